From an optimization exercise on the open Yosys and OpenROAD flow, aimed at small area, a short achievable clock period and few clock cycles per item; shortcuts taken in it are not production practice.
Where RTL was checked, it was by simulation tests only, not by an equivalence proof against the original.
The runs stand in the order in which they began. Some may have run side by side, so a run need not build on the results above it, and the first need not be the original design.
Some runs may be left out. An edit can pass the tests and still lose a function that they never use.
Only the layout flow was run in runs 9, 10, 12, 14, 17, 18, 20 to 22 and 24; the RTL was not checked for function there.
No activity file was given, so power comes from the tool's default toggle rates.

**flow/design.v**
```verilog
`default_nettype none
package unary_data_pkg;
    typedef logic signed [8-1:0] ifm_t;     
    typedef logic        [8-2:0] mag_t;     
    typedef logic signed [24-1:0] psum_t;
    typedef logic        [8-2:0] win_cnt_t;  
    localparam int unsigned WIN_LEN = 2 ** (8 - 1);
endpackage
`default_nettype wire
`default_nettype none
module unary_row_top
(
    input  wire logic                    clk,
    input  wire logic                    rst_n_i,
    input  wire logic                    start_i,
    input  wire unary_data_pkg::ifm_t                    ifm_i,
    input  wire logic                    wght_load_i,
    input  wire logic                    wght_sign_i,
    input  wire unary_data_pkg::mag_t                    wght_abs_i,
    input  wire logic                    wght_clr_i,
    input  wire unary_data_pkg::psum_t [4-1:0] bias_i,
    output logic                         busy_o,
    output unary_data_pkg::psum_t [4-1:0]      result_o,
    output logic                         result_valid_o
);
    logic                                     valid_q;
    logic                                     go;
    logic [4-1:0]                   wght_sign_q;
    unary_data_pkg::mag_t [4-1:0]   wght_abs_q;
    logic                                     ifm_sign;
    unary_data_pkg::mag_t                     ifm_mag;
    function automatic logic [6:0] win_count(input logic [6:0] a, input logic [6:0] w);
        logic [6:0] r;
        logic [6:0] hit;
        logic [6:0] sum;
        logic       gt;
        for (int k = 0; k < 7; k++) r[k] = w[6-k];
        gt = 1'b0;
        for (int k = 0; k < 7; k++) begin
            hit[k] = r[k] & (a[k] | gt);
            gt     = (a[k] & ~r[k]) | (~(a[k] ^ r[k]) & gt);
        end
        sum = '0;
        for (int k = 0; k < 7; k++) sum = sum + ({7{r[k]}} & (a >> (k + 1))) + 7'(hit[k]);
        win_count = sum;
    endfunction
    assign go = start_i && !valid_q;   
    always_ff @(posedge clk or negedge rst_n_i) begin
        if (!rst_n_i) valid_q <= 1'b0;
        else          valid_q <= go;
    end
    assign busy_o         = valid_q;
    assign result_valid_o = valid_q;
    always_ff @(posedge clk or negedge rst_n_i) begin
        if (!rst_n_i) begin
            wght_sign_q <= '0;
            wght_abs_q  <= '0;
        end else if (wght_clr_i) begin
            wght_sign_q <= '0;
            wght_abs_q  <= '0;
        end else if (wght_load_i) begin
            wght_sign_q <= {wght_sign_q[4-2:0], wght_sign_i};
            wght_abs_q  <= {wght_abs_q[4-2:0], wght_abs_i};
        end
    end
    assign ifm_sign = ifm_i[8-1];
    assign ifm_mag  = ifm_sign ? unary_data_pkg::mag_t'(-ifm_i) : unary_data_pkg::mag_t'(ifm_i);
    always_ff @(posedge clk or negedge rst_n_i) begin
        if (!rst_n_i) begin
            result_o <= '0;
        end else if (go) begin
            for (int c = 0; c < 4; c++) begin
                logic [6:0] cnt;
                logic       neg;
                cnt = win_count(ifm_mag, wght_abs_q[c]);
                neg = ifm_sign ^ wght_sign_q[c];
                result_o[c] <= bias_i[c] + {{(24-7){neg}}, cnt ^ {7{neg}}} + unary_data_pkg::psum_t'(neg);
            end
        end
    end
endmodule
`default_nettype wire
```
**flow/run.sh**
```bash
#!/bin/bash
# synth_recipe.tcl (not shown) runs the flow's synth.tcl, then flattens the netlist and writes it again
# the make line also repeats each setting of config.mk as NAME=value (left out here)
make -C /OpenROAD-flow-scripts/flow DESIGN_CONFIG=/design/flow/config.mk WORK_HOME=/design/flow/orfs CLKGATE_MAP_FILE= SYNTH_SCRIPT=/design/flow/synth_recipe.tcl finish
```
**flow/config.mk**
```make
export PLATFORM = sky130hd
export DESIGN_NAME = unary_row_top
export DESIGN_NICKNAME = unary_row_top
export VERILOG_FILES = /design/flow/design.v
export SDC_FILE = /design/flow/constraint.sdc
export NUM_CORES = 4
export LEC_CHECK = 0
export CAP_MARGIN = 20
export CORE_MARGIN = 2
export CORE_UTILIZATION = 40
export SLEW_MARGIN = 20
```
**flow/constraint.sdc**
```tcl
create_clock -name core_clock -period 5.0 [get_ports {clk}]
set_input_delay 1.0000 -clock core_clock [delete_from_list [all_inputs] [get_ports {clk}]]
set_output_delay 1.0000 -clock core_clock [all_outputs]
set_load 0.01 [all_outputs]
```
==> impl_results.md, run 1 <==
- Worst EP required: 5300 ps
- Outcome: complete, but fails checks
- Final setup fails: 96
- Multi-input logic area: 11140 um^2
- Syn-to-layout area delta: 48.01%
- F_max: 0.1332 GHz
- Antenna violations before repair: 1
- Peak supply drop: 0.2723 mV
- Compound-Gate Fraction of Synth Area: 0.1883
- Synth top area share: 0.2367
- Clk sinks: 129
- Clock Tree Buf Depth: 2
- CP peak stage delay: 490 ps
- Crit path top cell by count: a21o_1
- H-tree depth: 4
- Vias post-DR: 12672
- RSZ-0062 raised after global routing: yes
- Setup TNS: -197690 ps
- Main combinational cell family by area after synthesis: adder cells
- Worst-path fanout max: 5
- Clock buffer count from CTS: 17
- Seq. cell area: 3228 um^2
- Global route overflow: 0
- Fin worst setup slack: -2509 ps
- Netlist cell types: 68
- DRT iter0 DRCs: 513
- DIE WIDTH: 188.7 um
- Nets: 2348
- Post-synthesis xor/xnor area fraction: 0.09651
- Area leader, netlist: dfrtp_1
- Slowest stage cell, crit path: fa_1
- Worst Setup Path Type: input port to register
- Part of the cycle the worst path needs: 1.502
- Synthesized cell area: 13640 um^2
- R2R setup slack: -1710 ps
- Total GRT Usage: 0.2211
- Max-slew headroom: 0.3397
- Hold buffer count at CTS: 0
- CP Launch Type: input port
- Failing Checks: negative setup slack
- CTS tree: done
- Yosys reg bits: 129
- Root Buffer: clkbuf_16
- Commonest cells in the netlist: nand2_1, ha_1, inv_1
- Primary FF master, synth: dfrtp_1
- Final WL: 39.92 mm
- Tmin final: 7509 ps
- WHS: 472.3 ps
- Drt via density: 5.170
- Top-count cell post-synth: nand2_1
- Pwr per Cell Area: 287.2 nW/um^2
- CTS clock-pin slew for the worst setup and hold paths: 60 ps
- Hold Fails Final Rpt: 0
- Vias in the first global route: 12742
- Adder-cell share of the synthesized area: 0.2563
- Die area: 35590 um^2
- Clock Skews: 9.470 ps
- Max_cap viols: 0
- Number of synthesized flops with an enable pin: 0
- Asr flop ratio synth: 1.000
- Crit path arrival time: 7810 ps
- Initial core utilization: 0.4067
- Register area share after synthesis: 0.2367
- I/O pin count: 215
- DP Wirelength: 30.17 mm
- Top cells by area in the synthesized netlist: dfrtp_1, ha_1, fa_1
- Die height: 188.7 um
- Slew @ Worst Pin: 990.4 ps
- Row count: 67
- Syn_area_per_cell: 8.594 um^2
- Share of cells above drive strength 1: 0.2448
- Total Power: 5798 uW
- Post-route ant nets: 0
- Lkg Pwr: 0.009427 uW
- Core area: 33530 um^2
- Multiplexer share of the synthesized area: 0.02743
- Worst skew pair latency: 450 ps
- Slew Viols, Final: 0
- Simple-gate portion of the synthesized area: 0.1396
- Pin count of the biggest net entering global routing: 76
- Synth Net Count: 1945
- Syn. warnings: 1
- Routed len/inst: 16.29 um
- Input/output buffers: 214
- # fillers: 2891
- # DRC: 0
- Gpl congestion: 0.9022
- Critical Path End Type: register
- Drt pass-1 iters: 5
- Gate Count Post-Synth: 1587
- First-pass GRT wire length: 63.71 mm
- Worst Hold Class: register to register
==> metrics by stage <==
step | worst slack, ps | utilization | cells | area [um^2]
3_3_place_gp | -3389 | 0.5309 | 2361 | 17800
4_1_cts | -2595 | 0.5817 | 2444 | 19510
3_5_place_dp | -3567 | 0.5307 | 2361 | 17800
5_1_grt | -2794 | 0.6020 | 2451 | 20190
6_report | -2509 | 0.6020 | 2451 | 20190
2_1_floorplan | -2585 | - | 1587 | 14010
==> where the power goes <==
group	internal (uW)	switching, uW	leakage, uW
logic	1630	1470	0.00752
registers	1270	140	0.00163
clock network	777	509	0.000277
total	3680	2120	0.00943
==> area by class of cell <==
type / instances / area share
Sequential cell: 129 / 0.1599
Timing Repair Buffer: 448 / 0.2050
Clock buffer: 17 / 0.02107
Multi-Input combinational cell: 1260 / 0.5519
Inverter: 134 / 0.02603
Antenna cell: 1 / 0.0001240
Tap cell: 448 / 0.02777
Clock inverter: 14 / 0.008182
==> routing by layer <==
metal | share of wire | wire (um) | track usage
met4 | 0.015 | 607 | 0.05859
met3 | 0.035 | 1378 | 0.02496
met5 | 0 | 0 | 0
met1 | 0.46 | 18470 | 0.2983
met2 | 0.49 | 19460 | 0.3764
==> path summary, 6_finish.rpt <==
check / from / to / cells past startpoint
min in group asynchronous: rst_n_i / result_o[80] / 1
min reg2reg: result_o[12] / result_o[12] / 2
min: result_o[12] / result_o[12] / 2
max in group asynchronous: rst_n_i / wght_abs_q[22] / 2
max reg2reg: wght_abs_q[5] / result_o[22] / 30
max: ifm_i[1] / result_o[22] / 36
==> timing repair <==
item	in CTS	in global routing
setup buffers	58	30
pin swaps	118	144
resized for setup	155	137
setup endpoints to repair	96	96
==> placed cells by master, fill, tap and decap left out, types with 11 or more instances in the layout <==
| master | netlist | final |
|---|---|---|
| dfrtp_1 | 129 | 129 |
| fa_1 | 64 | 52 |
| o21ai_0 | 103 | 55 |
| buf_6 | 0 | 54 |
| ha_1 | 177 | 161 |
| a21oi_2 | 0 | 25 |
| fa_2 | 0 | 12 |
| clkdlybuf4s50_1 | 0 | 206 |
| xor2_1 | 48 | 42 |
| ha_4 | 0 | 16 |
| nor2b_1 | 19 | 17 |
| nor2_1 | 72 | 68 |
| nand2_1 | 221 | 212 |
| a21o_1 | 57 | 56 |
| buf_4 | 2 | 178 |
| o21ai_2 | 0 | 21 |
| xnor2_1 | 91 | 55 |
| clkbuf_16 | 0 | 17 |
| o21bai_1 | 13 | 11 |
| mux2i_1 | 34 | 34 |
| a21oi_1 | 77 | 48 |
| nand2b_1 | 20 | 18 |
| and2_1 | 27 | 27 |
| inv_1 | 133 | 129 |
| xnor2_2 | 0 | 34 |
| nand4_1 | 15 | 15 |
| o21ai_1 | 66 | 84 |
==> critical path: cells and delay by family <==
family	cells	cell delay [ps]
compound gates	12	1690
xor+xnor	2	300
fa+ha+maj	9	3350
buf+inv	9	830
simple gates	4	620
==> sequential cells by signal (all words and copies together) (netlist names) <==
name and cells:
valid_q 1, result_o 96, wght_abs_q 28, wght_sign_q 4
==> cells by family (layout without fill, tap and decap cells) <==
family                   count (synthesis)  after routing
AO/OA/AOI/OAI                          417            417
XOR/XNOR                               143            143
adder cells (fa/ha/maj)                241            241
buffers and inverters                  198            613
flip-flops                             129            129
multiplexers                            37             37
other                                    0              1
AND/OR/NAND/NOR                        422            422
Testbench counts, summed over its fixed seeds: cycles 2,304, items 1,024.
==> run 2: changes to the inputs <==
--- a/flow/design.v
+++ b/flow/design.v
@@ -8,2 +8,148 @@
 endpackage
+`default_nettype wire
+`default_nettype none
+module unary_col
+(
+    input  wire logic [6:0] y,
+    input  wire logic       sa_e,
+    input  wire logic       n,
+    input  wire logic [6:0] w,
+    input  wire logic [6:0] bias_lo,
+    output logic [6:0]      lo,
+    output logic            c
+);
+    logic [6:0] r;
+    logic [6:0] h;
+    logic [6:0] bx;
+    logic [5:0][5:0] pp;
+    always_comb begin
+        for (int k = 0; k < 7; k++) r[k] = w[6-k];
+    end
+    assign bx = bias_lo ^ {7{n}};
+    logic [6:0] gen0, prop0;
+    logic [6:0] gen1, prop1, gen2, prop2, gen3;
+    logic [7:0] gt;
+    assign gen0  = y & ~r;
+    assign prop0 = y | ~r;
+    for (genvar k = 0; k < 7; k++) begin : g_ks
+        assign gen1[k]  = (k >= 1) ? gen0[k]  | (prop0[k] & gen0[k >= 1 ? k-1 : 0])  : gen0[k] | (prop0[k] & sa_e);
+        assign prop1[k] = (k >= 1) ? prop0[k] & prop0[k >= 1 ? k-1 : 0] : 1'b0;
+        assign gen2[k]  = (k >= 2) ? gen1[k]  | (prop1[k] & gen1[k >= 2 ? k-2 : 0])  : gen1[k] | (prop1[k] & sa_e);
+        assign prop2[k] = (k >= 2) ? prop1[k] & prop1[k >= 2 ? k-2 : 0] : 1'b0;
+        assign gen3[k]  = (k >= 4) ? gen2[k]  | (prop2[k] & gen2[k >= 4 ? k-4 : 0])  : gen2[k] | (prop2[k] & sa_e);
+    end
+    assign gt = {gen3, sa_e};
+    for (genvar k = 0; k < 7; k++) begin : g_hit
+        assign h[k] = r[k] & (y[k] | gt[k]);
+    end
+    for (genvar k = 0; k < 6; k++) begin : g_pp
+        for (genvar j = 0; j < 6 - k; j++) begin : g_col
+            assign pp[k][j] = r[k] & y[j+k+1];
+        end
+        for (genvar j = 6 - k; j < 6; j++) begin : g_pad
+            assign pp[k][j] = 1'b0;
+        end
+    end
+    wire fs0, fc0;
+    assign fs0 = pp[0][0] ^ pp[1][0] ^ pp[2][0];
+    assign fc0 = (pp[0][0] & pp[1][0]) | (pp[2][0] & (pp[0][0] ^ pp[1][0]));
+    wire fs1, fc1;
+    assign fs1 = pp[3][0] ^ pp[4][0] ^ pp[5][0];
+    assign fc1 = (pp[3][0] & pp[4][0]) | (pp[5][0] & (pp[3][0] ^ pp[4][0]));
+    wire fs2, fc2;
+    assign fs2 = fs0 ^ fs1 ^ h[0];
+    assign fc2 = (fs0 & fs1) | (h[0] & (fs0 ^ fs1));
+    wire fs3, fc3;
+    assign fs3 = h[1] ^ h[2] ^ h[3];
+    assign fc3 = (h[1] & h[2]) | (h[3] & (h[1] ^ h[2]));
+    wire fs4, fc4;
+    assign fs4 = h[4] ^ h[5] ^ h[6];
+    assign fc4 = (h[4] & h[5]) | (h[6] & (h[4] ^ h[5]));
+    wire hs0, hc0;
+    assign hs0 = fs2 ^ fs3;
+    assign hc0 = fs2 & fs3;
+    wire fs5, fc5;
+    assign fs5 = bx[1] ^ pp[0][1] ^ pp[1][1];
+    assign fc5 = (bx[1] & pp[0][1]) | (pp[1][1] & (bx[1] ^ pp[0][1]));
+    wire fs6, fc6;
+    assign fs6 = pp[2][1] ^ pp[3][1] ^ pp[4][1];
+    assign fc6 = (pp[2][1] & pp[3][1]) | (pp[4][1] & (pp[2][1] ^ pp[3][1]));
+    wire fs7, fc7;
+    assign fs7 = fc0 ^ fc1 ^ fs5;
+    assign fc7 = (fc0 & fc1) | (fs5 & (fc0 ^ fc1));
+    wire fs8, fc8;
+    assign fs8 = fs6 ^ fc2 ^ fc3;
+    assign fc8 = (fs6 & fc2) | (fc3 & (fs6 ^ fc2));
+    wire fs9, fc9;
+    assign fs9 = fc4 ^ fs7 ^ hc0;
+    assign fc9 = (fc4 & fs7) | (hc0 & (fc4 ^ fs7));
+    wire fs10, fc10;
+    assign fs10 = bx[2] ^ pp[0][2] ^ pp[1][2];
+    assign fc10 = (bx[2] & pp[0][2]) | (pp[1][2] & (bx[2] ^ pp[0][2]));
+    wire fs11, fc11;
+    assign fs11 = pp[2][2] ^ pp[3][2] ^ fc5;
+    assign fc11 = (pp[2][2] & pp[3][2]) | (fc5 & (pp[2][2] ^ pp[3][2]));
+    wire fs12, fc12;
+    assign fs12 = fc6 ^ fs10 ^ fc7;
+    assign fc12 = (fc6 & fs10) | (fc7 & (fc6 ^ fs10));
+    wire fs13, fc13;
+    assign fs13 = fs11 ^ fc8 ^ fs12;
+    assign fc13 = (fs11 & fc8) | (fs12 & (fs11 ^ fc8));
+    wire fs14, fc14;
+    assign fs14 = bx[3] ^ pp[0][3] ^ pp[1][3];
+    assign fc14 = (bx[3] & pp[0][3]) | (pp[1][3] & (bx[3] ^ pp[0][3]));
+    wire fs15, fc15;
+    assign fs15 = pp[2][3] ^ fc10 ^ fs14;
+    assign fc15 = (pp[2][3] & fc10) | (fs14 & (pp[2][3] ^ fc10));
+    wire fs16, fc16;
+    assign fs16 = fc11 ^ fs15 ^ fc12;
+    assign fc16 = (fc11 & fs15) | (fc12 & (fc11 ^ fs15));
+    wire fs17, fc17;
+    assign fs17 = bx[4] ^ pp[0][4] ^ pp[1][4];
+    assign fc17 = (bx[4] & pp[0][4]) | (pp[1][4] & (bx[4] ^ pp[0][4]));
+    wire fs18, fc18;
+    assign fs18 = fc14 ^ fs17 ^ fc15;
+    assign fc18 = (fc14 & fs17) | (fc15 & (fc14 ^ fs17));
+    wire fs19, fc19;
+    assign fs19 = bx[5] ^ pp[0][5] ^ fc17;
+    assign fc19 = (bx[5] & pp[0][5]) | (fc17 & (bx[5] ^ pp[0][5]));
+    logic [7:0] ra, rb, pg, pk;
+    logic [7:0] cg1, cp1, cg2, cp2, cg3;
+    logic [8:0] cy;
+    assign ra = {1'b0, bx[6], fs19, fs18, fc13, fc9, fs8, fs4};
+    assign rb = {1'b0, fc19, fc18, fc16, fs16, fs13, fs9, hs0};
+    assign pg = ra & rb;
+    assign pk = ra ^ rb;
+    for (genvar j = 0; j < 8; j++) begin : g_cpa
+        assign cg1[j] = (j >= 1) ? pg[j]  | (pk[j]  & pg[j >= 1 ? j-1 : 0])  : pg[j] | (pk[j] & bx[0]);
+        assign cp1[j] = (j >= 1) ? pk[j]  & pk[j >= 1 ? j-1 : 0] : 1'b0;
+        assign cg2[j] = (j >= 2) ? cg1[j] | (cp1[j] & cg1[j >= 2 ? j-2 : 0]) : cg1[j] | (cp1[j] & bx[0]);
+        assign cp2[j] = (j >= 2) ? cp1[j] & cp1[j >= 2 ? j-2 : 0] : 1'b0;
+        assign cg3[j] = (j >= 4) ? cg2[j] | (cp2[j] & cg2[j >= 4 ? j-4 : 0]) : cg2[j] | (cp2[j] & bx[0]);
+    end
+    assign cy = {cg3, bx[0]};
+    assign lo = (pk[6:0] ^ {7{n}}) ^ cy[6:0];
+    assign c  = cy[7];
+endmodule
+`default_nettype wire
+`default_nettype none
+module psum_hi
+#(
+    parameter int W = 24 - 7
+)
+(
+    input  wire logic [W-1:0] b,
+    input  wire logic [W-1:0] q,
+    input  wire logic         n,
+    input  wire logic         cy,
+    input  wire logic         go,
+    output logic [W-1:0]      d
+);
+    logic [W:0] qg;
+    always_comb begin
+        qg[0] = go;
+        for (int i = 0; i < W; i++) qg[i+1] = qg[i] & (b[i] ^ n);
+    end
+    assign d = (go ? b : q) ^ ({W{cy}} & qg[W-1:0]);
+endmodule
 `default_nettype wire
@@ -25,2 +171,3 @@
 );
+    localparam int HI = 24 - 7;   
     logic                                     valid_q;
@@ -30,18 +177,5 @@
     logic                                     ifm_sign;
-    unary_data_pkg::mag_t                     ifm_mag;
-    function automatic logic [6:0] win_count(input logic [6:0] a, input logic [6:0] w);
-        logic [6:0] r;
-        logic [6:0] hit;
-        logic [6:0] sum;
-        logic       gt;
-        for (int k = 0; k < 7; k++) r[k] = w[6-k];
-        gt = 1'b0;
-        for (int k = 0; k < 7; k++) begin
-            hit[k] = r[k] & (a[k] | gt);
-            gt     = (a[k] & ~r[k]) | (~(a[k] ^ r[k]) & gt);
-        end
-        sum = '0;
-        for (int k = 0; k < 7; k++) sum = sum + ({7{r[k]}} & (a >> (k + 1))) + 7'(hit[k]);
-        win_count = sum;
-    endfunction
+    logic                                     sa_e;
+    logic [6:0]                               y;
+    unary_data_pkg::psum_t [4-1:0]  res;
     assign go = start_i && !valid_q;   
@@ -66,15 +200,21 @@
     assign ifm_sign = ifm_i[8-1];
-    assign ifm_mag  = ifm_sign ? unary_data_pkg::mag_t'(-ifm_i) : unary_data_pkg::mag_t'(ifm_i);
+    assign sa_e     = ifm_sign;
+    assign y        = ifm_i[8-2:0] ^ {7{sa_e}};
+    for (genvar c = 0; c < 4; c++) begin : g_col
+        logic          n, cy, m;
+        logic [6:0]    lo;
+        assign n = ifm_sign ^ wght_sign_q[c];
+        unary_col i_col (
+            .y(y), .sa_e(sa_e), .n(n), .w(wght_abs_q[c]),
+            .bias_lo(bias_i[c][6:0]), .lo(lo), .c(cy)
+        );
+        psum_hi i_hi (
+            .b(bias_i[c][24-1:7]), .q(result_o[c][24-1:7]),
+            .n(n), .cy(cy), .go(go), .d(res[c][24-1:7])
+        );
+        assign res[c][6:0] = go ? lo : result_o[c][6:0];
+    end
     always_ff @(posedge clk or negedge rst_n_i) begin
-        if (!rst_n_i) begin
-            result_o <= '0;
-        end else if (go) begin
-            for (int c = 0; c < 4; c++) begin
-                logic [6:0] cnt;
-                logic       neg;
-                cnt = win_count(ifm_mag, wght_abs_q[c]);
-                neg = ifm_sign ^ wght_sign_q[c];
-                result_o[c] <= bias_i[c] + {{(24-7){neg}}, cnt ^ {7{neg}}} + unary_data_pkg::psum_t'(neg);
-            end
-        end
+        if (!rst_n_i)  result_o <= '0;
+        else           result_o <= res;   
     end
--- a/flow/config.mk
+++ b/flow/config.mk
@@ -9,3 +9,4 @@
 export CORE_MARGIN = 2
-export CORE_UTILIZATION = 40
+export CORE_UTILIZATION = 60
+export PLACE_DENSITY = 0.75
 export SLEW_MARGIN = 20
==> run 2 against run 1 <==
Compared with the run above: clock skew hardly changed; critical endpoint is now result_o[46]; maximum frequency is 49% higher; still fails the layout checks on negative setup slack; combinational power is 33% lower; utilization is 26 points higher.
==> impl_results.md, run 2 <==
- Outcome: complete, but fails checks
- Failing Checks: negative setup slack
- Placed Area: 15550 um^2
- Met2 usage: 0.5696
- H-tree depth: 4
- Biggest regs: result_o x96, wght_abs_q x28, wght_sign_q x4
- Worst EP required: 5320 ps
- Syn_area_per_cell: 9.004 um^2
- Worst Hold Class: register to register
- Synthesized cell area: 12070 um^2
- Worst-path fanout max: 7
- Total GRT Usage: 0.3305
- Slew Viols, Final: 0
- # fillers: 1123
- Worst r2r src: wght_abs_q[27]
- Fin worst setup slack: -25.01 ps
- Yosys reg bits: 129
- Vias post-DR: 11251
- Input/output buffers: 214
- Worst skew pair latency: 440 ps
- Synth top area share: 0.2676
- Pwr per Cell Area: 281.1 nW/um^2
- Top cells by area in the synthesized netlist: dfrtp_1, fa_1, xnor2_1
- Worst Reg-to-Reg Cells: 18
- Finished Cell Area: 16810 um^2
- CTS tree: done
- Initial core utilization: 0.6159
- Top-count cell post-synth: nand2_1
- Final setup fails: 4
- Commonest non-fill, non-tap cell in the layout: clkdlybuf4s50_1
- Gate Count Post-Synth: 1340
- CTS clock-pin slew for the worst setup and hold paths: 70 ps
- Final WL: 36.54 mm
- Slowest stage cell, crit path: fa_1
- Asr flop ratio synth: 1.000
- Share of cells above drive strength 1: 0.1882
- CP peak stage delay: 580 ps
- Clock Tree Buf Depth: 2
- Worst setup path endpoint: result_o[46]
- Clock Skews: 9.676 ps
- Die area: 21260 um^2
- Max-slew headroom: 0.3375
- DIE WIDTH: 145.8 um
- Root Buffer: clkbuf_16
- Area leader, netlist: dfrtp_1
- Clk sinks: 129
- Hold Fails Final Rpt: 0
- F_max: 0.1990 GHz
- Die height: 145.8 um
- RSZ-0062 raised after global routing: yes
- Synth Net Count: 1570
- DP Wirelength: 25.07 mm
- CP Launch Type: input port
- DRT iter0 DRCs: 886
- # DRC: 0
- R2r endpoint: result_o[94]
- Core area: 19590 um^2
- GR Util met3: 0.08370
- Largest register FFs: 96
- Setup TNS: -86.49 ps
- Routed len/inst: 18.89 um
- Clock buffer count from CTS: 17
- Commonest cells in the netlist: nand2_1, dfrtp_1, inv_1
- Critical Path End Type: register
- Post-route ant nets: 0
- Peak supply drop: 0.2546 mV
- First-pass GRT wire length: 56.83 mm
- Slew @ Worst Pin: 993.8 ps
- Syn. warnings: 3
- Most frequent cells in the layout: clkdlybuf4s50_1, nand2_1, buf_4
- Worst Setup Path Type: input port to register
- Antenna violations before repair: 0
- Nets: 1885
- Top reg by flops: result_o
- Syn-to-layout area delta: 39.37%
- Hold buffer count at CTS: 0
- Register area share after synthesis: 0.2676
- Global route overflow: 0
- Crit path top cell by count: fa_1
- Primary FF master, synth: dfrtp_1
- Tmin final: 5025 ps
- Gpl congestion: 0.9288
- Lkg Pwr: 0.007338 uW
- I/O pin count: 215
- Crit path arrival time: 5340 ps
- Number of synthesized flops with an enable pin: 0
- Drt via density: 5.817
- Ordered cell list for the critical path: buf_12, buf_12, buf_8, buf_6, xor2_4, xnor2_2, fa_1, fa_2, inv_2, fa_1, inv_2, fa_1, inv_1, ha_2, nand3_2, o31ai_4, buf_6, nand4_1, xor2_1
- M1 GR Usage: 0.4009
- Max_cap viols: 0
- Setup crit start: ifm_i[7]
- Netlist cell types: 79
- Vias in the first global route: 11497
- Pin count of the biggest net entering global routing: 99
- Most Crowded Layer GR: met2
- Part of the cycle the worst path needs: 1.005
- R2R setup slack: 320 ps
- Dpl ws: -677.4 ps
- Drt pass-1 iters: 6
- Row count: 51
## run 2: changes by cell type in the layout (fill, tap and decap cells not counted), sizes merged, moves of 13 or more
cell   before  now
xnor2      92  124
a21oi      77   44
buf       239  162
nor2b      19    6
o21ai     169   64
nand3      13   39
nor2       72   85
mux2i      34  100
a21o       57   15
ha        177   33
nand2     221  156
fa         64   80
## run 2: area by class of cell
class / count / area [um^2] / area share
multi-input cells: 1011 / 8696 / 0.5172
clock inverters: 14 / 163.9 / 0.009748
clock buffers: 18 / 439.2 / 0.02612
inverters: 124 / 465.4 / 0.02768
well taps: 265 / 331.6 / 0.01972
flip-flops and latches: 129 / 3228 / 0.1920
diodes: 1 / 2.502 / 0.0001488
repair buffers: 372 / 3488 / 0.2075
## run 2: per-layer routing
metal	up-vias	part of all wire	wire, um
li1	5118	-	-
met1	5517	0.39	14080
met2	518	0.50	18370
met3	98	0.082	2983
met4	0	0.030	1108
met5	-	0	0
## run 2: report_power, final
part           internal, uW  switching (uW)  total (uW)
Sequential             1210             112        1320
Combinational          1080            1000        2080
Clock                   763             563        1330
## run 2: cell families after synthesis
family | share of synthesized area
xor+xnor | 0.1378
fa+ha+maj | 0.1695
simple gates | 0.1620
buf+inv | 0.06554
mux | 0.08389
compound gates | 0.1138
flops | 0.2676
## run 2: how the worst min path moves through the flow
stage,from,to,slack [ps],cells after the start
2_1_floorplan,wght_abs_q[21],wght_abs_q[21],510,2
3_5_place_dp,result_o[5],result_o[5],470,2
3_3_place_gp,result_o[28],result_o[28],460,2
5_1_grt,result_o[6],result_o[6],500,2
4_1_cts,result_o[5],result_o[5],490,2
6_report,result_o[3],result_o[3],480,2
## run 2: timing repair
action | in CTS | in global routing
resized for setup | 35 | 79
pin swaps | 15 | 60
setup buffers | 14 | 13
gates cloned | 0 | 4
setup endpoints to repair | 61 | 66
## run 2: per-stage QoR
step           hold slack [ps]  utilization  total power (uW)  std cells
3_5_place_dp             471.9       0.7939              3218       1872
5_1_grt                  504.7       0.8582              4951       1933
3_3_place_gp             461.1       0.7942              3152       1872
4_1_cts                  486.7       0.8355              4581       1918
2_1_floorplan            508.4            -              2359       1340
6_report                 481.6       0.8583              4726       1934
## run 2: worst max-delay path, delay by kind of cell
family                     cells  cell delay (ps)
adders and majority gates      5             2270
buffers and inverters          8              910
xor gates and xnor gates       3              570
AOI/OAI and AO/OA              1              350
and+or+nand+nor                2              220
Testbench counts for the RTL of run 2, summed over its fixed seeds: cycles 2,304, items 1,024.
==> run 3: changes to the inputs <==
--- a/flow/config.mk
+++ b/flow/config.mk
@@ -9,4 +9,5 @@
 export CORE_MARGIN = 2
-export CORE_UTILIZATION = 60
-export PLACE_DENSITY = 0.75
+export CORE_UTILIZATION = 40
+export SETUP_SLACK_MARGIN = 0.1
 export SLEW_MARGIN = 20
+export TNS_END_PERCENT = 100
==> run 3 against run 2 <==
Compared with the run above: now clean on timing, DRC and antenna; routed wire length fell by 5.7%; total power barely moved; worst hold slack got worse by 5.3 ps; maximum frequency rose by 1.9%; utilization fell by 27 points; clock skew barely moved; via count fell by 6.0%; final cell count rose by 6.8%; global-route usage fell by 11 points; die area rose by 48%; flip-flop and latch count did not move; clock power barely moved; critical path type unchanged; largest power group unchanged; highest routed layer unchanged.
==> impl_results.md, run 3 <==
- Outcome: no timing/DRC/antenna violations
- Layout Utilization: 0.5857
- DIE WIDTH: 177.7 um
- CTS tree: done
- Worst setup path endpoint: result_o[92]
- # fillers: 2664
- Antenna violations before repair: 0
- Number of synthesized flops with an enable pin: 0
- Routed len/inst: 16.68 um
- Finished Cell Area: 17360 um^2
- Worst EP required: 5300 ps
- Hold Fails Final Rpt: 0
- Asr flop ratio synth: 1.000
- Final WL: 34.47 mm
- Biggest regs: result_o x96, wght_abs_q x28, wght_sign_q x4
- Register area share after synthesis: 0.2676
- Total Power: 4724 uW
- First-pass GRT wire length: 55.29 mm
- Worst skew pair latency: 430 ps
- Top reg by flops: result_o
- Core area: 29640 um^2
- Synth Net Count: 1570
- Syn_area_per_cell: 9.004 um^2
- Tmin final: 4931 ps
- Crit path arrival time: 5230 ps
- R2r endpoint: result_o[92]
- Total GRT Usage: 0.2225
- Drt via density: 5.121
- Die height: 177.7 um
- Vias in the first global route: 10768
- Pin count of the biggest net entering global routing: 88
- Input/output buffers: 214
- Synth top area share: 0.2676
- Final setup fails: 0
- Netlist cell types: 79
- Row count: 63
- Drt pass-1 iters: 5
- F_max: 0.2028 GHz
- Nets: 1894
- RSZ-0062 raised after global routing: yes
- WP depth: 22
- Part of the cycle the worst path needs: 0.9861
- Ordered cell list for the critical path: buf_8, buf_12, buf_4, xor2_1, buf_4, buf_4, nand2_1, fa_1, inv_1, fa_1, ha_4, inv_2, fa_1, inv_2, ha_4, a21o_1, a31oi_4, or4_4, a21oi_4, buf_6, nand3_2, xor2_1
- Yosys reg bits: 129
- Global route overflow: 0
- Area leader, netlist: dfrtp_1
- Worst-path fanout max: 5
- Pwr per Cell Area: 272.2 nW/um^2
- WP buf/inv: 9
- R2R setup slack: 380 ps
- Clock Skews: 9.283 ps
- Clk sinks: 129
- # DRC: 0
- CTS clock-pin slew for the worst setup and hold paths: 60 ps
- Clock buffer count from CTS: 17
- Syn. warnings: 3
- H-tree depth: 4
- Most frequent cells in the layout: clkdlybuf4s50_1, nand2_1, buf_4
- Share of cells above drive strength 1: 0.2082
- Worst r2r src: wght_abs_q[27]
- Max-slew headroom: 0.3683
- Worst Setup Path Type: input port to register
- Gate Count Post-Synth: 1340
- HP Start: result_o[73]
- Commonest cells in the netlist: nand2_1, dfrtp_1, inv_1
- Vias post-DR: 10580
- Top-count cell post-synth: nand2_1
- Synthesized cell area: 12070 um^2
- Critical Path End Type: register
- Peak supply drop: 0.1917 mV
- Lkg Pwr: 0.007491 uW
- Root Buffer: clkbuf_16
- CP peak stage delay: 550 ps
- DRT iter0 DRCs: 468
- Diodes inserted: 0
- Slowest stage cell, crit path: fa_1
- Gpl congestion: 0.9009
- Commonest non-fill, non-tap cell in the layout: clkdlybuf4s50_1
- Syn-to-layout area delta: 43.87%
- Slew Viols, Final: 0
- Initial core utilization: 0.4071
- Slew @ Worst Pin: 947.6 ps
- Setup crit start: ifm_i[7]
- Die area: 31570 um^2
- Max_cap viols: 0
- Primary FF master, synth: dfrtp_1
- Post-route ant nets: 0
- Worst Hold Class: register to register
- Largest register FFs: 96
- DP Wirelength: 25.51 mm
- CP Launch Type: input port
- Placed Area: 15810 um^2
- Worst Reg-to-Reg Cells: 19
- Top cells by area in the synthesized netlist: dfrtp_1, fa_1, xnor2_1
- I/O pin count: 215
- Setup TNS: 0 ps
- Clock Tree Buf Depth: 2
- Worst path top cell family by delay: adder cells
## run 3: worst min-delay path: stages (launching register included)
cell and delay (ps):
dfrtp_1 340, nand2_1 50, o21ai_0 60
## run 3: cell families after synthesis
| logic type | count (synthesis) | synth area share |
|---|---|---|
| xor gates and xnor gates | 179 | 0.1378 |
| adders and majority gates | 116 | 0.1695 |
| DFF | 129 | 0.2676 |
| buffers and inverters | 200 | 0.06554 |
| AOI/OAI and AO/OA | 203 | 0.1138 |
| and+or+nand+nor | 412 | 0.1620 |
| muxes | 101 | 0.08389 |
## run 3: timing repair
action | CTS | global route
endpoints found under the setup margin | 77 | 74
hold buffers | 0 | 0
resized for setup | 63 | 85
setup buffers | 23 | 9
gates cloned | 4 | 1
pin swaps | 45 | 62
## run 3: area by class of cell
cell class	count	area (um^2)	share of cell area
timing repair buffer	381	3682	0.2121
clock inverter	14	178.9	0.01031
clock buffer	17	425.4	0.02451
tap	390	488.0	0.02811
multi-input combinational	1011	8890	0.5121
sequential	129	3228	0.1860
inverter	124	465.4	0.02681
## run 3: power breakdown
part	switching (uW)	internal, uW	leakage [uW]
Sequential	109	1210	0.00159
Combinational	969	1120	0.00561
Clock	528	791	0.000292
Total	1610	3120	0.00749
## run 3: per-stage QoR
step | hold slack (ps) | setup slack [ps] | instances
floorplan | 508.4 | -264.0 | 1340
global placement | 463.8 | -524.1 | 2000
detailed placement | 470.3 | -584.7 | 2000
CTS | 483.6 | 86.10 | 2056
global route | 491.0 | -58.38 | 2066
finish | 476.3 | 69.44 | 2066
## run 3: how the worst min path moves through the flow
stage | cells past startpoint | slack [ps] | to
2_1_floorplan | 2 | 510 | wght_abs_q[21]
3_5_place_dp | 2 | 470 | result_o[51]
5_1_grt | 2 | 490 | result_o[27]
3_3_place_gp | 2 | 460 | result_o[28]
4_1_cts | 2 | 480 | result_o[51]
6_report | 2 | 480 | result_o[73]
## run 3: per-layer routing
layer | up-vias | global-route usage | wire length, um
li1 | 5124 | - | -
met1 | 5129 | 0.2871 | 14880
met2 | 283 | 0.3674 | 16610
met3 | 44 | 0.05163 | 2163
met4 | 0 | 0.07343 | 808
met5 | - | 0 | 0
==> run 4: changes to the inputs <==
==> flow/flow/run.sh (new file) <==
#!/bin/bash
# The standard layout (standard.sh: the standard flow's synthesis and ORFS flow), except
# that the port buffers are the smallest buffer, sky130_fd_sc_hd__buf_1,
# rather than the cell buffer_ports picks by default. Repair may still
# resize them. The full output goes to standard.log.
set -o pipefail
export BUFFER_PORTS_ARGS="-buffer_cell sky130_fd_sc_hd__buf_1"
bash standard.sh > standard.log 2>&1
==> flow/standard.sh (new file) <==
#!/bin/bash
# synth_recipe.tcl (not shown) runs the flow's synth.tcl, then flattens the netlist and writes it again
# the make line also repeats each setting of config.mk as NAME=value (left out here)
make -C /OpenROAD-flow-scripts/flow DESIGN_CONFIG=/design/flow/config.mk WORK_HOME=/design/flow/orfs CLKGATE_MAP_FILE= SYNTH_SCRIPT=/design/flow/synth_recipe.tcl "${@:-finish}"
--- a/flow/config.mk
+++ b/flow/config.mk
@@ -10,4 +10,3 @@
 export CORE_UTILIZATION = 40
-export SETUP_SLACK_MARGIN = 0.1
+export CTS_BUF_LIST = sky130_fd_sc_hd__clkbuf_4 sky130_fd_sc_hd__clkbuf_8
 export SLEW_MARGIN = 20
-export TNS_END_PERCENT = 100
removed: flow/run.sh
==> run 4 against run 3 <==
Compared with the run above: maximum frequency up 2.4%; area after synthesis unchanged; non-clock buffer count shrank 37; synthesized cell count unchanged; final cell count decreased by 1.7%; die area did not move; largest power group unchanged; critical path type unchanged; utilization is 8.3 points lower; still clean on timing, DRC and antenna; worst hold slack better by 3.4 ps; critical path depth down 1.
==> impl_results.md, run 4 <==
- Hold Fails Final Rpt: 0
- CTS tree: done
- DRT iter0 DRCs: 628
- Clock power frac: 0.240
- Worst skew pair latency: 470 ps
- Clock Skews: 14.24 ps
- Max_cap viols: 0
- Pwr per Cell Area: 256.2 nW/um^2
- Most frequent cells in the layout: buf_1, nand2_1, dfrtp_1
- Commonest non-fill, non-tap cell in the layout: buf_1
- Part of the cycle the worst path needs: 0.9632
- Outcome: no timing/DRC/antenna violations
- Die height: 177.7 um
- F_max: 0.2076 GHz
- Synth top area share: 0.2676
- Biggest regs: result_o x96, wght_abs_q x28, wght_sign_q x4
- Row count: 63
- Syn_area_per_cell: 9.004 um^2
- Core area: 29640 um^2
- Drt pass-1 iters: 5
- Top reg by flops: result_o
- Routed len/inst: 15.82 um
- Synthesized cell area: 12070 um^2
- Max-slew headroom: 0.2761
- Asr flop ratio synth: 1.000
- Net Sw Frac: 0.3775
- P_sw: 1440 uW
- Hold buffer count at CTS: 0
- Total GRT Usage: 0.2105
- Vias in the first global route: 10319
- Nets: 1857
- CTS clock-pin slew for the worst setup and hold paths: 80 ps
- H-tree depth: 4
- Clock buffer count from CTS: 17
- Crit path arrival time: 5120 ps
- Diodes inserted: 0
- Combinational Power Share: 0.415
- Clk sinks: 129
- Final WL: 32.11 mm
- Worst Hold Class: register to register
- Pin count of the biggest net entering global routing: 130
- Critical Path End Type: register
- Clock Tree Buf Depth: 2
- Lkg Pwr: 0.006461 uW
- Gate Count Post-Synth: 1340
- Syn-to-layout area delta: 23.41%
- Antenna violations before repair: 1
- Placed Area: 14410 um^2
- Yosys reg bits: 129
- Worst Setup Path Type: input port to register
- Worst EP required: 5310 ps
- Number of synthesized flops with an enable pin: 0
- Top-count cell post-synth: nand2_1
- Sequential share of power: 0.345
- Peak supply drop: 0.1455 mV
- Largest register FFs: 96
- DP Wirelength: 24.36 mm
- Tmin final: 4816 ps
- # DRC: 0
- Top cells by area in the synthesized netlist: dfrtp_1, fa_1, xnor2_1
- Vias post-DR: 10417
- RSZ-0062 raised after global routing: no
- First-pass GRT wire length: 52.87 mm
- Input/output buffers: 214
- Post-route ant nets: 0
- Commonest cells in the netlist: nand2_1, dfrtp_1, inv_1
- Primary FF master, synth: dfrtp_1
- I/O pin count: 215
- Share of cells above drive strength 1: 0.1384
- DIE WIDTH: 177.7 um
- Root Buffer: clkbuf_8
- Final setup fails: 0
- Die area: 31570 um^2
- Slew Viols, Final: 0
- Synth Net Count: 1570
- Worst-path fanout max: 18
- Netlist cell types: 79
- Layout Utilization: 0.5024
- Register area share after synthesis: 0.2676
- CP Launch Type: input port
- Area leader, netlist: dfrtp_1
- Syn. warnings: 3
- Drt via density: 5.132
- Internal power consumption: 2375 uW
- Total Power: 3815 uW
- Slew @ Worst Pin: 1086 ps
- Global route overflow: 0
- Initial core utilization: 0.4071
- Gpl congestion: 0.8750
- Finished Cell Area: 14890 um^2
## run 4: cell types whose count changed in the layout (fill, tap and decap cells not counted), moves of 10 or more
cell / delta
nand2_1: +13
buf_1: +211
clkbuf_16: -16
clkdlybuf4s50_1: -203
buf_6: -20
buf_4: -11
nand2_2: -10
clkbuf_8: +21
## run 4: cell families (layout without fill, tap and decap cells)
logic type / count (synthesis) / in the layout / share of synthesized area
buffers and inverters: 200 / 500 / 0.06554
muxes: 101 / 101 / 0.08389
and+or+nand+nor: 412 / 412 / 0.1620
DFF: 129 / 129 / 0.2676
xor gates and xnor gates: 179 / 179 / 0.1378
adders and majority gates: 116 / 116 / 0.1695
AOI/OAI and AO/OA: 203 / 203 / 0.1138
## run 4: worst paths after layout
kind                                startpoint            to  slack, ps  depth (start not counted)
min in group asynchronous              rst_n_i  result_o[25]        680                          2
max in group asynchronous              rst_n_i  result_o[10]       3770                          2
worst max-delay path                  ifm_i[7]   result_o[7]        180                         21
worst min-delay path              result_o[51]  result_o[51]        480                          2
worst max register to register  wght_abs_q[27]  result_o[85]        520                         18
worst min register to register    result_o[51]  result_o[51]        480                          2
## run 4: per-stage QoR
step,worst slack (ps),hold slack (ps),cells,setup TNS (ps)
after floorplan,-264.0,508.4,1340,-7308
after global placement,-343.3,460.0,1994,-17780
after detailed placement,-431.3,468.1,1994,-24550
after CTS,80.88,486.5,2026,0
after global routing,2.155,503.3,2030,0
final,183.9,479.7,2030,0
## run 4: timing repair
item	in CTS	in global routing
hold endpoints to repair	0	0
endpoints found under the setup margin	0	67
gates resized for setup	0	10
setup buffers	0	3
## run 4: per-layer routing
metal / share of wire / track usage / wire length (um)
met1: 0.45 / 0.2819 / 14590
met2: 0.47 / 0.3412 / 15030
met3: 0.061 / 0.05099 / 1969
met4: 0.016 / 0.05362 / 505
met5: 0.00040 / 0 / 13
## run 4: power by group through the flow
stage                     sequential (uW)  clock (uW)  combinational, uW
after floorplan                      1390           0                966
after global placement               1330           0               1560
after detailed placement             1340           0               1590
after CTS                            1320         953               1600
after global routing                 1340         991               1770
final                                1320         915               1580
## run 4: layout make-up
| cell class | count | area, um^2 |
|---|---|---|
| Clock buffer | 21 | 289.0 |
| Clock inverter | 11 | 105.1 |
| Fill cell | 2947 | 14750 |
| Inverter | 124 | 465.4 |
| Multi-Input combinational cell | 1011 | 8408 |
| Sequential cell | 129 | 3228 |
| Tap cell | 390 | 488.0 |
| Timing Repair Buffer | 344 | 1906 |
## run 4: worst max-delay path: stages
cell and delay [ps]:
buf_4 180, buf_12 180, buf_4 150, xor2_4 200, buf_4 170, nand2_1 70
fa_1 480, inv_1 50, fa_1 520, ha_1 150, inv_1 40, fa_1 470
inv_1 40, ha_1 280, or3_1 330, o21ai_2 100, nor2_4 60, a31oi_4 210
buf_12 180, xor2_1 150, o21ai_0 80
==> run 5: changes to the inputs <==
--- a/flow/config.mk
+++ b/flow/config.mk
@@ -11,2 +11,3 @@
 export CTS_BUF_LIST = sky130_fd_sc_hd__clkbuf_4 sky130_fd_sc_hd__clkbuf_8
+export GPL_TIMING_DRIVEN = 0
 export SLEW_MARGIN = 20
==> run 5 against run 4 <==
Compared with the run above: the layout now fails its checks (negative setup slack); synthesized cell count did not move; routed wire length grew 15%; first-iteration DRC count down 23%; sequential share of layout area shrank 1.3 points; worst hold slack barely moved; clock skew rose by 8.0 ps; cell area rose by 6.2%; die area is the same; critical path depth unchanged; sequential power barely moved; total power up 4.9%.
==> impl_results.md, run 5 <==
- Net Sw Frac: 0.3884
- Biggest regs: result_o x96, wght_abs_q x28, wght_sign_q x4
- Nets: 1882
- Pwr per Cell Area: 252.9 nW/um^2
- Vias post-DR: 10856
- Critical Path End Type: register
- Pin count of the biggest net entering global routing: 31
- Synth Net Count: 1570
- Synth top area share: 0.2676
- Routed len/inst: 17.91 um
- Most frequent cells in the layout: buf_1, nand2_1, dfrtp_1
- Max_cap viols: 0
- Syn_area_per_cell: 9.004 um^2
- Synthesized cell area: 12070 um^2
- Clock power frac: 0.237
- Top-count cell post-synth: nand2_1
- Outcome: complete, but fails checks
- Netlist cell types: 79
- Syn. warnings: 3
- CTS tree: done
- Total GRT Usage: 0.2372
- # DRC: 0
- Top cells by area in the synthesized netlist: dfrtp_1, fa_1, xnor2_1
- Clk sinks: 129
- Slowest stage cell, crit path: fa_1
- Asr flop ratio synth: 1.000
- DP Wirelength: 27.08 mm
- Tmin final: 5013 ps
- Part of the cycle the worst path needs: 1.003
- H-tree depth: 4
- Crit path arrival time: 5380 ps
- Diodes inserted: 0
- Hold Fails Final Rpt: 0
- Failing Checks: negative setup slack
- Lkg Pwr: 0.006661 uW
- P_sw: 1554 uW
- Area leader, netlist: dfrtp_1
- WHS: 479.9 ps
- GR Util met3: 0.05013
- DRT iter0 DRCs: 483
- Gate Count Post-Synth: 1340
- Clock buffer count from CTS: 17
- Row count: 63
- I/O pin count: 215
- Worst skew pair latency: 460 ps
- Slew Viols, Final: 0
- Fin worst setup slack: -12.83 ps
- Gpl congestion: 0.8781
- Initial core utilization: 0.4071
- Top reg by flops: result_o
- Worst Hold Class: register to register
- Input/output buffers: 209
- Post-Place Cells: 1943
- Most Crowded Layer GR: met2
- CP Launch Type: input port
- DIE WIDTH: 177.7 um
- Final WL: 36.78 mm
- Layout Utilization: 0.5337
- Drt via density: 5.285
- CTS clock-pin slew for the worst setup and hold paths: 80 ps
- F_max: 0.1995 GHz
- Primary FF master, synth: dfrtp_1
- Number of synthesized flops with an enable pin: 0
- Worst Setup Path Type: input port to register
- Slew @ Worst Pin: 1070 ps
- Drt pass-1 iters: 5
- M1 GR Usage: 0.3178
- First-pass GRT wire length: 57.90 mm
- Commonest non-fill, non-tap cell in the layout: buf_1
- Ordered cell list for the critical path: buf_16, buf_16, buf_16, xor2_4, buf_8, buf_12, nand2_4, fa_1, inv_2, fa_1, ha_4, inv_2, fa_1, inv_2, ha_4, a21o_1, a31oi_4, or4_4, a21oi_4, and3_4, xnor2_2
- Post-route ant nets: 0
- Global route overflow: 0
- Register area share after synthesis: 0.2676
- Internal power consumption: 2447 uW
- Root Buffer: clkbuf_8
- RSZ-0062 raised after global routing: yes
- Peak supply drop: 0.1508 mV
- Final setup fails: 2
- R2R setup slack: 230 ps
- Share of cells above drive strength 1: 0.1803
- Worst-path fanout max: 7
- Die height: 177.7 um
- Met2 usage: 0.3831
- Combinational Power Share: 0.436
- Clock Skews: 22.22 ps
- Worst EP required: 5370 ps
- CP peak stage delay: 560 ps
- Syn-to-layout area delta: 31.10%
- Clock Tree Buf Depth: 2
- Commonest cells in the netlist: nand2_1, dfrtp_1, inv_1
- Antenna violations before repair: 3
- Die area: 31570 um^2
- # fillers: 2806
- Sequential share of power: 0.326
- Largest register FFs: 96
- Vias in the first global route: 10789
- Cell Count, Final, Fillers Out: 2054
- Max-slew headroom: 0.2869
- Yosys reg bits: 129
- Core area: 29640 um^2
-- run 5: cell counts after synthesis --
Identical to the previous run, type by type.
-- run 5: cells by family after synthesis --
family          count (synthesis)  synth area share
compound gates                203            0.1138
xor+xnor                      179            0.1378
fa+ha+maj                     116            0.1695
buf+inv                       200           0.06554
flops                         129            0.2676
mux                           101           0.08389
simple gates                  412            0.1620
-- run 5: cell type report --
cell class	count	area, um^2	share of cell area
tap	390	488.0	0.03085
multi-input combinational	1011	9035	0.5712
clock buffer	19	261.5	0.01653
buffer	72	491.7	0.03109
clock inverter	12	133.9	0.008464
timing repair buffer	297	1708	0.1080
sequential	129	3228	0.2041
inverter	124	471.7	0.02982
-- run 5: layer usage --
metal | share of wire | vias to the layer above
li1 | - | 5111
met1 | 0.44 | 5335
met2 | 0.47 | 342
met3 | 0.065 | 66
met4 | 0.028 | 2
met5 | 0.00035 | -
-- run 5: what timing repair did --
| action | CTS | global route |
|---|---|---|
| setup endpoints to repair | 81 | 74 |
| gates cloned | 3 | 1 |
| pin swaps | 29 | 77 |
| setup buffers | 52 | 28 |
| resized for setup | 73 | 116 |
| hold buffers | 0 | 0 |
-- run 5: critical path, delay by kind of cell --
kind	cells	cell delay, ps
xor gates and xnor gates	2	290
buffers and inverters	8	790
AOI/OAI and AO/OA	3	490
and+or+nand+nor	3	760
adders and majority gates	5	2030
-- run 5: path summary, 6_finish.rpt --
| check | endpoint | from | cells after the start |
|---|---|---|---|
| setup reg to reg | result_o[94] | wght_sign_q[3] | 16 |
| min in group asynchronous | result_o[36] | rst_n_i | 1 |
| hold reg to reg | result_o[27] | result_o[27] | 2 |
| setup / recovery | result_o[94] | ifm_i[7] | 21 |
| max in group asynchronous | result_o[49] | rst_n_i | 3 |
| hold / removal | result_o[27] | result_o[27] | 2 |
-- run 5: metrics by stage --
step | power [uW] | TNS [ps] | worst slack (ps) | area, um^2
2_1_floorplan | 2359 | -7308 | -264.0 | 12460
3_3_place_gp | 2790 | -525590 | -3548 | 13730
3_5_place_dp | 2825 | -71420 | -1115 | 13810
4_1_cts | 3886 | -42.70 | -20.48 | 15080
5_1_grt | 4274 | -3007 | -119.9 | 15820
6_report | 4001 | -22.89 | -12.83 | 15820
-- run 5: power by group through the flow --
stage	clock network, uW	registers, uW	logic [uW]
floorplan	0	1390	966
global placement	0	1320	1470
detailed placement	0	1320	1500
CTS	964	1310	1610
global route	1010	1330	1930
finish	949	1310	1750
==> run 6: changes to the inputs <==
--- a/flow/config.mk
+++ b/flow/config.mk
@@ -7,3 +7,3 @@
 export LEC_CHECK = 0
-export CAP_MARGIN = 20
+export CAP_MARGIN = 0
 export CORE_MARGIN = 2
@@ -12,2 +12,2 @@
 export GPL_TIMING_DRIVEN = 0
-export SLEW_MARGIN = 20
+export SLEW_MARGIN = 0
==> run 6 against run 5 <==
Compared with the run above: first-iteration DRC count rose by 9.5%; clock skew fell by 4.8 ps; non-clock buffer count fell by 11; synthesized cell count did not move; flip-flop and latch count did not move; global-route usage fell by 0.38 points; maximum frequency fell by 0.63%; critical path depth fell by 1; cell area fell by 2.2%; sequential power barely moved; the layout still fails its checks (negative setup slack).
==> impl_results.md, run 6 <==
- Outcome: complete, but fails checks
- Failing Checks: negative setup slack
- Number of synthesized flops with an enable pin: 0
- Clk sinks: 129
- Root Buffer: clkbuf_8
- Hold buffer count at CTS: 0
- Max_cap viols: 0
- Hold Fails Final Rpt: 0
- Fin worst setup slack: -44.42 ps
- First-pass GRT wire length: 56.91 mm
- Top-count cell post-synth: nand2_1
- Synthesized cell area: 12070 um^2
- DIE WIDTH: 177.7 um
- Slew Viols, Final: 0
- Syn. warnings: 3
- Final WL: 36.21 mm
- Worst skew pair latency: 460 ps
- Worst Hold Class: input port to async pin
- Area leader, netlist: dfrtp_1
- Register area share after synthesis: 0.2676
- Critical Path End Type: register
- Pin count of the biggest net entering global routing: 39
- Largest register FFs: 96
- Synth top area share: 0.2676
- Max-slew headroom: 0.3156
- Commonest non-fill, non-tap cell in the layout: buf_1
- Post-route ant nets: 0
- Peak supply drop: 0.1361 mV
- Die area: 31570 um^2
- Worst-path fanout max: 7
- Top cells by area in the synthesized netlist: dfrtp_1, fa_1, xnor2_1
- I/O pin count: 215
- CTS tree: done
- Nets: 1871
- Core area: 29640 um^2
- H-tree depth: 4
- RSZ-0062 raised after global routing: yes
- F_max: 0.1982 GHz
- Gate Count Post-Synth: 1340
- Input/output buffers: 209
- CTS clock-pin slew for the worst setup and hold paths: 90 ps
- Most frequent cells in the layout: buf_1, nand2_1, dfrtp_1
- Total GRT Usage: 0.2334
- Die height: 177.7 um
- Syn_area_per_cell: 9.004 um^2
- Netlist cell types: 79
- Slew @ Worst Pin: 1027 ps
- Biggest regs: result_o x96, wght_abs_q x28, wght_sign_q x4
- Drt via density: 5.248
- Final setup fails: 3
- Lkg Pwr: 0.006522 uW
- Top reg by flops: result_o
- Total Power: 3943 uW
- Vias post-DR: 10721
- Antenna violations before repair: 2
- Worst r2r src: wght_sign_q[3]
- Worst EP required: 5390 ps
- Pwr per Cell Area: 254.8 nW/um^2
- Crit path arrival time: 5430 ps
- Vias in the first global route: 10671
- Part of the cycle the worst path needs: 1.009
- Diodes inserted: 0
- Synth Net Count: 1570
- Routed len/inst: 17.72 um
- Dpl ws: -1130 ps
- Worst Setup Path Type: input port to register
- Asr flop ratio synth: 1.000
- Clock Skews: 17.43 ps
- Setup crit start: ifm_i[7]
- Syn-to-layout area delta: 28.25%
- Primary FF master, synth: dfrtp_1
- Global route overflow: 0
- Row count: 63
- Share of cells above drive strength 1: 0.1603
- Clock buffer count from CTS: 17
- Commonest cells in the netlist: nand2_1, dfrtp_1, inv_1
- DRT iter0 DRCs: 529
- DP Wirelength: 27.00 mm
- # DRC: 0
- Gpl congestion: 0.8781
- CP Launch Type: input port
- Yosys reg bits: 129
- Tmin final: 5044 ps
- Initial core utilization: 0.4071
- Drt pass-1 iters: 5
- Clock Tree Buf Depth: 2
-- run 6: stage by stage --
| stage | utilization | std cells | instance area (um^2) | setup TNS (ps) | hold WS [ps] |
|---|---|---|---|---|---|
| 2_1_floorplan | - | 1340 | 12460 | -7308 | 508.4 |
| 3_3_place_gp | 0.4632 | 1939 | 13730 | -525590 | 464.7 |
| 3_5_place_dp | 0.4659 | 1943 | 13810 | -71210 | 468.9 |
| 4_1_cts | 0.5022 | 2016 | 14890 | 0 | 347.2 |
| 5_1_grt | 0.5221 | 2043 | 15470 | -968.4 | 348.5 |
| 6_report | 0.5221 | 2043 | 15470 | -84.08 | 372.9 |
-- run 6: routing by layer --
layer | up-vias | track usage | wire [um]
met1 | 5196 | 0.3035 | 15600
li1 | 5098 | - | -
met2 | 366 | 0.3745 | 16860
met3 | 59 | 0.06577 | 2716
met5 | - | 0 | 13
met4 | 2 | 0.07650 | 1022
-- run 6: logic make-up (layout without fill, tap and decap cells) --
group	Yosys count	after routing	share of synthesized area
simple gates	412	412	0.1620
compound gates	203	203	0.1138
buf+inv	200	513	0.06554
xor+xnor	179	179	0.1378
flops	129	129	0.2676
fa+ha+maj	116	116	0.1695
mux	101	101	0.08389
-- run 6: where the power goes --
group	switching [uW]	leakage, uW	internal (uW)
sequential	96.6	0.00159	1210
combinational	960	0.00475	751
clock	466	0.000183	460
-- run 6: timing repair --
item | CTS | global route
resized for setup | 59 | 98
setup endpoints to repair | 80 | 73
pin swaps | 21 | 45
gates cloned | 3 | 0
setup buffers | 40 | 33
-- run 6: area by class of cell --
class                           instances  area (um^2)
Fill cell                            2881        14160
Multi-Input combinational cell       1011         8836
Sequential cell                       129         3228
Timing Repair Buffer                  287         1577
Tap cell                              390        488.0
Buffer                                 71        478.0
Inverter                              124        474.2
Clock buffer                           19        255.2
Clock inverter                         12        137.6
-- run 6: worst paths after layout --
path / endpoint / slack, ps / depth (start not counted)
worst max-delay path: result_o[94] / -40 / 20
worst min-delay path: result_o[25] / 370 / 1
worst max register to register: result_o[94] / 170 / 16
worst min register to register: result_o[48] / 480 / 2
max in group asynchronous: result_o[11] / 3920 / 3
min in group core_clock: result_o[48] / 480 / 2
-- run 6: critical path, cell delays in order --
cell     delay (ps)
buf_16          130
buf_16          150
buf_12          150
buf_12          130
xor2_4          270
nand2_1         120
fa_1            510
inv_1            50
fa_1            490
ha_2            170
inv_2            40
fa_1            540
inv_2            50
ha_4            270
a21o_1          160
a31oi_4          60
or4_4           470
a21oi_4         290
and3_4          260
xnor2_2         100
==> run 7: changes to the inputs <==
--- a/flow/config.mk
+++ b/flow/config.mk
@@ -7,7 +7,6 @@
 export LEC_CHECK = 0
-export CAP_MARGIN = 0
+export CAP_MARGIN = 20
 export CORE_MARGIN = 2
-export CORE_UTILIZATION = 40
+export CORE_UTILIZATION = 55
 export CTS_BUF_LIST = sky130_fd_sc_hd__clkbuf_4 sky130_fd_sc_hd__clkbuf_8
-export GPL_TIMING_DRIVEN = 0
-export SLEW_MARGIN = 0
+export SLEW_MARGIN = 20
==> run 7 against run 6 <==
Compared with the run above: now clean on timing, DRC and antenna; maximum frequency increased by 3.1%; combinational power shrank 7%; sequential power hardly changed; total power down 3.3%; critical path type unchanged.
==> impl_results.md, run 7 <==
- Core area: 21690 um^2
- Critical Path End Type: register
- Clock buffer count from CTS: 17
- DP Wirelength: 24.05 mm
- Input/output buffers: 214
- Area leader, netlist: dfrtp_1
- Netlist cell types: 79
- Outcome: no timing/DRC/antenna violations
- Synth top area share: 0.2676
- Root Buffer: clkbuf_8
- Slew @ Worst Pin: 1008 ps
- Primary FF master, synth: dfrtp_1
- Peak supply drop: 0.1824 mV
- Global route overflow: 0
- RSZ-0062 raised after global routing: no
- Worst-path fanout max: 8
- HP Start: result_o[76]
- Dpl ws: -386.5 ps
- Fin worst setup slack: 109.0 ps
- Worst EP required: 5390 ps
- Clock Tree Buf Depth: 2
- Nets: 1857
- Worst Hold Class: register to register
- Gate Count Post-Synth: 1340
- Commonest non-fill, non-tap cell in the layout: buf_1
- H-tree depth: 4
- Max-slew headroom: 0.3278
- Lkg Pwr: 0.006450 uW
- Synth Net Count: 1570
- Yosys reg bits: 129
- Most frequent cells in the layout: buf_1, nand2_1, dfrtp_1
- R2R setup slack: 470 ps
- # DRC: 0
- Post-Place Cells: 1884
- Initial core utilization: 0.5563
- Total GRT Usage: 0.2797
- Die height: 152.1 um
- Slew Viols, Final: 0
- Vias in the first global route: 10579
- Hold Path Depth: 2
- Part of the cycle the worst path needs: 0.9782
- Syn-to-layout area delta: 22.12%
- Hold Fails Final Rpt: 0
- CTS clock-pin slew for the worst setup and hold paths: 100 ps
- DRT iter0 DRCs: 558
- Clock Skews: 18.88 ps
- Syn_area_per_cell: 9.004 um^2
- Worst Setup Path Type: input port to register
- Gpl congestion: 0.9031
- CTS tree: done
- Final setup fails: 0
- Worst Hold End: result_o[76]
- Hold buffer count at CTS: 0
- WHS: 481.8 ps
- R2r endpoint: result_o[94]
- Vias post-DR: 10456
- Antenna violations before repair: 1
- Commonest cells in the netlist: nand2_1, dfrtp_1, inv_1
- Synthesized cell area: 12070 um^2
- Largest register FFs: 96
- Drt via density: 5.443
- Worst Reg-to-Reg Cells: 18
- Top reg by flops: result_o
- Crit path arrival time: 5280 ps
- Row count: 54
- Worst r2r src: wght_abs_q[26]
- Routed len/inst: 16.38 um
- DIE WIDTH: 152.1 um
- Tmin final: 4891 ps
- Biggest regs: result_o x96, wght_abs_q x28, wght_sign_q x4
- Top cells by area in the synthesized netlist: dfrtp_1, fa_1, xnor2_1
- CP Launch Type: input port
- Setup TNS: 0 ps
- Post-route ant nets: 0
- Asr flop ratio synth: 1.000
- Clk sinks: 129
- Drt pass-1 iters: 5
- Number of synthesized flops with an enable pin: 0
- Worst skew pair latency: 460 ps
- Share of cells above drive strength 1: 0.1445
- Final WL: 31.46 mm
- First-pass GRT wire length: 52.99 mm
- Pin count of the biggest net entering global routing: 76
- Pwr per Cell Area: 258.8 nW/um^2
- Total Power: 3813 uW
- Cell Count, Final, Fillers Out: 1921
- I/O pin count: 215
- Syn. warnings: 3
- Register area share after synthesis: 0.2676
- Max_cap viols: 0
- Top-count cell post-synth: nand2_1
- Die area: 23140 um^2
- F_max: 0.2045 GHz
==> run 7: cell counts after synthesis <==
No cell type changed its count.
==> run 7: cell families after synthesis <==
logic type / Yosys count / synth area share
muxes: 101 / 0.08389
and+or+nand+nor: 412 / 0.1620
buffers and inverters: 200 / 0.06554
xor gates and xnor gates: 179 / 0.1378
DFF: 129 / 0.2676
AOI/OAI and AO/OA: 203 / 0.1138
adders and majority gates: 116 / 0.1695
==> run 7: layout make-up <==
| type | instances | area (um^2) |
|---|---|---|
| Antenna cell | 1 | 2.502 |
| Clock buffer | 17 | 234.0 |
| Clock inverter | 15 | 141.4 |
| Fill cell | 1853 | 6954 |
| Inverter | 124 | 465.4 |
| Multi-Input combinational cell | 1011 | 8428 |
| Sequential cell | 129 | 3228 |
| Tap cell | 280 | 350.3 |
| Timing Repair Buffer | 344 | 1884 |
==> run 7: metal layers <==
| layer | up-vias | track usage | share of wire |
|---|---|---|---|
| met5 | - | 0 | 0 |
| met4 | 0 | 0.08011 | 0.023 |
| met3 | 51 | 0.05505 | 0.055 |
| met2 | 291 | 0.4653 | 0.48 |
| met1 | 5065 | 0.3742 | 0.44 |
| li1 | 5049 | - | - |
==> run 7: where the power goes <==
group	internal, uW	leakage (uW)	switching, uW	total (uW)
Combinational	713	0.00467	882	1590
Sequential	1210	0.00159	106	1320
Clock	367	0.000184	535	903
==> run 7: how the worst max path moves through the flow <==
stage	from	to	slack, ps	cells past startpoint
2_1_floorplan	ifm_i[7]	result_o[85]	-260	21
5_1_grt	ifm_i[7]	result_o[7]	10	21
3_5_place_dp	ifm_i[7]	result_o[85]	-390	21
6_report	ifm_i[7]	result_o[94]	110	19
3_3_place_gp	ifm_i[7]	result_o[93]	-320	21
4_1_cts	ifm_i[7]	result_o[85]	100	21
==> run 7: stage by stage <==
step | utilization | instance area, um^2
after floorplan | - | 12460
after global placement | 0.6567 | 14240
after detailed placement | 0.6567 | 14240
after CTS | 0.6740 | 14620
after global routing | 0.6794 | 14730
final | 0.6794 | 14730
==> run 7: critical path, cell delays in order <==
cell and delay [ps]:
clkbuf_4 180, buf_12 180, buf_12 120, xor2_4 230, nand2_2 90, fa_1 530, inv_1 60, fa_1 540
ha_1 150, inv_1 50, fa_1 500, inv_2 50, ha_4 280, a21o_1 150, a31oi_4 60, or4_4 490
a21oi_4 280, and3_4 230, xnor2_1 100
==> run 7: repair_timing <==
action | in CTS | in global routing
setup endpoints to repair | 0 | 51
setup buffers | 0 | 3
gates resized for setup | 0 | 20
==> run 8: changes to the inputs <==
--- a/flow/config.mk
+++ b/flow/config.mk
@@ -9,4 +9,5 @@
 export CORE_MARGIN = 2
-export CORE_UTILIZATION = 55
+export CORE_UTILIZATION = 40
 export CTS_BUF_LIST = sky130_fd_sc_hd__clkbuf_4 sky130_fd_sc_hd__clkbuf_8
+export PLACE_DENSITY = 0.7
 export SLEW_MARGIN = 20
==> run 8 against run 7 <==
Compared with the run above: still clean on timing, DRC and antenna; clock skew decreased by 2.4 ps; flip-flop and latch count unchanged; final cell count increased by 6.0%; worst setup slack improved by 65 ps; non-clock buffer count increased by 8; sequential share of layout area decreased by 0.40 points; area after synthesis unchanged; synthesized cell count unchanged; via count increased by 0.31%; largest cell class unchanged.
==> impl_results.md, run 8 <==
- Outcome: no timing/DRC/antenna violations
- Peak supply drop: 0.2026 mV
- Routed len/inst: 15.58 um
- Asr flop ratio synth: 1.000
- Hold Fails Final Rpt: 0
- Number of synthesized flops with an enable pin: 0
- Area leader, netlist: dfrtp_1
- Worst Setup Path Type: input port to register
- WP buf/inv: 7
- Slew Viols, Final: 0
- Top routing layer in use: met4
- Clock buffer count from CTS: 17
- Max-slew headroom: 0.3023
- Register area share after synthesis: 0.2676
- Pin count of the biggest net entering global routing: 78
- Layout Utilization: 0.5063
- Post-route ant nets: 0
- Synth Net Count: 1570
- P_sw: 1430 uW
- Commonest cells in the netlist: nand2_1, dfrtp_1, inv_1
- Worst Hold Class: register to register
- DIE WIDTH: 177.7 um
- Gpl congestion: 0.9093
- Routed wl met2: 15.28 mm
- Slowest stage cell, crit path: fa_1
- Worst-path fanout max: 7
- WHS: 481.5 ps
- First-pass GRT wire length: 51.40 mm
- Largest register FFs: 96
- Internal power consumption: 2512 uW
- Vias post-DR: 10488
- Dpl ws: -373.4 ps
- Post-Route M1 WL: 13.83 mm
- Syn_area_per_cell: 9.004 um^2
- Row count: 63
- Worst EP required: 5390 ps
- Ordered cell list for the critical path: clkbuf_4, buf_12, xor2_4, buf_4, buf_12, nand2_1, fa_1, inv_1, fa_1, ha_1, inv_1, fa_1, inv_1, ha_4, nand4b_1, a21oi_4, o2111ai_2, nor4b_4, xnor2_1
- Slew @ Worst Pin: 1047 ps
- Fin worst setup slack: 173.9 ps
- Yosys reg bits: 129
- Synth top area share: 0.2676
- Hold buffer count at CTS: 0
- Syn-to-layout area delta: 24.38%
- Crit path arrival time: 5210 ps
- Clock power frac: 0.260
- Clk sinks: 129
- Final setup fails: 0
- Global route overflow: 0
- Root Buffer: clkbuf_8
- Most frequent cells in the layout: buf_1, nand2_1, dfrtp_1
- Core area: 29640 um^2
- H-tree depth: 4
- Post-Place Cells: 2003
- Synthesized cell area: 12070 um^2
- Critical Path End Type: register
- Lkg Pwr: 0.006537 uW
- Total GRT Usage: 0.2040
- CTS tree: done
- Drt via density: 5.149
- Initial core utilization: 0.4071
- Share of cells above drive strength 1: 0.1427
- Gate Count Post-Synth: 1340
- Clock Tree Buf Depth: 2
- CTS clock-pin slew for the worst setup and hold paths: 80 ps
- Primary FF master, synth: dfrtp_1
- # DRC: 0
- Die height: 177.7 um
- Commonest non-fill, non-tap cell in the layout: buf_1
- I/O pin count: 215
- Sequential share of power: 0.334
- Tmin final: 4826 ps
- Worst skew pair latency: 460 ps
- Part of the cycle the worst path needs: 0.9652
- Diodes inserted: 0
- Clock Skews: 16.45 ps
- F_max: 0.2072 GHz
- Worst path top cell family by delay: adder cells
- CP Launch Type: input port
- CP peak stage delay: 540 ps
- DRT iter0 DRCs: 563
- Pwr per Cell Area: 262.7 nW/um^2
- Input/output buffers: 214
- Final WL: 31.73 mm
- Nets: 1865
- Cell Count, Final, Fillers Out: 2037
- Combinational Power Share: 0.406
- Netlist cell types: 79
- Antenna violations before repair: 0
- Die area: 31570 um^2
- Top cells by area in the synthesized netlist: dfrtp_1, fa_1, xnor2_1
- Vias in the first global route: 10455
- Biggest regs: result_o x96, wght_abs_q x28, wght_sign_q x4
- Syn. warnings: 3
- Top-count cell post-synth: nand2_1
- DP Wirelength: 24.42 mm
- Top reg by flops: result_o
- Max_cap viols: 0
- RSZ-0062 raised after global routing: no
- Drt pass-1 iters: 7
- Metal3 WL: 2.032 mm
- Net Sw Frac: 0.3628
## run 8: what timing repair did
item,4_1_cts,5_1_grt
setup buffers,0,2
resized for setup,0,10
setup endpoints to repair,0,38
## run 8: layout make-up
| cell class | instances | area [um^2] |
|---|---|---|
| Clock buffer | 21 | 270.3 |
| Clock inverter | 10 | 158.9 |
| Fill cell | 2835 | 14630 |
| Inverter | 124 | 465.4 |
| Multi-Input combinational cell | 1011 | 8418 |
| Sequential cell | 129 | 3228 |
| Tap cell | 390 | 488.0 |
| Timing Repair Buffer | 352 | 1978 |
## run 8: logic make-up (layout without fill, tap and decap cells)
family,Yosys count,count (layout),share of synthesized area
buffers and inverters,200,507,0.06554
DFF,129,129,0.2676
adders and majority gates,116,116,0.1695
AOI/OAI and AO/OA,203,203,0.1138
xor gates and xnor gates,179,179,0.1378
and+or+nand+nor,412,412,0.1620
muxes,101,101,0.08389
## run 8: per-layer routing
layer | GRT usage | up-vias
li1 | - | 5071
met1 | 0.2621 | 5040
met2 | 0.3466 | 335
met3 | 0.04220 | 42
met4 | 0.05772 | 0
met5 | 0 | -
## run 8: worst paths after layout
| check | from | to | slack, ps | cells past startpoint |
|---|---|---|---|---|
| worst max-delay path | ifm_i[7] | result_o[68] | 170 | 19 |
| worst min-delay path | result_o[1] | result_o[1] | 480 | 2 |
| max in group asynchronous | rst_n_i | result_o[29] | 3310 | 2 |
| worst min register to register | result_o[1] | result_o[1] | 480 | 2 |
| min in group asynchronous | rst_n_i | result_o[60] | 580 | 1 |
| worst max register to register | wght_abs_q[12] | result_o[47] | 600 | 17 |
## run 8: power groups by stage
| stage | sequential (uW) | clock [uW] | combinational [uW] |
|---|---|---|---|
| final | 1320 | 1020 | 1600 |
| after global routing | 1340 | 1090 | 1790 |
| after CTS | 1320 | 1040 | 1610 |
| after detailed placement | 1340 | 0 | 1610 |
| after global placement | 1330 | 0 | 1570 |
| after floorplan | 1390 | 0 | 966 |
## run 8: per-stage QoR
| step | area, um^2 | TNS [ps] | total power [uW] |
|---|---|---|---|
| 2_1_floorplan | 12460 | -7308 | 2359 |
| 3_3_place_gp | 14470 | -14120 | 2906 |
| 3_5_place_dp | 14470 | -18330 | 2943 |
| 4_1_cts | 14900 | 0 | 3977 |
| 5_1_grt | 15010 | 0 | 4220 |
| 6_report | 15010 | 0 | 3943 |
## run 8: worst reg2reg max path, delay by kind of cell (launching register included)
kind            cells  cell delay [ps]
fa+ha+maj           4             1720
flops               1              570
buf+inv             2              240
simple gates        3              450
compound gates      7             1140
xor+xnor            1              180
==> run 9: changes to the inputs <==
--- a/flow/design.v
+++ b/flow/design.v
@@ -178,3 +178,3 @@
     logic                                     sa_e;
-    logic [6:0]                               y;
+    logic [6:0]                               y;   
     unary_data_pkg::psum_t [4-1:0]  res;
@@ -200,4 +200,11 @@
     assign ifm_sign = ifm_i[8-1];
-    assign sa_e     = ifm_sign;
-    assign y        = ifm_i[8-2:0] ^ {7{sa_e}};
+    assign sa_e     = 1'b0;
+    always_comb begin
+        logic below;   
+        below = 1'b0;
+        for (int j = 0; j < 7; j++) begin
+            y[j]  = ifm_i[j] ^ (ifm_sign & below);
+            below = below | ifm_i[j];
+        end
+    end
     for (genvar c = 0; c < 4; c++) begin : g_col
--- a/flow/config.mk
+++ b/flow/config.mk
@@ -11,3 +11,2 @@
 export CTS_BUF_LIST = sky130_fd_sc_hd__clkbuf_4 sky130_fd_sc_hd__clkbuf_8
-export PLACE_DENSITY = 0.7
 export SLEW_MARGIN = 20
==> run 9 against run 8 <==
Compared with the run above: the layout now fails its checks (negative setup slack); worst hold slack lost 8.1 ps; global-route usage grew 1.2 points; cell area grew 3.3%; sequential power about the same; via count shrank 1.7%; maximum frequency is 7.4% lower; total power shrank 0.41%; combinational power grew 9%; critical path depth increased by 3; worst setup slack worse by 380 ps; count of clock-buffer cells in the layout shrank 3; highest routed layer is now met5; utilization up 1.9 points.
==> impl_results.md, run 9 <==
- Outcome: complete, but fails checks
- Failing Checks: negative setup slack
- First-pass GRT wire length: 53.30 mm
- Input/output buffers: 214
- Commonest cells in the netlist: nand2_1, dfrtp_1, xnor2_1
- Clock Tree Buf Depth: 2
- Initial core utilization: 0.4042
- Pwr per Cell Area: 253.3 nW/um^2
- Clock buffer count from CTS: 17
- Syn-to-layout area delta: 30.09%
- I/O pin count: 215
- Primary FF master, synth: dfrtp_1
- DRT iter0 DRCs: 473
- Final setup fails: 65
- Net Sw Frac: 0.3983
- Number of synthesized flops with an enable pin: 0
- Area leader, netlist: dfrtp_1
- Setup crit start: ifm_i[3]
- Worst r2r src: wght_abs_q[6]
- WHS: 473.4 ps
- Crit path top cell by count: inv_2
- Worst setup path endpoint: result_o[21]
- Combinational Power Share: 0.444
- Synth Net Count: 1509
- Synthesized cell area: 11920 um^2
- Dpl ws: -731.3 ps
- Internal power consumption: 2362 uW
- Worst Hold Class: input port to async pin
- Nets: 1835
- Antenna violations before repair: 1
- Yosys reg bits: 129
- Ordered cell list for the critical path: buf_6, or4_4, o21ai_4, xnor2_4, buf_12, buf_8, nand2_4, fa_2, inv_2, fa_2, ha_4, inv_2, fa_1, inv_2, ha_4, a21oi_2, o21ai_2, a31o_4, a21oi_4, buf_8, nor3_1, xnor2_1
- Gpl congestion: 0.9103
- Total GRT Usage: 0.2156
- Syn. warnings: 3
- Netlist cell types: 78
- Register area share after synthesis: 0.2709
- Pin count of the biggest net entering global routing: 65
- Part of the cycle the worst path needs: 1.042
- Post-route ant nets: 0
- Final WL: 33.17 mm
- Vias in the first global route: 10289
- Critical Path End Type: register
- F_max: 0.1919 GHz
- Slew @ Worst Pin: 1110 ps
- Hold Fails Final Rpt: 0
- # DRC: 0
- Commonest non-fill, non-tap cell in the layout: buf_1
- # fillers: 2756
- Worst EP required: 5340 ps
- Worst skew pair latency: 470 ps
- Top reg by flops: result_o
- Slowest stage cell, crit path: or4_4
- WP buf/inv: 7
- Multi-input logic area: 8703 um^2
- Peak supply drop: 0.1406 mV
- Max-slew headroom: 0.2601
- Sequential share of power: 0.336
- Die height: 176.6 um
- Synth top area share: 0.2709
- P_sw: 1564 uW
- Row count: 63
- Drt via density: 5.130
- CTS tree: done
- CTS clock-pin slew for the worst setup and hold paths: 100 ps
- Clock Skews: 22.34 ps
- Drt pass-1 iters: 5
- H-tree depth: 4
- CP peak stage delay: 580 ps
- Tmin final: 5211 ps
- Slew Viols, Final: 0
- Core area: 29480 um^2
- Syn_area_per_cell: 9.309 um^2
- Top cells by area in the synthesized netlist: dfrtp_1, fa_1, xnor2_1
- Crit path arrival time: 5550 ps
- R2R setup slack: 500 ps
- Gate Count Post-Synth: 1280
- R2r endpoint: result_o[21]
- RSZ-0062 raised after global routing: yes
- Global route overflow: 0
- Most frequent cells in the layout: buf_1, buf_4, dfrtp_1
- Worst-path fanout max: 7
- Worst path top cell family by delay: adder cells
- WP depth: 22
- DP Wirelength: 24.90 mm
- Lkg Pwr: 0.006710 uW
- Routed len/inst: 16.50 um
- Vias post-DR: 10311
- Hold buffer count at CTS: 0
- Asr flop ratio synth: 1.000
- Max_cap viols: 0
- Clock power frac: 0.220
- Clk sinks: 129
- Worst Reg-to-Reg Cells: 16
- Root Buffer: clkbuf_8
- Biggest regs: result_o x96, wght_abs_q x28, wght_sign_q x4
- Largest register FFs: 96
- Share of cells above drive strength 1: 0.2261
- Top-count cell post-synth: nand2_1
- Fin worst setup slack: -210.6 ps
- Seq. cell area: 3228 um^2
- DIE WIDTH: 176.6 um
- CP Launch Type: input port
- Die area: 31180 um^2
- Worst Setup Path Type: input port to register
## run 9: cell types whose count changed after synthesis, sizes merged, moves of 10 or more
cell / before / now
nand2: 156 / 144
buf: 25 / 35
clkbuf: 51 / 40
a21oi: 44 / 23
nor2: 85 / 65
## run 9: metrics by stage
stage | utilization | setup TNS, ps | total power, uW | cells | instance area [um^2]
finish | 0.5258 | -6179 | 3926 | 2010 | 15500
global route | 0.5257 | -17230 | 4202 | 2009 | 15500
floorplan | - | -29590 | 2330 | 1280 | 12230
detailed placement | 0.4842 | -46870 | 2945 | 1949 | 14270
global placement | 0.4842 | -41100 | 2911 | 1949 | 14270
CTS | 0.5086 | -2608 | 3870 | 1997 | 14990
## run 9: power by group through the flow
| stage | clock network [uW] | logic, uW | registers (uW) |
|---|---|---|---|
| 3_3_place_gp | 0 | 1580 | 1330 |
| 4_1_cts | 893 | 1660 | 1320 |
| 5_1_grt | 932 | 1930 | 1340 |
| 3_5_place_dp | 0 | 1610 | 1340 |
| 2_1_floorplan | 0 | 937 | 1390 |
| 6_report | 865 | 1740 | 1320 |
## run 9: cells by family (layout without fill, tap and decap cells)
family | count (synthesis) | after routing | synth area share
other | 0 | 1 | 0
and+or+nand+nor | 372 | 372 | 0.1517
adders and majority gates | 112 | 112 | 0.1680
xor gates and xnor gates | 181 | 181 | 0.1400
buffers and inverters | 196 | 535 | 0.06889
muxes | 103 | 103 | 0.08779
DFF | 129 | 129 | 0.2709
AOI/OAI and AO/OA | 187 | 187 | 0.1127
## run 9: final cells by class
class	instances	area share
clock inverter	14	0.006942
timing repair buffer	382	0.1468
antenna	1	0.0001614
tap	390	0.03148
clock buffer	18	0.01558
multi-input combinational	955	0.5615
inverter	121	0.02930
sequential	129	0.2083
## run 9: metal layers
metal | track usage | wire length, um | up-vias
li1 | - | - | 4956
met1 | 0.2881 | 14990 | 5040
met2 | 0.3561 | 15990 | 274
met3 | 0.03768 | 1563 | 39
met4 | 0.06749 | 614 | 2
met5 | 0 | 13 | -
## run 9: repair_timing
item | in CTS | in global routing
hold endpoints to repair | 0 | 0
gates resized for setup | 57 | 85
setup buffers | 16 | 14
endpoints found under the setup margin | 62 | 82
pin swaps | 23 | 64
## run 9: how the worst min path moves through the flow
stage	from	endpoint	slack, ps	cells after the start
after CTS	rst_n_i	result_o[85]	460	1
after detailed placement	result_o[0]	result_o[0]	470	2
after floorplan	wght_abs_q[21]	wght_abs_q[21]	490	2
after global routing	rst_n_i	result_o[85]	490	1
after global placement	result_o[0]	result_o[0]	460	2
final	rst_n_i	result_o[85]	470	1
==> run 10: changes to the inputs <==
--- a/flow/design.v
+++ b/flow/design.v
@@ -28,15 +28,26 @@
     assign bx = bias_lo ^ {7{n}};
-    logic [6:0] gen0, prop0;
-    logic [6:0] gen1, prop1, gen2, prop2, gen3;
-    logic [7:0] gt;
-    assign gen0  = y & ~r;
-    assign prop0 = y | ~r;
-    for (genvar k = 0; k < 7; k++) begin : g_ks
-        assign gen1[k]  = (k >= 1) ? gen0[k]  | (prop0[k] & gen0[k >= 1 ? k-1 : 0])  : gen0[k] | (prop0[k] & sa_e);
-        assign prop1[k] = (k >= 1) ? prop0[k] & prop0[k >= 1 ? k-1 : 0] : 1'b0;
-        assign gen2[k]  = (k >= 2) ? gen1[k]  | (prop1[k] & gen1[k >= 2 ? k-2 : 0])  : gen1[k] | (prop1[k] & sa_e);
-        assign prop2[k] = (k >= 2) ? prop1[k] & prop1[k >= 2 ? k-2 : 0] : 1'b0;
-        assign gen3[k]  = (k >= 4) ? gen2[k]  | (prop2[k] & gen2[k >= 4 ? k-4 : 0])  : gen2[k] | (prop2[k] & sa_e);
-    end
-    assign gt = {gen3, sa_e};
+    logic [7:0] gg0, gp0, gg1, gp1, gg2, gp2, gt;
+    assign gg0 = {y & ~r, sa_e};
+    assign gp0 = {y | ~r, 1'b0};
+    for (genvar i = 0; i < 8; i++) begin : g_ks
+        if (i >= 1) begin : g_l1
+            assign gg1[i] = gg0[i] | (gp0[i] & gg0[i-1]);
+            assign gp1[i] = gp0[i] & gp0[i-1];
+        end else begin : g_l1p
+            assign gg1[i] = gg0[i];
+            assign gp1[i] = gp0[i];
+        end
+        if (i >= 2) begin : g_l2
+            assign gg2[i] = gg1[i] | (gp1[i] & gg1[i-2]);
+            assign gp2[i] = gp1[i] & gp1[i-2];
+        end else begin : g_l2p
+            assign gg2[i] = gg1[i];
+            assign gp2[i] = gp1[i];
+        end
+        if (i >= 4) begin : g_l3
+            assign gt[i] = gg2[i] | (gp2[i] & gg2[i-4]);
+        end else begin : g_l3p
+            assign gt[i] = gg2[i];
+        end
+    end
     for (genvar k = 0; k < 7; k++) begin : g_hit
@@ -115,19 +126,33 @@
     assign fc19 = (bx[5] & pp[0][5]) | (fc17 & (bx[5] ^ pp[0][5]));
-    logic [7:0] ra, rb, pg, pk;
-    logic [7:0] cg1, cp1, cg2, cp2, cg3;
-    logic [8:0] cy;
+    logic [7:0] ra, rb;
+    logic [6:0] pk;
+    logic [8:0] cg0, cp0, cg1, cp1, cg2, cp2, cy;
     assign ra = {1'b0, bx[6], fs19, fs18, fc13, fc9, fs8, fs4};
     assign rb = {1'b0, fc19, fc18, fc16, fs16, fs13, fs9, hs0};
-    assign pg = ra & rb;
-    assign pk = ra ^ rb;
-    for (genvar j = 0; j < 8; j++) begin : g_cpa
-        assign cg1[j] = (j >= 1) ? pg[j]  | (pk[j]  & pg[j >= 1 ? j-1 : 0])  : pg[j] | (pk[j] & bx[0]);
-        assign cp1[j] = (j >= 1) ? pk[j]  & pk[j >= 1 ? j-1 : 0] : 1'b0;
-        assign cg2[j] = (j >= 2) ? cg1[j] | (cp1[j] & cg1[j >= 2 ? j-2 : 0]) : cg1[j] | (cp1[j] & bx[0]);
-        assign cp2[j] = (j >= 2) ? cp1[j] & cp1[j >= 2 ? j-2 : 0] : 1'b0;
-        assign cg3[j] = (j >= 4) ? cg2[j] | (cp2[j] & cg2[j >= 4 ? j-4 : 0]) : cg2[j] | (cp2[j] & bx[0]);
-    end
-    assign cy = {cg3, bx[0]};
+    assign pk  = ra[6:0] ^ rb[6:0];
+    assign cg0 = {ra & rb, bx[0]};
+    assign cp0 = {ra ^ rb, 1'b0};
+    for (genvar i = 0; i < 9; i++) begin : g_cpa
+        if (i >= 1) begin : g_l1
+            assign cg1[i] = cg0[i] | (cp0[i] & cg0[i-1]);
+            assign cp1[i] = cp0[i] & cp0[i-1];
+        end else begin : g_l1p
+            assign cg1[i] = cg0[i];
+            assign cp1[i] = cp0[i];
+        end
+        if (i >= 2) begin : g_l2
+            assign cg2[i] = cg1[i] | (cp1[i] & cg1[i-2]);
+            assign cp2[i] = cp1[i] & cp1[i-2];
+        end else begin : g_l2p
+            assign cg2[i] = cg1[i];
+            assign cp2[i] = cp1[i];
+        end
+        if (i >= 4) begin : g_l3
+            assign cy[i] = cg2[i] | (cp2[i] & cg2[i-4]);
+        end else begin : g_l3p
+            assign cy[i] = cg2[i];
+        end
+    end
     assign lo = (pk[6:0] ^ {7{n}}) ^ cy[6:0];
-    assign c  = cy[7];
+    assign c  = cy[7];   
 endmodule
@@ -178,3 +203,3 @@
     logic                                     sa_e;
-    logic [6:0]                               y;   
+    logic [6:0]                               y;
     unary_data_pkg::psum_t [4-1:0]  res;
@@ -200,11 +225,4 @@
     assign ifm_sign = ifm_i[8-1];
-    assign sa_e     = 1'b0;
-    always_comb begin
-        logic below;   
-        below = 1'b0;
-        for (int j = 0; j < 7; j++) begin
-            y[j]  = ifm_i[j] ^ (ifm_sign & below);
-            below = below | ifm_i[j];
-        end
-    end
+    assign sa_e     = ifm_sign;
+    assign y        = ifm_i[8-2:0] ^ {7{sa_e}};
     for (genvar c = 0; c < 4; c++) begin : g_col
==> run 10 against run 9 <==
Compared with the run above: the run now finishes clean; worst setup slack better by 320 ps; critical endpoint is now result_o[87]; routed wire length up 0.25%; worst hold slack better by 7.3 ps; total power up 3.7%; final cell count up 2.6%; largest cell class unchanged; clock power up 23%; flip-flop and latch count unchanged; synthesized cell count up 4.4%.
==> impl_results.md, run 10 <==
- Worst r2r src: wght_abs_q[20]
- Clock buffer count from CTS: 17
- CTS tree: done
- Hold Fails Final Rpt: 0
- Area leader, netlist: dfrtp_1
- Netlist cell types: 70
- Input/output buffers: 214
- Asr flop ratio synth: 1.000
- Max-slew headroom: 0.2936
- Pwr per Cell Area: 262.0 nW/um^2
- Worst Setup Path Type: input port to register
- Most frequent cells in the layout: buf_1, nand2_1, buf_4
- Worst-path fanout max: 7
- Slowest stage cell, crit path: fa_1
- Global route overflow: 0
- I/O pin count: 215
- Crit path top cell by count: nor3_4
- Lkg Pwr: 0.006741 uW
- Slew @ Worst Pin: 1060 ps
- Peak supply drop: 0.2569 mV
- Top-count cell post-synth: nand2_1
- Die height: 176.9 um
- Top cells by area in the synthesized netlist: dfrtp_1, fa_1, xnor2_1
- Clock Skews: 14.93 ps
- Total GRT Usage: 0.2178
- Placed Area: 14680 um^2
- Primary FF master, synth: dfrtp_1
- Routed len/inst: 16.13 um
- Vias post-DR: 10455
- Synth top area share: 0.2698
- Final WL: 33.25 mm
- Worst EP required: 5400 ps
- Syn-to-layout area delta: 29.93%
- Vias in the first global route: 10533
- Simple-gate portion of the synthesized area: 0.1631
- DRT iter0 DRCs: 521
- Post-route ant nets: 0
- Outcome: no timing/DRC/antenna violations
- Commonest cells in the netlist: nand2_1, xnor2_1, dfrtp_1
- H-tree depth: 4
- Yosys reg bits: 129
- RSZ-0062 raised after global routing: yes
- Initial core utilization: 0.4047
- # fillers: 2796
- Number of synthesized flops with an enable pin: 0
- Adder-cell share of the synthesized area: 0.1734
- CTS clock-pin slew for the worst setup and hold paths: 90 ps
- Root Buffer: clkbuf_8
- Core area: 29560 um^2
- Crit path arrival time: 5290 ps
- Worst Reg-to-Reg Cells: 19
- Row count: 63
- Register area share after synthesis: 0.2698
- Biggest regs: result_o x96, wght_abs_q x28, wght_sign_q x4
- Syn_area_per_cell: 8.955 um^2
- Hold Path Depth: 2
- Clk sinks: 129
- DIE WIDTH: 176.9 um
- Worst Hold End: result_o[50]
- Multiplexer share of the synthesized area: 0.08555
- Worst skew pair latency: 480 ps
- Seq. cell area: 3228 um^2
- Max_cap viols: 0
- Post-synthesis xor/xnor area fraction: 0.1379
- Ordered cell list for the critical path: buf_1, inv_2, ha_4, buf_6, nor2b_4, nor3_4, nor4_2, maj3_1, o221a_2, a2111oi_4, a221oi_2, fa_2, fa_1, inv_2, ha_4, o21a_1, nor2_2, nor3_4, nor3b_2, or4_1, buf_6, nor3_4, xnor2_1
- Synth Net Count: 1566
- CP peak stage delay: 560 ps
- Pin count of the biggest net entering global routing: 78
- Synthesized cell area: 11960 um^2
- Die area: 31310 um^2
- F_max: 0.2044 GHz
- Slew Viols, Final: 0
- # DRC: 0
- DP Wirelength: 25.35 mm
- Main combinational cell family by area after synthesis: adder cells
- R2R setup slack: 540 ps
- Critical Path End Type: register
- Syn. warnings: 3
- Drt pass-1 iters: 5
- Compound-Gate Fraction of Synth Area: 0.1054
- Nets: 1888
- Worst Hold Class: register to register
- Finished Cell Area: 15540 um^2
- HP Start: result_o[50]
- Drt via density: 5.070
- Part of the cycle the worst path needs: 0.9784
- Share of cells above drive strength 1: 0.1981
- Gpl congestion: 0.8690
- Final setup fails: 0
- Top reg by flops: result_o
- Antenna violations before repair: 1
- Largest register FFs: 96
- R2r endpoint: result_o[71]
- Clock Tree Buf Depth: 2
- Commonest non-fill, non-tap cell in the layout: buf_1
- CP Launch Type: input port
- Gate Count Post-Synth: 1336
- Total Power: 4072 uW
- Multi-input logic area: 8693 um^2
- First-pass GRT wire length: 53.89 mm
- Hold buffer count at CTS: 0
- Tmin final: 4892 ps
-- run 10: cell types whose count changed after synthesis, moves of 7 or more --
cell	before	now
clkbuf_1	40	56
nor3_1	21	34
buf_2	14	6
nand2_1	144	151
nor2_1	64	88
a21oi_1	21	44
and3_1	14	7
or3_1	10	17
xor2_1	51	44
-- run 10: stage by stage --
step	hold WS [ps]	std cells	setup WS (ps)	util	setup TNS [ps]
global route	509.6	2062	-22.01	0.5259	-73.89
global placement	459.5	2016	-534.9	0.4967	-32070
floorplan	502.2	1336	-342.0	-	-10800
detailed placement	468.7	2016	-609.0	0.4967	-34160
CTS	489.2	2048	-1.828	0.5130	-1.828
finish	480.7	2062	108.2	0.5259	0
-- run 10: how the worst max path moves through the flow --
| stage | start | to | slack, ps | depth (start not counted) |
|---|---|---|---|---|
| after floorplan | ifm_i[7] | result_o[87] | -340 | 22 |
| after global placement | ifm_i[7] | result_o[87] | -530 | 23 |
| after global routing | ifm_i[7] | result_o[87] | -20 | 21 |
| after detailed placement | ifm_i[7] | result_o[87] | -610 | 23 |
| final | ifm_i[0] | result_o[87] | 110 | 23 |
| after CTS | ifm_i[7] | result_o[87] | -2 | 23 |
-- run 10: cells by family (layout without fill, tap and decap cells) --
logic type,Yosys count,count (layout)
XOR/XNOR,180,180
other,0,1
buffers and inverters,200,535
AO/OA/AOI/OAI,195,195
adder cells (fa/ha/maj),119,119
multiplexers,101,101
flip-flops,129,129
AND/OR/NAND/NOR,412,412
-- run 10: critical path: cells and delay by family --
kind / cells / cell delay [ps]
buffers and inverters: 5 / 550
AO/OA/AOI/OAI: 4 / 670
adder cells (fa/ha/maj): 5 / 1790
AND/OR/NAND/NOR: 8 / 1150
XOR/XNOR: 1 / 140
-- run 10: power by group --
part,total (uW),internal (uW),leakage (uW),switching [uW]
Clock,1060,549,0.000217,509
Combinational,1700,779,0.00493,922
Sequential,1310,1210,0.00159,105
Total,4070,2540,0.00674,1530
-- run 10: timing repair --
item	CTS	global route
setup buffers	0	10
pin swaps	5	28
endpoints found under the setup margin	14	66
resized for setup	11	55
cloned	0	3
endpoints found under the hold margin	0	0
-- run 10: metal layers --
layer | GRT usage | routed length [um] | vias to the layer above
li1 | - | - | 5086
met1 | 0.2819 | 14680 | 5110
met2 | 0.3705 | 16330 | 220
met3 | 0.04210 | 1514 | 39
met4 | 0.06095 | 730 | 0
met5 | 0 | 0 | -
-- run 10: area by class of cell --
cell class / count / area share
timing repair buffer: 378 / 0.1427
sequential: 129 / 0.2077
clock buffer: 17 / 0.01505
inverter: 125 / 0.03051
tap: 390 / 0.03139
antenna: 1 / 0.0001610
clock inverter: 15 / 0.01328
multi-input combinational: 1007 / 0.5592
==> run 11: changes to the inputs <==
==> flow/design.v: back to that of run 2 <==
==> flow/flow/run.sh (replaced) <==
#!/bin/bash
# The standard layout (standard.sh: the standard flow's synthesis and ORFS flow), except
# that the port buffers are the smallest buffer, sky130_fd_sc_hd__buf_1,
# rather than the cell buffer_ports picks by default, and clock tree synthesis
# uses larger sink clusters and no dummy loads; timing-driven placement does
# not keep its resizer changes. Repair may still resize the
# port buffers. The full output goes to standard.log.
set -o pipefail
export BUFFER_PORTS_ARGS="-buffer_cell sky130_fd_sc_hd__buf_1"
export GPL_KEEP_OVERFLOW=0
export CTS_ARGS="-sink_clustering_enable -repair_clock_nets -dont_use_dummy_load -buf_list {sky130_fd_sc_hd__clkbuf_4 sky130_fd_sc_hd__clkbuf_8} -sink_clustering_size 25 -sink_clustering_max_diameter 100"
bash standard.sh > standard.log 2>&1
==> run 11 against run 10 <==
Compared with the run above: register-to-register slack worse by 310 ps; synthesized cell count up 0.30%; worst hold slack worse by 4.6 ps; count of clock-buffer cells in the layout unchanged; sequential power about the same; routed wire length down 1.0%; maximum frequency down 3.8%; clock power down 35%; die area up 0.83%; now fails the layout checks on negative setup slack; sequential share of layout area up 0.84 points.
==> impl_results.md, run 11 <==
- Root Buffer: clkbuf_8
- Drt pass-1 iters: 6
- Yosys reg bits: 129
- Number of synthesized flops with an enable pin: 0
- Dpl ws: -1795 ps
- Largest register FFs: 96
- Worst skew pair latency: 470 ps
- Max-slew headroom: 0.4831
- Total GRT Usage: 0.2101
- Part of the cycle the worst path needs: 1.017
- Outcome: complete, but fails checks
- Commonest non-fill, non-tap cell in the layout: buf_1
- Syn-to-layout area delta: 23.83%
- Antenna violations before repair: 0
- Clk sinks: 129
- Pwr per Cell Area: 242.5 nW/um^2
- Row count: 63
- Final setup fails: 12
- I/O pin count: 215
- Worst setup path endpoint: result_o[94]
- HP Start: result_o[25]
- Setup TNS: -543.2 ps
- Tmin final: 5084 ps
- DP Wirelength: 23.22 mm
- Post-Place Cells: 1882
- Worst Hold Class: register to register
- Peak supply drop: 0.1241 mV
- Nets: 1812
- Failing Checks: negative setup slack
- Input/output buffers: 214
- Synth Net Count: 1570
- Gate Count Post-Synth: 1340
- Final WL: 32.91 mm
- Die area: 31570 um^2
- Biggest regs: result_o x96, wght_abs_q x28, wght_sign_q x4
- Synth top area share: 0.2676
- Top-count cell post-synth: nand2_1
- Clock Tree Buf Depth: 2
- Asr flop ratio synth: 1.000
- Syn. warnings: 3
- DRT iter0 DRCs: 561
- Setup crit start: ifm_i[7]
- Hold Fails Final Rpt: 0
- CTS clock-pin slew for the worst setup and hold paths: 70 ps
- DIE WIDTH: 177.7 um
- Register area share after synthesis: 0.2676
- Gpl congestion: 0.8385
- Core area: 29640 um^2
- Commonest cells in the netlist: nand2_1, dfrtp_1, inv_1
- Worst-path fanout max: 8
- # DRC: 0
- R2r endpoint: result_o[94]
- Global route overflow: 0
- Lkg Pwr: 0.006292 uW
- First-pass GRT wire length: 52.38 mm
- Post-route ant nets: 0
- Clock buffer count from CTS: 17
- R2R setup slack: 230 ps
- CTS tree: done
- Cell Count, Final, Fillers Out: 1971
- Primary FF master, synth: dfrtp_1
- RSZ-0062 raised after global routing: yes
- F_max: 0.1967 GHz
- Netlist cell types: 79
- Slew Viols, Final: 0
- Die height: 177.7 um
- Worst Reg-to-Reg Cells: 18
- Synthesized cell area: 12070 um^2
- Area leader, netlist: dfrtp_1
- Drt via density: 5.255
- Top reg by flops: result_o
- Share of cells above drive strength 1: 0.1297
- Worst EP required: 5340 ps
- Vias post-DR: 10357
- Slew @ Worst Pin: 774.8 ps
- Pin count of the biggest net entering global routing: 55
- Critical Path End Type: register
- Hold Path Depth: 2
- Crit path arrival time: 5430 ps
- Most frequent cells in the layout: buf_1, nand2_1, dfrtp_1
- Fin worst setup slack: -83.58 ps
- Initial core utilization: 0.4071
- Top cells by area in the synthesized netlist: dfrtp_1, fa_1, xnor2_1
- CP Launch Type: input port
- Max_cap viols: 0
- Clock Skews: 25.15 ps
- Vias in the first global route: 10253
- Routed len/inst: 16.70 um
- Worst Setup Path Type: input port to register
- H-tree depth: 4
- Syn_area_per_cell: 9.004 um^2
- Worst r2r src: wght_abs_q[27]
run 11: cell count changes after synthesis, moves of 5 or more:
cell / previous run / this run
nor3_1: 34 / 20
and3_1: 7 / 15
or3_1: 17 / 9
nand3_1: 32 / 39
xnor2_1: 130 / 123
nor4_1: 10 / 4
or4_1: 4 / 10
a41oi_1: 0 / 5
buf_2: 6 / 11
clkbuf_1: 56 / 51
nand2_1: 151 / 156
nand4_1: 9 / 14
o21ai_0: 62 / 57
run 11: power by group:
| group | internal (uW) | switching [uW] | total, uW |
|---|---|---|---|
| combinational | 715 | 894 | 1610 |
| sequential | 1210 | 112 | 1320 |
| clock | 299 | 392 | 691 |
run 11: cells by family (layout without fill, tap and decap cells):
family | Yosys count | count (layout) | share of synthesized area
compound gates | 203 | 203 | 0.1138
mux | 101 | 101 | 0.08389
simple gates | 412 | 412 | 0.1620
fa+ha+maj | 116 | 116 | 0.1695
buf+inv | 200 | 437 | 0.06554
flops | 129 | 129 | 0.2676
other cells | 0 | 1 | 0
xor+xnor | 179 | 182 | 0.1378
run 11: per-stage QoR:
step | area (um^2) | utilization | hold WS [ps] | power [uW]
after floorplan | 12460 | - | 508.4 | 2359
after global placement | 13310 | 0.4491 | 460.0 | 2752
after detailed placement | 13650 | 0.4606 | 468.3 | 2776
after CTS | 14440 | 0.4871 | 483.9 | 3556
after global routing | 14940 | 0.5040 | 503.3 | 3903
final | 14940 | 0.5041 | 476.0 | 3623
run 11: what timing repair did:
item / CTS / global route
gates resized for setup: 29 / 48
cloned: 3 / 4
pin swaps: 11 / 29
setup endpoints to repair: 86 / 76
setup buffers: 40 / 25
hold buffers: 0 / 0
run 11: layout make-up:
class | count | area (um^2)
fillers | 2912 | 14700
multi-input cells | 1014 | 8788
flip-flops and latches | 129 | 3228
repair buffers | 296 | 1730
well taps | 390 | 488.0
inverters | 124 | 469.2
clock buffers | 17 | 234.0
diodes | 1 | 2.502
run 11: worst min path at each step:
stage,to,slack [ps]
3_3_place_gp,result_o[25],460
6_report,result_o[25],480
4_1_cts,result_o[48],480
2_1_floorplan,wght_abs_q[21],510
3_5_place_dp,result_o[31],470
5_1_grt,result_o[4],500
run 11: worst max-delay path: stages:
cell and delay, ps:
buf_16 100, buf_16 120, buf_16 140, buf_8 110
nor3b_1 40, o21a_1 200, or4_4 540, a21o_1 210
nand2_2 80, fa_2 440, inv_2 80, ha_4 120
inv_2 30, fa_1 540, inv_2 40, ha_4 280
a21o_1 150, a31oi_4 50, or4_4 560, a21oi_4 290
and3_4 240, xnor2_2 60
run 11: layer usage:
metal / vias to the layer above / global-route usage / wire, um
met4: 0 / 0.05396 / 399
met3: 30 / 0.05441 / 2394
li1: 4950 / - / -
met1: 5057 / 0.2806 / 14420
met5: - / 0 / 0
met2: 320 / 0.3387 / 15700
Testbench counts for the RTL of run 11, summed over its fixed seeds: cycles 2,304, items 1,024.
==> run 12: changes to the inputs <==
--- a/flow/design.v
+++ b/flow/design.v
@@ -12,2 +12,3 @@
 (
+    input  wire logic [6:0] x,
     input  wire logic [6:0] y,
@@ -28,17 +29,44 @@
     assign bx = bias_lo ^ {7{n}};
-    logic [6:0] gen0, prop0;
-    logic [6:0] gen1, prop1, gen2, prop2, gen3;
-    logic [7:0] gt;
-    assign gen0  = y & ~r;
-    assign prop0 = y | ~r;
-    for (genvar k = 0; k < 7; k++) begin : g_ks
-        assign gen1[k]  = (k >= 1) ? gen0[k]  | (prop0[k] & gen0[k >= 1 ? k-1 : 0])  : gen0[k] | (prop0[k] & sa_e);
-        assign prop1[k] = (k >= 1) ? prop0[k] & prop0[k >= 1 ? k-1 : 0] : 1'b0;
-        assign gen2[k]  = (k >= 2) ? gen1[k]  | (prop1[k] & gen1[k >= 2 ? k-2 : 0])  : gen1[k] | (prop1[k] & sa_e);
-        assign prop2[k] = (k >= 2) ? prop1[k] & prop1[k >= 2 ? k-2 : 0] : 1'b0;
-        assign gen3[k]  = (k >= 4) ? gen2[k]  | (prop2[k] & gen2[k >= 4 ? k-4 : 0])  : gen2[k] | (prop2[k] & sa_e);
-    end
-    assign gt = {gen3, sa_e};
+    logic [6:0] cn_g, cn_p, cr_g, cr_p;
+    logic [6:0] cn_g1, cn_p1, cn_g2, cn_p2, cr_g1, cr_p1, cr_g2, cr_p2;
+    logic [7:0] cn, cr;
+    assign cn_g = x & ~r;
+    assign cn_p = x | ~r;
+    assign cr_g = x & r;
+    assign cr_p = x | r;
+    for (genvar i = 0; i < 7; i++) begin : g_ks
+        if (i >= 1) begin : g_l1
+            assign cn_g1[i] = cn_g[i] | (cn_p[i] & cn_g[i-1]);
+            assign cn_p1[i] = cn_p[i] & cn_p[i-1];
+            assign cr_g1[i] = cr_g[i] | (cr_p[i] & cr_g[i-1]);
+            assign cr_p1[i] = cr_p[i] & cr_p[i-1];
+        end else begin : g_l1p
+            assign cn_g1[i] = cn_g[i];
+            assign cn_p1[i] = cn_p[i];
+            assign cr_g1[i] = cr_g[i];
+            assign cr_p1[i] = cr_p[i];
+        end
+        if (i >= 2) begin : g_l2
+            assign cn_g2[i] = cn_g1[i] | (cn_p1[i] & cn_g1[i-2]);
+            assign cn_p2[i] = cn_p1[i] & cn_p1[i-2];
+            assign cr_g2[i] = cr_g1[i] | (cr_p1[i] & cr_g1[i-2]);
+            assign cr_p2[i] = cr_p1[i] & cr_p1[i-2];
+        end else begin : g_l2p
+            assign cn_g2[i] = cn_g1[i];
+            assign cn_p2[i] = cn_p1[i];
+            assign cr_g2[i] = cr_g1[i];
+            assign cr_p2[i] = cr_p1[i];
+        end
+        if (i >= 4) begin : g_l3
+            assign cn[i+1] = cn_g2[i] | (cn_p2[i] & cn_g2[i-4]);
+            assign cr[i+1] = cr_g2[i] | (cr_p2[i] & cr_g2[i-4]);
+        end else begin : g_l3p
+            assign cn[i+1] = cn_g2[i];
+            assign cr[i+1] = cr_g2[i];
+        end
+    end
+    assign cn[0] = 1'b0;
+    assign cr[0] = 1'b0;
     for (genvar k = 0; k < 7; k++) begin : g_hit
-        assign h[k] = r[k] & (y[k] | gt[k]);
+        assign h[k] = r[k] & (sa_e ? ~(x[k] & cr[k]) : (x[k] | cn[k]));
     end
@@ -207,3 +235,3 @@
         unary_col i_col (
-            .y(y), .sa_e(sa_e), .n(n), .w(wght_abs_q[c]),
+            .x(ifm_i[6:0]), .y(y), .sa_e(sa_e), .n(n), .w(wght_abs_q[c]),
             .bias_lo(bias_i[c][6:0]), .lo(lo), .c(cy)
==> flow/flow/run.sh (replaced) <==
#!/bin/bash
# The standard layout (standard.sh: the standard flow's synthesis and ORFS flow), except
# that the port buffers are the smallest buffer, sky130_fd_sc_hd__buf_1,
# rather than the cell buffer_ports picks by default, and clock tree synthesis
# uses larger sink clusters and no dummy loads. Repair may still resize the
# port buffers. The full output goes to standard.log.
set -o pipefail
export BUFFER_PORTS_ARGS="-buffer_cell sky130_fd_sc_hd__buf_1"
export CTS_ARGS="-sink_clustering_enable -repair_clock_nets -dont_use_dummy_load -buf_list {sky130_fd_sc_hd__clkbuf_4 sky130_fd_sc_hd__clkbuf_8} -sink_clustering_size 25 -sink_clustering_max_diameter 100"
bash standard.sh > standard.log 2>&1
==> run 12 against run 11 <==
Compared with the run above: still fails the layout checks on negative setup slack; total power is 0.71% higher; register-to-register slack got worse by 50 ps; die area rose by 0.53%; highest routed layer is now met5; maximum frequency is 1.6% higher; critical path type unchanged; global-route usage rose by 0.60 points; cell area grew 3.8%; worst setup slack better by 80 ps.
==> impl_results.md, run 12 <==
- Root Buffer: clkbuf_8
- CTS clock-pin slew for the worst setup and hold paths: 70 ps
- Outcome: complete, but fails checks
- Core area: 29720 um^2
- Max-slew headroom: 0.2577
- Global route overflow: 0
- Share of cells above drive strength 1: 0.1921
- Largest register FFs: 96
- DIE WIDTH: 178.1 um
- Commonest non-fill, non-tap cell in the layout: buf_1
- Asr flop ratio synth: 1.000
- WHS: 476.4 ps
- Vias post-DR: 10677
- Worst Hold End: result_o[32]
- Clock Tree Buf Depth: 2
- Die area: 31740 um^2
- Part of the cycle the worst path needs: 1.001
- Crit path arrival time: 5330 ps
- Clock power frac: 0.191
- Clk sinks: 129
- # DRC: 0
- Gate Count Post-Synth: 1351
- CTS tree: done
- Die height: 178.1 um
- Clock buffer count from CTS: 17
- Slew Viols, Final: 0
- Vias in the first global route: 10618
- Top-count cell post-synth: nand2_1
- Slew @ Worst Pin: 1113 ps
- Row count: 63
- P_sw: 1397 uW
- Netlist cell types: 69
- Drt pass-1 iters: 5
- Most Crowded Layer GR: met2
- Worst skew pair latency: 460 ps
- Initial core utilization: 0.4082
- Placed Area: 14670 um^2
- Antenna violations before repair: 2
- Worst r2r src: wght_abs_q[13]
- Tmin final: 5004 ps
- Number of synthesized flops with an enable pin: 0
- GR Util met3: 0.04412
- R2r endpoint: result_o[41]
- Combinational Power Share: 0.449
- Syn-to-layout area delta: 27.82%
- Synth top area share: 0.2661
- Fin worst setup slack: -3.643 ps
- Net Sw Frac: 0.3828
- Finished Cell Area: 15500 um^2
- H-tree depth: 4
- Hold Path Depth: 2
- Worst EP required: 5330 ps
- Primary FF master, synth: dfrtp_1
- Multi-input logic area: 8746 um^2
- Worst Hold Class: register to register
- Internal power consumption: 2252 uW
- Yosys reg bits: 129
- RSZ-0062 raised after global routing: yes
- Input/output buffers: 214
- Total GRT Usage: 0.2161
- Area leader, netlist: dfrtp_1
- Most frequent cells in the layout: buf_1, buf_4, nand2_1
- Synthesized cell area: 12130 um^2
- Commonest cells in the netlist: nand2_1, inv_1, dfrtp_1
- Nets: 1912
- Hold Fails Final Rpt: 0
- Lkg Pwr: 0.006830 uW
- Biggest regs: result_o x96, wght_abs_q x28, wght_sign_q x4
- Worst Reg-to-Reg Cells: 17
- I/O pin count: 215
- Worst Setup Path Type: input port to register
- F_max: 0.1999 GHz
- Worst-path fanout max: 6
- Cell Count, Final, Fillers Out: 2072
- M1 GR Usage: 0.2874
- Pin count of the biggest net entering global routing: 77
- Register area share after synthesis: 0.2661
- R2R setup slack: 180 ps
- First-pass GRT wire length: 54.29 mm
- Final setup fails: 2
- Pwr per Cell Area: 235.3 nW/um^2
- Post-Place Cells: 2024
- DRT iter0 DRCs: 385
- Syn. warnings: 3
- # fillers: 2809
- Clock Skews: 39.27 ps
- Failing Checks: negative setup slack
- CP Launch Type: input port
- Final WL: 34.17 mm
- Sequential share of power: 0.360
- Synth Net Count: 1580
- Dpl ws: -641.1 ps
- Max_cap viols: 0
- HP Start: result_o[32]
- Critical Path End Type: register
- Syn_area_per_cell: 8.979 um^2
- Top cells by area in the synthesized netlist: dfrtp_1, fa_1, xnor2_1
- DP Wirelength: 26.17 mm
- Met2 usage: 0.3624
- Gpl congestion: 0.9169
- Drt via density: 5.153
- Peak supply drop: 0.1703 mV
- Routed len/inst: 16.49 um
- Seq. cell area: 3228 um^2
- Post-route ant nets: 0
- Top reg by flops: result_o
[run 12: power groups by stage]
stage	logic, uW	clock network, uW	registers, uW
after global placement	1560	0	1330
after CTS	1590	730	1320
after floorplan	923	0	1390
after detailed placement	1580	0	1330
final	1640	696	1320
after global routing	1820	768	1340
[run 12: cells by family after synthesis]
family          after synthesis  share of synthesized area
buf+inv                     213                    0.06818
mux                          91                    0.07550
compound gates              205                     0.1145
flops                       129                     0.2661
xor+xnor                    174                     0.1303
fa+ha+maj                   132                     0.1815
simple gates                407                     0.1639
[run 12: critical path: stages]
cell and delay, ps:
buf_12 110, buf_12 140, buf_6 120, xor2_1 140
buf_4 200, nand2_2 80, fa_1 560, inv_2 40
fa_1 530, ha_2 180, inv_2 40, fa_1 510
inv_2 50, ha_4 250, a21o_1 140, a21oi_2 60
a211o_1 330, a221oi_2 320, buf_4 220, o2111ai_1 120
xor2_1 190
[run 12: timing repair]
item                       in CTS  in global routing
pin swaps                       3                 51
hold endpoints to repair        0                  0
cloned                          0                  2
setup endpoints to repair      21                 73
resized for setup              11                 74
hold buffers                    0                  0
setup buffers                   0                 28
[run 12: worst max-delay path by stage]
stage,end,start
global placement,result_o[36],ifm_i[0]
floorplan,result_o[16],ifm_i[7]
finish,result_o[19],ifm_i[7]
CTS,result_o[64],ifm_i[7]
global route,result_o[16],ifm_i[7]
detailed placement,result_o[43],ifm_i[0]
[run 12: metal layers]
metal	vias to the layer above	routed length (um)	share of wire
met5	-	16	0.00047
met4	2	548	0.016
met3	33	2074	0.061
met2	267	16490	0.48
met1	5181	15040	0.44
li1	5194	-	-
[run 12: area by class of cell]
type,count,area share
clock buffer,17,0.01509
tap,390,0.03147
antenna,1,0.0001614
inverter,131,0.03171
timing repair buffer,395,0.1493
sequential,129,0.2082
multi-input combinational,1009,0.5641
[run 12: stage by stage]
step             util  power (uW)  TNS, ps
4_1_cts        0.5032        3639        0
3_3_place_gp   0.4935        2886   -32310
2_1_floorplan       -        2318    -6045
5_1_grt        0.5217        3928    -2083
6_report       0.5217        3649   -4.566
3_5_place_dp   0.4935        2916   -37090
==> run 13: changes to the inputs <==
==> flow/design.v: back to that of run 2 <==
==> run 13 against run 12 <==
Compared with the run above: the run now finishes clean; first-iteration DRC count grew 68%; routed wire length shrank 6.4%; via count shrank 3.0%; critical path depth is the same; final cell count shrank 2.8%; maximum frequency grew 3.8%; cell area shrank 5.0%; sequential power is essentially flat; total power shrank 1.7%; flip-flop and latch count is the same; worst setup slack gained 180 ps; worst hold slack gained 2.3 ps; critical endpoint is now result_o[7]; highest routed layer unchanged.
==> impl_results.md, run 13 <==
- Outcome: no timing/DRC/antenna violations
- CTS clock-pin slew for the worst setup and hold paths: 60 ps
- Root Buffer: clkbuf_8
- Yosys reg bits: 129
- Row count: 63
- Primary FF master, synth: dfrtp_1
- Core area: 29640 um^2
- Vias post-DR: 10352
- HP Start: result_o[24]
- H-tree depth: 4
- Slew Viols, Final: 0
- I/O pin count: 215
- Synth top area share: 0.2676
- Syn-to-layout area delta: 22.13%
- Final WL: 31.98 mm
- # DRC: 0
- Largest register FFs: 96
- CTS tree: done
- Post-Route M1 WL: 14.42 mm
- Worst Reg-to-Reg Cells: 18
- Worst Hold Class: register to register
- Area leader, netlist: dfrtp_1
- R2r endpoint: result_o[92]
- Pin count of the biggest net entering global routing: 130
- Gpl congestion: 0.8750
- Die area: 31570 um^2
- Worst Hold End: result_o[24]
- Post-synthesis xor/xnor area fraction: 0.1378
- Vias in the first global route: 10315
- Crit path arrival time: 5110 ps
- Clk sinks: 129
- Part of the cycle the worst path needs: 0.9643
- Hold Fails Final Rpt: 0
- Setup crit start: ifm_i[7]
- Main combinational cell family by area after synthesis: adder cells
- Input/output buffers: 214
- Most frequent cells in the layout: buf_1, nand2_1, dfrtp_1
- Compound-Gate Fraction of Synth Area: 0.1138
- Nets: 1857
- Critical Path End Type: register
- Synthesized cell area: 12070 um^2
- DIE WIDTH: 177.7 um
- Metal3 WL: 2.046 mm
- Gate Count Post-Synth: 1340
- First-pass GRT wire length: 52.70 mm
- DRT iter0 DRCs: 647
- Biggest regs: result_o x96, wght_abs_q x28, wght_sign_q x4
- Global route overflow: 0
- Worst r2r src: wght_abs_q[27]
- Diodes inserted: 0
- Pwr per Cell Area: 243.4 nW/um^2
- Top cells by area in the synthesized netlist: dfrtp_1, fa_1, xnor2_1
- Layout Utilization: 0.4972
- Post-route ant nets: 0
- Top-count cell post-synth: nand2_1
- Clock buffer count from CTS: 17
- Asr flop ratio synth: 1.000
- Top routing layer in use: met5
- Fin worst setup slack: 178.3 ps
- Max-slew headroom: 0.2650
- CP Launch Type: input port
- Clock Tree Buf Depth: 2
- Hold buffer count at CTS: 0
- Worst skew pair latency: 460 ps
- Crit path top cell by count: buf_4
- Worst EP required: 5290 ps
- Multiplexer share of the synthesized area: 0.08390
- Die height: 177.7 um
- Final setup fails: 0
- Worst-path fanout max: 18
- R2R setup slack: 490 ps
- Slowest stage cell, crit path: fa_1
- Top reg by flops: result_o
- Antenna violations before repair: 1
- Register area share after synthesis: 0.2676
- Dpl ws: -431.3 ps
- Share of cells above drive strength 1: 0.1317
- Synth Net Count: 1570
- Drt via density: 5.137
- RSZ-0062 raised after global routing: no
- Simple-gate portion of the synthesized area: 0.1620
- Ordered cell list for the critical path: buf_4, buf_12, buf_4, buf_4, nand2_1, a311oi_1, maj3_1, buf_4, a21oi_1, o311ai_0, fa_1, fa_1, inv_1, ha_1, or3_1, o21ai_2, nor2_4, a31oi_4, buf_12, xor2_1, o21ai_0
- Routed wl met2: 14.93 mm
- Initial core utilization: 0.4071
- Peak supply drop: 0.1452 mV
- # fillers: 2959
- Routed len/inst: 15.87 um
- Adder-cell share of the synthesized area: 0.1694
- Worst Setup Path Type: input port to register
- Slew @ Worst Pin: 1103 ps
- Tmin final: 4822 ps
- F_max: 0.2074 GHz
- Total GRT Usage: 0.2097
- Syn_area_per_cell: 9.004 um^2
- Netlist cell types: 79
- Hold Path Depth: 2
- Number of synthesized flops with an enable pin: 0
- Max_cap viols: 0
- Commonest cells in the netlist: nand2_1, dfrtp_1, inv_1
- Lkg Pwr: 0.006395 uW
- Commonest non-fill, non-tap cell in the layout: buf_1
- Clock Skews: 24.15 ps
- DP Wirelength: 24.36 mm
- Syn. warnings: 3
- CP peak stage delay: 540 ps
- Drt pass-1 iters: 5
==> run 13: changes by cell type in the layout (fill, tap and decap cells not counted), sizes merged, moves of 6 or more <==
cell and delta:
o211ai -16, buf -49, inv -7, xor2 -18, xnor2 +22, a21oi +18, maj3 -17, nand4 -9
mux2i +13, and2 -8, nand2b +8, nor3 +6, nor2 +13
==> run 13: timing repair <==
| item | CTS | global route |
|---|---|---|
| setup buffers | 0 | 3 |
| resized for setup | 0 | 12 |
| endpoints found under the setup margin | 0 | 68 |
==> run 13: stage by stage <==
step                std cells  hold slack [ps]  total power (uW)  area [um^2]  setup TNS, ps
floorplan                1340            508.4              2359        12460          -7308
detailed placement       1994            468.1              2926        14410         -24550
global placement         1994            460.0              2896        14410         -17780
CTS                      2011            484.4              3633        14640              0
global route             2015            497.1              3866        14740              0
finish                   2015            478.7              3586        14740              0
==> run 13: how the worst max path moves through the flow <==
stage | end | slack (ps) | depth (start not counted)
2_1_floorplan | result_o[85] | -260 | 21
3_3_place_gp | result_o[7] | -340 | 20
3_5_place_dp | result_o[7] | -430 | 20
4_1_cts | result_o[7] | 60 | 20
6_report | result_o[7] | 180 | 21
5_1_grt | result_o[68] | 10 | 19
==> run 13: layout make-up <==
| class | count | area [um^2] | share of cell area |
|---|---|---|---|
| Multi-Input combinational cell | 1011 | 8413 | 0.5709 |
| Sequential cell | 129 | 3228 | 0.2191 |
| Timing Repair Buffer | 344 | 1907 | 0.1294 |
| Clock buffer | 17 | 234.0 | 0.01588 |
| Inverter | 124 | 465.4 | 0.03159 |
| Tap cell | 390 | 488.0 | 0.03312 |
==> run 13: cells by family after synthesis <==
group | Yosys count
buffers and inverters | 200
xor gates and xnor gates | 179
muxes | 101
adders and majority gates | 116
AOI/OAI and AO/OA | 203
and+or+nand+nor | 412
DFF | 129
==> run 13: power breakdown <==
part           internal [uW]  switching (uW)  total [uW]
logic                    718             867        1590
registers               1210             105        1320
clock network            299             385         684
total                   2230            1360        3590
==> run 13: critical path, delay by kind of cell <==
kind / cells / cell delay, ps
xor gates and xnor gates: 1 / 150
AOI/OAI and AO/OA: 6 / 790
and+or+nand+nor: 3 / 470
adders and majority gates: 4 / 1690
buffers and inverters: 7 / 980
==> run 13: per-layer routing <==
layer	vias to the layer above	global-route usage
li1	5030	-
met1	4986	0.2802
met2	294	0.3391
met3	40	0.05099
met4	2	0.05635
met5	-	0
Testbench counts for the RTL of run 13, summed over its fixed seeds: cycles 2,304, items 1,024.
==> run 14: changes to the inputs <==
--- a/flow/design.v
+++ b/flow/design.v
@@ -80,7 +80,7 @@
     wire fs8, fc8;
-    assign fs8 = fs6 ^ fc2 ^ fc3;
-    assign fc8 = (fs6 & fc2) | (fc3 & (fs6 ^ fc2));
+    assign fs8 = fs6 ^ fc2 ^ fs7;
+    assign fc8 = (fs6 & fc2) | (fs7 & (fs6 ^ fc2));
     wire fs9, fc9;
-    assign fs9 = fc4 ^ fs7 ^ hc0;
-    assign fc9 = (fc4 & fs7) | (hc0 & (fc4 ^ fs7));
+    assign fs9 = fc3 ^ fc4 ^ fs8;
+    assign fc9 = (fc3 & fc4) | (fs8 & (fc3 ^ fc4));
     wire fs10, fc10;
@@ -118,3 +118,3 @@
     logic [8:0] cy;
-    assign ra = {1'b0, bx[6], fs19, fs18, fc13, fc9, fs8, fs4};
+    assign ra = {1'b0, bx[6], fs19, fs18, fc13, fc9, hc0, fs4};
     assign rb = {1'b0, fc19, fc18, fc16, fs16, fs13, fs9, hs0};
==> run 14 against run 13 <==
Compared with the run above: the layout now fails its checks (negative setup slack); sequential share of layout area fell by 1.0 points; non-clock buffer count rose by 38; register-to-register slack got worse by 260 ps; sequential power barely moved; worst hold slack got worse by 3.0 ps; flip-flop and latch count did not move; final cell count fell by 0.89%; worst setup slack got worse by 410 ps.
==> impl_results.md, run 14 <==
- Finished Cell Area: 15460 um^2
- Max_cap viols: 0
- Netlist cell types: 67
- Synthesized cell area: 11830 um^2
- F_max: 0.1912 GHz
- Worst Setup Path Type: input port to register
- # DRC: 0
- Hold buffer count at CTS: 0
- Clk sinks: 129
- Slew Viols, Final: 0
- Clock buffer count from CTS: 17
- Ordered cell list for the critical path: clkbuf_16, buf_12, buf_12, xor2_4, buf_12, and2_4, fa_1, inv_2, fa_1, fa_1, fa_1, inv_2, ha_4, or3_4, o211ai_4, o21a_4, or3_4, buf_12, a2111oi_4, xnor2_1
- Root Buffer: clkbuf_8
- Peak supply drop: 0.1240 mV
- Placed Area: 14330 um^2
- Primary FF master, synth: dfrtp_1
- Register area share after synthesis: 0.2729
- H-tree depth: 4
- CP peak stage delay: 520 ps
- Final WL: 32.57 mm
- Top cells by area in the synthesized netlist: dfrtp_1, fa_1, xnor2_1
- Synth top area share: 0.2729
- Pin count of the biggest net entering global routing: 67
- Gate Count Post-Synth: 1286
- Setup TNS: -4614 ps
- Biggest regs: result_o x96, wght_abs_q x28, wght_sign_q x4
- Slew @ Worst Pin: 1044 ps
- Syn. warnings: 3
- Multi-input logic area: 8827 um^2
- Crit path arrival time: 5570 ps
- Commonest cells in the netlist: dfrtp_1, nand2_1, xnor2_1
- Top reg by flops: result_o
- Worst Hold Class: register to register
- Tmin final: 5229 ps
- Failing Checks: negative setup slack
- Syn-to-layout area delta: 30.69%
- Synth Net Count: 1516
- I/O pin count: 215
- Clock Skews: 24.94 ps
- Number of synthesized flops with an enable pin: 0
- Area leader, netlist: dfrtp_1
- Input/output buffers: 214
- Post-route ant nets: 0
- Critical Path End Type: register
- Row count: 62
- Routed len/inst: 16.31 um
- Total GRT Usage: 0.2127
- Initial core utilization: 0.4088
- Drt via density: 5.158
- Lkg Pwr: 0.006652 uW
- Max-slew headroom: 0.3041
- First-pass GRT wire length: 52.50 mm
- RSZ-0062 raised after global routing: yes
- Global route overflow: 0
- CP Launch Type: input port
- Final setup fails: 49
- Pwr per Cell Area: 236.5 nW/um^2
- Worst-path fanout max: 6
- Syn_area_per_cell: 9.198 um^2
- Die area: 30960 um^2
- DP Wirelength: 24.58 mm
- Worst path top cell family by delay: adder cells
- DRT iter0 DRCs: 597
- Commonest non-fill, non-tap cell in the layout: buf_1
- Vias post-DR: 10301
- Fin worst setup slack: -229.4 ps
- Nets: 1845
- Most frequent cells in the layout: buf_1, buf_4, dfrtp_1
- DIE WIDTH: 176.0 um
- Die height: 176.0 um
- Top-count cell post-synth: dfrtp_1
- WP buf/inv: 7
- Hold Fails Final Rpt: 0
- CTS tree: done
- Yosys reg bits: 129
- # fillers: 2671
- Part of the cycle the worst path needs: 1.046
- Seq. cell area: 3228 um^2
- Share of cells above drive strength 1: 0.2058
- Core area: 28940 um^2
- Slowest stage cell, crit path: fa_1
- Vias in the first global route: 10275
- Gpl congestion: 0.8958
- Drt pass-1 iters: 5
- Asr flop ratio synth: 1.000
- Diodes inserted: 0
- CTS clock-pin slew for the worst setup and hold paths: 80 ps
- Antenna violations before repair: 0
- Worst EP required: 5340 ps
- Outcome: complete, but fails checks
- Clock Tree Buf Depth: 2
- Largest register FFs: 96
- Worst skew pair latency: 460 ps
-- run 14: changes by cell type in the layout (fill, tap and decap cells not counted), sizes merged, moves of 9 or more --
cell	change
xnor2	-13
nand2	-33
or3	+11
inv	-19
buf	+40
o21ai	+9
xor2	+13
maj3	+21
-- run 14: path summary, 6_finish.rpt --
kind,start,end,slack [ps],depth (start not counted)
min in group asynchronous,rst_n_i,result_o[21],710,1
min,result_o[49],result_o[49],480,2
min reg2reg,result_o[49],result_o[49],480,2
max,ifm_i[7],result_o[71],-230,20
max in group asynchronous,rst_n_i,result_o[53],3350,2
max reg2reg,wght_abs_q[26],result_o[86],230,18
-- run 14: what timing repair did --
item,4_1_cts,5_1_grt
gates resized for setup,52,86
pin swaps,27,42
cloned,3,0
setup buffers,18,11
endpoints found under the setup margin,55,78
-- run 14: power by group --
| group | total (uW) | switching [uW] | internal (uW) | leakage [uW] |
|---|---|---|---|---|
| Combinational | 1660 | 901 | 761 | 0.00493 |
| Sequential | 1310 | 102 | 1210 | 0.00160 |
| Clock | 684 | 385 | 299 | 0.000122 |
-- run 14: kinds of logic (layout without fill, tap and decap cells) --
family                     count (synthesis)  count (layout)  share of synthesized area
and+or+nand+nor                          375             377                     0.1541
AOI/OAI and AO/OA                        193             193                     0.1065
buffers and inverters                    179             504                    0.05870
xor gates and xnor gates                 178             178                     0.1367
adders and majority gates                137             137                     0.1906
DFF                                      129             129                     0.2729
muxes                                     95              95                    0.08049
-- run 14: cell type report --
| cell class | instances | area share |
|---|---|---|
| multi-input cells | 980 | 0.5710 |
| flip-flops and latches | 129 | 0.2088 |
| repair buffers | 382 | 0.1484 |
| well taps | 384 | 0.03108 |
| inverters | 105 | 0.02550 |
| clock buffers | 17 | 0.01514 |
-- run 14: per-stage QoR --
stage               hold WS (ps)  instances  setup slack, ps  total power, uW    util
floorplan                  486.2       1286           -531.6             2291       -
global placement           461.5       1950           -636.1             2815  0.4952
detailed placement         469.8       1950           -724.3             2841  0.4952
CTS                        485.8       1988           -141.7             3592  0.5182
global route               499.1       1997           -320.4             3947  0.5342
finish                     475.7       1997           -229.4             3656  0.5342
-- run 14: worst reg2reg max path, cell delays in order (launching register included) --
cell and delay [ps]:
dfrtp_1 430, inv_1 90, maj3_1 190, o221ai_2 140, maj3_2 340, maj3_1 360
maj3_1 360, a21o_1 190, fa_2 400, fa_1 500, inv_2 50, ha_4 260
o21a_1 130, nor2_2 40, or2_1 250, o21ai_4 170, or4b_4 520, a21oi_2 150
xnor2_1 130
-- run 14: routing by layer --
layer  share of wire  GRT usage  up-vias
met3           0.053    0.03553       32
li1                -          -     4989
met2            0.47     0.3527      298
met4           0.012    0.04649        0
met1            0.46     0.2932     4982
met5               0          0        -
==> run 15: changes to the inputs <==
--- a/flow/design.v
+++ b/flow/design.v
@@ -80,7 +80,7 @@
     wire fs8, fc8;
-    assign fs8 = fs6 ^ fc2 ^ fs7;
-    assign fc8 = (fs6 & fc2) | (fs7 & (fs6 ^ fc2));
+    assign fs8 = fs6 ^ fs7 ^ fc2;
+    assign fc8 = (fs6 & fs7) | (fc2 & (fs6 ^ fs7));
     wire fs9, fc9;
-    assign fs9 = fc3 ^ fc4 ^ fs8;
-    assign fc9 = (fc3 & fc4) | (fs8 & (fc3 ^ fc4));
+    assign fs9 = fc3 ^ fc4 ^ hc0;
+    assign fc9 = (fc3 & fc4) | (hc0 & (fc3 ^ fc4));
     wire fs10, fc10;
@@ -95,4 +95,4 @@
     wire fs13, fc13;
-    assign fs13 = fs11 ^ fc8 ^ fs12;
-    assign fc13 = (fs11 & fc8) | (fs12 & (fs11 ^ fc8));
+    assign fs13 = fs11 ^ fs12 ^ fc8;
+    assign fc13 = (fs11 & fs12) | (fc8 & (fs11 ^ fs12));
     wire fs14, fc14;
@@ -118,4 +118,4 @@
     logic [8:0] cy;
-    assign ra = {1'b0, bx[6], fs19, fs18, fc13, fc9, hc0, fs4};
-    assign rb = {1'b0, fc19, fc18, fc16, fs16, fs13, fs9, hs0};
+    assign ra = {1'b0, bx[6], fs19, fs18, fs16, fc9, fs8, fs4};
+    assign rb = {1'b0, fc19, fc18, fc16, fc13, fs13, fs9, hs0};
     assign pg = ra & rb;
==> run 15 against run 14 <==
Compared with the run above: now clean on timing, DRC and antenna; final cell count decreased by 2.6%; utilization decreased by 3.0 points; register-to-register slack improved by 200 ps; synthesized cell count decreased by 1.9%; worst hold slack about the same; total power decreased by 2.8%; routed wire length decreased by 5.2%; maximum frequency increased by 7.9%; flip-flop and latch count unchanged; critical endpoint is now result_o[87].
==> impl_results.md, run 15 <==
- Max_cap viols: 0
- Placed Area: 14030 um^2
- Commonest non-fill, non-tap cell in the layout: buf_1
- F_max: 0.2063 GHz
- Worst skew pair latency: 450 ps
- Syn-to-layout area delta: 23.91%
- Biggest regs: result_o x96, wght_abs_q x28, wght_sign_q x4
- Worst-path fanout max: 15
- Die height: 175.1 um
- Outcome: no timing/DRC/antenna violations
- Tmin final: 4848 ps
- Die area: 30650 um^2
- Netlist cell types: 70
- Hold Fails Final Rpt: 0
- Synthesized cell area: 11710 um^2
- Initial core utilization: 0.4068
- Slew @ Worst Pin: 1007 ps
- Final WL: 30.87 mm
- CTS clock-pin slew for the worst setup and hold paths: 60 ps
- DRT iter0 DRCs: 592
- Pin count of the biggest net entering global routing: 55
- DP Wirelength: 23.87 mm
- Worst Reg-to-Reg Cells: 19
- Worst r2r src: wght_abs_q[19]
- Post-Place Cells: 1923
- Cell Count, Final, Fillers Out: 1946
- Routed len/inst: 15.86 um
- Critical Path End Type: register
- Share of cells above drive strength 1: 0.1608
- Finished Cell Area: 14510 um^2
- Asr flop ratio synth: 1.000
- Vias post-DR: 9841
- Clk sinks: 129
- Input/output buffers: 214
- Synth top area share: 0.2757
- Lkg Pwr: 0.006490 uW
- Syn_area_per_cell: 9.277 um^2
- Number of synthesized flops with an enable pin: 0
- Worst Setup Path Type: input port to register
- Register area share after synthesis: 0.2757
- Yosys reg bits: 129
- Root Buffer: clkbuf_8
- First-pass GRT wire length: 50.80 mm
- Worst EP required: 5350 ps
- WHS: 475.8 ps
- Setup TNS: 0 ps
- # DRC: 0
- Global route overflow: 0
- Gate Count Post-Synth: 1262
- HP Start: result_o[76]
- Post-route ant nets: 0
- CTS tree: done
- CP Launch Type: input port
- Setup crit start: ifm_i[7]
- Final setup fails: 0
- Part of the cycle the worst path needs: 0.9695
- Slew Viols, Final: 0
- Primary FF master, synth: dfrtp_1
- Clock Skews: 25.44 ps
- Hold Path Depth: 2
- Largest register FFs: 96
- H-tree depth: 4
- Peak supply drop: 0.1507 mV
- Layout Utilization: 0.5040
- Pwr per Cell Area: 244.9 nW/um^2
- Commonest cells in the netlist: nand2_1, dfrtp_1, xnor2_1
- Gpl congestion: 0.8946
- Drt pass-1 iters: 5
- Most frequent cells in the layout: buf_1, nand2_1, buf_4, dfrtp_1, xnor2_1
- Max-slew headroom: 0.3289
- Drt via density: 5.057
- Clock buffer count from CTS: 17
- Synth Net Count: 1492
- Top-count cell post-synth: nand2_1
- Row count: 62
- Core area: 28780 um^2
- Total GRT Usage: 0.2073
- Worst Hold Class: register to register
- Nets: 1793
- RSZ-0062 raised after global routing: yes
- Clock Tree Buf Depth: 2
- Vias in the first global route: 9926
- Antenna violations before repair: 1
- I/O pin count: 215
- DIE WIDTH: 175.1 um
- Crit path arrival time: 5200 ps
- Area leader, netlist: dfrtp_1
- Top cells by area in the synthesized netlist: dfrtp_1, fa_1, mux2i_1
- Syn. warnings: 3
- Top reg by flops: result_o
==> run 15: worst max-delay path: stages <==
cell and delay, ps:
buf_12 100, buf_8 200, xor2_4 210, nand2_1 140
fa_1 540, inv_1 60, fa_2 400, fa_2 600
fa_2 470, ha_4 180, a21o_1 200, a221oi_1 250
a21bo_2 300, nor3b_4 160, a21boi_4 160, nand2_1 100
xor2_1 150
==> run 15: kinds of logic (layout without fill, tap and decap cells) <==
kind of cell | after synthesis | in the layout | synth area share
AND/OR/NAND/NOR | 393 | 394 | 0.1644
XOR/XNOR | 184 | 184 | 0.1449
AO/OA/AOI/OAI | 169 | 169 | 0.09073
buffers and inverters | 161 | 459 | 0.05440
flip-flops | 129 | 129 | 0.2757
adder cells (fa/ha/maj) | 125 | 125 | 0.1823
multiplexers | 101 | 101 | 0.08753
other | 0 | 1 | 0
==> run 15: through the flow <==
stage               worst slack, ps  power [uW]
floorplan                    -381.4        2290
global placement             -493.8        2840
detailed placement           -541.3        2864
CTS                           35.91        3576
global route                 -35.89        3820
finish                        152.5        3552
==> run 15: repair_timing <==
| action | in CTS | in global routing |
|---|---|---|
| gates resized for setup | 9 | 34 |
| pin swaps | 4 | 21 |
| hold buffers | 0 | 0 |
| endpoints found under the setup margin | 16 | 59 |
| cloned | 1 | 0 |
| setup buffers | 1 | 3 |
==> run 15: worst paths after layout <==
path	to	slack [ps]
worst max-delay path	result_o[87]	150
worst min-delay path	result_o[76]	480
worst max register to register	result_o[68]	430
worst min register to register	result_o[76]	480
max in group asynchronous	wght_abs_q[17]	3460
min in group asynchronous	result_o[71]	580
==> run 15: cell type report <==
class                      instances  area, um^2
fill                            2777       14270
timing repair buffer             348        1871
inverter                          94       362.8
clock buffer                      17       234.0
tap                              384       480.5
multi-input combinational        973        8328
sequential                       129        3228
antenna                            1       2.502
==> run 15: power breakdown <==
part | switching, uW | internal (uW) | leakage (uW)
registers | 107 | 1210 | 0.00159
logic | 843 | 703 | 0.00477
clock network | 388 | 300 | 0.000122
total | 1340 | 2210 | 0.00649
==> run 15: layer usage <==
metal | vias to the layer above | track usage | wire length [um]
met1 | 4775 | 0.2728 | 13880
li1 | 4779 | - | -
met5 | - | 0 | 0
met4 | 0 | 0.05417 | 512
met2 | 250 | 0.3519 | 14900
met3 | 37 | 0.03742 | 1566
Testbench counts for the RTL of run 15, summed over its fixed seeds: cycles 2,304, items 1,024.
==> run 16: changes to the inputs <==
--- a/flow/flow/run.sh
+++ b/flow/flow/run.sh
@@ -8,3 +8,3 @@
 export BUFFER_PORTS_ARGS="-buffer_cell sky130_fd_sc_hd__buf_1"
-export CTS_ARGS="-sink_clustering_enable -repair_clock_nets -dont_use_dummy_load -buf_list {sky130_fd_sc_hd__clkbuf_4 sky130_fd_sc_hd__clkbuf_8} -sink_clustering_size 25 -sink_clustering_max_diameter 100"
+export CTS_ARGS="-sink_clustering_enable -repair_clock_nets -dont_use_dummy_load -buf_list {sky130_fd_sc_hd__clkbuf_8} -sink_clustering_size 40 -sink_clustering_max_diameter 150"
 bash standard.sh > standard.log 2>&1
==> run 16 against run 15 <==
Compared with the run above: still clean; clock power hardly changed; global-route usage unchanged; critical path depth stayed put; total power is the same; flip-flop and latch count is the same; sequential power is essentially flat; clock skew unchanged; count of clock-buffer cells in the layout stayed put; largest cell class unchanged; highest routed layer unchanged.
==> impl_results.md, run 16 <==
- Outcome: no timing/DRC/antenna violations
- Number of synthesized flops with an enable pin: 0
- Lkg Pwr: 0.006490 uW
- Critical Path End Type: register
- Vias in the first global route: 9926
- Share of cells above drive strength 1: 0.1608
- Area leader, netlist: dfrtp_1
- Top cells by area in the synthesized netlist: dfrtp_1, fa_1, mux2i_1
- Max-slew headroom: 0.3289
- CTS tree: done
- Peak supply drop: 0.1507 mV
- CP Launch Type: input port
- F_max: 0.2063 GHz
- Worst-path fanout max: 15
- Clock buffer count from CTS: 17
- Clk sinks: 129
- Post-Place Cells: 1923
- Gate Count Post-Synth: 1262
- Antenna violations before repair: 1
- Top reg by flops: result_o
- Synthesized cell area: 11710 um^2
- First-pass GRT wire length: 50.80 mm
- Total GRT Usage: 0.2073
- Syn-to-layout area delta: 23.91%
- Initial core utilization: 0.4068
- Netlist cell types: 70
- R2R setup slack: 430 ps
- Input/output buffers: 214
- # fillers: 2777
- Crit path top cell by count: fa_2
- Nets: 1793
- Slew Viols, Final: 0
- Met2 usage: 0.3519
- M1 GR Usage: 0.2728
- Max_cap viols: 0
- RSZ-0062 raised after global routing: yes
- I/O pin count: 215
- Syn. warnings: 3
- Cell Count, Final, Fillers Out: 1946
- Commonest non-fill, non-tap cell in the layout: buf_1
- Routed len/inst: 15.86 um
- Core area: 28780 um^2
- Post-route ant nets: 0
- Synth top area share: 0.2757
- WHS: 475.8 ps
- Commonest cells in the netlist: nand2_1, dfrtp_1, xnor2_1
- Drt via density: 5.057
- Register area share after synthesis: 0.2757
- Die height: 175.1 um
- Worst skew pair latency: 450 ps
- Synth Net Count: 1492
- Most Crowded Layer GR: met2
- Most frequent cells in the layout: buf_1, nand2_1, buf_4, dfrtp_1, xnor2_1
- DIE WIDTH: 175.1 um
- Final setup fails: 0
- Worst Setup Path Type: input port to register
- Ordered cell list for the critical path: buf_12, buf_8, xor2_4, nand2_1, fa_1, inv_1, fa_2, fa_2, fa_2, ha_4, a21o_1, a221oi_1, a21bo_2, nor3b_4, a21boi_4, nand2_1, xor2_1
- Worst EP required: 5350 ps
- Top-count cell post-synth: nand2_1
- DRT iter0 DRCs: 592
- Biggest regs: result_o x96, wght_abs_q x28, wght_sign_q x4
- Largest register FFs: 96
- Clock Tree Buf Depth: 2
- Pin count of the biggest net entering global routing: 55
- Drt pass-1 iters: 5
- Clock Skews: 25.44 ps
- Row count: 62
- Primary FF master, synth: dfrtp_1
- Slew @ Worst Pin: 1007 ps
- GR Util met3: 0.03742
- Hold Fails Final Rpt: 0
- Setup TNS: 0 ps
- DP Wirelength: 23.87 mm
- Slowest stage cell, crit path: fa_2
- Placed Area: 14030 um^2
- Yosys reg bits: 129
- Syn_area_per_cell: 9.277 um^2
- Worst Hold Class: register to register
- # DRC: 0
- Asr flop ratio synth: 1.000
- H-tree depth: 4
- Part of the cycle the worst path needs: 0.9695
- Final WL: 30.87 mm
- Die area: 30650 um^2
- Tmin final: 4848 ps
- Pwr per Cell Area: 244.9 nW/um^2
- CP peak stage delay: 600 ps
- Root Buffer: clkbuf_8
- CTS clock-pin slew for the worst setup and hold paths: 60 ps
- Gpl congestion: 0.8946
- Vias post-DR: 9841
- Crit path arrival time: 5200 ps
- Finished Cell Area: 14510 um^2
- Global route overflow: 0
-- run 16: where the power goes --
part | leakage, uW | internal (uW) | switching (uW)
Clock | 0.000122 | 300 | 388
Sequential | 0.00159 | 1210 | 107
Combinational | 0.00477 | 703 | 843
Total | 0.00649 | 2210 | 1340
-- run 16: cell families (layout without fill, tap and decap cells) --
kind of cell | after synthesis | in the layout | share of synthesized area
XOR/XNOR | 184 | 184 | 0.1449
buffers and inverters | 161 | 459 | 0.05440
other | 0 | 1 | 0
multiplexers | 101 | 101 | 0.08753
AO/OA/AOI/OAI | 169 | 169 | 0.09073
adder cells (fa/ha/maj) | 125 | 125 | 0.1823
flip-flops | 129 | 129 | 0.2757
AND/OR/NAND/NOR | 393 | 394 | 0.1644
-- run 16: path summary, 6_finish.rpt --
check / end / startpoint / cells after the start
setup / recovery: result_o[87] / ifm_i[7] / 17
hold / removal: result_o[76] / result_o[76] / 2
setup reg to reg: result_o[68] / wght_abs_q[19] / 19
hold reg to reg: result_o[76] / result_o[76] / 2
max in group asynchronous: wght_abs_q[17] / rst_n_i / 2
min in group asynchronous: result_o[71] / rst_n_i / 1
-- run 16: final cells by class --
cell class	count	area [um^2]	area share
tap	384	480.5	0.03312
timing repair buffer	348	1871	0.1289
multi-input combinational	973	8328	0.5741
sequential	129	3228	0.2225
inverter	94	362.8	0.02501
antenna	1	2.502	0.0001725
clock buffer	17	234.0	0.01613
-- run 16: worst max-delay path: cells and delay by family --
family | cells | cell delay (ps)
adders and majority gates | 5 | 2190
xor gates and xnor gates | 2 | 360
AOI/OAI and AO/OA | 4 | 910
and+or+nand+nor | 3 | 400
buffers and inverters | 3 | 360
-- run 16: stage by stage --
step	util	power, uW	worst slack [ps]
detailed placement	0.4876	2864	-541.3
CTS	0.4975	3576	35.91
global route	0.5040	3820	-35.89
finish	0.5040	3552	152.5
global placement	0.4876	2840	-493.8
floorplan	-	2290	-381.4
-- run 16: per-layer routing --
layer / part of all wire / vias to the layer above
li1: - / 4779
met1: 0.45 / 4775
met2: 0.48 / 250
met3: 0.051 / 37
met4: 0.017 / 0
met5: 0 / -
-- run 16: repair_timing --
item,in CTS,in global routing
setup buffers,1,3
gates resized for setup,9,34
cloned,1,0
setup endpoints to repair,16,59
hold buffers,0,0
pin swaps,4,21
==> run 17: changes to the inputs <==
--- a/flow/design.v
+++ b/flow/design.v
@@ -17,3 +17,4 @@
     input  wire logic [6:0] bias_lo,
-    output logic [6:0]      lo,
+    output logic [6:0]      lo_p,
+    output logic [6:0]      lo_c,
     output logic            c
@@ -130,3 +131,4 @@
     assign cy = {cg3, bx[0]};
-    assign lo = (pk[6:0] ^ {7{n}}) ^ cy[6:0];
+    assign lo_p = pk[6:0] ^ {7{n}};
+    assign lo_c = cy[6:0];
     assign c  = cy[7];
@@ -204,3 +206,3 @@
         logic          n, cy, m;
-        logic [6:0]    lo;
+        logic [6:0]    lo_p, lo_c;
         assign n = ifm_sign ^ wght_sign_q[c];
@@ -208,3 +210,3 @@
             .y(y), .sa_e(sa_e), .n(n), .w(wght_abs_q[c]),
-            .bias_lo(bias_i[c][6:0]), .lo(lo), .c(cy)
+            .bias_lo(bias_i[c][6:0]), .lo_p(lo_p), .lo_c(lo_c), .c(cy)
         );
@@ -214,3 +216,3 @@
         );
-        assign res[c][6:0] = go ? lo : result_o[c][6:0];
+        assign res[c][6:0] = (go ? lo_p : result_o[c][6:0]) ^ ({7{go}} & lo_c);
     end
--- a/flow/flow/run.sh
+++ b/flow/flow/run.sh
@@ -8,3 +8,7 @@
 export BUFFER_PORTS_ARGS="-buffer_cell sky130_fd_sc_hd__buf_1"
-export CTS_ARGS="-sink_clustering_enable -repair_clock_nets -dont_use_dummy_load -buf_list {sky130_fd_sc_hd__clkbuf_8} -sink_clustering_size 40 -sink_clustering_max_diameter 150"
+# Skip the generic ABC pass inside synth so the extracted adders keep their
+# polarity (fewer inverters between them); the registers come out the same
+# as in the standard synthesis.
+export SYNTH_ARGS=-noabc
+export CTS_ARGS="-sink_clustering_enable -repair_clock_nets -dont_use_dummy_load -buf_list {sky130_fd_sc_hd__clkbuf_4 sky130_fd_sc_hd__clkbuf_8} -sink_clustering_size 25 -sink_clustering_max_diameter 100"
 bash standard.sh > standard.log 2>&1
==> run 17 against run 16 <==
Compared with the run above: global-route usage increased by 0.94 points; utilization increased by 0.41 points; cell area up 0.28%; worst hold slack improved by 4.4 ps; flip-flop and latch count did not move; worst setup slack worse by 20 ps; critical endpoint is now result_o[56]; highest routed layer unchanged.
==> impl_results.md, run 17 <==
- Outcome: no timing/DRC/antenna violations
- Root Buffer: clkbuf_8
- Yosys reg bits: 129
- Commonest non-fill, non-tap cell in the layout: buf_1
- I/O pin count: 215
- Nets: 1717
- Worst Hold Class: register to register
- Vias post-DR: 9744
- Most frequent cells in the layout: buf_1, dfrtp_1, buf_4
- Biggest regs: result_o x96, wght_abs_q x28, wght_sign_q x4
- Clock Skews: 39.86 ps
- Setup crit start: ifm_i[7]
- Top-count cell post-synth: dfrtp_1
- Slew Viols, Final: 0
- Post-Place Cells: 1846
- Pwr per Cell Area: 245.9 nW/um^2
- Drt via density: 5.213
- DP Wirelength: 24.17 mm
- Syn. warnings: 3
- First-pass GRT wire length: 52.60 mm
- Asr flop ratio synth: 1.000
- CP peak stage delay: 520 ps
- Dpl ws: -541.9 ps
- Synth Net Count: 1425
- Netlist cell types: 76
- Gpl congestion: 0.8365
- CTS clock-pin slew for the worst setup and hold paths: 70 ps
- Clock Tree Buf Depth: 2
- Total GRT Usage: 0.2166
- Commonest cells in the netlist: dfrtp_1, xnor2_1, mux2i_1
- Cell Count, Final, Fillers Out: 1869
- Share of cells above drive strength 1: 0.1697
- Drt pass-1 iters: 5
- Input/output buffers: 214
- RSZ-0062 raised after global routing: yes
- Max_cap viols: 0
- # DRC: 0
- Final setup fails: 0
- DIE WIDTH: 174.2 um
- Slew @ Worst Pin: 1052 ps
- Part of the cycle the worst path needs: 0.9734
- Global route overflow: 0
- CTS tree: done
- Worst Setup Path Type: input port to register
- Area leader, netlist: dfrtp_1
- Top reg by flops: result_o
- WP buf/inv: 5
- Placed Area: 14090 um^2
- Finished Cell Area: 14550 um^2
- Initial core utilization: 0.4046
- Peak supply drop: 0.1293 mV
- Gate Count Post-Synth: 1195
- DRT iter0 DRCs: 473
- Max-slew headroom: 0.2984
- Clock buffer count from CTS: 17
- Top cells by area in the synthesized netlist: dfrtp_1, fa_1, xnor2_1
- Critical Path End Type: register
- CP Launch Type: input port
- Syn_area_per_cell: 9.692 um^2
- Row count: 62
- Antenna violations before repair: 0
- Layout Utilization: 0.5082
- Worst path top cell family by delay: adder cells
- Core area: 28630 um^2
- Hold Fails Final Rpt: 0
- Synthesized cell area: 11580 um^2
- Lkg Pwr: 0.006219 uW
- Largest register FFs: 96
- Final WL: 31.77 mm
- Die height: 174.2 um
- Post-route ant nets: 0
- Total Power: 3577 uW
- Crit path top cell by count: ha_4
- Pin count of the biggest net entering global routing: 83
- Routed len/inst: 17.00 um
- Crit path arrival time: 5240 ps
- Number of synthesized flops with an enable pin: 0
- Syn-to-layout area delta: 25.59%
- Slowest stage cell, crit path: fa_1
- R2R setup slack: 570 ps
- Vias in the first global route: 10035
- Diodes inserted: 0
- F_max: 0.2055 GHz
- Clk sinks: 129
- Ordered cell list for the critical path: buf_8, inv_6, ha_4, buf_4, nor2b_2, maj3_2, o21ai_4, maj3_2, a21boi_2, fa_1, ha_4, fa_1, ha_4, nand2_1, o21ai_2, a31o_4, o41ai_4, buf_4, clkbuf_16, or3_1, a31oi_1
- Fin worst setup slack: 132.9 ps
- Worst EP required: 5380 ps
- Primary FF master, synth: dfrtp_1
- H-tree depth: 4
- HP Start: result_o[3]
- Worst skew pair latency: 470 ps
- Die area: 30330 um^2
- Register area share after synthesis: 0.2787
- Worst-path fanout max: 9
- Worst r2r src: wght_abs_q[6]
- Tmin final: 4867 ps
- Synth top area share: 0.2787
run 17: cell types whose count changed after synthesis, sizes merged, moves of 10 or more:
cell	change
nor2b	+10
xor2	-14
a21o	-13
or3	+10
a21oi	-11
nor2	+22
nand2	-74
inv	-81
and2	+41
run 17: metal layers:
layer | track usage | vias up | routed length, um
met5 | 0 | - | 0
met4 | 0.06443 | 0 | 632
met3 | 0.05184 | 40 | 1808
met2 | 0.3609 | 225 | 15280
met1 | 0.2801 | 4760 | 14050
li1 | - | 4719 | -
run 17: worst reg2reg max path, delay by kind of cell (launching register included):
kind / cells / cell delay, ps
XOR/XNOR: 1 / 160
adder cells (fa/ha/maj): 6 / 1960
AO/OA/AOI/OAI: 6 / 1530
AND/OR/NAND/NOR: 1 / 210
flip-flops: 1 / 510
run 17: repair_timing:
item / 4_1_cts / 5_1_grt
gates resized for setup: 3 / 31
endpoints found under the setup margin: 9 / 66
pin swaps: 0 / 24
hold buffers: 0 / 0
cloned: 0 / 3
setup buffers: 0 / 3
run 17: final timing paths:
| path | to | cells after the start |
|---|---|---|
| worst max-delay path | result_o[56] | 21 |
| worst min-delay path | result_o[3] | 2 |
| worst max register to register | result_o[23] | 14 |
| worst min register to register | result_o[3] | 2 |
| max in group asynchronous | wght_abs_q[2] | 2 |
| min in group asynchronous | wght_abs_q[24] | 1 |
run 17: logic make-up (layout without fill, tap and decap cells):
group	count (synthesis)	in the layout	share of synthesized area
compound gates	179	180	0.1036
fa+ha+maj	127	127	0.1860
simple gates	406	406	0.1829
mux	94	94	0.08134
xor+xnor	175	175	0.1372
flops	129	129	0.2787
buf+inv	85	374	0.03025
run 17: through the flow:
step,TNS [ps],hold slack [ps]
5_1_grt,-6.581,511.8
4_1_cts,0,486.7
6_report,0,480.1
3_5_place_dp,-27070,472.6
2_1_floorplan,-13990,486.2
3_3_place_gp,-23180,463.6
run 17: final cells by class:
type,count,area [um^2]
inverter,14,57.56
sequential,129,3228
timing repair buffer,343,1899
multi-input combinational,982,8647
clock buffer,17,234.0
fill,2686,14080
tap,384,480.5
run 17: report_power, final:
part           total (uW)  internal, uW  switching, uW
clock network         687           299            388
registers            1310          1210            106
logic                1580           725            851
total                3580          2230           1340
==> run 18: changes to the inputs <==
--- a/flow/design.v
+++ b/flow/design.v
@@ -17,4 +17,3 @@
     input  wire logic [6:0] bias_lo,
-    output logic [6:0]      lo_p,
-    output logic [6:0]      lo_c,
+    output logic [6:0]      lo,
     output logic            c
@@ -131,4 +130,3 @@
     assign cy = {cg3, bx[0]};
-    assign lo_p = pk[6:0] ^ {7{n}};
-    assign lo_c = cy[6:0];
+    assign lo = (pk[6:0] ^ {7{n}}) ^ cy[6:0];
     assign c  = cy[7];
@@ -180,2 +178,3 @@
     logic                                     sa_e;
+    logic                                     ifm_min;
     logic [6:0]                               y;
@@ -203,2 +202,3 @@
     assign sa_e     = ifm_sign;
+    assign ifm_min  = ifm_sign & ~(|ifm_i[8-2:0]);
     assign y        = ifm_i[8-2:0] ^ {7{sa_e}};
@@ -206,7 +206,7 @@
         logic          n, cy, m;
-        logic [6:0]    lo_p, lo_c;
+        logic [6:0]    lo;
         assign n = ifm_sign ^ wght_sign_q[c];
         unary_col i_col (
-            .y(y), .sa_e(sa_e), .n(n), .w(wght_abs_q[c]),
-            .bias_lo(bias_i[c][6:0]), .lo_p(lo_p), .lo_c(lo_c), .c(cy)
+            .y(y), .sa_e(sa_e), .n(n), .w(wght_abs_q[c] & {7{~ifm_min}}),
+            .bias_lo(bias_i[c][6:0]), .lo(lo), .c(cy)
         );
@@ -216,3 +216,3 @@
         );
-        assign res[c][6:0] = (go ? lo_p : result_o[c][6:0]) ^ ({7{go}} & lo_c);
+        assign res[c][6:0] = go ? lo : result_o[c][6:0];
     end
--- a/flow/flow/run.sh
+++ b/flow/flow/run.sh
@@ -8,6 +8,2 @@
 export BUFFER_PORTS_ARGS="-buffer_cell sky130_fd_sc_hd__buf_1"
-# Skip the generic ABC pass inside synth so the extracted adders keep their
-# polarity (fewer inverters between them); the registers come out the same
-# as in the standard synthesis.
-export SYNTH_ARGS=-noabc
 export CTS_ARGS="-sink_clustering_enable -repair_clock_nets -dont_use_dummy_load -buf_list {sky130_fd_sc_hd__clkbuf_4 sky130_fd_sc_hd__clkbuf_8} -sink_clustering_size 25 -sink_clustering_max_diameter 100"
==> run 18 against run 17 <==
Compared with the run above: worst hold slack got worse by 5.4 ps; clock skew decreased by 7.5 ps; highest routed layer unchanged; register-to-register slack got worse by 40 ps; synthesized cell count increased by 16%; now fails the layout checks on negative setup slack; combinational power increased by 11%; worst setup slack got worse by 340 ps; area after synthesis increased by 6.9%; maximum frequency decreased by 6.5%; largest cell class unchanged; via count increased by 17%; non-clock buffer count increased by 64; flip-flop and latch count unchanged; cell area increased by 9.8%.
==> impl_results.md, run 18 <==
- Clock Tree Buf Depth: 2
- Tmin final: 5208 ps
- R2R setup slack: 530 ps
- Ordered cell list for the critical path: buf_6, or4_4, or3_4, and2_4, nand2_2, fa_1, fa_1, inv_1, ha_2, inv_2, fa_1, inv_2, ha_4, a21o_1, a21o_1, o21a_1, buf_6, o211ai_4, buf_6, a21oi_2, xnor2_1
- Vias post-DR: 11363
- Vias in the first global route: 11440
- Gate Count Post-Synth: 1392
- Worst Reg-to-Reg Cells: 21
- Input/output buffers: 214
- Commonest non-fill, non-tap cell in the layout: buf_1
- Synth Net Count: 1622
- First-pass GRT wire length: 59.95 mm
- Max-slew headroom: 0.4241
- Worst skew pair latency: 480 ps
- Routed len/inst: 17.57 um
- Final setup fails: 72
- I/O pin count: 215
- Net Sw Frac: 0.3899
- Peak supply drop: 0.2014 mV
- Root Buffer: clkbuf_8
- DP Wirelength: 28.02 mm
- Max_cap viols: 0
- Hold Fails Final Rpt: 0
- Primary FF master, synth: dfrtp_1
- Top-count cell post-synth: nand2_1
- RSZ-0062 raised after global routing: yes
- Internal power consumption: 2302 uW
- Drt via density: 5.350
- Pwr per Cell Area: 236.1 nW/um^2
- Clock buffer count from CTS: 17
- Die height: 179.9 um
- Total GRT Usage: 0.2304
- Top routing layer in use: met4
- Critical Path End Type: register
- HP Start: result_o[0]
- Synthesized cell area: 12380 um^2
- DIE WIDTH: 179.9 um
- P_sw: 1471 uW
- Post-route ant nets: 0
- Routed wl met2: 18.05 mm
- WHS: 474.7 ps
- Post-Route M1 WL: 15.94 mm
- Initial core utilization: 0.4057
- Syn. warnings: 3
- Worst-path fanout max: 8
- Netlist cell types: 83
- Area leader, netlist: dfrtp_1
- Syn_area_per_cell: 8.892 um^2
- CP Launch Type: input port
- Syn-to-layout area delta: 29.07%
- Core area: 30510 um^2
- Hold Path Depth: 2
- Seq. cell area: 3228 um^2
- Clk sinks: 129
- # DRC: 0
- Setup TNS: -6628 ps
- Top reg by flops: result_o
- Part of the cycle the worst path needs: 1.042
- Slowest stage cell, crit path: or4_4
- Pin count of the biggest net entering global routing: 82
- # fillers: 2908
- Row count: 64
- Register area share after synthesis: 0.2608
- Worst r2r src: wght_abs_q[13]
- Crit path arrival time: 5570 ps
- Yosys reg bits: 129
- Asr flop ratio synth: 1.000
- Clock Skews: 32.35 ps
- Share of cells above drive strength 1: 0.2146
- Combinational Power Share: 0.465
- Multi-input logic area: 9195 um^2
- Number of synthesized flops with an enable pin: 0
- Outcome: complete, but fails checks
- Top cells by area in the synthesized netlist: dfrtp_1, fa_1, xnor2_1
- Nets: 1956
- Sequential share of power: 0.348
- Slew Viols, Final: 0
- Metal3 WL: 1.880 mm
- Worst EP required: 5360 ps
- R2r endpoint: result_o[44]
- CTS tree: done
- DRT iter0 DRCs: 779
- Biggest regs: result_o x96, wght_abs_q x28, wght_sign_q x4
- Final WL: 37.33 mm
- Worst Hold End: result_o[0]
- Die area: 32370 um^2
- Dpl ws: -818.2 ps
- H-tree depth: 4
- Clock power frac: 0.187
- CP peak stage delay: 570 ps
- Most frequent cells in the layout: buf_1, buf_4, nand2_1
- Lkg Pwr: 0.006995 uW
- Synth top area share: 0.2608
- F_max: 0.1920 GHz
- Antenna violations before repair: 4
- Total Power: 3772 uW
- Largest register FFs: 96
- Worst Hold Class: register to register
- Failing Checks: negative setup slack
- Commonest cells in the netlist: nand2_1, dfrtp_1, xnor2_1
- Worst Setup Path Type: input port to register
- CTS clock-pin slew for the worst setup and hold paths: 80 ps
- Fin worst setup slack: -208.1 ps
- Slew @ Worst Pin: 862.9 ps
- Drt pass-1 iters: 5
- Gpl congestion: 0.9192
- Global route overflow: 0
-- run 18: cell types whose count changed in the layout (fill, tap and decap cells not counted), sizes merged, moves of 15 or more --
| cell | before | now |
|---|---|---|
| inv | 13 | 99 |
| and3 | 15 | 42 |
| and2 | 78 | 6 |
| buf | 339 | 404 |
| nand2 | 78 | 153 |
| nand3 | 27 | 53 |
| xor2 | 58 | 73 |
-- run 18: layout make-up --
type | count | area share
flip-flops and latches | 129 | 0.2021
well taps | 396 | 0.03101
clock buffers | 17 | 0.01464
diodes | 4 | 0.0006265
inverters | 99 | 0.02326
repair buffers | 407 | 0.1529
multi-input cells | 1072 | 0.5755
-- run 18: through the flow --
stage               instance area, um^2  utilization  cells
global placement                  14910       0.4887   2077
global route                      15980       0.5237   2124
detailed placement                14910       0.4887   2077
CTS                               15500       0.5079   2108
finish                            15980       0.5237   2124
floorplan                         12700            -   1392
-- run 18: worst max path at each step --
stage                         from           end  slack, ps  depth (start not counted)
final                     ifm_i[5]  result_o[44]       -210                         21
after global routing      ifm_i[5]  result_o[90]       -330                         21
after CTS                 ifm_i[5]  result_o[46]       -150                         20
after detailed placement  ifm_i[0]  result_o[86]       -820                         17
after global placement    ifm_i[0]  result_o[86]       -800                         17
after floorplan           ifm_i[0]  result_o[62]       -710                         23
-- run 18: cell families (layout without fill, tap and decap cells) --
| family | Yosys count | in the layout | synth area share |
|---|---|---|---|
| AOI/OAI and AO/OA | 244 | 245 | 0.1322 |
| buffers and inverters | 192 | 523 | 0.06287 |
| xor gates and xnor gates | 180 | 180 | 0.1331 |
| DFF | 129 | 129 | 0.2608 |
| and+or+nand+nor | 440 | 440 | 0.1719 |
| adders and majority gates | 119 | 119 | 0.1677 |
| other | 0 | 4 | 0 |
| muxes | 88 | 88 | 0.07136 |
-- run 18: power groups by stage --
stage	Clock, uW	Combinational [uW]	Sequential, uW
CTS	731	1690	1310
finish	705	1750	1310
floorplan	0	947	1390
detailed placement	0	1620	1330
global route	772	1930	1340
global placement	0	1600	1330
-- run 18: layer usage --
metal  vias to the layer above  track usage
li1                       5425            -
met4                         0       0.1011
met2                       331       0.3839
met5                         -            0
met1                      5525       0.2948
met3                        82      0.03849
-- run 18: timing repair --
action,CTS,global route
setup buffers,12,13
pin swaps,31,43
endpoints found under the setup margin,74,83
cloned,2,0
hold buffers,0,0
gates resized for setup,63,88
-- run 18: worst max-delay path, delay by kind of cell --
family / cells / cell delay [ps]
AND/OR/NAND/NOR: 4 / 1290
XOR/XNOR: 1 / 120
AO/OA/AOI/OAI: 5 / 810
buffers and inverters: 6 / 570
adder cells (fa/ha/maj): 5 / 1770
==> run 19: changes to the inputs <==
--- a/flow/design.v
+++ b/flow/design.v
@@ -178,3 +178,2 @@
     logic                                     sa_e;
-    logic                                     ifm_min;
     logic [6:0]                               y;
@@ -202,3 +201,2 @@
     assign sa_e     = ifm_sign;
-    assign ifm_min  = ifm_sign & ~(|ifm_i[8-2:0]);
     assign y        = ifm_i[8-2:0] ^ {7{sa_e}};
@@ -209,3 +207,3 @@
         unary_col i_col (
-            .y(y), .sa_e(sa_e), .n(n), .w(wght_abs_q[c] & {7{~ifm_min}}),
+            .y(y), .sa_e(sa_e), .n(n), .w(wght_abs_q[c]),
             .bias_lo(bias_i[c][6:0]), .lo(lo), .c(cy)
--- a/flow/config.mk
+++ b/flow/config.mk
@@ -11,2 +11,3 @@
 export CTS_BUF_LIST = sky130_fd_sc_hd__clkbuf_4 sky130_fd_sc_hd__clkbuf_8
+export GPL_ROUTABILITY_DRIVEN = 0
 export SLEW_MARGIN = 20
==> run 19 against run 18 <==
Compared with the run above: the run now finishes clean; combinational power shrank 11%; maximum frequency is 7.4% higher; cell area fell by 9.2%; first-iteration DRC count fell by 24%; area after synthesis is 5.4% lower; sequential power about the same; largest power group unchanged.
==> impl_results.md, run 19 <==
- Outcome: no timing/DRC/antenna violations
- Crit path arrival time: 5200 ps
- DP Wirelength: 23.87 mm
- Die area: 30650 um^2
- F_max: 0.2063 GHz
- Commonest non-fill, non-tap cell in the layout: buf_1
- Pin count of the biggest net entering global routing: 55
- Global route overflow: 0
- Combinational Power Share: 0.435
- Number of synthesized flops with an enable pin: 0
- Max-slew headroom: 0.3289
- Tmin final: 4848 ps
- Pwr per Cell Area: 244.9 nW/um^2
- Top-count cell post-synth: nand2_1
- RSZ-0062 raised after global routing: yes
- Hold Fails Final Rpt: 0
- Syn-to-layout area delta: 23.91%
- Worst Reg-to-Reg Cells: 19
- Routed len/inst: 15.86 um
- Metal3 WL: 1.566 mm
- R2R setup slack: 430 ps
- Largest register FFs: 96
- Synthesized cell area: 11710 um^2
- DIE WIDTH: 175.1 um
- Nets: 1793
- Vias in the first global route: 9926
- Drt via density: 5.057
- H-tree depth: 4
- Worst setup path endpoint: result_o[87]
- Yosys reg bits: 129
- HP Start: result_o[76]
- # DRC: 0
- I/O pin count: 215
- Drt pass-1 iters: 5
- Clk sinks: 129
- Final WL: 30.87 mm
- Worst r2r src: wght_abs_q[19]
- Slew @ Worst Pin: 1007 ps
- Hold buffer count at CTS: 0
- Gate Count Post-Synth: 1262
- Top reg by flops: result_o
- WHS: 475.8 ps
- Most frequent cells in the layout: buf_1, nand2_1, buf_4, dfrtp_1, xnor2_1
- Fin worst setup slack: 152.5 ps
- Initial core utilization: 0.4068
- Sequential share of power: 0.371
- CTS clock-pin slew for the worst setup and hold paths: 60 ps
- Net Sw Frac: 0.3769
- Share of cells above drive strength 1: 0.1608
- Netlist cell types: 70
- Post-route ant nets: 0
- Lkg Pwr: 0.006490 uW
- Layout Utilization: 0.5040
- Root Buffer: clkbuf_8
- Cell Count, Final, Fillers Out: 1946
- Row count: 62
- Core area: 28780 um^2
- R2r endpoint: result_o[68]
- Max_cap viols: 0
- Worst skew pair latency: 450 ps
- Slew Viols, Final: 0
- Synth Net Count: 1492
- Input/output buffers: 214
- Total GRT Usage: 0.2073
- Worst Hold Class: register to register
- Internal power consumption: 2213 uW
- Vias post-DR: 9841
- Worst Setup Path Type: input port to register
- Part of the cycle the worst path needs: 0.9695
- Biggest regs: result_o x96, wght_abs_q x28, wght_sign_q x4
- Routed wl met2: 14.90 mm
- Worst EP required: 5350 ps
- Final setup fails: 0
- Area leader, netlist: dfrtp_1
- Setup crit start: ifm_i[7]
- Clock Skews: 25.44 ps
- Post-Place Cells: 1923
- Synth top area share: 0.2757
- Clock buffer count from CTS: 17
- Syn_area_per_cell: 9.277 um^2
- Clock Tree Buf Depth: 2
- Syn. warnings: 3
- First-pass GRT wire length: 50.80 mm
- Top cells by area in the synthesized netlist: dfrtp_1, fa_1, mux2i_1
- Clock power frac: 0.194
- Register area share after synthesis: 0.2757
- Worst-path fanout max: 15
- Antenna violations before repair: 1
- Commonest cells in the netlist: nand2_1, dfrtp_1, xnor2_1
- Dpl ws: -541.3 ps
- Post-Route M1 WL: 13.88 mm
- Asr flop ratio synth: 1.000
- P_sw: 1339 uW
- CTS tree: done
- Critical Path End Type: register
- Hold Path Depth: 2
- CP Launch Type: input port
- Peak supply drop: 0.1507 mV
- # fillers: 2777
- Primary FF master, synth: dfrtp_1
- Die height: 175.1 um
- Top routing layer in use: met4
- DRT iter0 DRCs: 592
## run 19: cell types whose count changed after synthesis, moves of 11 or more
cell      change
nand3_1      -31
clkbuf_1     -11
and3_1       -26
nor2_1       -16
and2_1       +31
o21ai_1      -15
mux2i_1      +13
buf_2        -15
## run 19: metrics by stage
step                TNS [ps]  cell area [um^2]  total power, uW
floorplan             -16250             12070             2290
global placement      -30630             14030             2840
detailed placement    -33120             14030             2864
CTS                        0             14320             3576
global route          -172.5             14510             3820
finish                     0             14510             3552
## run 19: worst min path at each step
stage	end	slack, ps
floorplan	wght_abs_q[21]	490
finish	result_o[76]	480
detailed placement	result_o[76]	460
global placement	result_o[0]	460
global route	result_o[76]	490
CTS	result_o[76]	480
## run 19: critical path, stage by stage
cell and delay [ps]:
buf_12 100, buf_8 200, xor2_4 210, nand2_1 140, fa_1 540, inv_1 60, fa_2 400, fa_2 600
fa_2 470, ha_4 180, a21o_1 200, a221oi_1 250, a21bo_2 300, nor3b_4 160, a21boi_4 160, nand2_1 100
xor2_1 150
## run 19: area by class of cell
type,instances,area [um^2],area share
clock buffers,17,234.0,0.01613
inverters,94,362.8,0.02501
well taps,384,480.5,0.03312
flip-flops and latches,129,3228,0.2225
repair buffers,348,1871,0.1289
diodes,1,2.502,0.0001725
multi-input cells,973,8328,0.5741
## run 19: cells by family (layout without fill, tap and decap cells)
| kind of cell | Yosys count | count (layout) | synth area share |
|---|---|---|---|
| AND/OR/NAND/NOR | 393 | 394 | 0.1644 |
| XOR/XNOR | 184 | 184 | 0.1449 |
| AO/OA/AOI/OAI | 169 | 169 | 0.09073 |
| buffers and inverters | 161 | 459 | 0.05440 |
| flip-flops | 129 | 129 | 0.2757 |
| adder cells (fa/ha/maj) | 125 | 125 | 0.1823 |
| multiplexers | 101 | 101 | 0.08753 |
| other | 0 | 1 | 0 |
## run 19: per-layer routing
layer  vias to the layer above  global-route usage
li1                       4779                   -
met1                      4775              0.2728
met2                       250              0.3519
met3                        37             0.03742
met4                         0             0.05417
met5                         -                   0
## run 19: what timing repair did
action                     in CTS  in global routing
pin swaps                       4                 21
setup buffers                   1                  3
gates resized for setup         9                 34
cloned                          1                  0
setup endpoints to repair      16                 59
## run 19: power groups by stage
stage | Clock, uW | Combinational, uW | Sequential [uW]
final | 688 | 1550 | 1320
after global routing | 749 | 1730 | 1340
after CTS | 718 | 1540 | 1320
after detailed placement | 0 | 1530 | 1340
after global placement | 0 | 1510 | 1330
after floorplan | 0 | 897 | 1390
Testbench counts for the RTL of run 19, summed over its fixed seeds: cycles 2,304, items 1,024.
==> run 20: changes to the inputs <==
--- a/flow/design.v
+++ b/flow/design.v
@@ -147,8 +147,15 @@
 );
-    logic [W:0] qg;
+    logic [W:0] ones, zeros;   
+    logic       up, down;
     always_comb begin
-        qg[0] = go;
-        for (int i = 0; i < W; i++) qg[i+1] = qg[i] & (b[i] ^ n);
-    end
-    assign d = (go ? b : q) ^ ({W{cy}} & qg[W-1:0]);
+        ones[0]  = 1'b1;
+        zeros[0] = 1'b1;
+        for (int i = 0; i < W; i++) begin
+            ones[i+1]  = ones[i] & b[i];
+            zeros[i+1] = zeros[i] & ~b[i];
+        end
+    end
+    assign up   = go & cy & ~n;
+    assign down = go & cy & n;
+    assign d = (go ? b : q) ^ (({W{up}} & ones[W-1:0]) | ({W{down}} & zeros[W-1:0]));
 endmodule
--- a/flow/config.mk
+++ b/flow/config.mk
@@ -11,3 +11,2 @@
 export CTS_BUF_LIST = sky130_fd_sc_hd__clkbuf_4 sky130_fd_sc_hd__clkbuf_8
-export GPL_ROUTABILITY_DRIVEN = 0
 export SLEW_MARGIN = 20
==> run 20 against run 19 <==
Compared with the run above: the layout now fails its checks (negative setup slack); utilization up 0.75 points; worst setup slack got worse by 230 ps; non-clock buffer count increased by 15; area after synthesis is 3.1% higher; clock power up 1%.
==> impl_results.md, run 20 <==
- Outcome: complete, but fails checks
- Failing Checks: negative setup slack
- CP Launch Type: input port
- Top-count cell post-synth: nand2_1
- Asr flop ratio synth: 1.000
- Part of the cycle the worst path needs: 1.015
- Tmin final: 5073 ps
- Pin count of the biggest net entering global routing: 85
- Total GRT Usage: 0.2141
- Total Power: 3511 uW
- Fin worst setup slack: -72.88 ps
- Die area: 31570 um^2
- # DRC: 0
- Worst EP required: 5310 ps
- Biggest regs: result_o x96, wght_abs_q x28, wght_sign_q x4
- Max_cap viols: 0
- Gpl congestion: 0.8877
- Max-slew headroom: 0.3111
- Drt pass-1 iters: 5
- Slew Viols, Final: 0
- Peak supply drop: 0.1197 mV
- Final WL: 33.50 mm
- Area leader, netlist: dfrtp_1
- Global route overflow: 0
- Clk sinks: 129
- Worst Setup Path Type: input port to register
- CTS clock-pin slew for the worst setup and hold paths: 70 ps
- Vias in the first global route: 10455
- First-pass GRT wire length: 53.56 mm
- Slew @ Worst Pin: 1033 ps
- Worst skew pair latency: 460 ps
- Clock Skews: 21.13 ps
- Internal power consumption: 2189 uW
- Worst path top cell family by delay: adder cells
- Net Sw Frac: 0.3765
- DIE WIDTH: 177.7 um
- Post-route ant nets: 0
- Clock buffer count from CTS: 17
- Number of synthesized flops with an enable pin: 0
- Critical Path End Type: register
- Antenna violations before repair: 0
- Crit path arrival time: 5380 ps
- Syn-to-layout area delta: 25.66%
- Top reg by flops: result_o
- Nets: 1930
- WP buf/inv: 5
- Root Buffer: clkbuf_8
- Netlist cell types: 83
- Primary FF master, synth: dfrtp_1
- Seq. cell area: 3228 um^2
- Syn_area_per_cell: 8.630 um^2
- Post-Place Cells: 2059
- Most frequent cells in the layout: buf_1, nand2_1, buf_4
- Multi-input logic area: 8747 um^2
- Final setup fails: 17
- Cell Count, Final, Fillers Out: 2088
- Combinational Power Share: 0.431
- F_max: 0.1971 GHz
- Synth Net Count: 1628
- Drt via density: 5.065
- Synth top area share: 0.2676
- Diodes inserted: 0
- P_sw: 1322 uW
- WHS: 478.1 ps
- Vias post-DR: 10575
- Worst Hold Class: register to register
- Die height: 177.7 um
- Ordered cell list for the critical path: clkbuf_16, inv_8, ha_4, buf_6, nand2b_4, maj3_2, maj3_2, a221o_1, o2111ai_1, and4_1, nand3_2, fa_2, fa_1, inv_2, ha_4, a21o_1, a31oi_4, o31ai_4, a21oi_4, buf_8, a21oi_4, xnor2_1, o21ai_1
- Commonest non-fill, non-tap cell in the layout: buf_1
- Hold Fails Final Rpt: 0
- Input/output buffers: 214
- I/O pin count: 215
- Placed Area: 14520 um^2
- Share of cells above drive strength 1: 0.1985
- Top cells by area in the synthesized netlist: dfrtp_1, fa_1, xnor2_1
- Gate Count Post-Synth: 1398
- Pwr per Cell Area: 231.6 nW/um^2
- Finished Cell Area: 15160 um^2
- CP peak stage delay: 550 ps
- Commonest cells in the netlist: nand2_1, dfrtp_1, xnor2_1
- Core area: 29640 um^2
- H-tree depth: 4
- # fillers: 2859
- Syn. warnings: 3
- Synthesized cell area: 12070 um^2
- Routed len/inst: 16.04 um
- Initial core utilization: 0.4071
- RSZ-0062 raised after global routing: yes
- Clock Tree Buf Depth: 2
- Lkg Pwr: 0.006461 uW
- Worst-path fanout max: 9
- Slowest stage cell, crit path: fa_1
- Largest register FFs: 96
- DP Wirelength: 25.52 mm
- Register area share after synthesis: 0.2676
- Hold buffer count at CTS: 0
- Yosys reg bits: 129
- Sequential share of power: 0.371
- Clock power frac: 0.199
- CTS tree: done
- DRT iter0 DRCs: 629
- Setup TNS: -597.4 ps
- Row count: 63
## run 20: changes by cell type after synthesis, sizes merged, moves of 6 or more
cell / delta
nor2: +26
nand2: +57
inv: +14
nand2b: +6
mux2i: -58
xnor2: +11
xor2: -32
o21ai: +72
nand4: +6
clkbuf: +9
buf: +6
maj3: +7
a21oi: +8
## run 20: logic make-up after synthesis
kind of cell / after synthesis / share of synthesized area
and+or+nand+nor: 481 / 0.1884
AOI/OAI and AO/OA: 255 / 0.1284
buffers and inverters: 191 / 0.06367
xor gates and xnor gates: 163 / 0.1296
adders and majority gates: 132 / 0.1828
DFF: 129 / 0.2676
muxes: 47 / 0.03951
## run 20: power groups by stage
stage | Combinational, uW | Clock (uW) | Sequential (uW)
after global routing | 1690 | 773 | 1320
final | 1510 | 698 | 1300
after detailed placement | 1490 | 0 | 1320
after CTS | 1500 | 739 | 1300
after global placement | 1460 | 0 | 1320
after floorplan | 862 | 0 | 1370
## run 20: metrics by stage
stage                       util  setup slack, ps
after CTS                 0.5030           -21.50
after global placement    0.4899           -582.3
final                     0.5115           -72.88
after detailed placement  0.4899           -704.8
after floorplan                -           -406.1
after global routing      0.5115           -183.1
## run 20: path summary, 6_finish.rpt
kind / start / end / slack [ps] / depth (start not counted)
worst max-delay path: ifm_i[7] / result_o[81] / -70 / 23
worst max register to register: wght_abs_q[20] / result_o[67] / 350 / 21
min in group asynchronous: rst_n_i / wght_abs_q[2] / 720 / 1
max in group asynchronous: rst_n_i / wght_sign_q[3] / 3340 / 2
worst min-delay path: result_o[6] / result_o[6] / 480 / 2
worst min register to register: result_o[6] / result_o[6] / 480 / 2
## run 20: layout make-up
type / count / area share
multi-input combinational: 1080 / 0.5770
sequential: 129 / 0.2129
timing repair buffer: 363 / 0.1350
tap: 390 / 0.03219
inverter: 109 / 0.02748
clock buffer: 17 / 0.01543
## run 20: routing by layer
metal  up-vias  GRT usage  routed length (um)
met5         -          0                   0
met4         0    0.06284                 557
met3        36    0.03278                1710
met2       274     0.3524               15870
met1      5045     0.2912               15360
li1       5220          -                   -
## run 20: timing repair
action,in CTS,in global routing
setup buffers,6,4
gates resized for setup,19,52
pin swaps,7,32
hold endpoints to repair,0,0
endpoints found under the setup margin,72,73
gates cloned,1,3
## run 20: worst reg2reg max path: cells and delay by family (launching register included)
family	cells	cell delay (ps)
fa+ha+maj	5	1660
compound gates	10	1510
flops	1	510
buf+inv	4	370
simple gates	1	280
xor+xnor	1	140
==> run 21: changes to the inputs <==
--- a/flow/design.v
+++ b/flow/design.v
@@ -28,15 +28,24 @@
     assign bx = bias_lo ^ {7{n}};
-    logic [6:0] gen0, prop0;
-    logic [6:0] gen1, prop1, gen2, prop2, gen3;
+    logic [6:0] gen0, prop0, gen1, prop1, gen2, prop2, gen3;
     logic [7:0] gt;
+    logic [6:0] lg0, lp0, lg1, lp1, lg2, lp2, lt;
+    logic       e;
     assign gen0  = y & ~r;
     assign prop0 = y | ~r;
+    assign lg0   = ~y & r;
+    assign lp0   = ~y | r;
     for (genvar k = 0; k < 7; k++) begin : g_ks
-        assign gen1[k]  = (k >= 1) ? gen0[k]  | (prop0[k] & gen0[k >= 1 ? k-1 : 0])  : gen0[k] | (prop0[k] & sa_e);
-        assign prop1[k] = (k >= 1) ? prop0[k] & prop0[k >= 1 ? k-1 : 0] : 1'b0;
-        assign gen2[k]  = (k >= 2) ? gen1[k]  | (prop1[k] & gen1[k >= 2 ? k-2 : 0])  : gen1[k] | (prop1[k] & sa_e);
-        assign prop2[k] = (k >= 2) ? prop1[k] & prop1[k >= 2 ? k-2 : 0] : 1'b0;
-        assign gen3[k]  = (k >= 4) ? gen2[k]  | (prop2[k] & gen2[k >= 4 ? k-4 : 0])  : gen2[k] | (prop2[k] & sa_e);
-    end
-    assign gt = {gen3, sa_e};
+        assign gen1[k]  = (k >= 1) ? gen0[k]  | (prop0[k] & gen0[k >= 1 ? k-1 : 0])  : gen0[k];
+        assign prop1[k] = (k >= 1) ? prop0[k] & prop0[k >= 1 ? k-1 : 0] : prop0[k];
+        assign gen2[k]  = (k >= 2) ? gen1[k]  | (prop1[k] & gen1[k >= 2 ? k-2 : 0])  : gen1[k];
+        assign prop2[k] = (k >= 2) ? prop1[k] & prop1[k >= 2 ? k-2 : 0] : prop1[k];
+        assign gen3[k]  = (k >= 4) ? gen2[k]  | (prop2[k] & gen2[k >= 4 ? k-4 : 0])  : gen2[k];
+        assign lg1[k] = (k <= 5) ? lg0[k] | (lp0[k] & lg0[k <= 5 ? k+1 : 6]) : lg0[k];
+        assign lp1[k] = (k <= 5) ? lp0[k] & lp0[k <= 5 ? k+1 : 6] : lp0[k];
+        assign lg2[k] = (k <= 4) ? lg1[k] | (lp1[k] & lg1[k <= 4 ? k+2 : 6]) : lg1[k];
+        assign lp2[k] = (k <= 4) ? lp1[k] & lp1[k <= 4 ? k+2 : 6] : lp1[k];
+        assign lt[k]  = (k <= 2) ? lg2[k] | (lp2[k] & lg2[k <= 2 ? k+4 : 6]) : lg2[k];
+    end
+    assign gt = {gen3, 1'b0};
+    assign e  = sa_e & lt[0];
     for (genvar k = 0; k < 7; k++) begin : g_hit
@@ -59,58 +68,58 @@
     wire fs2, fc2;
-    assign fs2 = fs0 ^ fs1 ^ h[0];
-    assign fc2 = (fs0 & fs1) | (h[0] & (fs0 ^ fs1));
+    assign fs2 = fs0 ^ fs1 ^ e;
+    assign fc2 = (fs0 & fs1) | (e & (fs0 ^ fs1));
     wire fs3, fc3;
-    assign fs3 = h[1] ^ h[2] ^ h[3];
-    assign fc3 = (h[1] & h[2]) | (h[3] & (h[1] ^ h[2]));
+    assign fs3 = h[0] ^ h[1] ^ h[2];
+    assign fc3 = (h[0] & h[1]) | (h[2] & (h[0] ^ h[1]));
     wire fs4, fc4;
-    assign fs4 = h[4] ^ h[5] ^ h[6];
-    assign fc4 = (h[4] & h[5]) | (h[6] & (h[4] ^ h[5]));
-    wire hs0, hc0;
-    assign hs0 = fs2 ^ fs3;
-    assign hc0 = fs2 & fs3;
+    assign fs4 = h[3] ^ h[4] ^ h[5];
+    assign fc4 = (h[3] & h[4]) | (h[5] & (h[3] ^ h[4]));
     wire fs5, fc5;
-    assign fs5 = bx[1] ^ pp[0][1] ^ pp[1][1];
-    assign fc5 = (bx[1] & pp[0][1]) | (pp[1][1] & (bx[1] ^ pp[0][1]));
+    assign fs5 = h[6] ^ fs2 ^ fs3;
+    assign fc5 = (h[6] & fs2) | (fs3 & (h[6] ^ fs2));
     wire fs6, fc6;
-    assign fs6 = pp[2][1] ^ pp[3][1] ^ pp[4][1];
-    assign fc6 = (pp[2][1] & pp[3][1]) | (pp[4][1] & (pp[2][1] ^ pp[3][1]));
+    assign fs6 = bx[1] ^ pp[0][1] ^ pp[1][1];
+    assign fc6 = (bx[1] & pp[0][1]) | (pp[1][1] & (bx[1] ^ pp[0][1]));
     wire fs7, fc7;
-    assign fs7 = fc0 ^ fc1 ^ fs5;
-    assign fc7 = (fc0 & fc1) | (fs5 & (fc0 ^ fc1));
+    assign fs7 = pp[2][1] ^ pp[3][1] ^ pp[4][1];
+    assign fc7 = (pp[2][1] & pp[3][1]) | (pp[4][1] & (pp[2][1] ^ pp[3][1]));
     wire fs8, fc8;
-    assign fs8 = fs6 ^ fs7 ^ fc2;
-    assign fc8 = (fs6 & fs7) | (fc2 & (fs6 ^ fs7));
+    assign fs8 = fc0 ^ fc1 ^ fs6;
+    assign fc8 = (fc0 & fc1) | (fs6 & (fc0 ^ fc1));
     wire fs9, fc9;
-    assign fs9 = fc3 ^ fc4 ^ hc0;
-    assign fc9 = (fc3 & fc4) | (hc0 & (fc3 ^ fc4));
+    assign fs9 = fs7 ^ fs8 ^ fc2;
+    assign fc9 = (fs7 & fs8) | (fc2 & (fs7 ^ fs8));
     wire fs10, fc10;
-    assign fs10 = bx[2] ^ pp[0][2] ^ pp[1][2];
-    assign fc10 = (bx[2] & pp[0][2]) | (pp[1][2] & (bx[2] ^ pp[0][2]));
+    assign fs10 = fc3 ^ fc4 ^ fc5;
+    assign fc10 = (fc3 & fc4) | (fc5 & (fc3 ^ fc4));
     wire fs11, fc11;
-    assign fs11 = pp[2][2] ^ pp[3][2] ^ fc5;
-    assign fc11 = (pp[2][2] & pp[3][2]) | (fc5 & (pp[2][2] ^ pp[3][2]));
+    assign fs11 = bx[2] ^ pp[0][2] ^ pp[1][2];
+    assign fc11 = (bx[2] & pp[0][2]) | (pp[1][2] & (bx[2] ^ pp[0][2]));
     wire fs12, fc12;
-    assign fs12 = fc6 ^ fs10 ^ fc7;
-    assign fc12 = (fc6 & fs10) | (fc7 & (fc6 ^ fs10));
+    assign fs12 = pp[2][2] ^ pp[3][2] ^ fc6;
+    assign fc12 = (pp[2][2] & pp[3][2]) | (fc6 & (pp[2][2] ^ pp[3][2]));
     wire fs13, fc13;
-    assign fs13 = fs11 ^ fs12 ^ fc8;
-    assign fc13 = (fs11 & fs12) | (fc8 & (fs11 ^ fs12));
+    assign fs13 = fc7 ^ fs11 ^ fc8;
+    assign fc13 = (fc7 & fs11) | (fc8 & (fc7 ^ fs11));
     wire fs14, fc14;
-    assign fs14 = bx[3] ^ pp[0][3] ^ pp[1][3];
-    assign fc14 = (bx[3] & pp[0][3]) | (pp[1][3] & (bx[3] ^ pp[0][3]));
+    assign fs14 = fs12 ^ fs13 ^ fc9;
+    assign fc14 = (fs12 & fs13) | (fc9 & (fs12 ^ fs13));
     wire fs15, fc15;
-    assign fs15 = pp[2][3] ^ fc10 ^ fs14;
-    assign fc15 = (pp[2][3] & fc10) | (fs14 & (pp[2][3] ^ fc10));
+    assign fs15 = bx[3] ^ pp[0][3] ^ pp[1][3];
+    assign fc15 = (bx[3] & pp[0][3]) | (pp[1][3] & (bx[3] ^ pp[0][3]));
     wire fs16, fc16;
-    assign fs16 = fc11 ^ fs15 ^ fc12;
-    assign fc16 = (fc11 & fs15) | (fc12 & (fc11 ^ fs15));
+    assign fs16 = pp[2][3] ^ fc11 ^ fs15;
+    assign fc16 = (pp[2][3] & fc11) | (fs15 & (pp[2][3] ^ fc11));
     wire fs17, fc17;
-    assign fs17 = bx[4] ^ pp[0][4] ^ pp[1][4];
-    assign fc17 = (bx[4] & pp[0][4]) | (pp[1][4] & (bx[4] ^ pp[0][4]));
+    assign fs17 = fc12 ^ fs16 ^ fc13;
+    assign fc17 = (fc12 & fs16) | (fc13 & (fc12 ^ fs16));
     wire fs18, fc18;
-    assign fs18 = fc14 ^ fs17 ^ fc15;
-    assign fc18 = (fc14 & fs17) | (fc15 & (fc14 ^ fs17));
+    assign fs18 = bx[4] ^ pp[0][4] ^ pp[1][4];
+    assign fc18 = (bx[4] & pp[0][4]) | (pp[1][4] & (bx[4] ^ pp[0][4]));
     wire fs19, fc19;
-    assign fs19 = bx[5] ^ pp[0][5] ^ fc17;
-    assign fc19 = (bx[5] & pp[0][5]) | (fc17 & (bx[5] ^ pp[0][5]));
+    assign fs19 = fc15 ^ fs18 ^ fc16;
+    assign fc19 = (fc15 & fs18) | (fc16 & (fc15 ^ fs18));
+    wire fs20, fc20;
+    assign fs20 = bx[5] ^ pp[0][5] ^ fc18;
+    assign fc20 = (bx[5] & pp[0][5]) | (fc18 & (bx[5] ^ pp[0][5]));
     logic [7:0] ra, rb, pg, pk;
@@ -118,4 +127,4 @@
     logic [8:0] cy;
-    assign ra = {1'b0, bx[6], fs19, fs18, fs16, fc9, fs8, fs4};
-    assign rb = {1'b0, fc19, fc18, fc16, fc13, fs13, fs9, hs0};
+    assign ra = {1'b0, bx[6], fs20, fs19, fs17, fc10, fs9, fs4};
+    assign rb = {1'b0, fc20, fc19, fc17, fc14, fs14, fs10, fs5};
     assign pg = ra & rb;
@@ -147,15 +156,8 @@
 );
-    logic [W:0] ones, zeros;   
-    logic       up, down;
+    logic [W:0] qg;
     always_comb begin
-        ones[0]  = 1'b1;
-        zeros[0] = 1'b1;
-        for (int i = 0; i < W; i++) begin
-            ones[i+1]  = ones[i] & b[i];
-            zeros[i+1] = zeros[i] & ~b[i];
-        end
-    end
-    assign up   = go & cy & ~n;
-    assign down = go & cy & n;
-    assign d = (go ? b : q) ^ (({W{up}} & ones[W-1:0]) | ({W{down}} & zeros[W-1:0]));
+        qg[0] = go;
+        for (int i = 0; i < W; i++) qg[i+1] = qg[i] & (b[i] ^ n);
+    end
+    assign d = (go ? b : q) ^ ({W{cy}} & qg[W-1:0]);
 endmodule
==> run 21 against run 20 <==
Compared with the run above: now clean on timing, DRC and antenna; largest cell class unchanged; maximum frequency increased by 3.5%; critical path type unchanged; final cell count increased by 1.4%; flip-flop and latch count unchanged; highest routed layer is now met5; utilization increased by 0.30 points; worst setup slack improved by 170 ps; count of clock-buffer cells in the layout unchanged.
==> impl_results.md, run 21 <==
- Outcome: no timing/DRC/antenna violations
- CP Launch Type: input port
- Number of synthesized flops with an enable pin: 0
- Setup TNS: 0 ps
- Top-count cell post-synth: nand2_1
- Worst EP required: 5350 ps
- Largest register FFs: 96
- Max_cap viols: 0
- Area leader, netlist: dfrtp_1
- Initial core utilization: 0.4033
- Crit path top cell by count: fa_1
- Part of the cycle the worst path needs: 0.9802
- Worst-path fanout max: 12
- Commonest non-fill, non-tap cell in the layout: buf_1
- DRT iter0 DRCs: 506
- Clk sinks: 129
- Die area: 32100 um^2
- Global route overflow: 0
- Input/output buffers: 214
- Post-Place Cells: 2091
- R2R setup slack: 420 ps
- DIE WIDTH: 179.2 um
- Root Buffer: clkbuf_8
- Synth top area share: 0.2631
- Netlist cell types: 72
- Vias post-DR: 10932
- WP buf/inv: 4
- Worst Hold Class: register to register
- CTS tree: done
- Hold Fails Final Rpt: 0
- Antenna violations before repair: 1
- Row count: 64
- Tmin final: 4901 ps
- Commonest cells in the netlist: nand2_1, dfrtp_1, inv_1, xnor2_1, nor2_1
- RSZ-0062 raised after global routing: yes
- CTS clock-pin slew for the worst setup and hold paths: 80 ps
- Primary FF master, synth: dfrtp_1
- Worst path top cell family by delay: adder cells
- Syn_area_per_cell: 8.829 um^2
- Hold buffer count at CTS: 0
- Syn-to-layout area delta: 27.59%
- Pwr per Cell Area: 236.4 nW/um^2
- I/O pin count: 215
- Worst Setup Path Type: input port to register
- Syn. warnings: 3
- Slew @ Worst Pin: 1041 ps
- F_max: 0.2040 GHz
- Asr flop ratio synth: 1.000
- Top reg by flops: result_o
- Max-slew headroom: 0.3061
- CP peak stage delay: 550 ps
- Worst Reg-to-Reg Cells: 20
- Setup crit start: ifm_i[1]
- # DRC: 0
- Vias in the first global route: 11050
- Routed len/inst: 16.58 um
- Drt via density: 5.164
- Register area share after synthesis: 0.2631
- Crit path arrival time: 5260 ps
- Gpl congestion: 0.9240
- Drt pass-1 iters: 5
- Lkg Pwr: 0.006853 uW
- Nets: 1951
- Cell Count, Final, Fillers Out: 2117
- Pin count of the biggest net entering global routing: 85
- WHS: 470.3 ps
- Slowest stage cell, crit path: fa_1
- Clock Tree Buf Depth: 2
- DP Wirelength: 27.11 mm
- Yosys reg bits: 129
- Clock Skews: 35.18 ps
- Synthesized cell area: 12270 um^2
- Peak supply drop: 0.1861 mV
- Worst setup path endpoint: result_o[92]
- Final setup fails: 0
- Gate Count Post-Synth: 1390
- Synth Net Count: 1619
- R2r endpoint: result_o[6]
- H-tree depth: 4
- Top cells by area in the synthesized netlist: dfrtp_1, fa_1, xnor2_1
- Post-route ant nets: 0
- Final WL: 35.10 mm
- Die height: 179.2 um
- Critical Path End Type: register
- Biggest regs: result_o x96, wght_abs_q x28, wght_sign_q x4
- Total GRT Usage: 0.2251
- First-pass GRT wire length: 56.83 mm
- Worst r2r src: wght_abs_q[0]
- Clock buffer count from CTS: 17
- Most frequent cells in the layout: buf_1, buf_4, nand2_1
- Core area: 30430 um^2
- Share of cells above drive strength 1: 0.1890
- Worst skew pair latency: 490 ps
- Ordered cell list for the critical path: buf_1, buf_4, xor2_4, and2_4, fa_1, fa_1, fa_2, inv_2, fa_1, inv_2, ha_4, nand2_2, o21ai_2, a21oi_2, o21a_2, a211oi_2, mux2_1, a221o_1
- WP depth: 18
- Slew Viols, Final: 0
-- run 21: metrics by stage --
stage               worst slack [ps]  power [uW]  utilization  cell area (um^2)
floorplan                     -595.7        2355            -             12840
CTS                           -19.27        3709       0.5031             15310
global placement              -545.6        2948       0.4952             15070
global route                  -115.5        3992       0.5145             15660
finish                         99.10        3701       0.5146             15660
detailed placement            -612.4        2977       0.4952             15070
-- run 21: worst min-delay path: stages (launching register included) --
cell	delay, ps
dfrtp_1	350
nand2_1	50
nand2_1	50
-- run 21: where the power goes --
part,internal [uW],switching [uW]
combinational,758,929
sequential,1210,103
clock,299,404
-- run 21: cell type report --
| type | instances | area [um^2] |
|---|---|---|
| Tap cell | 396 | 495.5 |
| Clock buffer | 17 | 234.0 |
| Timing Repair Buffer | 403 | 2355 |
| Antenna cell | 1 | 2.502 |
| Inverter | 114 | 427.9 |
| Sequential cell | 129 | 3228 |
| Fill cell | 2912 | 14770 |
| Multi-Input combinational cell | 1057 | 8915 |
-- run 21: cell families after synthesis --
family,share of synthesized area
adders and majority gates,0.1746
xor gates and xnor gates,0.1356
muxes,0.07137
and+or+nand+nor,0.1584
buffers and inverters,0.06423
DFF,0.2631
AOI/OAI and AO/OA,0.1327
-- run 21: repair_timing --
item                                    in CTS  in global routing
pin swaps                                    0                 42
resized for setup                            4                 64
setup buffers                                0                  7
endpoints found under the hold margin        0                  0
endpoints found under the setup margin      28                 70
-- run 21: worst min-delay path by stage --
stage	from	endpoint	slack (ps)	cells after the start
4_1_cts	result_o[4]	result_o[4]	470	2
5_1_grt	result_o[4]	result_o[4]	500	2
3_3_place_gp	result_o[4]	result_o[4]	460	2
3_5_place_dp	result_o[4]	result_o[4]	460	2
6_report	result_o[4]	result_o[4]	470	2
2_1_floorplan	result_o[4]	result_o[4]	510	2
-- run 21: metal layers --
metal	global-route usage	wire length (um)	up-vias
met2	0.3696	16590	273
met1	0.2948	15720	5304
met4	0.07829	915	2
met3	0.04623	1865	66
li1	-	-	5287
met5	0	16	-
==> run 22: changes to the inputs <==
--- a/flow/design.v
+++ b/flow/design.v
@@ -17,3 +17,4 @@
     input  wire logic [6:0] bias_lo,
-    output logic [6:0]      lo,
+    output logic [6:0]      lo_p,
+    output logic [6:0]      lo_c,
     output logic            c
@@ -139,3 +140,4 @@
     assign cy = {cg3, bx[0]};
-    assign lo = (pk[6:0] ^ {7{n}}) ^ cy[6:0];
+    assign lo_p = pk[6:0] ^ {7{n}};
+    assign lo_c = cy[6:0];
     assign c  = cy[7];
@@ -213,3 +215,3 @@
         logic          n, cy, m;
-        logic [6:0]    lo;
+        logic [6:0]    lo_p, lo_c;
         assign n = ifm_sign ^ wght_sign_q[c];
@@ -217,3 +219,3 @@
             .y(y), .sa_e(sa_e), .n(n), .w(wght_abs_q[c]),
-            .bias_lo(bias_i[c][6:0]), .lo(lo), .c(cy)
+            .bias_lo(bias_i[c][6:0]), .lo_p(lo_p), .lo_c(lo_c), .c(cy)
         );
@@ -223,3 +225,3 @@
         );
-        assign res[c][6:0] = go ? lo : result_o[c][6:0];
+        assign res[c][6:0] = (go ? lo_p : result_o[c][6:0]) ^ ({7{go}} & lo_c);
     end
--- a/flow/flow/run.sh
+++ b/flow/flow/run.sh
@@ -8,2 +8,6 @@
 export BUFFER_PORTS_ARGS="-buffer_cell sky130_fd_sc_hd__buf_1"
+# Skip the generic ABC pass inside synth so the extracted adders keep their
+# polarity (fewer inverters between them); the registers come out the same
+# as in the standard synthesis.
+export SYNTH_ARGS=-noabc
 export CTS_ARGS="-sink_clustering_enable -repair_clock_nets -dont_use_dummy_load -buf_list {sky130_fd_sc_hd__clkbuf_4 sky130_fd_sc_hd__clkbuf_8} -sink_clustering_size 25 -sink_clustering_max_diameter 100"
==> run 22 against run 21 <==
Compared with the run above: the layout now fails its checks (negative setup slack); register-to-register slack worse by 140 ps; worst hold slack better by 9.9 ps; area after synthesis down 4.0%; non-clock buffer count down 4; die area down 3.9%; sequential share of layout area up 0.15 points; cell area down 0.73%; utilization up 2.4 points; sequential power about the same; worst setup slack worse by 140 ps; routed wire length down 4.8%; critical path type unchanged.
==> impl_results.md, run 22 <==
- Antenna violations before repair: 1
- Vias in the first global route: 10350
- Drt pass-1 iters: 5
- Initial core utilization: 0.4082
- Worst EP required: 5340 ps
- Clock power frac: 0.182
- Slowest stage cell, crit path: fa_1
- Slew @ Worst Pin: 837.9 ps
- Pwr per Cell Area: 241.1 nW/um^2
- Biggest regs: result_o x96, wght_abs_q x28, wght_sign_q x4
- Tmin final: 5042 ps
- I/O pin count: 215
- Worst skew pair latency: 460 ps
- Core area: 28860 um^2
- Hold buffer count at CTS: 0
- Internal power consumption: 2339 uW
- Final WL: 33.41 mm
- Crit path arrival time: 5380 ps
- Synth top area share: 0.2741
- Synth Net Count: 1478
- DP Wirelength: 25.18 mm
- CP peak stage delay: 540 ps
- # DRC: 0
- Root Buffer: clkbuf_8
- Part of the cycle the worst path needs: 1.008
- P_sw: 1409 uW
- Die area: 30840 um^2
- Register area share after synthesis: 0.2741
- Lkg Pwr: 0.006749 uW
- Worst Setup Path Type: input port to register
- Worst Hold Class: register to register
- Clk sinks: 129
- Final setup fails: 3
- Top cells by area in the synthesized netlist: dfrtp_1, fa_1, xnor2_1
- Pin count of the biggest net entering global routing: 78
- Row count: 62
- Asr flop ratio synth: 1.000
- Share of cells above drive strength 1: 0.2377
- DIE WIDTH: 175.6 um
- Slew Viols, Final: 0
- Top reg by flops: result_o
- Hold Fails Final Rpt: 0
- CP Launch Type: input port
- Clock buffer count from CTS: 17
- Drt via density: 5.231
- CTS tree: done
- Worst-path fanout max: 7
- Primary FF master, synth: dfrtp_1
- Max_cap viols: 0
- Dpl ws: -825.8 ps
- # fillers: 2688
- Syn-to-layout area delta: 31.96%
- Commonest non-fill, non-tap cell in the layout: buf_1
- Most frequent cells in the layout: buf_1, buf_4, dfrtp_1
- Routed len/inst: 16.92 um
- Vias post-DR: 10331
- Setup TNS: -57.55 ps
- Sequential share of power: 0.350
- Combinational Power Share: 0.468
- F_max: 0.1983 GHz
- Yosys reg bits: 129
- Gate Count Post-Synth: 1249
- Die height: 175.6 um
- Largest register FFs: 96
- Area leader, netlist: dfrtp_1
- Outcome: complete, but fails checks
- Peak supply drop: 0.1391 mV
- Clock Tree Buf Depth: 2
- Net Sw Frac: 0.3758
- Fin worst setup slack: -41.65 ps
- Failing Checks: negative setup slack
- Netlist cell types: 69
- Commonest cells in the netlist: dfrtp_1, xnor2_1, nor2_1
- Number of synthesized flops with an enable pin: 0
- Nets: 1821
- Global route overflow: 0
- First-pass GRT wire length: 54.92 mm
- DRT iter0 DRCs: 624
- Input/output buffers: 214
- Gpl congestion: 0.8848
- Total GRT Usage: 0.2241
- RSZ-0062 raised after global routing: yes
- H-tree depth: 4
- Post-route ant nets: 0
- Syn_area_per_cell: 9.431 um^2
- Clock Skews: 23.47 ps
- Top-count cell post-synth: dfrtp_1
- Critical Path End Type: register
- Ordered cell list for the critical path: buf_12, buf_12, buf_6, xor2_4, buf_4, and2_1, fa_1, fa_1, fa_2, fa_1, ha_4, nand2_2, o21ai_2, nand4_1, a31o_4, nor3_4, o211ai_1, xor2_1
- Max-slew headroom: 0.4414
- CTS clock-pin slew for the worst setup and hold paths: 70 ps
- Synthesized cell area: 11780 um^2
- Syn. warnings: 3
- Crit path top cell by count: fa_1
## run 22: area by class of cell
type	count	area [um^2]	share of cell area
well taps	384	480.5	0.03091
multi-input cells	1024	9135	0.5877
clock buffers	17	234.0	0.01505
diodes	1	2.502	0.0001610
inverters	21	78.83	0.005071
flip-flops and latches	129	3228	0.2077
repair buffers	399	2385	0.1534
## run 22: critical path: cells and delay by family
| family | cells | cell delay [ps] |
|---|---|---|
| buffers and inverters | 4 | 550 |
| adders and majority gates | 5 | 2140 |
| and+or+nand+nor | 4 | 690 |
| xor gates and xnor gates | 2 | 380 |
| AOI/OAI and AO/OA | 3 | 610 |
## run 22: what timing repair did
action / CTS / global route
setup endpoints to repair: 70 / 82
setup buffers: 8 / 18
pin swaps: 54 / 88
gates cloned: 1 / 0
hold endpoints to repair: 0 / 0
resized for setup: 63 / 106
## run 22: power groups by stage
stage	clock network [uW]	logic, uW	registers (uW)
after floorplan	0	946	1390
after global placement	0	1590	1330
after detailed placement	0	1620	1330
after CTS	716	1690	1310
after global routing	750	1940	1340
final	683	1750	1310
## run 22: worst paths after layout
kind	to	slack, ps	cells after the start	start
max	result_o[95]	-40	18	ifm_i[7]
min	result_o[74]	480	2	result_o[74]
max reg2reg	result_o[47]	280	18	wght_abs_q[7]
min reg2reg	result_o[74]	480	2	result_o[74]
max in group asynchronous	result_o[32]	3440	2	rst_n_i
min in group asynchronous	wght_abs_q[23]	640	1	rst_n_i
## run 22: cell families after synthesis
logic type,after synthesis,share of synthesized area
compound gates,217,0.1172
xor+xnor,185,0.1430
fa+ha+maj,130,0.1879
buf+inv,96,0.03325
flops,129,0.2741
mux,94,0.08041
simple gates,398,0.1642
## run 22: layer usage
metal | up-vias | part of all wire | global-route usage
met5 | - | 0 | 0
met2 | 252 | 0.48 | 0.3648
met3 | 42 | 0.062 | 0.05584
met4 | 0 | 0.016 | 0.05406
met1 | 5078 | 0.44 | 0.3009
li1 | 4959 | - | -
## run 22: per-stage QoR
| step | instance area [um^2] | hold slack (ps) | power [uW] | std cells | utilization |
|---|---|---|---|---|---|
| after global placement | 14420 | 463.9 | 2920 | 1936 | 0.4998 |
| after floorplan | 12220 | 509.2 | 2336 | 1249 | - |
| after detailed placement | 14420 | 470.1 | 2946 | 1936 | 0.4998 |
| after global routing | 15540 | 508.9 | 4028 | 1974 | 0.5385 |
| final | 15540 | 480.3 | 3748 | 1975 | 0.5386 |
| after CTS | 15020 | 484.6 | 3723 | 1961 | 0.5206 |
==> run 23: changes to the inputs <==
==> flow/design.v: back to that of run 15 <==
--- a/flow/flow/run.sh
+++ b/flow/flow/run.sh
@@ -8,6 +8,2 @@
 export BUFFER_PORTS_ARGS="-buffer_cell sky130_fd_sc_hd__buf_1"
-# Skip the generic ABC pass inside synth so the extracted adders keep their
-# polarity (fewer inverters between them); the registers come out the same
-# as in the standard synthesis.
-export SYNTH_ARGS=-noabc
 export CTS_ARGS="-sink_clustering_enable -repair_clock_nets -dont_use_dummy_load -buf_list {sky130_fd_sc_hd__clkbuf_4 sky130_fd_sc_hd__clkbuf_8} -sink_clustering_size 25 -sink_clustering_max_diameter 100"
--- a/flow/config.mk
+++ b/flow/config.mk
@@ -12 +12,3 @@
 export SLEW_MARGIN = 20
+export SYNTH_HIERARCHICAL = 1
+export SYNTH_MINIMUM_KEEP_SIZE = 0
==> run 23 against run 22 <==
Compared with the run above: the layout still fails its checks (negative setup slack); clock skew is 5.1 ps higher; die area is 0.18% higher; clock power hardly changed; sequential power hardly changed; flip-flop and latch count stayed put; first-iteration DRC count is 42% lower; global-route usage is 2.2 points lower; non-clock buffer count is 1 higher; cell area is 0.49% lower.
==> impl_results.md, run 23 <==
- Pin count of the biggest net entering global routing: 89
- Finished Cell Area: 15470 um^2
- CTS clock-pin slew for the worst setup and hold paths: 70 ps
- Routed len/inst: 15.75 um
- Total GRT Usage: 0.2026
- Tmin final: 5155 ps
- Diodes inserted: 0
- Netlist cell types: 51
- Gpl congestion: 0.8179
- Synth top area share: 0.2736
- Worst Setup Path Type: input port to register
- Vias post-DR: 9639
- H-tree depth: 4
- Drt pass-1 iters: 6
- Post-route ant nets: 0
- Fin worst setup slack: -155.3 ps
- Global route overflow: 0
- Final WL: 30.46 mm
- Root Buffer: clkbuf_8
- DIE WIDTH: 175.8 um
- Input/output buffers: 214
- Area leader, netlist: dfrtp_1
- Drt via density: 4.984
- Slew Viols, Final: 0
- Number of synthesized flops with an enable pin: 0
- DP Wirelength: 22.54 mm
- R2R setup slack: 330 ps
- Placed Area: 14470 um^2
- First-pass GRT wire length: 50.24 mm
- # fillers: 2678
- Clock power frac: 0.179
- Worst skew pair latency: 460 ps
- Most frequent cells in the layout: buf_1, buf_4, dfrtp_1
- Worst-path fanout max: 6
- # DRC: 0
- Syn-to-layout area delta: 31.08%
- RSZ-0062 raised after global routing: yes
- Commonest cells in the netlist: dfrtp_1, inv_1, mux2i_1, xnor2_1, nand2_1
- F_max: 0.1940 GHz
- Row count: 62
- WHS: 503.9 ps
- Failing Checks: negative setup slack
- Max_cap viols: 0
- Top cells by area in the synthesized netlist: dfrtp_1, fa_1, mux2i_1
- Critical Path End Type: register
- Hold Fails Final Rpt: 0
- Biggest regs: result_o x96, wght_abs_q x28, wght_sign_q x4
- Crit path top cell by count: fa_1
- Die area: 30890 um^2
- Lkg Pwr: 0.006845 uW
- Antenna violations before repair: 0
- P_sw: 1410 uW
- Die height: 175.8 um
- Sequential share of power: 0.351
- Worst EP required: 5360 ps
- Peak supply drop: 0.1508 mV
- Total Power: 3827 uW
- Nets: 1781
- Slowest stage cell, crit path: fa_1
- CTS tree: done
- Clock buffer count from CTS: 17
- Core area: 28860 um^2
- I/O pin count: 215
- Part of the cycle the worst path needs: 1.031
- Asr flop ratio synth: 1.000
- Syn. warnings: 9
- Pwr per Cell Area: 247.4 nW/um^2
- CP peak stage delay: 560 ps
- Initial core utilization: 0.4089
- Net Sw Frac: 0.3686
- Synthesized cell area: 11800 um^2
- DRT iter0 DRCs: 364
- Vias in the first global route: 10032
- Outcome: complete, but fails checks
- Slew @ Worst Pin: 1029 ps
- Syn_area_per_cell: 10.09 um^2
- Top reg by flops: result_o
- Max-slew headroom: 0.3143
- Commonest non-fill, non-tap cell in the layout: buf_1
- CP Launch Type: input port
- Top-count cell post-synth: dfrtp_1
- Share of cells above drive strength 1: 0.2497
- Crit path arrival time: 5520 ps
- Synth Net Count: 1398
- Clock Tree Buf Depth: 2
- Gate Count Post-Synth: 1169
- Clock Skews: 28.53 ps
- Yosys reg bits: 129
- Worst Hold Class: register to register
- Final setup fails: 43
- Combinational Power Share: 0.470
- Layout Utilization: 0.5360
- Setup TNS: -2791 ps
- Internal power consumption: 2416 uW
- Ordered cell list for the critical path: clkbuf_16, buf_12, xor2_4, buf_6, nor2b_4, o311a_1, buf_4, o221ai_1, a31oi_1, fa_1, fa_1, inv_2, ha_4, nand3_2, o211ai_2, a41o_1, a21o_1, o211ai_4, or3_4, nor3_4, xnor2_1
- Primary FF master, synth: dfrtp_1
- Largest register FFs: 96
- Clk sinks: 129
- Register area share after synthesis: 0.2736
run 23: cell count changes in the layout (fill, tap and decap cells not counted), moves of 13 or more:
cell and change:
xor2_1 +24, xnor2_1 -26, o21ai_0 -34, and3b_1 +24, mux2_2 +14, inv_1 +71
nand4_1 -15, and2_1 -20, fa_2 -13, nor3_1 -16, nor2_1 -40
run 23: power by group through the flow:
stage          Combinational, uW  Clock [uW]  Sequential [uW]
6_report                    1800         685             1340
5_1_grt                     1990         756             1370
4_1_cts                     1770         724             1350
3_5_place_dp                1690           0             1360
3_3_place_gp                1670           0             1360
2_1_floorplan                991           0             1440
run 23: cell type report:
cell class,instances,area (um^2),share of cell area
clock buffer,17,234.0,0.01513
inverter,100,375.4,0.02427
multi-input combinational,904,8706,0.5629
sequential,129,3228,0.2087
tap,384,480.5,0.03106
timing repair buffer,400,2444,0.1580
run 23: cell families after synthesis:
kind of cell,Yosys count,synth area share
AO/OA/AOI/OAI,152,0.08822
XOR/XNOR,187,0.1413
adder cells (fa/ha/maj),116,0.1730
buffers and inverters,136,0.05259
flip-flops,129,0.2736
multiplexers,124,0.1110
AND/OR/NAND/NOR,325,0.1602
run 23: routing by layer:
layer,vias up,share of wire,global-route usage
met3,49,0.051,0.04892
met5,-,0,0
met4,0,0.027,0.06129
met1,4759,0.43,0.2538
li1,4656,-,-
met2,175,0.49,0.3461
run 23: worst paths after layout:
| check | from | end | cells past startpoint |
|---|---|---|---|
| min | result_o[4] | result_o[4] | 1 |
| min reg2reg | result_o[4] | result_o[4] | 1 |
| max reg2reg | wght_sign_q[0] | result_o[20] | 16 |
| min in group asynchronous | rst_n_i | result_o[88] | 1 |
| max | ifm_i[7] | result_o[44] | 21 |
| max in group asynchronous | rst_n_i | wght_sign_q[1] | 2 |
run 23: through the flow:
stage / setup WS, ps / std cells
global route: -327.7 / 1934
finish: -155.3 / 1934
detailed placement: -697.1 / 1887
CTS: -91.35 / 1925
floorplan: -450.1 / 1169
global placement: -624.1 / 1887
run 23: worst max-delay path, delay by kind of cell:
family                   cells  cell delay [ps]
AO/OA/AOI/OAI                7             1380
XOR/XNOR                     2              380
buffers and inverters        5              690
adder cells (fa/ha/maj)      3             1360
AND/OR/NAND/NOR              4              700
run 23: timing repair:
item	4_1_cts	5_1_grt
setup endpoints to repair	49	64
hold buffers	0	0
pin swaps	42	41
gates cloned	1	1
setup buffers	21	9
resized for setup	49	56
run 23: per-module statistics from Yosys, one instance, submodules excluded:
module / cells / area [um^2]
unary_row_top: 245 / 4218
unary_col: 145 / 1192
psum_hi: 86 / 703.2
Testbench counts for the RTL of run 23, summed over its fixed seeds: cycles 2,304, items 1,024.
==> run 24: changes to the inputs <==
--- a/flow/design.v
+++ b/flow/design.v
@@ -17,3 +17,4 @@
     input  wire logic [6:0] bias_lo,
-    output logic [6:0]      lo,
+    output logic [6:0]      lo_p,
+    output logic [6:0]      lo_c,
     output logic            c
@@ -130,3 +131,4 @@
     assign cy = {cg3, bx[0]};
-    assign lo = (pk[6:0] ^ {7{n}}) ^ cy[6:0];
+    assign lo_p = pk[6:0] ^ {7{n}};
+    assign lo_c = cy[6:0];
     assign c  = cy[7];
@@ -204,3 +206,3 @@
         logic          n, cy, m;
-        logic [6:0]    lo;
+        logic [6:0]    lo_p, lo_c;
         assign n = ifm_sign ^ wght_sign_q[c];
@@ -208,3 +210,3 @@
             .y(y), .sa_e(sa_e), .n(n), .w(wght_abs_q[c]),
-            .bias_lo(bias_i[c][6:0]), .lo(lo), .c(cy)
+            .bias_lo(bias_i[c][6:0]), .lo_p(lo_p), .lo_c(lo_c), .c(cy)
         );
@@ -214,3 +216,3 @@
         );
-        assign res[c][6:0] = go ? lo : result_o[c][6:0];
+        assign res[c][6:0] = (go ? lo_p : result_o[c][6:0]) ^ ({7{go}} & lo_c);
     end
==> run 24 against run 23 <==
Compared with the run above: the run now finishes clean; highest routed layer is now met5; critical endpoint is now result_o[92]; worst setup slack improved by 220 ps; worst hold slack improved by 1.1 ps; non-clock buffer count is 47 lower; register-to-register slack improved by 200 ps; via count is 4.7% lower; synthesized cell count down 2.7%; utilization decreased by 1.6 points.
==> impl_results.md, run 24 <==
- Worst-path fanout max: 8
- Vias post-DR: 9184
- Combinational Power Share: 0.457
- Input/output buffers: 214
- Synthesized cell area: 11710 um^2
- Most frequent cells in the layout: buf_1, dfrtp_1, buf_4
- Register area share after synthesis: 0.2756
- Max-slew headroom: 0.2751
- Die area: 30670 um^2
- Commonest non-fill, non-tap cell in the layout: buf_1
- Tmin final: 4936 ps
- Primary FF master, synth: dfrtp_1
- Final WL: 29.18 mm
- Number of synthesized flops with an enable pin: 0
- Critical Path End Type: register
- WHS: 505.1 ps
- Area leader, netlist: dfrtp_1
- Worst Hold Class: register to register
- Clock power frac: 0.183
- Seq. cell area: 3228 um^2
- Row count: 62
- Slew Viols, Final: 0
- Core area: 28780 um^2
- Slowest stage cell, crit path: fa_2
- Pin count of the biggest net entering global routing: 65
- F_max: 0.2026 GHz
- Die height: 175.1 um
- Slew @ Worst Pin: 1085 ps
- Syn_area_per_cell: 10.30 um^2
- Syn. warnings: 9
- Total GRT Usage: 0.1913
- # DRC: 0
- Share of cells above drive strength 1: 0.2297
- HP Start: result_o[1]
- Worst r2r src: wght_sign_q[1]
- Lkg Pwr: 0.006724 uW
- Net Sw Frac: 0.3675
- Clock Skews: 17.27 ps
- Gate Count Post-Synth: 1137
- Part of the cycle the worst path needs: 0.9873
- Sequential share of power: 0.359
- DP Wirelength: 22.18 mm
- Worst skew pair latency: 450 ps
- H-tree depth: 4
- Multi-input logic area: 8586 um^2
- Top cells by area in the synthesized netlist: dfrtp_1, fa_1, xor2_1
- Hold Fails Final Rpt: 0
- Clock buffer count from CTS: 17
- Worst Setup Path Type: input port to register
- DIE WIDTH: 175.1 um
- Final setup fails: 0
- Pwr per Cell Area: 250.3 nW/um^2
- Root Buffer: clkbuf_8
- Finished Cell Area: 14970 um^2
- Synth top area share: 0.2756
- Clock Tree Buf Depth: 2
- Commonest cells in the netlist: dfrtp_1, xor2_1, nor2_1
- Clk sinks: 129
- CP peak stage delay: 600 ps
- Top-count cell post-synth: dfrtp_1
- CP Launch Type: input port
- DRT iter0 DRCs: 518
- Vias in the first global route: 9198
- Biggest regs: result_o x96, wght_abs_q x28, wght_sign_q x4
- Drt via density: 4.962
- Asr flop ratio synth: 1.000
- Max_cap viols: 0
- Internal power consumption: 2370 uW
- Worst EP required: 5380 ps
- RSZ-0062 raised after global routing: yes
- Setup crit start: ifm_i[7]
- Drt pass-1 iters: 5
- P_sw: 1377 uW
- First-pass GRT wire length: 46.71 mm
- Post-route ant nets: 0
- Routed len/inst: 15.76 um
- Diodes inserted: 0
- Syn-to-layout area delta: 27.79%
- # fillers: 2650
- CTS tree: done
- I/O pin count: 215
- Nets: 1698
- WP buf/inv: 5
- Initial core utilization: 0.4071
- Ordered cell list for the critical path: buf_12, buf_16, xor2_4, buf_12, buf_16, nand2_2, fa_1, inv_2, fa_2, fa_2, fa_2, ha_4, a21o_1, a21o_1, a41o_1, a31o_1, o211ai_4, or3_4, nor3_4, xnor2_1
- CTS clock-pin slew for the worst setup and hold paths: 80 ps
- Top reg by flops: result_o
- Outcome: no timing/DRC/antenna violations
- Gpl congestion: 0.8589
- Largest register FFs: 96
- Crit path arrival time: 5320 ps
- Netlist cell types: 48
- Worst path top cell family by delay: adder cells
- Synth Net Count: 1366
- Antenna violations before repair: 1
- Yosys reg bits: 129
- Crit path top cell by count: fa_2
- Placed Area: 14170 um^2
- Peak supply drop: 0.1371 mV
- Global route overflow: 0
-- run 24: cell count changes in the layout (fill, tap and decap cells not counted), moves of 10 or more --
cell,change
a21o_1,+20
a21oi_1,-17
buf_4,-39
buf_6,-10
nand3_1,-12
nor2_1,+26
nor2b_1,-10
o21ai_1,-11
xnor2_1,-23
xnor2_2,-13
xor2_1,+42
-- run 24: worst paths after layout --
check / end / slack (ps) / cells past startpoint
setup / recovery: result_o[92] / 60 / 20
min in group asynchronous: result_o[60] / 680 / 1
hold reg to reg: result_o[1] / 510 / 1
max in group asynchronous: result_o[24] / 3230 / 2
hold / removal: result_o[1] / 510 / 1
setup reg to reg: result_o[45] / 530 / 17
-- run 24: modules after synthesis, one instance, submodules excluded --
module | cells | times used | flops+latches | area, um^2
unary_row_top | 273 | 1 | 129 | 4463
unary_col | 130 | 4 | 0 | 1110
psum_hi | 86 | 4 | 0 | 703.2
-- run 24: area by class of cell --
class | count | area share
Timing Repair Buffer | 353 | 0.1401
Sequential cell | 129 | 0.2156
Inverter | 92 | 0.02307
Clock buffer | 17 | 0.01563
Multi-Input combinational cell | 876 | 0.5735
Tap cell | 384 | 0.03209
-- run 24: kinds of logic (layout without fill, tap and decap cells) --
logic type	Yosys count	in the layout	share of synthesized area
and+or+nand+nor	301	301	0.1464
AOI/OAI and AO/OA	136	136	0.08587
muxes	124	124	0.1118
DFF	129	129	0.2756
xor gates and xnor gates	195	195	0.1484
buffers and inverters	132	462	0.05426
adders and majority gates	120	120	0.1777
-- run 24: power by group through the flow --
stage / Combinational, uW / Clock (uW) / Sequential, uW
2_1_floorplan: 986 / 0 / 1440
6_report: 1710 / 686 / 1350
3_5_place_dp: 1650 / 0 / 1360
3_3_place_gp: 1620 / 0 / 1360
4_1_cts: 1690 / 725 / 1350
5_1_grt: 1900 / 762 / 1370
-- run 24: what timing repair did --
action	CTS	global route
endpoints found under the hold margin	0	0
setup buffers	7	11
hold buffers	0	0
gates resized for setup	16	53
endpoints found under the setup margin	30	60
cloned	1	2
pin swaps	10	35
-- run 24: metal layers --
layer | routed length [um] | up-vias | GRT usage
met2 | 14070 | 190 | 0.3114
li1 | - | 4433 | -
met5 | 12 | - | 0
met3 | 1801 | 27 | 0.05440
met4 | 371 | 2 | 0.04931
met1 | 12920 | 4532 | 0.2504
-- run 24: metrics by stage --
stage / instances / TNS, ps / worst slack (ps) / utilization / power, uW
after global routing: 1851 / -523.6 / -96.27 / 0.5202 / 4032
after detailed placement: 1813 / -35990 / -641.9 / 0.4923 / 3015
after floorplan: 1137 / -6820 / -182.2 / - / 2423
after global placement: 1813 / -30540 / -527.6 / 0.4923 / 2978
after CTS: 1838 / 0 / 8.015 / 0.5073 / 3761
final: 1851 / 0 / 63.65 / 0.5202 / 3746

[separate check: timing with driven ports]
How much do the figures lean on ideal ports? The routed layouts below were timed once more, with nothing changed but the port constraints. Step 1, drivers: a clkbuf_16 drives clk and a buf_2 each remaining input, both assumed. Step 2, shift: input delay + t, output delay - t, t = (earliest + latest rising clock arrival at the registers) / 2. This alone moves slack from input paths to output paths. Slacks: ideal ports / drivers / drivers and shift; pairs: ideal ports / drivers.
run | t (ns) | setup WS [ns] | latest minus earliest clock arrival (ns) | slew at the worst register clock pin (ns) | worst data-port slew with drivers (ns)
run 1 | 0.486 | -2.509 / -2.517 / -3.004 | 0.010 / 0.011 | 0.06 / 0.06 | 0.08
run 2 | 0.488 | -0.025 / -0.021 / -0.509 | 0.010 / 0.010 | 0.07 / 0.07 | 0.06
run 3 | 0.471 | 0.069 / 0.045 / -0.426 | 0.010 / 0.010 | 0.07 / 0.07 | 0.09
run 4 | 0.508 | 0.184 / 0.175 / -0.333 | 0.015 / 0.015 | 0.09 / 0.09 | 0.07
run 5 | 0.491 | -0.013 / -0.069 / -0.561 | 0.022 / 0.023 | 0.10 / 0.10 | 0.10
run 6 | 0.502 | -0.044 / -0.087 / -0.589 | 0.019 / 0.018 | 0.09 / 0.09 | 0.10
run 7 | 0.492 | 0.109 / 0.099 / -0.393 | 0.020 / 0.021 | 0.10 / 0.10 | 0.07
run 8 | 0.490 | 0.174 / 0.177 / -0.314 | 0.019 / 0.019 | 0.09 / 0.09 | 0.08
run 9 | 0.503 | -0.211 / -0.199 / -0.702 | 0.022 / 0.022 | 0.10 / 0.10 | 0.07
run 10 | 0.522 | 0.108 / 0.133 / -0.390 | 0.014 / 0.015 | 0.09 / 0.09 | 0.07
run 11 | 0.504 | -0.084 / -0.152 / -0.655 | 0.029 / 0.029 | 0.09 / 0.09 | 0.11
run 12 | 0.486 | -0.004 / -0.007 / -0.492 | 0.039 / 0.039 | 0.09 / 0.09 | 0.08
run 13 | 0.497 | 0.178 / 0.174 / -0.323 | 0.025 / 0.025 | 0.08 / 0.08 | 0.07
run 14 | 0.487 | -0.229 / -0.250 / -0.738 | 0.025 / 0.025 | 0.08 / 0.08 | 0.08
run 15 | 0.478 | 0.152 / 0.127 / -0.351 | 0.030 / 0.030 | 0.09 / 0.09 | 0.09
run 16 | 0.478 | 0.152 / 0.127 / -0.351 | 0.030 / 0.030 | 0.09 / 0.09 | 0.09
run 17 | 0.498 | 0.133 / 0.045 / -0.454 | 0.041 / 0.041 | 0.09 / 0.09 | 0.13
run 18 | 0.509 | -0.208 / -0.195 / -0.704 | 0.033 / 0.034 | 0.10 / 0.10 | 0.09
run 19 | 0.478 | 0.152 / 0.127 / -0.351 | 0.030 / 0.030 | 0.09 / 0.09 | 0.09
run 20 | 0.498 | -0.073 / -0.127 / -0.625 | 0.023 / 0.024 | 0.09 / 0.09 | 0.10
run 21 | 0.514 | 0.099 / 0.085 / -0.429 | 0.035 / 0.035 | 0.09 / 0.09 | 0.08
run 22 | 0.496 | -0.042 / -0.073 / -0.569 | 0.032 / 0.032 | 0.09 / 0.09 | 0.08
run 23 | 0.494 | -0.155 / -0.156 / -0.650 | 0.036 / 0.035 | 0.09 / 0.09 | 0.06
run 24 | 0.490 | 0.064 / 0.001 / -0.490 | 0.019 / 0.019 | 0.08 / 0.08 | 0.10
Met with ideal ports but missed after step 2: setup timing in 12 of these runs. The setup slack of run 17, which loses most, moves by -0.088 ns with the drivers and by -0.587 ns with both steps.
